Context: an optimization exercise on an open-source flow, tuned for small area, a short achievable clock period and few clock cycles per item. The choices shown serve that exercise and are no tape-out recipe. RTL that was checked went through simulation tests only; none was proved equivalent to the original. Runs are listed by start time; runs that overlapped did not see each other's results, and the first one shown may already differ from the original design. Some runs may be left out. An edit can pass the tests and still lose a function that they never use. Only the layout flow was run in runs 1, 3 to 5, 10, 11, 15 to 18, 22 and 23; the RTL was not checked for function there. Power is estimated from default activity; no workload was simulated.

File: design/flow/config.mk
export PLATFORM = sky130hd
export DESIGN_NAME = ccu_muldiv_seq
export DESIGN_NICKNAME = ccu_muldiv_seq
export VERILOG_FILES = /design/flow/design.v
export SDC_FILE = /design/flow/constraint.sdc
export NUM_CORES = 4
export LEC_CHECK = 0
export CAP_MARGIN = 20
export CORE_MARGIN = 2
export CORE_UTILIZATION = 40
export SLEW_MARGIN = 20
File: design/flow/constraint.sdc
create_clock -name core_clock -period 10.5 [get_ports {clk}]
set_input_delay 2.1000 -clock core_clock [delete_from_list [all_inputs] [get_ports {clk}]]
set_output_delay 2.1000 -clock core_clock [all_outputs]
set_load 0.01 [all_outputs]
File: design/flow/design.v
module ccu_muldiv_seq (
    input  logic        clk,
    input  logic        rst,
    input  logic        start,
    input  logic [7:0]  alu_mode,
    input  logic [31:0] src1,
    input  logic [31:0] src2,
    input  logic        flush,
    output logic        stall,
    output logic        done,
    output logic [31:0] result,
    output logic        ccu_ans_mux_sel,
    output logic [1:0]  state_dbg
);
    localparam logic [1:0] S_IDLE = 2'd0, S_MUL = 2'd1, S_DIV = 2'd2, S_DONE = 2'd3;
    function automatic logic [5:0] blen(input logic [31:0] x);
        blen = 6'd0;
        for (int i = 0; i < 32; i++)
            if (x[i]) blen = 6'(i + 1);
    endfunction
    logic [1:0]  state;
    logic        dinit;      
    logic [5:0]  ptr;        
    logic [31:0] M;          
    logic [31:0] D;          
    logic [31:0] R;          
    logic [31:0] H;          
    logic        msign;      
    logic        dsign;      
    logic        sel_r;      
    logic        negres;     
    logic [2:0]  op;
    logic        is_md, accept, s1, s2, neg1, neg2, dz, swap, early;
    logic [5:0]  w1, w2, wm;
    logic [6:0]  i0;
    logic [31:0] abs1;
    assign op     = alu_mode[2:0];
    assign is_md  = (alu_mode[7:4] == 4'h4);
    assign accept = (state == S_IDLE) & start & is_md & ~flush;
    assign s1     = op[2] ? ~op[0] : (op[1:0] != 2'b11);
    assign s2     = op[2] ? ~op[0] : ~op[1];
    assign neg1   = s1 & src1[31];
    assign neg2   = s2 & src2[31];
    assign w1     = blen(src1 ^ {32{neg1}});
    assign w2     = blen(src2 ^ {32{neg2}});
    assign dz     = (src2 == 32'd0);
    assign swap   = (w2 < w1);
    assign wm     = swap ? w2 : w1;
    assign i0     = {1'b0, w1} + {6'd0, neg1} - {1'b0, w2};
    assign early  = dz | i0[6];
    assign abs1   = neg1 ? (32'd0 - src1) : src1;
    logic [34:0] mx;           
    logic [2:0]  win;
    logic        dbit;
    logic        b_one, b_two, b_neg;
    logic [34:0] dext, mag, ya, xa, sum;
    logic        is_div, ge;
    assign is_div = (state == S_DIV);
    assign mx     = {{2{msign & M[31]}}, M, 1'b0};
    assign win    = mx[{ptr[4:0], 1'b0} +: 3];
    assign dbit   = mx[ptr + 6'd1];
    assign dext   = {{3{dsign & D[31]}}, D};
    always_comb begin
        if (is_div) begin
            b_one = 1'b0;
            b_two = 1'b1;
            b_neg = ~(dsign & D[31]);
        end else begin
            b_one = win[1] ^ win[0];
            b_two = (win[2] & ~win[1] & ~win[0]) | (~win[2] & win[1] & win[0]);
            b_neg = win[2];
        end
    end
    assign mag = b_one ? dext : (b_two ? {dext[33:0], 1'b0} : 35'd0);
    assign ya  = mag ^ {35{b_neg}};
    assign xa  = {1'b0, is_div ? R[31:30] : 2'b00, R[29:0], is_div & dbit, 1'b0};
    assign sum = xa + ya + {34'd0, b_neg};
    assign ge  = ~sum[34];
    logic [31:0] r_init;
    assign r_init = (M >> 1) >> ptr;
    always_ff @(posedge clk or posedge rst) begin
        if (rst) begin
            state <= S_IDLE;
            dinit <= 1'b0;
        end else begin
            case (state)
                S_IDLE: if (accept) begin
                    if (!op[2])     state <= S_MUL;
                    else if (early) state <= S_DONE;
                    else            state <= S_DIV;
                    dinit <= 1'b1;
                end
                S_MUL: begin
                    if (flush)             state <= S_IDLE;
                    else if (ptr == 6'd0)  state <= S_DONE;
                end
                S_DIV: begin
                    dinit <= 1'b0;
                    if (flush)                     state <= S_IDLE;
                    else if (!dinit && ptr == 6'd0) state <= S_DONE;
                end
                default: state <= S_IDLE;
            endcase
        end
    end
    always_ff @(posedge clk) begin
        case (state)
            S_IDLE: if (accept) begin
                if (op[2]) begin
                    M      <= abs1;
                    D      <= src2;
                    msign  <= 1'b0;
                    dsign  <= s2;
                    ptr    <= i0[5:0];
                    sel_r  <= op[1];
                    negres <= ~early & (op[1] ? neg1 : (neg1 ^ neg2));
                end else begin
                    M      <= swap ? src2 : src1;
                    D      <= swap ? src1 : src2;
                    msign  <= swap ? s2 : s1;
                    dsign  <= swap ? s1 : s2;
                    ptr    <= {1'b0, wm[5:1]};
                    sel_r  <= (op[1:0] == 2'b00);
                    negres <= 1'b0;
                end
                R <= op[2] ? src1 : 32'd0;
                H <= {32{op[2] & dz}};
            end
            S_MUL: begin
                ptr <= ptr - 6'd1;
                R   <= sum[31:0];
                H   <= {H[29:0], R[31:30]} + {{29{sum[34]}}, sum[34:32]};
            end
            S_DIV: begin
                if (dinit) begin
                    R <= r_init;
                end else begin
                    ptr <= ptr - 6'd1;
                    R   <= ge ? sum[32:1] : {R[30:0], dbit};
                    H   <= {H[30:0], ge};
                end
            end
            default: ;
        endcase
    end
    logic [31:0] xres;
    assign xres = sel_r ? R : H;
    assign result          = (xres ^ {32{negres}}) + {31'd0, negres};
    assign stall           = accept | (state == S_MUL) | (state == S_DIV);
    assign done            = (state == S_DONE);
    assign ccu_ans_mux_sel = done;
    assign state_dbg       = state;
endmodule
File: design/flow/run.sh
#!/bin/bash
# synth_recipe.tcl (not shown) runs the flow's synth.tcl, then flattens the netlist and writes it again
# the make line also repeats each setting of config.mk as NAME=value (left out here)
make -C /OpenROAD-flow-scripts/flow DESIGN_CONFIG=/design/flow/config.mk WORK_HOME=/design/flow/orfs CLKGATE_MAP_FILE= SYNTH_SCRIPT=/design/flow/synth_recipe.tcl finish
==> results of run 1 <==
[per-layer routing]
layer / vias to the layer above / routed length [um] / share of wire, % / track usage (%)
met1: 8368 / 26700 / 41 / 35.4
met2: 794 / 30200 / 47 / 44.8
met4: 0 / 3200 / 5.0 / 12.7
met3: 127 / 4500 / 7.0 / 3.42
li1: 8187 / - / - / -
met5: - / 0 / 0 / 0
[through the flow]
step	setup WS, ns	hold slack [ns]	std cells	instance area [um^2]	util, %
3_3_place_gp	0.660	0.560	2783	19600	44.2
2_1_floorplan	1.92	0.539	2199	18000	-
3_5_place_dp	0.527	0.565	2783	19600	44.2
6_report	0.574	0.579	2815	20200	45.5
5_1_grt	0.0797	0.605	2815	20200	45.5
4_1_cts	0.481	0.581	2815	20100	45.5
[critical path, delay by kind of cell (launching register included)]
kind                     cells  cell delay (ns)
multiplexers                 2             0.82
adder cells (fa/ha/maj)      3             1.40
flip-flops                   1             0.83
XOR/XNOR                     2             0.80
AO/OA/AOI/OAI               20             4.81
AND/OR/NAND/NOR              2             0.30
buffers and inverters        3             0.71
[logic make-up (layout without fill, tap and decap cells)]
group / after synthesis / in the layout / share of synthesized area (%)
DFF: 141 / 141 / 23.4
AOI/OAI and AO/OA: 681 / 681 / 24.7
xor gates and xnor gates: 179 / 179 / 8.88
adders and majority gates: 96 / 96 / 6.77
muxes: 179 / 179 / 13.1
buffers and inverters: 235 / 259 / 5.27
and+or+nand+nor: 688 / 688 / 17.9
[cell usage after synthesis, types with 15 or more instances]
master	count
a21o_1	60
a21oi_1	153
a22oi_1	42
a31oi_1	19
and3_1	30
buf_1	19
buf_2	18
clkbuf_1	116
edfxtp_1	138
ha_1	92
inv_1	70
mux2_2	22
mux2i_1	107
mux4_2	42
nand2_1	243
nand2b_1	17
nand3_1	51
nand4_1	15
nor2_1	169
nor2b_1	29
nor3_1	46
o211ai_1	43
o21a_1	15
o21ai_0	172
o21ai_1	18
or3_1	19
xnor2_1	142
xor2_1	35
[state kept, by name, indices dropped and copies added (netlist names)]
register	flops
sel_r	1
R	32
H	32
negres	1
dinit	1
D	32
M	32
ptr	6
msign	1
dsign	1
state	2
[worst paths after layout]
check | from | endpoint | slack, ns | cells past startpoint
hold / removal | H[30] | H[31] | 0.58 | 2
setup reg to reg | ptr[0] | H[31] | 0.57 | 32
min in group asynchronous | rst | state[1] | 1.83 | 2
setup / recovery | ptr[0] | H[31] | 0.57 | 32
max in group asynchronous | rst | dinit | 8.53 | 2
hold reg to reg | H[30] | H[31] | 0.58 | 2
[layout by cell type, fill, tap and decap left out, types with 13 or more instances in the layout]
cell / synthesis / final
a211oi_1: 14 / 14
a21o_1: 60 / 60
a21oi_1: 153 / 151
a22oi_1: 42 / 42
a31oi_1: 19 / 19
a32o_1: 13 / 13
and2_1: 14 / 13
and3_1: 30 / 30
buf_4: 5 / 42
clkbuf_16: 0 / 17
clkdlybuf4s50_1: 0 / 110
edfxtp_1: 138 / 138
ha_1: 92 / 92
inv_1: 70 / 69
mux2_2: 22 / 22
mux2i_1: 107 / 107
mux4_2: 42 / 42
nand2_1: 243 / 243
nand2b_1: 17 / 17
nand3_1: 51 / 51
nand4_1: 15 / 15
nor2_1: 169 / 168
nor2b_1: 29 / 27
nor3_1: 46 / 46
o211ai_1: 43 / 43
o21a_1: 15 / 15
o21ai_0: 172 / 172
o21ai_1: 18 / 17
o22ai_1: 13 / 13
o31ai_1: 14 / 14
or3_1: 19 / 19
xnor2_1: 142 / 142
xor2_1: 35 / 35
[layout make-up]
class	count	area [um^2]	area share, %
Sequential cell	141	4220	20.9
Timing Repair Buffer	154	1440	7.15
Tap cell	592	741	3.68
Clock inverter	14	125	0.621
Multi-Input combinational cell	1823	12900	64.1
Inverter	73	277	1.37
Clock buffer	18	429	2.13
==> impl_metrics.tcl, run 1 <==
set metrics [dict create \
    status "complete, no violations" \
    clock_skew_ns 0.0196 \
    vias 17500 \
    grt_pass1_wl_um 98100 \
    diodes 0 \
    yosys.area.top_type_share_pct 23.0 \
    yosysWarnings 1 \
    cts_resized 0 \
    path_class "reg -> reg" \
    ios 113 \
    tightest_slew_ns 1.17 \
    fin_crit_ns 9.93 \
    synth_edf_count 138 \
    initial_core_util_pct 40.7 \
    antenna_found_initial 0 \
    yosysSeqAreaShare_pct 23.4 \
    clkTransAtPathRegs_ns 0.07 \
    syn_area_per_cell_um2 8.20 \
    cts_root_buf "clkbuf_16" \
    rsz0062_at_grt "false" \
    syn_area_mm2 0.0180 \
    post-route-period-util_pct 94.5 \
    dieArea_mm2 0.0468 \
    via_per_inst 6.21 \
    htree_num_levels 4 \
    core-area_mm2 0.0443 \
    postCtsSetupRepairBufs 0 \
    clock_sinks 141 \
    cp_common_cell "a21oi_1" \
    grt_pass1_vias 16600 \
    die_w_um 216 \
    route.detailed.drc 0 \
    ys_types 97 \
    hold_viol 0 \
    grt_max_degree 73 \
    antenna_left 0 \
    fillers 4445 \
    critPathLaunchType "register" \
    gp_congestion 0.948 \
    async_reset_ff_share_pct 2.13 \
    yosys-top-cells-area "edfxtp_1 23%, xnor2_1 6.9%, ha_1 6.4%" \
    post_drt_wl_per_cell_um 22.9 \
    insertion_delay_ns 0.46 \
    tns_ns 0 \
    finalNetCount 2381 \
    cts_tree "done" \
    areaGrowthSynthToFinish_pct 11.8 \
    dr.first_iter.drc_count 1738 \
    port_buffers 111 \
    synthesis.instances 2199 \
    synth_seq_cells 141 \
    first_pass_iters 6 \
    ctsLongestPathBuffers 2 \
    end_kind "register" \
    setup_viol 0 \
    synth_nets 2370 \
    fp.dieH_um 216 \
    cp_slowest_cell "edfxtp_1" \
    crit_required_ns 10.69 \
    cts_made_buffers 17 \
    path_max_fanout 24 \
    track_usage_pct 27.2 \
    drv_slew 0 \
    rows 77 \
    drive_gt1_share_pct 8.28 \
    routed_wl_um 64600 \
    critPathMaxStageDelay_ns 0.83 \
    relSlewSlack_pct 22.2 \
    hp-class "reg -> reg" \
    max_freq_mhz 101 \
    cap_viol_max_count 0 \
    synthFlopType "edfxtp_1" \
    yosysTopAreaCell "edfxtp_1" \
    grt.overflow.total 0 \
    arrival_ns 10.12 \
    dpl.hpwl_um 50200 \
    holdBufCountCts 0 \
]
Power of run 1 is not shown: default switching activity piles up to over one toggle a cycle in this logic, so the estimate is an artifact.
==> run 2, diff against run 1 <==
==> design/flow/design.v (replaced) <==
module ccu_muldiv_seq (
    input  logic        clk,
    input  logic        rst,
    input  logic        start,
    input  logic [7:0]  alu_mode,
    input  logic [31:0] src1,
    input  logic [31:0] src2,
    input  logic        flush,
    output logic        stall,
    output logic        done,
    output logic [31:0] result,
    output logic        ccu_ans_mux_sel,
    output logic [1:0]  state_dbg
);
    localparam logic [1:0] S_IDLE = 2'd0, S_MUL = 2'd1, S_DIV = 2'd2, S_DONE = 2'd3;
    localparam logic [1:0] P_INIT = 2'd0, P_STEP = 2'd1, P_FIX = 2'd2;
    function automatic logic [5:0] blen(input logic [31:0] x);
        blen = 6'd0;
        for (int i = 0; i < 32; i++)
            if (x[i]) blen = 6'(i + 1);
    endfunction
    logic [1:0]  state, ph;
    logic [5:0]  ptr;        
    logic [31:0] M;          
    logic [31:0] D;          
    logic [31:0] R;          
    logic [31:0] H;          
    logic [2:0]  hc;         
    logic        msign, dsign, sel_r, negres, fix;
    logic        c_one, c_two, c_neg, c_x, c_xz, dbit;
    logic [2:0]  op;
    logic        is_md, accept, s1, s2, neg1, neg2, dz, swap, early;
    logic [5:0]  w1, w2, wm;
    logic [6:0]  i0;
    logic [31:0] x1, x2, abs1;
    assign op     = alu_mode[2:0];
    assign is_md  = (alu_mode[7:4] == 4'h4);
    assign accept = (state == S_IDLE) & start & is_md & ~flush;
    assign s1     = op[2] ? ~op[0] : (op[1:0] != 2'b11);
    assign s2     = op[2] ? ~op[0] : ~op[1];
    assign neg1   = s1 & src1[31];
    assign neg2   = s2 & src2[31];
    assign x1     = src1 ^ {32{neg1}};
    assign x2     = src2 ^ {32{neg2}};
    assign w1     = blen(x1);
    assign w2     = blen(x2);
    assign dz     = (src2 == 32'd0);
    assign swap   = (w2 < w1);
    assign wm     = swap ? w2 : w1;
    assign i0     = {1'b0, w1} + {6'd0, neg1} - {1'b0, w2};
    assign early  = dz | i0[6];
    assign abs1   = neg1 ? (32'd0 - src1) : src1;
    logic        is_div, last, ge;
    logic [5:0]  pn;
    logic [34:0] mx, dext, mag, ya, xa, sum;
    logic [2:0]  win;
    logic [31:0] xres, hsum;
    assign is_div = state[1];
    assign last   = (ptr == 6'd0);
    assign pn     = ptr - 6'd1;
    assign mx     = {{2{msign & M[31]}}, M, 1'b0};
    assign win    = mx[{pn[4:0], 1'b0} +: 3];
    assign dext   = {{3{dsign & D[31]}}, D};
    assign xres   = sel_r ? R : H;
    assign mag = c_one ? dext
               : c_two ? {dext[33:0], 1'b0}
               : c_x   ? {3'd0, xres}
               : 35'd0;
    assign ya  = mag ^ {35{c_neg}};
    assign xa  = c_xz ? 35'd0
               : {1'b0, is_div ? R[31:30] : 2'b00, R[29:0], is_div & dbit, 1'b0};
    assign sum = xa + ya + {34'd0, c_neg};
    assign ge  = ~sum[34];
    assign hsum = H + {{29{hc[2]}}, hc};
    always_ff @(posedge clk or posedge rst) begin
        if (rst) begin
            state <= S_IDLE;
        end else begin
            case (state)
                S_IDLE: if (accept) begin
                    if (!op[2])     state <= S_MUL;
                    else if (early) state <= S_DONE;
                    else            state <= S_DIV;
                end
                S_MUL, S_DIV: begin
                    if (flush)
                        state <= S_IDLE;
                    else if (ph == P_FIX || (ph == P_STEP && last && !fix))
                        state <= S_DONE;
                end
                default: state <= S_IDLE;
            endcase
        end
    end
    always_ff @(posedge clk) begin
        ptr <= pn;
        case (state)
            S_IDLE: begin
                ph     <= op[2] ? P_INIT : P_STEP;
                R      <= op[2] ? src1 : 32'd0;
                H      <= {32{op[2] & dz}};
                hc     <= 3'd0;
                c_one  <= 1'b0;
                c_two  <= 1'b0;
                c_neg  <= 1'b0;
                c_x    <= 1'b0;
                c_xz   <= 1'b0;
                if (accept) begin
                    if (op[2]) begin
                        M      <= abs1;
                        D      <= src2;
                        msign  <= 1'b0;
                        dsign  <= s2;
                        ptr    <= i0[5:0] + 6'd1;
                        sel_r  <= op[1];
                        negres <= ~early & (op[1] ? neg1 : (neg1 ^ neg2));
                        fix    <= ~early & (op[1] ? neg1 : (neg1 ^ neg2));
                    end else begin
                        M      <= swap ? src2 : src1;
                        D      <= swap ? src1 : src2;
                        msign  <= swap ? s2 : s1;
                        dsign  <= swap ? s1 : s2;
                        ptr    <= {1'b0, wm[5:1]} + 6'd1;
                        sel_r  <= (op[1:0] == 2'b00);
                        negres <= 1'b0;
                        fix    <= (op[1:0] != 2'b00);
                    end
                end
            end
            S_MUL: begin
                R     <= sum[31:0];
                H     <= (ph == P_FIX) ? hsum : {hsum[29:0], R[31:30]};
                hc    <= sum[34:32];
                c_one <= win[1] ^ win[0];
                c_two <= (win[2] & ~win[1] & ~win[0]) | (~win[2] & win[1] & win[0]);
                c_neg <= win[2];
                if (last) ph <= P_FIX;
            end
            S_DIV: begin
                dbit <= M[pn[4:0]] & ~pn[5];
                if (ph == P_INIT) begin
                    R     <= M >> ptr;
                    ph    <= P_STEP;
                    c_two <= 1'b1;
                    c_neg <= ~(dsign & D[31]);
                end else if (ph == P_STEP) begin
                    R <= ge ? sum[32:1] : {R[30:0], dbit};
                    H <= {H[30:0], ge};
                    if (last) begin
                        ph    <= P_FIX;
                        c_two <= 1'b0;
                        c_neg <= 1'b1;
                        c_x   <= 1'b1;
                        c_xz  <= 1'b1;
                    end
                end else begin
                    R     <= sum[31:0];
                    sel_r <= 1'b1;
                end
            end
            default: ;
        endcase
    end
    assign result          = xres;
    assign stall           = accept | (state == S_MUL) | (state == S_DIV);
    assign done            = (state == S_DONE);
    assign ccu_ans_mux_sel = done;
    assign state_dbg       = state;
endmodule
==> impl_metrics.tcl, run 2 <==
set metrics [dict create \
    status "complete, no violations" \
    async_reset_ff_share_pct 1.33 \
    tns_ns 0 \
    dp.cells 2767 \
    route.detailed.drc 0 \
    rr_worst_depth 22 \
    cts_resized 0 \
    arrival_ns 8.76 \
    cp_slowest_cell "clkdlybuf4s50_1" \
    worst-path-buf-inv 2 \
    layoutNonFillerInstCount 2801 \
    synthFlopType "edfxtp_1" \
    layout_commonest_cell "nand2_1" \
    initial_core_util_pct 40.4 \
    clock_skew_ns 0.0105 \
    end_kind "register" \
    clkTransAtPathRegs_ns 0.07 \
    grt_max_degree 70 \
    r2r_slack_ns 4.65 \
    leakage_nw 7.83 \
    htree_num_levels 4 \
    syn_area_mm2 0.0178 \
    fin_crit_ns 8.41 \
    post_drt_wl_per_cell_um 24.0 \
    diodes 0 \
    tightest_slew_ns 1.12 \
    routed_wl_um 67300 \
    post-synth-top-count-cell "nand2_1" \
    post-route-period-util_pct 80.1 \
    p_sw_w 0.00337 \
    whs_path_depth 2 \
    ios 113 \
    cts_root_buf "clkbuf_16" \
    antenna_found_initial 1 \
    insertion_delay_ns 0.44 \
    fillers 4396 \
    yosys.area.top_type_share_pct 23.9 \
    grt_pass1_vias 16700 \
    setup_viol 0 \
    yosys-top-cells-area "edfxtp_1 24%, nand2_1 7.0%, ha_1 6.3%" \
    yosysSeqAreaShare_pct 24.9 \
    pwr_density_cell_mw_per_mm2 324 \
    path_delay_family "compound AO/OA/AOI/OAI gates" \
    comb_power_share_pct 73.6 \
    ctsLongestPathBuffers 2 \
    cap_viol_max_count 0 \
    yosysWarnings 1 \
    syn_area_per_cell_um2 8.08 \
    rows 77 \
    cts_tree "done" \
    p_seq_share_pct 16.5 \
    rr_startpoint "c_x" \
    clkPwrFrac_pct 9.9 \
    hp-class "reg -> reg" \
    areaGrowthSynthToFinish_pct 11.4 \
    peakVddDrop_mv 0.158 \
    drv_slew 0 \
    dr.first_iter.drc_count 1833 \
    drive_gt1_share_pct 8.42 \
    yosysTopAreaCell "edfxtp_1" \
    port_buffers 111 \
    finalNetCount 2365 \
    cts_made_buffers 17 \
    hold_viol 0 \
    synth_edf_count 142 \
    postCtsSetupRepairBufs 0 \
    max_freq_mhz 119 \
    relSlewSlack_pct 25.3 \
    first_pass_iters 6 \
    dieArea_mm2 0.0463 \
    ys_types 93 \
    holdPathEnd "state[1]" \
    synth_seq_cells 150 \
    core-area_mm2 0.0441 \
    switching_share_pct 52.3 \
    dpl.hpwl_um 51400 \
    r2r-end "R[3]" \
    worstHoldStart "state[1]" \
    grt_pass1_wl_um 101000 \
    gp_congestion 0.955 \
    layout.cells.most_common_list "332 x nand2_1, 199 x o21ai_0, 142 x edfxtp_1" \
    crit_required_ns 10.85 \
    critPathMaxStageDelay_ns 0.64 \
    fp.dieH_um 215 \
    synth_nets 2377 \
    cp_common_cell "o21a_1" \
    holdBufCountCts 0 \
    synthTopCellsByCount "332 x nand2_1, 199 x o21ai_0, 145 x clkbuf_1" \
    via_per_inst 6.34 \
    path_depth 26 \
    clock_sinks 150 \
    grt.overflow.total 0 \
    die_w_um 215 \
    vias 17800 \
    antenna_left 0 \
    track_usage_pct 28.4 \
    synthesis.instances 2208 \
    critPathLaunchType "input port" \
    path_class "in -> reg" \
    path_max_fanout 38 \
    rsz0062_at_grt "false" \
    p_int_w 0.00307 \
]
[run 2: cell types whose count changed after synthesis, moves of 12 or more]
cell | previous run | this run
xnor2_1 | 142 | 69
o31ai_1 | 14 | 26
nor2_1 | 169 | 122
o21ai_0 | 172 | 199
clkbuf_1 | 116 | 145
mux2i_1 | 107 | 79
mux2_2 | 22 | 44
xor2_1 | 35 | 56
a221o_1 | 2 | 20
a21oi_1 | 153 | 141
o21ai_1 | 18 | 5
nand2_1 | 243 | 332
nor2b_1 | 29 | 55
[run 2: cell families (layout without fill, tap and decap cells)]
family          after synthesis  count (layout)  synth area share [%]
xor+xnor                    125             125                  6.14
fa+ha+maj                    93              93                  6.65
simple gates                725             725                  18.7
flops                       150             150                  24.9
compound gates              706             706                  26.1
buf+inv                     247             248                  5.42
mux                         162             162                  12.1
[run 2: worst max path at each step]
stage | from | to | slack [ns]
4_1_cts | alu_mode[1] | ptr[3] | 2.07
3_3_place_gp | alu_mode[1] | ptr[4] | 1.66
3_5_place_dp | alu_mode[0] | ptr[4] | 1.62
5_1_grt | alu_mode[1] | ptr[3] | 1.52
6_report | alu_mode[0] | ptr[3] | 2.09
2_1_floorplan | alu_mode[1] | ptr[4] | 3.64
[run 2: per-stage QoR]
step                util, %  cell area (um^2)  total power [W]  setup WS [ns]  hold WS, ns
global placement       43.6             19200          0.00564           1.66        0.590
CTS                    44.9             19800          0.00634           2.07        0.605
detailed placement     43.6             19200          0.00568           1.62        0.588
finish                 45.0             19900          0.00644           2.09        0.585
floorplan                 -             17800          0.00441           3.64        0.517
global route           45.0             19900          0.00688           1.52        0.624
[run 2: cell type report]
class / count / area, um^2 / share of cell area [%]
multi-input combinational: 1811 / 12500 / 62.7
sequential: 150 / 4440 / 22.3
timing repair buffer: 143 / 1370 / 6.90
tap: 592 / 741 / 3.73
clock buffer: 17 / 425 / 2.14
inverter: 73 / 274 / 1.38
clock inverter: 15 / 159 / 0.800
[run 2: power groups by stage]
| stage | combinational (W) | sequential [W] | clock (W) |
|---|---|---|---|
| 3_5_place_dp | 0.00461 | 0.00107 | 0 |
| 6_report | 0.00474 | 0.00106 | 0.000639 |
| 3_3_place_gp | 0.00457 | 0.00107 | 0 |
| 2_1_floorplan | 0.00342 | 0.000986 | 0 |
| 5_1_grt | 0.00514 | 0.00107 | 0.000665 |
| 4_1_cts | 0.00464 | 0.00106 | 0.000644 |
[run 2: worst min-delay path, stage by stage, from the launching register on]
cell,delay [ns]
dfrtp_1,0.43
nand2_1,0.07
o31ai_1,0.06
[run 2: layer usage]
metal / up-vias / global-route usage, % / share of wire (%)
met5: - / 0 / 0.013
met4: 2 / 14.3 / 5.3
met3: 152 / 3.43 / 8.5
met2: 904 / 44.8 / 45
met1: 8534 / 38.4 / 41
li1: 8160 / - / -
Testbench counts for the RTL of run 2, summed over its fixed seeds: cycles 27,692, items 3,200.
==> run 3, diff against run 2 <==
==> design/flow/design.v (replaced) <==
module ccu_muldiv_seq (
    input  logic        clk,
    input  logic        rst,
    input  logic        start,
    input  logic [7:0]  alu_mode,
    input  logic [31:0] src1,
    input  logic [31:0] src2,
    input  logic        flush,
    output logic        stall,
    output logic        done,
    output logic [31:0] result,
    output logic        ccu_ans_mux_sel,
    output logic [1:0]  state_dbg
);
    localparam logic [1:0] S_IDLE = 2'd0, S_MUL = 2'd1, S_DIV = 2'd2, S_DONE = 2'd3;
    localparam logic [1:0] P_PREP = 2'd0, P_INIT = 2'd1, P_STEP = 2'd2, P_FIX = 2'd3;
    function automatic logic [31:0] smear(input logic [31:0] x);
        for (int i = 31; i >= 0; i--)
            smear[i] = (i == 31) ? x[31] : (x[i] | smear[i + 1]);
    endfunction
    function automatic logic [5:0] tlen(input logic [31:0] t);
        logic [32:0] te;
        tlen = 6'd0;
        te = {1'b0, t};
        for (int i = 0; i < 32; i++)
            if (te[i] & ~te[i + 1]) tlen = 6'(i + 1);
    endfunction
    logic [1:0]  state, ph;
    logic [5:0]  ptr;        
    logic [31:0] M;          
    logic [31:0] D;          
    logic [31:0] R;          
    logic [31:0] H;          
    logic [2:0]  hc;         
    logic [2:0]  op_r;
    logic        dz_r, msign, dsign, sel_r, fix;
    logic        c_one, c_two, c_neg, c_x, c_xz, dbit;
    logic [2:0]  op;
    logic        is_md, accept;
    assign op     = alu_mode[2:0];
    assign is_md  = (alu_mode[7:4] == 4'h4);
    assign accept = (state == S_IDLE) & start & is_md & ~flush;
    logic        prep, s1, s2, neg1, neg2, swap, early, negr;
    logic [31:0] S1, S2, abs1;
    logic [16:0] T1, T2, Tm, L;
    logic [5:0]  w1, w2;
    logic [6:0]  ip1, cmpa;
    logic [34:0] fx;
    logic [2:0]  wfirst;
    logic [4:0]  jbin;
    assign prep  = (ph == P_PREP);
    assign s1    = op_r[2] ? ~op_r[0] : (op_r[1:0] != 2'b11);
    assign s2    = op_r[2] ? ~op_r[0] : ~op_r[1];
    assign neg1  = s1 & M[31];
    assign neg2  = s2 & D[31];
    assign S1    = smear(M ^ {32{neg1}});
    assign S2    = smear(D ^ {32{neg2}});
    always_comb begin
        T1[0] = 1'b1;
        T2[0] = 1'b1;
        for (int j = 1; j < 17; j++) begin
            T1[j] = S1[2 * j - 1];
            T2[j] = S2[2 * j - 1];
        end
    end
    assign Tm    = T1 & T2;
    assign L     = Tm & ~{1'b0, Tm[16:1]};
    assign swap  = |(T1 & ~T2);
    assign fx    = swap ? {{2{s2 & D[31]}}, D, 1'b0} : {{2{s1 & M[31]}}, M, 1'b0};
    always_comb begin
        wfirst = 3'd0;
        jbin   = 5'd0;
        for (int j = 0; j < 17; j++) begin
            wfirst = wfirst | ({3{L[j]}} & fx[2 * j +: 3]);
            jbin   = jbin | ({5{L[j]}} & 5'(j));
        end
    end
    assign w1    = tlen(S1);
    assign w2    = tlen(S2);
    assign cmpa  = {1'b0, w1} + {6'd0, neg1};
    assign ip1   = cmpa - {1'b0, w2} + 7'd1;
    assign early = dz_r | (cmpa < {1'b0, w2});
    assign abs1  = neg1 ? (32'd0 - M) : M;
    assign negr  = op_r[1] ? neg1 : (neg1 ^ neg2);
    logic        is_div, last, ge;
    logic [5:0]  pn;
    logic [31:0] xres, hsum;
    logic [34:0] mx, dext, mag, ya, xa, sum;
    logic [2:0]  win;
    assign is_div = state[1];
    assign last   = (ptr == 6'd0);
    assign pn     = ptr - 6'd1;
    assign mx     = {{2{msign & M[31]}}, M, 1'b0};
    assign win    = mx[{pn[4:0], 1'b0} +: 3];
    assign dext   = {{3{dsign & D[31]}}, D};
    assign xres   = sel_r ? R : H;
    assign mag = c_one ? dext
               : c_two ? {dext[33:0], 1'b0}
               : c_x   ? {3'd0, xres}
               : 35'd0;
    assign ya  = mag ^ {35{c_neg}};
    assign xa  = c_xz ? 35'd0
               : {1'b0, is_div ? R[31:30] : 2'b00, R[29:0], is_div & dbit, 1'b0};
    assign sum = xa + ya + {34'd0, c_neg};
    assign ge  = ~sum[34];
    assign hsum = H + {{29{hc[2]}}, hc};
    always_ff @(posedge clk or posedge rst) begin
        if (rst) begin
            state <= S_IDLE;
        end else begin
            case (state)
                S_IDLE: if (accept) state <= op[2] ? S_DIV : S_MUL;
                S_MUL, S_DIV: begin
                    if (flush)
                        state <= S_IDLE;
                    else if ((prep & is_div & early) || ph == P_FIX ||
                             (ph == P_STEP && last && !fix))
                        state <= S_DONE;
                end
                default: state <= S_IDLE;
            endcase
        end
    end
    always_ff @(posedge clk) begin
        ptr  <= pn;
        dbit <= M[pn[4:0]] & ~pn[5];
        case (state)
            S_IDLE: begin
                M     <= src1;
                D     <= src2;
                op_r  <= op;
                dz_r  <= (src2 == 32'd0);
                ph    <= P_PREP;
                R     <= op[2] ? src1 : 32'd0;
                H     <= {32{op[2] & (src2 == 32'd0)}};
                hc    <= 3'd0;
                sel_r <= op[2] ? op[1] : (op[1:0] == 2'b00);
                c_one <= 1'b0;
                c_two <= 1'b0;
                c_neg <= 1'b0;
                c_x   <= 1'b0;
                c_xz  <= 1'b0;
            end
            S_MUL: begin
                if (prep) begin
                    M     <= swap ? D : M;
                    D     <= swap ? M : D;
                    msign <= swap ? s2 : s1;
                    dsign <= swap ? s1 : s2;
                    fix   <= (op_r[1:0] != 2'b00);
                    ptr   <= {1'b0, jbin};
                    c_one <= wfirst[1] ^ wfirst[0];
                    c_two <= (wfirst[2] & ~wfirst[1] & ~wfirst[0]) | (~wfirst[2] & wfirst[1] & wfirst[0]);
                    c_neg <= wfirst[2];
                    ph    <= P_STEP;
                end else begin
                    R     <= sum[31:0];
                    H     <= (ph == P_FIX) ? hsum : {hsum[29:0], R[31:30]};
                    hc    <= sum[34:32];
                    c_one <= win[1] ^ win[0];
                    c_two <= (win[2] & ~win[1] & ~win[0]) | (~win[2] & win[1] & win[0]);
                    c_neg <= win[2];
                    if (last) ph <= P_FIX;
                end
            end
            S_DIV: begin
                case (ph)
                    P_PREP: begin
                        M     <= abs1;
                        msign <= 1'b0;
                        dsign <= s2;
                        fix   <= negr;
                        ptr   <= ip1[5:0];
                        c_two <= 1'b1;
                        c_neg <= ~neg2;
                        ph    <= P_INIT;
                    end
                    P_INIT: begin
                        R  <= M >> ptr;
                        ph <= P_STEP;
                    end
                    P_STEP: begin
                        R <= ge ? sum[32:1] : {R[30:0], dbit};
                        H <= {H[30:0], ge};
                        if (last) begin
                            ph    <= P_FIX;
                            c_two <= 1'b0;
                            c_neg <= 1'b1;
                            c_x   <= 1'b1;
                            c_xz  <= 1'b1;
                        end
                    end
                    default: begin
                        R     <= sum[31:0];
                        sel_r <= 1'b1;
                    end
                endcase
            end
            default: ;
        endcase
    end
    assign result          = xres;
    assign stall           = accept | (state == S_MUL) | (state == S_DIV);
    assign done            = (state == S_DONE);
    assign ccu_ans_mux_sel = done;
    assign state_dbg       = state;
endmodule
==> impl_metrics.tcl, run 3 <==
set metrics [dict create \
    status "complete, no violations" \
    postCtsSetupRepairBufs 0 \
    crit_required_ns 10.73 \
    syn_area_mm2 0.0193 \
    worst-path-buf-inv 2 \
    grt_pass1_vias 18400 \
    yosysTopAreaCell "edfxtp_1" \
    antenna_found_initial 1 \
    critPathLaunchType "register" \
    areaGrowthSynthToFinish_pct 11.4 \
    insertion_delay_ns 0.50 \
    drive_gt1_share_pct 12.2 \
    yosys.area.top_type_share_pct 22.6 \
    fin_crit_ns 6.78 \
    worstPathCellList "inv_1 -> or4_1 -> a222oi_1 -> o21ai_1 -> buf_4 -> nor2_1 -> a2111o_1 -> nor3_4 -> mux2_2 -> a2111oi_0 -> nand4_1 -> a21oi_1 -> o21ai_0" \
    path_class "reg -> reg" \
    yosysSeqAreaShare_pct 23.6 \
    cp_slowest_cell "edfxtp_1" \
    clock_sinks 154 \
    htree_num_levels 4 \
    synthTopCellsByCount "229 x nand2_1, 211 x a21oi_1, 189 x o21ai_0" \
    max_freq_mhz 147 \
    drv_slew 0 \
    post-synth-top-count-cell "nand2_1" \
    fp.dieH_um 224 \
    rows 80 \
    layout.cells.most_common_list "229 x nand2_1, 211 x a21oi_1, 188 x o21ai_0" \
    path_depth 13 \
    cts_made_buffers 17 \
    synth_nets 2524 \
    hp-class "reg -> reg" \
    finalNetCount 2516 \
    ctsLongestPathBuffers 2 \
    path_max_fanout 20 \
    yosys-top-cells-area "edfxtp_1 23%, mux2_2 6.2%, ha_1 5.8%" \
    rsz0062_at_grt "false" \
    antenna_left 0 \
    critPathMaxStageDelay_ns 0.84 \
    grt_max_degree 78 \
    dieArea_mm2 0.0500 \
    initial_core_util_pct 40.5 \
    track_usage_pct 33.8 \
    clkTransAtPathRegs_ns 0.07 \
    end_kind "register" \
    ios 113 \
    rr_worst_depth 13 \
    port_buffers 111 \
    ys_types 95 \
    cap_viol_max_count 0 \
    async_reset_ff_share_pct 1.30 \
    fillers 4670 \
    cts_tree "done" \
    grt.overflow.total 0 \
    synth_seq_cells 154 \
    via_per_inst 6.82 \
    whs_path_depth 1 \
    grt_pass1_wl_um 125000 \
    hold_viol 0 \
    cts_resized 0 \
    dpl.hpwl_um 63900 \
    dr.first_iter.drc_count 2969 \
    post-route-period-util_pct 64.6 \
    holdBufCountCts 0 \
    r2r_slack_ns 3.72 \
    first_pass_iters 6 \
    post_drt_wl_per_cell_um 28.9 \
    core-area_mm2 0.0476 \
    yosysWarnings 1 \
    clock_skew_ns 0.0138 \
    die_w_um 224 \
    layout_commonest_cell "nand2_1" \
    arrival_ns 7.02 \
    routed_wl_um 86100 \
    route.detailed.drc 0 \
    tightest_slew_ns 1.06 \
    cts_root_buf "clkbuf_16" \
    synthFlopType "edfxtp_1" \
    gp_congestion 0.978 \
    setup_viol 0 \
    synthesis.instances 2355 \
    syn_area_per_cell_um2 8.19 \
    relSlewSlack_pct 29.6 \
    tns_ns 0 \
    path_delay_family "compound AO/OA/AOI/OAI gates" \
    vias 20300 \
    diodes 0 \
    synth_edf_count 145 \
]
[run 3: final cells by class]
cell class / instances / area, um^2 / area share (%)
timing repair buffer: 174 / 1580 / 7.37
clock buffer: 17 / 425 / 1.98
multi-input combinational: 1941 / 13800 / 64.2
sequential: 154 / 4550 / 21.2
clock inverter: 15 / 141 / 0.658
inverter: 59 / 221 / 1.03
tap: 615 / 769 / 3.58
[run 3: logic make-up (layout without fill, tap and decap cells)]
kind of cell / count (synthesis) / after routing / synth area share (%)
adders and majority gates: 93 / 93 / 6.19
and+or+nand+nor: 715 / 715 / 18.1
xor gates and xnor gates: 129 / 129 / 5.86
AOI/OAI and AO/OA: 800 / 800 / 27.0
DFF: 154 / 154 / 23.6
buffers and inverters: 260 / 265 / 5.34
muxes: 204 / 204 / 14.0
[run 3: metal layers]
metal | vias to the layer above | track usage [%] | wire length [um]
li1 | 8901 | - | -
met1 | 9912 | 48.3 | 36700
met2 | 1294 | 48.7 | 36100
met3 | 175 | 7.52 | 9570
met4 | 0 | 14.8 | 3790
met5 | - | 0 | 0
[run 3: final timing paths]
check,start,endpoint
worst max-delay path,D[31],c_neg
worst min-delay path,state[1],state[1]
worst max register to register,D[31],c_neg
worst min register to register,state[1],state[1]
max in group asynchronous,rst,state[0]
min in group asynchronous,rst,state[1]
[run 3: stage by stage]
step	setup slack, ns	instance area (um^2)	cells	hold slack [ns]	utilization, %
floorplan	4.85	19300	2355	0.541	-
global placement	4.14	20900	2943	0.612	43.9
detailed placement	4.11	20900	2943	0.618	43.9
CTS	4.05	21500	2975	0.644	45.1
global route	3.71	21500	2975	0.679	45.1
finish	3.72	21500	2975	0.639	45.1
Power of run 3 is not shown: the default activity estimate is doubtful for this run.
==> run 4, diff against run 3 <==
==> design/flow/design.v (replaced) <==
module ccu_muldiv_seq (
    input  logic        clk,
    input  logic        rst,
    input  logic        start,
    input  logic [7:0]  alu_mode,
    input  logic [31:0] src1,
    input  logic [31:0] src2,
    input  logic        flush,
    output logic        stall,
    output logic        done,
    output logic [31:0] result,
    output logic        ccu_ans_mux_sel,
    output logic [1:0]  state_dbg
);
    localparam logic [1:0] S_IDLE = 2'd0, S_MUL = 2'd1, S_DIV = 2'd2, S_DONE = 2'd3;
    localparam logic [1:0] P_PREP = 2'd0, P_INIT = 2'd1, P_STEP = 2'd2, P_FIX = 2'd3;
    function automatic logic [31:0] smear(input logic [31:0] x);
        for (int i = 31; i >= 0; i--)
            smear[i] = (i == 31) ? x[31] : (x[i] | smear[i + 1]);
    endfunction
    function automatic logic [5:0] tlen(input logic [31:0] t);
        logic [32:0] te;
        tlen = 6'd0;
        te = {1'b0, t};
        for (int i = 0; i < 32; i++)
            if (te[i] & ~te[i + 1]) tlen = 6'(i + 1);
    endfunction
    logic [1:0]  state, ph;
    logic [5:0]  ptr;        
    logic [31:0] M;          
    logic [31:0] D;          
    logic [31:0] R;          
    logic [31:0] H;          
    logic [4:0]  hc;         
    logic [2:0]  op_r;
    logic        dz_r, msign, dsign, sel_r, fix;
    logic        c_one, c_two, c_neg, c_x, c_xz, dbit;
    logic        h_one, h_two, h_neg;
    logic [2:0]  op;
    logic        is_md, accept;
    assign op     = alu_mode[2:0];
    assign is_md  = (alu_mode[7:4] == 4'h4);
    assign accept = (state == S_IDLE) & start & is_md & ~flush;
    logic        prep, s1, s2, neg1, neg2, swap, early, negr;
    logic [31:0] S1, S2;
    logic [8:0]  T1, T2, Tm, L;
    logic [5:0]  w1, w2;
    logic [6:0]  ip1, cmpa;
    logic [36:0] fx;
    logic [4:0]  wfirst;
    logic [3:0]  jbin;
    assign prep  = (ph == P_PREP);
    assign s1    = op_r[2] ? ~op_r[0] : (op_r[1:0] != 2'b11);
    assign s2    = op_r[2] ? ~op_r[0] : ~op_r[1];
    assign neg1  = s1 & M[31];
    assign neg2  = s2 & D[31];
    assign S1    = smear(M ^ {32{neg1}});
    assign S2    = smear(D ^ {32{neg2}});
    always_comb begin
        T1[0] = 1'b1;
        T2[0] = 1'b1;
        for (int k = 1; k < 9; k++) begin
            T1[k] = S1[4 * k - 1];
            T2[k] = S2[4 * k - 1];
        end
    end
    assign Tm    = T1 & T2;
    assign L     = Tm & ~{1'b0, Tm[8:1]};
    assign swap  = |(T1 & ~T2);
    assign fx    = swap ? {{4{s2 & D[31]}}, D, 1'b0} : {{4{s1 & M[31]}}, M, 1'b0};
    always_comb begin
        wfirst = 5'd0;
        jbin   = 4'd0;
        for (int k = 0; k < 9; k++) begin
            wfirst = wfirst | ({5{L[k]}} & fx[4 * k +: 5]);
            jbin   = jbin | ({4{L[k]}} & 4'(k));
        end
    end
    assign w1    = tlen(S1);
    assign w2    = tlen(S2);
    assign cmpa  = {1'b0, w1} + {6'd0, neg1};
    assign ip1   = cmpa - {1'b0, w2} + 7'd1;
    assign early = dz_r | (cmpa < {1'b0, w2});
    assign negr  = op_r[1] ? neg1 : (neg1 ^ neg2);
    logic        is_div, last, ge;
    logic [5:0]  pn;
    logic [31:0] xres, hsum;
    logic [36:0] mx, dext, mag, hmag, ya, yh, xa, sum;
    logic [4:0]  win;
    assign is_div = state[1];
    assign last   = (ptr == 6'd0);
    assign pn     = ptr - 6'd1;
    assign mx     = {{4{msign & M[31]}}, M, 1'b0};
    assign win    = mx[{pn[3:0], 2'b00} +: 5];
    assign dext   = {{5{dsign & D[31]}}, D};
    assign xres   = sel_r ? R : H;
    assign mag  = c_one ? dext
                : c_two ? {dext[35:0], 1'b0}
                : c_x   ? {5'd0, xres}
                : 37'd0;
    assign hmag = h_one ? dext
                : h_two ? {dext[35:0], 1'b0}
                : 37'd0;
    assign ya  = mag ^ {37{c_neg}};
    assign yh  = {hmag[34:0] ^ {35{h_neg}}, 2'b00};
    assign xa  = c_xz ? 37'd0
               : is_div ? {3'd0, R, dbit, 1'b0}
               : {5'd0, R[27:0], 1'b0, h_neg, 2'b00};
    assign sum = xa + ya + yh + {36'd0, c_neg};
    assign ge  = ~sum[36];
    assign hsum = H + {{27{hc[4]}}, hc};
    always_ff @(posedge clk or posedge rst) begin
        if (rst) begin
            state <= S_IDLE;
        end else begin
            case (state)
                S_IDLE: if (accept) state <= op[2] ? S_DIV : S_MUL;
                S_MUL, S_DIV: begin
                    if (flush)
                        state <= S_IDLE;
                    else if ((prep & is_div & early) || ph == P_FIX ||
                             (ph == P_STEP && last && !fix))
                        state <= S_DONE;
                end
                default: state <= S_IDLE;
            endcase
        end
    end
    logic dneg;
    assign dneg = dsign & D[31];
    always_ff @(posedge clk) begin
        ptr  <= pn;
        dbit <= M[pn[4:0]] & ~pn[5];
        hc   <= (state == S_MUL) ? sum[36:32] : 5'd0;
        R     <= sum[31:0];
        H     <= {hsum[27:0], R[31:28]};
        c_one <= win[1] ^ win[0];
        c_two <= (win[2] & ~win[1] & ~win[0]) | (~win[2] & win[1] & win[0]);
        c_neg <= win[2];
        h_one <= win[3] ^ win[2];
        h_two <= (win[4] & ~win[3] & ~win[2]) | (~win[4] & win[3] & win[2]);
        h_neg <= win[4];
        c_x   <= 1'b0;
        c_xz  <= 1'b0;
        case (state)
            S_IDLE: begin
                R     <= op[2] ? src1 : 32'd0;
                H     <= {32{op[2] & (src2 == 32'd0)}};
                c_one <= 1'b0;
                c_two <= 1'b0;
                c_neg <= op[2] & ~op[0] & src1[31];
                c_x   <= op[2];
                c_xz  <= op[2];
                h_one <= 1'b0;
                h_two <= 1'b0;
                h_neg <= 1'b0;
            end
            S_MUL: begin
                if (prep) begin
                    ptr   <= {2'b0, jbin};
                    c_one <= wfirst[1] ^ wfirst[0];
                    c_two <= (wfirst[2] & ~wfirst[1] & ~wfirst[0]) | (~wfirst[2] & wfirst[1] & wfirst[0]);
                    c_neg <= wfirst[2];
                    h_one <= wfirst[3] ^ wfirst[2];
                    h_two <= (wfirst[4] & ~wfirst[3] & ~wfirst[2]) | (~wfirst[4] & wfirst[3] & wfirst[2]);
                    h_neg <= wfirst[4];
                end
                if (ph == P_FIX) H <= hsum;
            end
            S_DIV: begin
                c_one <= 1'b0;
                c_two <= 1'b1;
                c_neg <= prep ? ~neg2 : ~dneg;
                h_one <= 1'b0;
                h_two <= 1'b0;
                h_neg <= 1'b0;
                H     <= {H[30:0], ge};
                case (ph)
                    P_PREP: begin
                        ptr <= ip1[5:0];
                        R   <= M;
                        H   <= {32{dz_r}};
                    end
                    P_INIT: begin
                        R   <= M >> ptr;
                        H   <= 32'd0;
                    end
                    P_STEP: begin
                        R <= ge ? sum[32:1] : {R[30:0], dbit};
                        if (last) begin
                            c_two <= 1'b0;
                            c_neg <= 1'b1;
                            c_x   <= 1'b1;
                            c_xz  <= 1'b1;
                        end
                    end
                    default: ;
                endcase
            end
            default: ;
        endcase
    end
    always_ff @(posedge clk) begin
        case (state)
            S_IDLE: begin
                M     <= src1;
                D     <= src2;
                op_r  <= op;
                dz_r  <= (src2 == 32'd0);
                ph    <= P_PREP;
                sel_r <= op[2] | (op[1:0] == 2'b00);
            end
            S_MUL: begin
                if (prep) begin
                    M     <= swap ? D : M;
                    D     <= swap ? M : D;
                    msign <= swap ? s2 : s1;
                    dsign <= swap ? s1 : s2;
                    fix   <= (op_r[1:0] != 2'b00);
                    ph    <= P_STEP;
                end else if (last) begin
                    ph    <= P_FIX;
                end
            end
            S_DIV: begin
                case (ph)
                    P_PREP: begin
                        M     <= sum[31:0];
                        sel_r <= op_r[1];
                        msign <= 1'b0;
                        dsign <= s2;
                        fix   <= negr;
                        ph    <= P_INIT;
                    end
                    P_INIT: ph <= P_STEP;
                    P_STEP: if (last) ph <= P_FIX;
                    default: sel_r <= 1'b1;
                endcase
            end
            default: ;
        endcase
    end
    assign result          = xres;
    assign stall           = accept | (state == S_MUL) | (state == S_DIV);
    assign done            = (state == S_DONE);
    assign ccu_ans_mux_sel = done;
    assign state_dbg       = state;
endmodule
--- a/design/flow/config.mk
+++ b/design/flow/config.mk
@@ -8,4 +8,5 @@
 export CAP_MARGIN = 20
 export CORE_MARGIN = 2
 export CORE_UTILIZATION = 40
+export SETUP_SLACK_MARGIN = 5
 export SLEW_MARGIN = 20
==> impl_metrics.tcl, run 4 <==
set metrics [dict create \
    status "complete, no violations" \
    synth.mux.area_fraction_pct 14.7 \
    vias 20700 \
    rsz0062_at_grt "false" \
    grt_max_degree 75 \
    async_reset_ff_share_pct 1.26 \
    dpl.hpwl_um 62300 \
    ys_types 94 \
    cp_slowest_cell "clkdlybuf4s50_1" \
    gp_congestion 1.00 \
    track_usage_pct 34.0 \
    tightest_slew_ns 1.13 \
    clock_sinks 159 \
    htree_num_levels 4 \
    arrival_ns 3.33 \
    tns_ns 0 \
    cts_tree "done" \
    dr.first_iter.drc_count 2851 \
    post-synth-top-count-cell "a21oi_1" \
    hold_viol 0 \
    r2r_slack_ns 5.10 \
    finalNetCount 2661 \
    yosysTopAreaCell "edfxtp_1" \
    insertion_delay_ns 0.51 \
    areaGrowthSynthToFinish_pct 13.7 \
    grt_pass1_wl_um 127000 \
    syn_area_per_cell_um2 7.96 \
    synth-adder-area-share_pct 9.56 \
    critPathMaxStageDelay_ns 0.42 \
    rr_startpoint "sel_r" \
    route.detailed.drc 0 \
    cts_root_buf "clkbuf_16" \
    fin_crit_ns 5.43 \
    die_w_um 225 \
    worstHoldStart "R[31]" \
    synth_seq_cells 159 \
    fillers 4920 \
    drv_slew 0 \
    path_max_fanout 2 \
    worst-path-buf-inv 2 \
    max_freq_mhz 184 \
    yosys.area.top_type_share_pct 11.3 \
    clkTransAtPathRegs_ns 0.08 \
    layout.cells.most_common_list "215 x a21oi_1, 212 x nand2_1, 205 x nor2_1" \
    dieArea_mm2 0.0507 \
    relSlewSlack_pct 22.4 \
    ios 113 \
    r2r-end "R[4]" \
    yosys-top-cells-area "edfxtp_1 11%, dfxtp_1 8.5%, mux2_2 6.0%" \
    post-route-period-util_pct 51.8 \
    layout_commonest_cell "a21oi_1" \
    core-area_mm2 0.0486 \
    hp-class "reg -> reg" \
    critPathLaunchType "input port" \
    post_drt_wl_per_cell_um 28.6 \
    holdPathEnd "H[3]" \
    drive_gt1_share_pct 13.6 \
    cap_viol_max_count 0 \
    initial_core_util_pct 40.2 \
    crit_required_ns 8.40 \
    antenna_left 0 \
    grt_pass1_vias 19100 \
    synth_nets 2665 \
    synth_edf_count 74 \
    path_class "in -> out" \
    rows 81 \
    routed_wl_um 88400 \
    holdBufCountCts 0 \
    synth_comb_area_leader "compound AO/OA/AOI/OAI gates" \
    ctsLongestPathBuffers 2 \
    worstPathCellList "clkdlybuf4s50_1 -> nor4b_2 -> nand3b_1 -> o21ai_0 -> clkdlybuf4s15_1" \
    synth_compound_area_share_pct 27.6 \
    rr_worst_depth 21 \
    cts_made_buffers 17 \
    synth_xor_area_share_pct 6.35 \
    synthTopCellsByCount "221 x a21oi_1, 215 x nand2_1, 210 x nor2_1" \
    synthSimpleGateAreaFrac_pct 15.5 \
    via_per_inst 6.70 \
    synthFlopType "dfxtp_1" \
    port_buffers 111 \
    clock_skew_ns 0.0123 \
    first_pass_iters 8 \
    end_kind "output port" \
    setup_viol 0 \
    synthesis.instances 2461 \
    path_delay_family "buffers and inverters" \
    fp.dieH_um 225 \
    grt.overflow.total 0 \
    syn_area_mm2 0.0196 \
    yosysSeqAreaShare_pct 20.1 \
    antenna_found_initial 0 \
    yosysWarnings 1 \
    whs_path_depth 2 \
]
run 4: changes by cell type in the layout (fill, tap and decap cells not counted), sizes merged, moves of 20 or more:
| cell | change |
|---|---|
| edfxtp | -71 |
| nor2b | -27 |
| nor3 | -22 |
| fa | +32 |
| mux2i | +51 |
| dfxtp | +76 |
| a21o | -27 |
| a221oi | +32 |
| nor2 | +35 |
| buf | +32 |
| nand4 | -20 |
run 4: worst reg2reg max path, stage by stage, from the launching register on:
cell      delay (ns)
edfxtp_1        0.42
buf_12          0.18
mux2_2          0.41
a221oi_2        0.26
a21oi_1         0.09
xor2_1          0.25
fa_1            0.46
ha_2            0.22
a211o_1         0.30
a21oi_4         0.16
o22ai_1         0.13
nor2_2          0.20
nand3_1         0.13
o211ai_1        0.38
a31oi_2         0.23
a31oi_4         0.27
xnor2_4         0.18
buf_4           0.21
buf_12          0.21
mux2_2          0.36
a21oi_1         0.16
nor2_1          0.06
run 4: cell type report:
class | instances | area [um^2] | share of cell area (%)
clock inverters | 15 | 166 | 0.747
repair buffers | 208 | 2010 | 9.02
diodes | 1 | 2.50 | 0.0112
well taps | 622 | 778 | 3.49
multi-input cells | 2002 | 14700 | 66.0
flip-flops and latches | 159 | 3940 | 17.7
inverters | 69 | 260 | 1.17
clock buffers | 17 | 425 | 1.91
run 4: kinds of logic after synthesis:
group,count (synthesis)
flops,159
xor+xnor,142
compound gates,840
buf+inv,300
simple gates,652
fa+ha+maj,128
mux,240
run 4: how the worst max path moves through the flow:
stage               cells past startpoint  endpoint  slack [ns]        start
finish                                  5     stall        5.07  alu_mode[5]
CTS                                    21     R[15]        4.97          c_x
detailed placement                     21     R[15]        4.40          c_x
global route                           21      R[4]        4.98        sel_r
global placement                       21     R[20]        4.50          c_x
floorplan                              22     R[21]        5.22        sel_r
run 4: metrics by stage:
stage	hold WS, ns	instance area, um^2	utilization, %	std cells	worst slack [ns]
after floorplan	0.454	19600	-	2461	5.22
after global placement	0.609	21100	43.4	3031	4.50
after detailed placement	0.597	21100	43.4	3031	4.40
after CTS	0.620	21800	44.8	3063	4.97
after global routing	0.636	22300	45.8	3092	4.98
final	0.640	22300	45.8	3093	5.07
run 4: repair_timing:
| action | CTS | global route |
|---|---|---|
| gates resized for setup | 19 | 39 |
| setup buffers | 0 | 24 |
| setup endpoints to repair | 40 | 41 |
| pin swaps | 1 | 6 |
| gates cloned | 0 | 3 |
run 4: per-layer routing:
| layer | global-route usage (%) | up-vias | routed length [um] |
|---|---|---|---|
| li1 | - | 9130 | - |
| met1 | 46.1 | 10000 | 36000 |
| met2 | 50.8 | 1314 | 37600 |
| met3 | 7.22 | 252 | 9330 |
| met4 | 17.9 | 0 | 5490 |
| met5 | 0 | - | 0 |
Power of run 4 is left out: the tool's default activity adds up to more than one toggle a clock period on the data nets, which glitch-free logic cannot reach.
==> run 5, diff against run 4 <==
--- a/design/flow/design.v
+++ b/design/flow/design.v
@@ -165,7 +165,6 @@
                     h_two <= (wfirst[4] & ~wfirst[3] & ~wfirst[2]) | (~wfirst[4] & wfirst[3] & wfirst[2]);
                     h_neg <= wfirst[4];
                 end
-                if (ph == P_FIX) H <= hsum;
             end
             S_DIV: begin
                 c_one <= 1'b0;
@@ -216,7 +215,7 @@
                     D     <= swap ? M : D;
                     msign <= swap ? s2 : s1;
                     dsign <= swap ? s1 : s2;
-                    fix   <= (op_r[1:0] != 2'b00);
+                    fix   <= 1'b0;
                     ph    <= P_STEP;
                 end else if (last) begin
                     ph    <= P_FIX;
@@ -240,7 +239,7 @@
             default: ;
         endcase
     end
-    assign result          = xres;
+    assign result          = sel_r ? R : hsum;
     assign stall           = accept | (state == S_MUL) | (state == S_DIV);
     assign done            = (state == S_DONE);
     assign ccu_ans_mux_sel = done;
==> impl_metrics.tcl, run 5 <==
set metrics [dict create \
    holdBufCountCts 0 \
    path_delay_family "compound AO/OA/AOI/OAI gates" \
    worst-path-buf-inv 3 \
    hold_viol 0 \
    arrival_ns 3.87 \
    critPathMaxStageDelay_ns 0.41 \
    routed_wl_um 93700 \
    via_per_inst 6.81 \
    initial_core_util_pct 40.7 \
    insertion_delay_ns 0.49 \
    dpl.hpwl_um 67100 \
    drive_gt1_share_pct 18.0 \
    grt_max_degree 75 \
    cts_tree "done" \
    ios 113 \
    yosys.area.top_type_share_pct 11.4 \
    antenna_found_initial 4 \
    grt_pass1_wl_um 134000 \
    layout.cells.most_common_list "216 x nand2_1, 207 x a21oi_1, 205 x nor2_1" \
    clkTransAtPathRegs_ns 0.07 \
    relSlewSlack_pct 19.3 \
    ys_types 89 \
    holdWs_ns 0.548 \
    die_w_um 225 \
    grt.overflow.total 0 \
    dr.first_iter.drc_count 3358 \
    yosysTopAreaCell "edfxtp_1" \
    clock_sinks 159 \
    yosysWarnings 1 \
    tns_ns 0 \
    core-area_mm2 0.0479 \
    post-synth-top-count-cell "a21oi_1" \
    fin_util_pct 48.7 \
    route.detailed.drc 0 \
    fin_area_mm2 0.0233 \
    setup_viol 0 \
    synthesis.instances 2506 \
    cp_slowest_cell "a221o_1" \
    fillers 4573 \
    rows 80 \
    synth_nets 2710 \
    yosys-top-cells-area "edfxtp_1 11%, dfxtp_1 8.5%, ha_1 5.9%" \
    port_buffers 111 \
    cts_root_buf "clkbuf_16" \
    multi_input_area_mm2 0.0151 \
    synthTopCellsByCount "228 x a21oi_1, 219 x o21ai_0, 217 x nand2_1" \
    first_pass_iters 9 \
    synth_edf_count 74 \
    ctsLongestPathBuffers 2 \
    vias 21800 \
    fin_crit_ns 5.97 \
    async_reset_ff_share_pct 1.26 \
    htree_num_levels 4 \
    post-route-period-util_pct 56.8 \
    drv_slew 0 \
    synth_seq_cells 159 \
    dieArea_mm2 0.0505 \
    worstPathCellList "ha_4 -> inv_2 -> fa_2 -> nor2b_1 -> o21a_1 -> o21a_1 -> o311ai_4 -> and4_4 -> nand4b_1 -> a221o_1 -> a2111oi_4 -> buf_4 -> a31oi_2 -> mux2_2 -> nand3_2 -> buf_6" \
    max_freq_mhz 168 \
    yosysSeqAreaShare_pct 20.2 \
    antenna_left 0 \
    layout_commonest_cell "nand2_1" \
    finalNetCount 2775 \
    hp-class "reg -> reg" \
    placed_area_mm2 0.0210 \
    fp.dieH_um 225 \
    areaGrowthSynthToFinish_pct 19.7 \
    register_area_mm2 0.00396 \
    tightest_slew_ns 1.21 \
    post_drt_wl_per_cell_um 29.3 \
    cp_common_cell "o21a_1" \
    grt_pass1_vias 19800 \
    path_class "reg -> out" \
    cap_viol_max_count 0 \
    syn_area_mm2 0.0195 \
    crit_required_ns 8.40 \
    rsz0062_at_grt "true" \
    synthFlopType "dfxtp_1" \
    gp_congestion 1.02 \
    track_usage_pct 35.9 \
    syn_area_per_cell_um2 7.78 \
    cts_made_buffers 17 \
    end_kind "output port" \
    path_max_fanout 3 \
    status "complete, no violations" \
    critPathLaunchType "register" \
    clock_skew_ns 0.0132 \
]
run 5: cells by family after synthesis:
logic type               Yosys count  synth area share, %
AO/OA/AOI/OAI                    881                 29.2
AND/OR/NAND/NOR                  648                 15.3
buffers and inverters            353                 7.09
multiplexers                     199                 12.5
flip-flops                       159                 20.2
XOR/XNOR                         138                 6.20
adder cells (fa/ha/maj)          128                 9.60
run 5: what timing repair did:
action                                  CTS  global route
cloned                                    2             3
setup buffers                            64            27
endpoints found under the setup margin   83            68
resized for setup                       128           142
pin swaps                                34            62
hold endpoints to repair                  0             0
run 5: layout make-up:
class / instances / share of cell area (%)
Antenna cell: 3 / 0.0322
Clock buffer: 17 / 1.82
Clock inverter: 15 / 0.617
Inverter: 127 / 2.07
Multi-Input combinational cell: 1995 / 64.6
Sequential cell: 159 / 17.0
Tap cell: 615 / 3.30
Timing Repair Buffer: 271 / 10.6
run 5: metrics by stage:
step	worst slack (ns)	instances
floorplan	4.99	2506
global placement	3.82	3071
detailed placement	3.83	3071
CTS	4.40	3169
global route	4.43	3200
finish	4.53	3202
run 5: worst register-to-register path: stages, from the launching register on:
cell	delay [ns]
dfxtp_4	0.35
buf_12	0.15
nor2b_4	0.16
buf_12	0.16
a221oi_4	0.32
a21oi_1	0.10
xor2_1	0.20
fa_1	0.59
buf_4	0.13
ha_4	0.20
a211oi_4	0.28
nor4_4	0.08
nor4_2	0.25
buf_4	0.17
a21oi_4	0.08
o31ai_2	0.26
buf_4	0.20
a32o_2	0.27
nor3_4	0.08
a311o_2	0.40
buf_12	0.17
buf_4	0.18
mux2_2	0.28
a21oi_1	0.15
a21oi_1	0.06
run 5: worst paths after layout:
kind	to	cells past startpoint	from	slack, ns
min	H[3]	2	R[31]	0.55
max reg2reg	R[17]	24	c_x	5.11
max	result[30]	16	H[0]	4.53
min in group asynchronous	state[0]	2	rst	1.78
max in group asynchronous	state[1]	2	rst	8.60
min reg2reg	H[3]	2	R[31]	0.55
run 5: metal layers:
metal	global-route usage [%]	routed length, um	part of all wire, %
met1	48.9	37500	40
met2	52.9	39600	42
met3	9.13	11600	12
met4	16.8	5020	5.4
met5	0.587	0	0
Power of run 5 is left out for the same reason.
==> run 6, diff against run 5 <==
==> design/flow/design.v (replaced) <==
module ccu_muldiv_seq (
    input  logic        clk,
    input  logic        rst,
    input  logic        start,
    input  logic [7:0]  alu_mode,
    input  logic [31:0] src1,
    input  logic [31:0] src2,
    input  logic        flush,
    output logic        stall,
    output logic        done,
    output logic [31:0] result,
    output logic        ccu_ans_mux_sel,
    output logic [1:0]  state_dbg
);
    localparam logic [1:0] S_IDLE = 2'd0, S_MUL = 2'd1, S_DIV = 2'd2, S_DONE = 2'd3;
    localparam logic [1:0] P_PREP = 2'd0, P_INIT = 2'd1, P_STEP = 2'd2, P_FIX = 2'd3;
    function automatic logic [31:0] smear(input logic [31:0] x);
        for (int i = 31; i >= 0; i--)
            smear[i] = (i == 31) ? x[31] : (x[i] | smear[i + 1]);
    endfunction
    function automatic logic [5:0] tlen(input logic [31:0] t);
        logic [32:0] te;
        tlen = 6'd0;
        te = {1'b0, t};
        for (int i = 0; i < 32; i++)
            if (te[i] & ~te[i + 1]) tlen = 6'(i + 1);
    endfunction
    function automatic logic [8:0] pairs(input logic [31:0] s);
        pairs[0] = 1'b1;
        for (int k = 1; k < 9; k++)
            pairs[k] = s[4 * k - 1];
    endfunction
    function automatic logic [2:0] booth(input logic [2:0] w);
        booth = {w[1] ^ w[0],
                 (w[2] & ~w[1] & ~w[0]) | (~w[2] & w[1] & w[0]),
                 w[2]};
    endfunction
    logic [1:0]  state, ph;
    logic [5:0]  ptr;        
    logic [31:0] M;          
    logic [31:0] D;          
    logic [31:0] R;          
    logic [31:0] H;          
    logic [4:0]  hc;         
    logic [5:0]  w1_r, w2_r;
    logic [1:0]  op_r;
    logic        n1_r, n2_r, msign, dsign, sel_r, negres;
    logic        c_one, c_two, c_neg, c_x, c_xz, dbit;
    logic        h_one, h_two, h_neg;
    logic [2:0]  op;
    logic        is_md, accept, s1, s2, n1, n2, dz, swap, early;
    logic [31:0] S1, S2, S1n;
    logic [8:0]  T1, T2, Tm, L;
    logic [36:0] f1, f2;
    logic [4:0]  wf1, wf2;
    logic [3:0]  kbin;
    logic [5:0]  bc1, bc2, bcf;
    assign op     = alu_mode[2:0];
    assign is_md  = (alu_mode[7:4] == 4'h4);
    assign accept = (state == S_IDLE) & start & is_md & ~flush;
    assign s1     = op[2] ? ~op[0] : (op[1:0] != 2'b11);
    assign s2     = op[2] ? ~op[0] : ~op[1];
    assign n1     = s1 & src1[31];
    assign n2     = s2 & src2[31];
    assign dz     = (src2 == 32'd0);
    assign S1     = smear(src1 ^ {32{n1}});
    assign S2     = smear(src2 ^ {32{n2}});
    assign T1     = pairs(S1);
    assign T2     = pairs(S2);
    assign Tm     = T1 & T2;
    assign L      = Tm & ~{1'b0, Tm[8:1]};
    assign swap   = |(T1 & ~T2);
    assign f1     = {{4{n1}}, src1, 1'b0};
    assign f2     = {{4{n2}}, src2, 1'b0};
    always_comb begin
        wf1  = 5'd0;
        wf2  = 5'd0;
        kbin = 4'd0;
        for (int k = 0; k < 9; k++) begin
            wf1  = wf1 | ({5{L[k]}} & f1[4 * k +: 5]);
            wf2  = wf2 | ({5{L[k]}} & f2[4 * k +: 5]);
            kbin = kbin | ({4{L[k]}} & 4'(k));
        end
    end
    assign bc1    = {booth(wf1[4:2]), booth(wf1[2:0])};
    assign bc2    = {booth(wf2[4:2]), booth(wf2[2:0])};
    assign bcf    = swap ? bc2 : bc1;
    assign S1n    = n1 ? {S1[30:0], 1'b1} : S1;
    assign early  = dz | (|(S2 & ~S1n));
    logic        is_div, last, ge, dneg;
    logic [5:0]  pn;
    logic [6:0]  ip1;
    logic [31:0] xres, hsum;
    logic [36:0] mx, dext, mag, hmag, ya, yh, xa, sum;
    logic [4:0]  win;
    assign is_div = state[1];
    assign dneg   = dsign & D[31];
    assign last   = (ptr == 6'd0);
    assign pn     = ptr - 6'd1;
    assign mx     = {{4{msign & M[31]}}, M, 1'b0};
    assign win    = mx[{pn[3:0], 2'b00} +: 5];
    assign dext   = {{5{dneg}}, D};
    assign xres   = sel_r ? R : H;
    assign ip1    = {1'b0, w1_r} + {6'd0, n1_r} - {1'b0, w2_r} + 7'd1;
    assign mag  = c_one ? dext
                : c_two ? {dext[35:0], 1'b0}
                : c_x   ? {5'd0, xres}
                : 37'd0;
    assign hmag = h_one ? dext
                : h_two ? {dext[35:0], 1'b0}
                : 37'd0;
    assign ya  = mag ^ {37{c_neg}};
    assign yh  = {hmag[34:0] ^ {35{h_neg}}, 2'b00};
    assign xa  = c_xz ? 37'd0
               : is_div ? {3'd0, R, dbit, 1'b0}
               : {5'd0, R[27:0], 1'b0, h_neg, 2'b00};
    assign sum = xa + ya + yh + {36'd0, c_neg};
    assign ge  = ~sum[36];
    assign hsum = H + {{27{hc[4]}}, hc};
    always_ff @(posedge clk or posedge rst) begin
        if (rst) begin
            state <= S_IDLE;
        end else begin
            case (state)
                S_IDLE: if (accept) state <= !op[2] ? S_MUL : (early ? S_DONE : S_DIV);
                S_MUL: begin
                    if (flush)
                        state <= S_IDLE;
                    else if (ph == P_FIX || (last && !negres))
                        state <= S_DONE;
                end
                S_DIV: begin
                    if (flush)
                        state <= S_IDLE;
                    else if (ph == P_FIX || (ph == P_STEP && last && !negres))
                        state <= S_DONE;
                end
                default: state <= S_IDLE;
            endcase
        end
    end
    always_ff @(posedge clk) begin
        ptr  <= pn;
        dbit <= M[pn[4:0]] & ~pn[5];
        hc   <= (state == S_MUL) ? sum[36:32] : 5'd0;
        R     <= sum[31:0];
        H     <= {hsum[27:0], R[31:28]};
        {h_one, h_two, h_neg, c_one, c_two, c_neg} <= {booth(win[4:2]), booth(win[2:0])};
        c_x   <= 1'b0;
        c_xz  <= 1'b0;
        case (state)
            S_IDLE: begin
                ptr <= {2'b00, kbin};
                R   <= op[2] ? src1 : 32'd0;
                H   <= {32{op[2] & dz}};
                if (op[2])
                    {h_one, h_two, h_neg, c_one, c_two, c_neg} <= {5'b00000, n1};
                else
                    {h_one, h_two, h_neg, c_one, c_two, c_neg} <= bcf;
                c_x  <= op[2];
                c_xz <= op[2];
            end
            S_MUL: if (ph == P_FIX) H <= hsum;
            S_DIV: begin
                {h_one, h_two, h_neg, c_one, c_two, c_neg} <= {5'b00001, ~dneg};
                H <= {H[30:0], ge};
                case (ph)
                    P_PREP: begin
                        ptr   <= ip1[5:0];
                        c_neg <= ~n2_r;
                        H     <= 32'd0;
                    end
                    P_INIT: begin
                        R <= M >> ptr;
                        H <= 32'd0;
                    end
                    P_STEP: begin
                        R <= ge ? sum[32:1] : {R[30:0], dbit};
                        if (last) begin
                            {h_one, h_two, h_neg, c_one, c_two, c_neg} <= 6'b000001;
                            c_x  <= 1'b1;
                            c_xz <= 1'b1;
                        end
                    end
                    default: ;
                endcase
            end
            default: ;
        endcase
    end
    always_ff @(posedge clk) begin
        case (state)
            S_IDLE: begin
                M      <= (!op[2] && swap) ? src2 : src1;
                D      <= (!op[2] && swap) ? src1 : src2;
                msign  <= swap ? s2 : s1;
                dsign  <= swap ? s1 : s2;
                op_r   <= op[1:0];
                w1_r   <= tlen(S1);
                w2_r   <= tlen(S2);
                n1_r   <= n1;
                n2_r   <= n2;
                ph     <= op[2] ? P_PREP : P_STEP;
                negres <= (op[1:0] != 2'b00);
                sel_r  <= op[2] ? (op[1] | ~early) : (op[1:0] == 2'b00);
            end
            S_MUL: if (last) ph <= P_FIX;
            S_DIV: begin
                case (ph)
                    P_PREP: begin
                        M      <= sum[31:0];
                        msign  <= 1'b0;
                        sel_r  <= op_r[1];
                        negres <= op_r[1] ? n1_r : (n1_r ^ n2_r);
                        ph     <= P_INIT;
                    end
                    P_INIT: ph <= P_STEP;
                    P_STEP: if (last) ph <= P_FIX;
                    default: sel_r <= 1'b1;
                endcase
            end
            default: ;
        endcase
    end
    assign result          = xres;
    assign stall           = accept | (state == S_MUL) | (state == S_DIV);
    assign done            = (state == S_DONE);
    assign ccu_ans_mux_sel = done;
    assign state_dbg       = state;
endmodule
--- a/design/flow/config.mk
+++ b/design/flow/config.mk
@@ -5,6 +5,7 @@
 export SDC_FILE = /design/flow/constraint.sdc
 export NUM_CORES = 4
 export LEC_CHECK = 0
+export ABC_AREA = 1
 export CAP_MARGIN = 20
 export CORE_MARGIN = 2
 export CORE_UTILIZATION = 40
==> impl_metrics.tcl, run 6 <==
set metrics [dict create \
    status "complete, but fails checks" \
    so.violations "max-capacitance violations, max-slew violations" \
    synth_xor_area_share_pct 7.44 \
    insertion_delay_ns 0.50 \
    synth_seq_cells 170 \
    layout_commonest_cell "nand2_1" \
    grt_max_degree 54 \
    first_pass_iters 7 \
    rr_worst_depth 32 \
    dieArea_mm2 0.0503 \
    grt.overflow.total 0 \
    path_max_fanout 5 \
    synth_comb_area_leader "compound AO/OA/AOI/OAI gates" \
    max_freq_mhz 171 \
    vias 23100 \
    hp-class "reg -> reg" \
    ios 113 \
    post-synth-top-count-cell "nand2_1" \
    antenna_found_initial 3 \
    ctsLongestPathBuffers 2 \
    holdBufCountCts 0 \
    htree_num_levels 4 \
    grt_pass1_vias 21900 \
    end_kind "register" \
    tns_ns 0 \
    synth_nets 3176 \
    critPathMaxStageDelay_ns 0.51 \
    areaGrowthSynthToFinish_pct 30.5 \
    core-area_mm2 0.0478 \
    crit_required_ns 10.81 \
    grt_pass1_wl_um 139000 \
    tightest_slew_ns 1.53 \
    synth_edf_count 85 \
    critPathLaunchType "input port" \
    syn_area_per_cell_um2 6.52 \
    fp.dieH_um 224 \
    whs_path_depth 2 \
    track_usage_pct 37.5 \
    routed_wl_um 96300 \
    gp_congestion 1.04 \
    drv_slew 13 \
    relSlewSlack_pct -2.33 \
    synthTopCellsByCount "659 x nand2_1, 361 x inv_1, 307 x o21ai_0" \
    r2r_slack_ns 4.69 \
    layout.cells.most_common_list "595 x nand2_1, 347 x inv_1, 257 x o21ai_0" \
    antenna_left 0 \
    synth_compound_area_share_pct 26.4 \
    path_delay_family "simple AND/OR/NAND/NOR gates" \
    synth.mux.area_fraction_pct 0.258 \
    finalNetCount 3391 \
    cp_common_cell "nor2_4" \
    arrival_ns 6.15 \
    dpl.hpwl_um 69800 \
    setup_viol 0 \
    clkTransAtPathRegs_ns 0.08 \
    fillers 4803 \
    synthSimpleGateAreaFrac_pct 24.0 \
    clock_sinks 170 \
    cts_tree "done" \
    yosys-top-cells-area "edfxtp_1 13%, nand2_1 13%, dfxtp_1 8.6%" \
    via_per_inst 6.05 \
    synthesis.instances 2976 \
    port_buffers 111 \
    cp_slowest_cell "dlygate4sd2_1" \
    yosys.area.top_type_share_pct 13.2 \
    rows 80 \
    cts_root_buf "clkbuf_16" \
    syn_area_mm2 0.0194 \
    cts_made_buffers 17 \
    cap_viol_max_count 1 \
    yosysWarnings 1 \
    post_drt_wl_per_cell_um 25.2 \
    ys_types 61 \
    route.detailed.drc 0 \
    rsz0062_at_grt "true" \
    drive_gt1_share_pct 18.7 \
    clock_skew_ns 0.0143 \
    hold_viol 0 \
    initial_core_util_pct 40.6 \
    synth-adder-area-share_pct 9.39 \
    path_depth 29 \
    dr.first_iter.drc_count 2752 \
    yosysSeqAreaShare_pct 22.0 \
    path_class "in -> reg" \
    yosysTopAreaCell "edfxtp_1" \
    post-route-period-util_pct 55.6 \
    fin_crit_ns 5.84 \
    async_reset_ff_share_pct 1.18 \
    die_w_um 224 \
    worst-path-buf-inv 4 \
    synthFlopType "edfxtp_1" \
]
==> run 6: through the flow <==
stage	hold slack, ns	worst slack, ns	instance area [um^2]	util (%)	cells
after global routing	0.582	4.54	25300	52.9	3819
after CTS	0.548	4.75	24000	50.1	3762
after detailed placement	0.530	2.19	21000	44.0	3592
final	0.547	4.66	25300	52.9	3820
after floorplan	0.455	4.96	19500	-	2976
after global placement	0.533	2.29	21000	43.9	3591
==> run 6: what timing repair did <==
action / in CTS / in global routing
setup buffers: 116 / 52
pin swaps: 62 / 133
cloned: 22 / 5
endpoints found under the setup margin: 147 / 117
gates resized for setup: 335 / 233
==> run 6: layout make-up <==
cell class              instances  area (um^2)  area share [%]
well taps                     615          769            3.04
repair buffers                332         3500            13.8
clock inverters                11         68.8           0.272
clock buffers                  21          464            1.83
inverters                     370         1440            5.67
flip-flops and latches        170         4270            16.9
multi-input cells            2295        14700            58.2
diodes                          1         2.50         0.00988
repair inverters                5         77.6           0.306
==> run 6: kinds of logic (layout without fill, tap and decap cells) <==
logic type                 Yosys count  after routing
DFF                                170            170
AOI/OAI and AO/OA                  874            874
and+or+nand+nor                   1120           1128
buffers and inverters              519            739
muxes                                5              5
adders and majority gates          124            124
xor gates and xnor gates           164            164
other                                0              1
==> run 6: routing by layer <==
metal | part of all wire [%] | vias up | wire, um | track usage [%]
met3 | 9.1 | 322 | 8750 | 7.51
met5 | 0.013 | - | 13 | 0
met1 | 40 | 11000 | 38100 | 46.9
met4 | 7.1 | 2 | 6880 | 24.8
met2 | 44 | 1285 | 42600 | 58.9
li1 | - | 10500 | - | -
==> run 6: worst min-delay path: stages, from the launching register on <==
cell and delay [ns]:
dfxtp_1 0.33, nand2_1 0.07, a32oi_1 0.09
==> run 6: worst paths after layout <==
path                       startpoint  endpoint
min reg2reg                      H[2]      H[3]
min                              H[2]      H[3]
max reg2reg                     sel_r      R[7]
max in group asynchronous         rst  state[1]
max                          src2[27]     M[24]
min in group asynchronous         rst  state[1]
Testbench counts for the RTL of run 6, summed over its fixed seeds: cycles 21,296, items 3,200.
Power of run 6 is left out for the same reason.
==> run 7, diff against run 6 <==
--- a/design/flow/config.mk
+++ b/design/flow/config.mk
@@ -5,7 +5,6 @@
 export SDC_FILE = /design/flow/constraint.sdc
 export NUM_CORES = 4
 export LEC_CHECK = 0
-export ABC_AREA = 1
 export CAP_MARGIN = 20
 export CORE_MARGIN = 2
 export CORE_UTILIZATION = 40
==> impl_metrics.tcl, run 7 <==
set metrics [dict create \
    relSlewSlack_pct 28.8 \
    layout.cells.most_common_list "266 x nand2_1, 197 x a21oi_1, 196 x o21ai_0" \
    grt_max_degree 67 \
    yosys.area.top_type_share_pct 12.5 \
    port_buffers 111 \
    die_w_um 230 \
    crit_required_ns 10.88 \
    antenna_left 0 \
    insertion_delay_ns 0.50 \
    synth_seq_cells 170 \
    synthSimpleGateAreaFrac_pct 15.8 \
    ys_types 96 \
    dpl.hpwl_um 64700 \
    tns_ns 0 \
    cap_viol_max_count 0 \
    final.setup.worst_slack_ns 5.02 \
    rsz0062_at_grt "true" \
    dr.first_iter.drc_count 2714 \
    layoutNonFillerInstCount 3252 \
    yosys-top-cells-area "edfxtp_1 13%, dfxtp_1 8.2%, ha_1 5.4%" \
    path_max_fanout 16 \
    route.detailed.drc 0 \
    synthesis.instances 2540 \
    gp_congestion 1.00 \
    fin_util_pct 47.6 \
    initial_core_util_pct 40.6 \
    drive_gt1_share_pct 15.1 \
    fillers 4870 \
    rows 82 \
    synthTopCellsByCount "269 x nand2_1, 206 x o21ai_0, 204 x a21oi_1" \
    routed_wl_um 89300 \
    setup_viol 0 \
    core-area_mm2 0.0502 \
    synth_compound_area_share_pct 29.0 \
    synthFlopType "edfxtp_1" \
    grt_pass1_vias 20100 \
    synth-adder-area-share_pct 8.94 \
    hp-class "reg -> reg" \
    clkTransAtPathRegs_ns 0.07 \
    cts_tree "done" \
    via_per_inst 6.61 \
    track_usage_pct 32.4 \
    critPathLaunchType "register" \
    ctsLongestPathBuffers 2 \
    fp.dieH_um 230 \
    drv_slew 0 \
    arrival_ns 5.86 \
    r2r_slack_ns 5.02 \
    multi_input_area_mm2 0.0155 \
    yosysSeqAreaShare_pct 20.9 \
    grt.overflow.total 0 \
    pre_cts_slack_ns 2.89 \
    synth.mux.area_fraction_pct 13.4 \
    post_drt_wl_per_cell_um 27.5 \
    tightest_slew_ns 1.06 \
    synth_nets 2740 \
    yosysWarnings 1 \
    holdBufCountCts 0 \
    layout_commonest_cell "nand2_1" \
    vias 21500 \
    cts_root_buf "clkbuf_16" \
    synth_xor_area_share_pct 5.89 \
    finalNetCount 2765 \
    hold_viol 0 \
    max_freq_mhz 183 \
    yosysTopAreaCell "edfxtp_1" \
    antenna_found_initial 0 \
    areaGrowthSynthToFinish_pct 17.2 \
    post-route-period-util_pct 52.2 \
    register_area_mm2 0.00427 \
    first_pass_iters 6 \
    path_class "reg -> reg" \
    synth_edf_count 85 \
    syn_area_per_cell_um2 8.02 \
    dieArea_mm2 0.0527 \
    dp.cells 3149 \
    clock_sinks 170 \
    htree_num_levels 4 \
    synth_comb_area_leader "compound AO/OA/AOI/OAI gates" \
    status "complete, no violations" \
    ios 113 \
    cts_made_buffers 17 \
    async_reset_ff_share_pct 1.18 \
    fin_crit_ns 5.48 \
    syn_area_mm2 0.0204 \
    end_kind "register" \
    post-synth-top-count-cell "nand2_1" \
    grt_pass1_wl_um 129000 \
    clock_skew_ns 0.0153 \
]
## run 7: cell types whose count changed after synthesis, sizes merged, moves of 42 or more
cell	previous run	this run
mux2i	5	103
clkbuf	116	158
xor2	139	58
nor2	261	180
inv	364	81
nand3	122	38
mux2	0	84
nand2	667	269
o21ai	378	217
xnor2	25	79
o211ai	84	24
a211oi	5	69
## run 7: metrics by stage
stage          area, um^2  hold WS (ns)
2_1_floorplan       20400         0.445
3_3_place_gp        21800         0.568
3_5_place_dp        21800         0.567
4_1_cts             23000         0.577
5_1_grt             23900         0.606
6_report            23900         0.579
## run 7: critical path: stages, from the launching register on
cell and delay, ns:
edfxtp_1 0.43, buf_6 0.16, buf_12 0.13, clkbuf_16 0.19
mux2_4 0.33, a22oi_2 0.15, o21ai_1 0.09, xor2_1 0.19
fa_1 0.55, ha_4 0.30, nand2_1 0.06, and3_4 0.15
a211o_1 0.34, o31ai_4 0.31, nand4_1 0.27, nand2_2 0.23
a2111oi_4 0.10, a311oi_4 0.24, buf_6 0.21, buf_12 0.15
mux2_2 0.36, a221oi_2 0.30, o21ai_0 0.10
## run 7: final timing paths
path / from / to / cells after the start
worst min register to register: H[29] / H[30] / 2
worst min-delay path: H[29] / H[30] / 2
worst max register to register: sel_r / R[27] / 22
worst max-delay path: sel_r / R[27] / 22
max in group asynchronous: rst / state[1] / 2
min in group asynchronous: rst / state[0] / 2
## run 7: final cells by class
type                       count  share of cell area [%]
clock inverter                13                   0.592
antenna                        2                  0.0210
tap                          672                    3.52
multi-input combinational   2069                    65.1
sequential                   170                    17.9
clock buffer                  19                    1.81
inverter                      83                    1.39
timing repair buffer         224                    9.67
## run 7: kinds of logic (layout without fill, tap and decap cells)
family,count (synthesis),count (layout)
AND/OR/NAND/NOR,696,697
multiplexers,220,220
AO/OA/AOI/OAI,891,891
adder cells (fa/ha/maj),124,124
buffers and inverters,302,339
other,0,2
XOR/XNOR,137,137
flip-flops,170,170
## run 7: repair_timing
action / in CTS / in global routing
endpoints found under the setup margin: 120 / 99
pin swaps: 18 / 24
gates cloned: 3 / 7
setup buffers: 29 / 30
endpoints found under the hold margin: 0 / 0
resized for setup: 90 / 104
## run 7: metal layers
metal  wire [um]  track usage (%)  vias to the layer above
li1            -                -                     9548
met1       34400             40.4                    10300
met2       40900             52.7                     1312
met3        8560             6.08                      298
met4        5510             18.2                        0
met5           0                0                        -
Power of run 7 is left out for the same reason.
==> run 8, diff against run 7 <==
==> design/flow/flow/run.sh (new file) <==
#!/bin/bash
set -euo pipefail
bash standard.sh SETUP_SLACK_MARGIN=5.5 finish > standard_flow.log 2>&1
==> design/flow/standard.sh (new file) <==
#!/bin/bash
# synth_recipe.tcl (not shown) runs the flow's synth.tcl, then flattens the netlist and writes it again
# the make line also repeats each setting of config.mk as NAME=value (left out here)
make -C /OpenROAD-flow-scripts/flow DESIGN_CONFIG=/design/flow/config.mk WORK_HOME=/design/flow/orfs CLKGATE_MAP_FILE= SYNTH_SCRIPT=/design/flow/synth_recipe.tcl "${@:-finish}"
--- a/design/flow/config.mk
+++ b/design/flow/config.mk
@@ -8,5 +8,4 @@
 export CAP_MARGIN = 20
 export CORE_MARGIN = 2
 export CORE_UTILIZATION = 40
-export SETUP_SLACK_MARGIN = 5
 export SLEW_MARGIN = 20
removed: design/flow/run.sh
==> impl_metrics.tcl, run 8 <==
set metrics [dict create \
    holdWs_ns 0.589 \
    yosysSeqAreaShare_pct 20.9 \
    crit_end "R[31]" \
    cts_root_buf "clkbuf_16" \
    fin_area_mm2 0.0253 \
    placed_area_mm2 0.0218 \
    initial_core_util_pct 40.6 \
    yosys.area.top_type_share_pct 12.5 \
    fin_crit_ns 5.38 \
    ios 113 \
    crit_required_ns 10.86 \
    drive_gt1_share_pct 22.6 \
    r2r-end "R[31]" \
    gp_congestion 1.05 \
    routed_wl_um 90900 \
    yosysWarnings 1 \
    insertion_delay_ns 0.48 \
    path_class "reg -> reg" \
    fp.dieH_um 230 \
    drv_slew 0 \
    r2r_slack_ns 5.12 \
    critPathLaunchType "register" \
    fillers 4739 \
    first_pass_iters 6 \
    yosys-top-cells-area "edfxtp_1 13%, dfxtp_1 8.2%, ha_1 5.4%" \
    rsz0062_at_grt "true" \
    synthesis.instances 2540 \
    hold_viol 0 \
    syn_area_per_cell_um2 8.02 \
    hp-class "reg -> reg" \
    syn_area_mm2 0.0204 \
    path_max_fanout 8 \
    htree_num_levels 4 \
    vias 22100 \
    tightest_slew_ns 1.09 \
    rr_worst_depth 24 \
    status "complete, no violations" \
    core-area_mm2 0.0502 \
    post-route-period-util_pct 51.2 \
    arrival_ns 5.74 \
    relSlewSlack_pct 27.2 \
    synth_nets 2740 \
    clock_skew_ns 0.0111 \
    ctsLongestPathBuffers 2 \
    critical_path.startpoint "sel_r" \
    synthFlopType "edfxtp_1" \
    clock_sinks 170 \
    yosysTopAreaCell "edfxtp_1" \
    end_kind "register" \
    grt.overflow.total 0 \
    grt_pass1_wl_um 131000 \
    cts_made_buffers 17 \
    post-synth-top-count-cell "nand2_1" \
    dpl.hpwl_um 64400 \
    antenna_left 0 \
    layout.cells.most_common_list "262 x nand2_1, 184 x a21oi_1, 183 x o21ai_0" \
    ys_types 96 \
    synth_edf_count 85 \
    via_per_inst 6.61 \
    fin_util_pct 50.4 \
    cp_slowest_cell "fa_2" \
    max_freq_mhz 186 \
    tns_ns 0 \
    antenna_found_initial 1 \
    worstPathCellList "buf_12 -> buf_12 -> buf_16 -> mux2_4 -> a22oi_2 -> o21ai_1 -> xor2_1 -> fa_2 -> ha_4 -> or4_4 -> o21a_4 -> a21oi_4 -> o31ai_4 -> nand4_1 -> nand2_2 -> a211o_1 -> a311oi_4 -> buf_6 -> buf_12 -> buf_16 -> buf_6 -> mux2_4 -> a21oi_2 -> a211oi_2" \
    grt_pass1_vias 20600 \
    port_buffers 111 \
    clkTransAtPathRegs_ns 0.07 \
    die_w_um 230 \
    cp_common_cell "buf_12" \
    async_reset_ff_share_pct 1.18 \
    areaGrowthSynthToFinish_pct 24.3 \
    route.detailed.drc 0 \
    cap_viol_max_count 0 \
    synthTopCellsByCount "269 x nand2_1, 206 x o21ai_0, 204 x a21oi_1" \
    rr_startpoint "sel_r" \
    dieArea_mm2 0.0527 \
    finalNetCount 2858 \
    setup_viol 0 \
    post_drt_wl_per_cell_um 27.2 \
    dr.first_iter.drc_count 2783 \
    synth_seq_cells 170 \
    layout_commonest_cell "nand2_1" \
    critPathMaxStageDelay_ns 0.50 \
    track_usage_pct 32.9 \
    cts_tree "done" \
    rows 82 \
    grt_max_degree 67 \
]
==> run 8: cell families after synthesis <==
| family | Yosys count | synth area share [%] |
|---|---|---|
| simple gates | 696 | 15.8 |
| fa+ha+maj | 124 | 8.94 |
| flops | 170 | 20.9 |
| xor+xnor | 137 | 5.89 |
| mux | 220 | 13.4 |
| compound gates | 891 | 29.0 |
| buf+inv | 302 | 6.09 |
==> run 8: worst max-delay path, delay by kind of cell, from the launching register on <==
| kind | cells | cell delay (ns) |
|---|---|---|
| adder cells (fa/ha/maj) | 2 | 0.69 |
| multiplexers | 2 | 0.63 |
| XOR/XNOR | 1 | 0.25 |
| flip-flops | 1 | 0.41 |
| buffers and inverters | 7 | 0.95 |
| AO/OA/AOI/OAI | 9 | 1.58 |
| AND/OR/NAND/NOR | 3 | 0.74 |
==> run 8: worst min path at each step <==
stage / startpoint / endpoint / slack, ns / cells past startpoint
after floorplan: R[31] / H[3] / 0.44 / 2
after global placement: H[29] / H[30] / 0.57 / 2
after detailed placement: H[29] / H[30] / 0.57 / 2
after CTS: H[29] / H[30] / 0.58 / 2
after global routing: H[29] / H[30] / 0.62 / 2
final: H[29] / H[30] / 0.59 / 2
==> run 8: cell type report <==
class                   count  area (um^2)  share of cell area [%]
clock buffers              21          484                    1.91
multi-input cells        2069        16200                    63.8
flip-flops and latches    170         4270                    16.9
repair buffers            317         3100                    12.3
clock inverters            11          109                   0.430
well taps                 672          841                    3.32
diodes                      2         5.00                  0.0198
inverters                  83          337                    1.33
==> run 8: repair_timing <==
item | CTS | global route
cloned | 10 | 2
pin swaps | 41 | 83
hold buffers | 0 | 0
setup endpoints to repair | 154 | 116
setup buffers | 77 | 76
gates resized for setup | 347 | 174
==> run 8: metal layers <==
| layer | GRT usage (%) | vias up | share of wire (%) |
|---|---|---|---|
| met5 | 0 | - | 0.011 |
| li1 | - | 9700 | - |
| met1 | 41.4 | 10700 | 38 |
| met3 | 5.39 | 339 | 9.8 |
| met4 | 19.4 | 2 | 7.0 |
| met2 | 53.2 | 1407 | 45 |
==> run 8: metrics by stage <==
step	setup WS, ns	cells
floorplan	5.50	2540
global placement	2.56	3146
detailed placement	2.46	3146
CTS	5.22	3265
global route	5.02	3343
finish	5.12	3345
Power of run 8 is left out for the same reason.
==> run 9, diff against run 8 <==
--- a/design/flow/design.v
+++ b/design/flow/design.v
@@ -13,7 +13,11 @@
     output logic [1:0]  state_dbg
 );
     localparam logic [1:0] S_IDLE = 2'd0, S_MUL = 2'd1, S_DIV = 2'd2, S_DONE = 2'd3;
-    localparam logic [1:0] P_PREP = 2'd0, P_INIT = 2'd1, P_STEP = 2'd2, P_FIX = 2'd3;
+    localparam logic [2:0] P_PREP = 3'd0,   
+                           P_INIT = 3'd1,   
+                           P_STEP = 3'd2,   
+                           P_CORR = 3'd3,   
+                           P_FIX  = 3'd4;   
     function automatic logic [31:0] smear(input logic [31:0] x);
         for (int i = 31; i >= 0; i--)
             smear[i] = (i == 31) ? x[31] : (x[i] | smear[i + 1]);
@@ -35,17 +39,19 @@
                  (w[2] & ~w[1] & ~w[0]) | (~w[2] & w[1] & w[0]),
                  w[2]};
     endfunction
-    logic [1:0]  state, ph;
+    logic [1:0]  state;
+    logic [2:0]  ph;
     logic [5:0]  ptr;        
     logic [31:0] M;          
     logic [31:0] D;          
     logic [31:0] R;          
+    logic        rs;         
     logic [31:0] H;          
     logic [4:0]  hc;         
     logic [5:0]  w1_r, w2_r;
     logic [1:0]  op_r;
-    logic        n1_r, n2_r, msign, dsign, sel_r, negres;
-    logic        c_one, c_two, c_neg, c_x, c_xz, dbit;
+    logic        n1_r, msign, dsign, sel_r, negres;
+    logic        c_one, c_two, c_neg, c_xr, c_xh, c_xz, dbit;
     logic        h_one, h_two, h_neg;
     logic [2:0]  op;
     logic        is_md, accept, s1, s2, n1, n2, dz, swap, early;
@@ -87,10 +93,10 @@
     assign bcf    = swap ? bc2 : bc1;
     assign S1n    = n1 ? {S1[30:0], 1'b1} : S1;
     assign early  = dz | (|(S2 & ~S1n));
-    logic        is_div, last, ge, dneg;
+    logic        is_div, last, ge, dneg, fixr;
     logic [5:0]  pn;
-    logic [6:0]  ip1;
-    logic [31:0] xres, hsum;
+    logic [6:0]  i0, ip1;
+    logic [31:0] hsum;
     logic [36:0] mx, dext, mag, hmag, ya, yh, xa, sum;
     logic [4:0]  win;
     assign is_div = state[1];
@@ -100,23 +106,23 @@
     assign mx     = {{4{msign & M[31]}}, M, 1'b0};
     assign win    = mx[{pn[3:0], 2'b00} +: 5];
     assign dext   = {{5{dneg}}, D};
-    assign xres   = sel_r ? R : H;
-    assign ip1    = {1'b0, w1_r} + {6'd0, n1_r} - {1'b0, w2_r} + 7'd1;
+    assign i0     = {1'b0, w1_r} + {6'd0, n1_r} - {1'b0, w2_r};
+    assign ip1    = i0 + 7'd1;
     assign mag  = c_one ? dext
                 : c_two ? {dext[35:0], 1'b0}
-                : c_x   ? {5'd0, xres}
-                : 37'd0;
+                : {5'd0, ({32{c_xr}} & R) | ({32{c_xh}} & H)};
     assign hmag = h_one ? dext
                 : h_two ? {dext[35:0], 1'b0}
                 : 37'd0;
     assign ya  = mag ^ {37{c_neg}};
-    assign yh  = {hmag[34:0] ^ {35{h_neg}}, 2'b00};
+    assign yh  = {hmag[34:0] ^ {35{h_neg}}, {2{h_neg & is_div}}};
     assign xa  = c_xz ? 37'd0
-               : is_div ? {3'd0, R, dbit, 1'b0}
+               : is_div ? {{3{rs}}, R, dbit, 1'b0}
                : {5'd0, R[27:0], 1'b0, h_neg, 2'b00};
-    assign sum = xa + ya + yh + {36'd0, c_neg};
+    assign sum = xa + ya + yh + {36'd0, c_neg | (h_neg & is_div)};
     assign ge  = ~sum[36];
     assign hsum = H + {{27{hc[4]}}, hc};
+    assign fixr = op_r[1] & ~ge;
     always_ff @(posedge clk or posedge rst) begin
         if (rst) begin
             state <= S_IDLE;
@@ -132,7 +138,8 @@
                 S_DIV: begin
                     if (flush)
                         state <= S_IDLE;
-                    else if (ph == P_FIX || (ph == P_STEP && last && !negres))
+                    else if (ph == P_FIX || (ph == P_CORR && !negres) ||
+                             (ph == P_STEP && last && !fixr && !negres))
                         state <= S_DONE;
                 end
                 default: state <= S_IDLE;
@@ -143,44 +150,51 @@
         ptr  <= pn;
         dbit <= M[pn[4:0]] & ~pn[5];
         hc   <= (state == S_MUL) ? sum[36:32] : 5'd0;
-        R     <= sum[31:0];
-        H     <= {hsum[27:0], R[31:28]};
+        rs   <= 1'b0;
+        R    <= sum[31:0];
+        H    <= {hsum[27:0], R[31:28]};
         {h_one, h_two, h_neg, c_one, c_two, c_neg} <= {booth(win[4:2]), booth(win[2:0])};
-        c_x   <= 1'b0;
-        c_xz  <= 1'b0;
+        {c_xr, c_xh, c_xz} <= 3'b000;
         case (state)
             S_IDLE: begin
                 ptr <= {2'b00, kbin};
                 R   <= op[2] ? src1 : 32'd0;
                 H   <= {32{op[2] & dz}};
-                if (op[2])
+                if (op[2]) begin
                     {h_one, h_two, h_neg, c_one, c_two, c_neg} <= {5'b00000, n1};
-                else
+                    {c_xr, c_xh, c_xz} <= 3'b101;
+                end else begin
                     {h_one, h_two, h_neg, c_one, c_two, c_neg} <= bcf;
-                c_x  <= op[2];
-                c_xz <= op[2];
+                end
             end
             S_MUL: if (ph == P_FIX) H <= hsum;
             S_DIV: begin
-                {h_one, h_two, h_neg, c_one, c_two, c_neg} <= {5'b00001, ~dneg};
+                {h_one, h_two, h_neg, c_one, c_two, c_neg} <= {5'b00001, ge ^ dneg};
                 H <= {H[30:0], ge};
                 case (ph)
-                    P_PREP: begin
-                        ptr   <= ip1[5:0];
-                        c_neg <= ~n2_r;
-                        H     <= 32'd0;
-                    end
+                    P_PREP: H <= 32'd0;
                     P_INIT: begin
-                        R <= M >> ptr;
-                        H <= 32'd0;
+                        R    <= M >> ip1[5:0];
+                        H    <= 32'd0;
+                        ptr  <= i0[5:0];
+                        dbit <= M[i0[4:0]] & ~i0[5];
+                        c_neg <= ~dneg;
                     end
                     P_STEP: begin
-                        R <= ge ? sum[32:1] : {R[30:0], dbit};
+                        {rs, R} <= sum[33:1];
                         if (last) begin
-                            {h_one, h_two, h_neg, c_one, c_two, c_neg} <= 6'b000001;
-                            c_x  <= 1'b1;
-                            c_xz <= 1'b1;
+                            if (fixr) begin
+                                {h_one, h_two, h_neg, c_one, c_two, c_neg} <= {2'b10, dneg, 3'b000};
+                            end else begin
+                                {h_one, h_two, h_neg, c_one, c_two, c_neg} <= 6'b000001;
+                                {c_xr, c_xh, c_xz} <= {op_r[1], ~op_r[1], 1'b1};
+                            end
                         end
+                    end
+                    P_CORR: begin
+                        R <= sum[33:2];
+                        {h_one, h_two, h_neg, c_one, c_two, c_neg} <= 6'b000001;
+                        {c_xr, c_xh, c_xz} <= 3'b101;
                     end
                     default: ;
                 endcase
@@ -199,30 +213,27 @@
                 w1_r   <= tlen(S1);
                 w2_r   <= tlen(S2);
                 n1_r   <= n1;
-                n2_r   <= n2;
-                ph     <= op[2] ? P_PREP : P_STEP;
-                negres <= (op[1:0] != 2'b00);
-                sel_r  <= op[2] ? (op[1] | ~early) : (op[1:0] == 2'b00);
+                ph     <= op[2] ? (n1 ? P_PREP : P_INIT) : P_STEP;
+                negres <= op[2] ? (op[1] ? n1 : (n1 ^ n2)) : (op[1:0] != 2'b00);
+                sel_r  <= op[2] ? op[1] : (op[1:0] == 2'b00);
             end
             S_MUL: if (last) ph <= P_FIX;
             S_DIV: begin
                 case (ph)
                     P_PREP: begin
-                        M      <= sum[31:0];
-                        msign  <= 1'b0;
-                        sel_r  <= op_r[1];
-                        negres <= op_r[1] ? n1_r : (n1_r ^ n2_r);
-                        ph     <= P_INIT;
+                        M  <= sum[31:0];
+                        ph <= P_INIT;
                     end
                     P_INIT: ph <= P_STEP;
-                    P_STEP: if (last) ph <= P_FIX;
+                    P_STEP: if (last) ph <= fixr ? P_CORR : P_FIX;
+                    P_CORR: ph <= P_FIX;
                     default: sel_r <= 1'b1;
                 endcase
             end
             default: ;
         endcase
     end
-    assign result          = xres;
+    assign result          = sel_r ? R : H;
     assign stall           = accept | (state == S_MUL) | (state == S_DIV);
     assign done            = (state == S_DONE);
     assign ccu_ans_mux_sel = done;
==> design/flow/run.sh (new file) <==
#!/bin/bash
# synth_recipe.tcl (not shown) runs the flow's synth.tcl, then flattens the netlist and writes it again
# the make line also repeats each setting of config.mk as NAME=value (left out here)
make -C /OpenROAD-flow-scripts/flow DESIGN_CONFIG=/design/flow/config.mk WORK_HOME=/design/flow/orfs CLKGATE_MAP_FILE= SYNTH_SCRIPT=/design/flow/synth_recipe.tcl finish
--- a/design/flow/config.mk
+++ b/design/flow/config.mk
@@ -8,4 +8,5 @@
 export CAP_MARGIN = 20
 export CORE_MARGIN = 2
 export CORE_UTILIZATION = 40
+export SETUP_SLACK_MARGIN = 5
 export SLEW_MARGIN = 20
removed: design/flow/flow/run.sh
removed: design/flow/standard.sh
==> impl_metrics.tcl, run 9 <==
set metrics [dict create \
    status "complete, no violations" \
    holdWs_ns 0.604 \
    diodes 0 \
    tns_ns 0 \
    setup_viol 0 \
    arrival_ns 6.06 \
    routed_wl_um 96400 \
    clkTransAtPathRegs_ns 0.08 \
    grt_pass1_wl_um 140000 \
    dpl.hpwl_um 70900 \
    syn_area_mm2 0.0211 \
    rows 84 \
    yosysTopAreaCell "edfxtp_1" \
    ctsLongestPathBuffers 2 \
    cts_made_buffers 17 \
    rr_worst_depth 16 \
    track_usage_pct 34.7 \
    path_max_fanout 8 \
    dr.first_iter.drc_count 2673 \
    critical_path.startpoint "src2[10]" \
    layout_commonest_cell "nand2_1" \
    ys_types 97 \
    die_w_um 234 \
    post-synth-top-count-cell "nand2_1" \
    gp_congestion 0.985 \
    first_pass_iters 8 \
    clock_skew_ns 0.0138 \
    yosys-top-cells-area "edfxtp_1 12%, dfxtp_1 8.2%, a21oi_1 6.4%" \
    cts_tree "done" \
    r2r-end "R[30]" \
    rr_startpoint "h_one" \
    synth_seq_cells 173 \
    route.detailed.drc 0 \
    synth_edf_count 85 \
    path_class "in -> reg" \
    register_area_mm2 0.00433 \
    via_per_inst 6.75 \
    multi_input_area_mm2 0.0158 \
    initial_core_util_pct 40.3 \
    hold_viol 0 \
    layout.cells.most_common_list "277 x nand2_1, 267 x a21oi_1, 227 x nor2_1" \
    end_kind "register" \
    core-area_mm2 0.0523 \
    fp.dieH_um 234 \
    clock_sinks 173 \
    yosys.area.top_type_share_pct 12.1 \
    yosysWarnings 1 \
    grt_max_degree 67 \
    synth_nets 2869 \
    r2r_slack_ns 5.34 \
    synthesis.instances 2672 \
    grt_pass1_vias 21500 \
    fin_crit_ns 5.68 \
    critPathLaunchType "input port" \
    crit_required_ns 10.88 \
    post-route-period-util_pct 54.0 \
    drive_gt1_share_pct 11.3 \
    dieArea_mm2 0.0546 \
    hp-class "reg -> reg" \
    async_reset_ff_share_pct 1.16 \
    areaGrowthSynthToFinish_pct 12.0 \
    rsz0062_at_grt "true" \
    syn_area_per_cell_um2 7.90 \
    yosysSeqAreaShare_pct 20.5 \
    drv_slew 0 \
    post_drt_wl_per_cell_um 28.6 \
    htree_num_levels 4 \
    relSlewSlack_pct 26.6 \
    tightest_slew_ns 1.09 \
    crit_end "state[0]" \
    port_buffers 111 \
    antenna_found_initial 0 \
    antenna_left 0 \
    cts_root_buf "clkbuf_16" \
    fillers 5219 \
    finalNetCount 2862 \
    insertion_delay_ns 0.51 \
    cap_viol_max_count 0 \
    max_freq_mhz 176 \
    ios 113 \
    synthTopCellsByCount "277 x nand2_1, 272 x a21oi_1, 231 x nor2_1" \
    grt.overflow.total 0 \
    vias 22700 \
    synthFlopType "dfxtp_1" \
]
run 9: worst min path at each step:
stage / startpoint / end / slack [ns] / cells after the start
global route: op_r[1] / c_xh / 0.58 / 1
floorplan: op_r[1] / c_xh / 0.46 / 1
CTS: op_r[1] / c_xh / 0.56 / 1
detailed placement: op_r[1] / c_xh / 0.56 / 1
finish: op_r[1] / c_xh / 0.60 / 1
global placement: op_r[1] / c_xh / 0.56 / 1
run 9: per-layer routing:
metal	vias to the layer above	share of wire, %	GRT usage [%]
met5	-	0	0
met1	11000	38	43.0
li1	10000	-	-
met4	0	7.1	22.3
met2	1367	45	54.9
met3	324	9.7	7.09
run 9: cell families after synthesis:
group                    count (synthesis)  synth area share, %
AO/OA/AOI/OAI                          956                 29.3
XOR/XNOR                               155                 6.49
adder cells (fa/ha/maj)                121                 8.56
buffers and inverters                  292                 5.66
flip-flops                             173                 20.5
multiplexers                           200                 12.8
AND/OR/NAND/NOR                        775                 16.7
run 9: critical path, cell delays in order:
cell and delay, ns:
clkdlybuf4s50_1 0.85, nor2_1 0.16, nand3_1 0.17, nor3_1 0.07, and3_1 0.27, a311oi_1 0.57, nand4_1 0.20, or4_1 0.63
nor3_1 0.39, a31oi_2 0.26, mux2_2 0.37
run 9: timing repair:
action                     4_1_cts  5_1_grt
pin swaps                        4       10
setup buffers                    8       18
setup endpoints to repair       83       82
gates resized for setup         52       34
cloned                           2        2
hold buffers                     0        0
run 9: stage by stage:
| stage | setup WS, ns | utilization [%] | std cells | area (um^2) |
|---|---|---|---|---|
| after floorplan | 5.37 | - | 2672 | 21100 |
| after global placement | 2.86 | 43.2 | 3303 | 22600 |
| after detailed placement | 2.76 | 43.3 | 3304 | 22600 |
| after CTS | 4.86 | 44.6 | 3346 | 23400 |
| after global routing | 4.85 | 45.2 | 3366 | 23700 |
| final | 4.82 | 45.2 | 3366 | 23700 |
run 9: layout make-up:
class / count / area share [%]
clock buffer: 18 / 1.81
clock inverter: 14 / 0.619
inverter: 70 / 1.14
multi-input combinational: 2211 / 66.9
sequential: 173 / 18.3
tap: 688 / 3.64
timing repair buffer: 192 / 7.54
Testbench counts for the RTL of run 9, summed over its fixed seeds: cycles 20,920, items 3,200.
Power of run 9 is left out for the same reason.
==> run 10, diff against run 9 <==
--- a/design/flow/design.v
+++ b/design/flow/design.v
@@ -40,6 +40,7 @@
                  w[2]};
     endfunction
     logic [1:0]  state;
+    logic        idle_r, busy_r;    
     logic [2:0]  ph;
     logic [5:0]  ptr;        
     logic [31:0] M;          
@@ -55,7 +56,7 @@
     logic        h_one, h_two, h_neg;
     logic [2:0]  op;
     logic        is_md, accept, s1, s2, n1, n2, dz, swap, early;
-    logic [31:0] S1, S2, S1n;
+    logic [31:0] S1n, U1, U2, V1, V2;
     logic [8:0]  T1, T2, Tm, L;
     logic [36:0] f1, f2;
     logic [4:0]  wf1, wf2;
@@ -63,16 +64,18 @@
     logic [5:0]  bc1, bc2, bcf;
     assign op     = alu_mode[2:0];
     assign is_md  = (alu_mode[7:4] == 4'h4);
-    assign accept = (state == S_IDLE) & start & is_md & ~flush;
+    assign accept = idle_r & start & is_md & ~flush;
     assign s1     = op[2] ? ~op[0] : (op[1:0] != 2'b11);
     assign s2     = op[2] ? ~op[0] : ~op[1];
     assign n1     = s1 & src1[31];
     assign n2     = s2 & src2[31];
     assign dz     = (src2 == 32'd0);
-    assign S1     = smear(src1 ^ {32{n1}});
-    assign S2     = smear(src2 ^ {32{n2}});
-    assign T1     = pairs(S1);
-    assign T2     = pairs(S2);
+    assign U1     = smear(src1);
+    assign U2     = smear(src2);
+    assign V1     = smear({1'b0, src1[30:0] ^ src1[31:1]});
+    assign V2     = smear({1'b0, src2[30:0] ^ src2[31:1]});
+    assign T1     = s1 ? pairs(V1) : pairs(U1);
+    assign T2     = s2 ? pairs(V2) : pairs(U2);
     assign Tm     = T1 & T2;
     assign L      = Tm & ~{1'b0, Tm[8:1]};
     assign swap   = |(T1 & ~T2);
@@ -91,8 +94,8 @@
     assign bc1    = {booth(wf1[4:2]), booth(wf1[2:0])};
     assign bc2    = {booth(wf2[4:2]), booth(wf2[2:0])};
     assign bcf    = swap ? bc2 : bc1;
-    assign S1n    = n1 ? {S1[30:0], 1'b1} : S1;
-    assign early  = dz | (|(S2 & ~S1n));
+    assign S1n    = src1[31] ? {V1[30:0], 1'b1} : V1;
+    assign early  = dz | (~op[0] ? (|(V2 & ~S1n)) : (|(U2 & ~U1)));
     logic        is_div, last, ge, dneg, fixr;
     logic [5:0]  pn;
     logic [6:0]  i0, ip1;
@@ -146,6 +149,36 @@
             endcase
         end
     end
+    logic [1:0] state_n;
+    always_comb begin
+        state_n = state;
+        case (state)
+            S_IDLE: if (accept) state_n = !op[2] ? S_MUL : (early ? S_DONE : S_DIV);
+            S_MUL: begin
+                if (flush)
+                    state_n = S_IDLE;
+                else if (ph == P_FIX || (last && !negres))
+                    state_n = S_DONE;
+            end
+            S_DIV: begin
+                if (flush)
+                    state_n = S_IDLE;
+                else if (ph == P_FIX || (ph == P_CORR && !negres) ||
+                         (ph == P_STEP && last && !fixr && !negres))
+                    state_n = S_DONE;
+            end
+            default: state_n = S_IDLE;
+        endcase
+    end
+    always_ff @(posedge clk or posedge rst) begin
+        if (rst) begin
+            idle_r <= 1'b1;
+            busy_r <= 1'b0;
+        end else begin
+            idle_r <= (state_n == S_IDLE);
+            busy_r <= (state_n == S_MUL) | (state_n == S_DIV);
+        end
+    end
     always_ff @(posedge clk) begin
         ptr  <= pn;
         dbit <= M[pn[4:0]] & ~pn[5];
@@ -210,8 +243,8 @@
                 msign  <= swap ? s2 : s1;
                 dsign  <= swap ? s1 : s2;
                 op_r   <= op[1:0];
-                w1_r   <= tlen(S1);
-                w2_r   <= tlen(S2);
+                w1_r   <= s1 ? tlen(V1) : tlen(U1);
+                w2_r   <= s2 ? tlen(V2) : tlen(U2);
                 n1_r   <= n1;
                 ph     <= op[2] ? (n1 ? P_PREP : P_INIT) : P_STEP;
                 negres <= op[2] ? (op[1] ? n1 : (n1 ^ n2)) : (op[1:0] != 2'b00);
@@ -234,7 +267,7 @@
         endcase
     end
     assign result          = sel_r ? R : H;
-    assign stall           = accept | (state == S_MUL) | (state == S_DIV);
+    assign stall           = accept | busy_r;
     assign done            = (state == S_DONE);
     assign ccu_ans_mux_sel = done;
     assign state_dbg       = state;
==> design/flow/flow/run.sh (new file) <==
#!/bin/bash
set -euo pipefail
bash standard.sh "BUFFER_PORTS_ARGS=-buffer_cell sky130_fd_sc_hd__buf_4" SETUP_SLACK_MARGIN=5.5 finish > standard_flow.log 2>&1
==> design/flow/standard.sh (new file) <==
#!/bin/bash
# synth_recipe.tcl (not shown) runs the flow's synth.tcl, then flattens the netlist and writes it again
# the make line also repeats each setting of config.mk as NAME=value (left out here)
make -C /OpenROAD-flow-scripts/flow DESIGN_CONFIG=/design/flow/config.mk WORK_HOME=/design/flow/orfs CLKGATE_MAP_FILE= SYNTH_SCRIPT=/design/flow/synth_recipe.tcl "${@:-finish}"
--- a/design/flow/config.mk
+++ b/design/flow/config.mk
@@ -8,5 +8,4 @@
 export CAP_MARGIN = 20
 export CORE_MARGIN = 2
 export CORE_UTILIZATION = 40
-export SETUP_SLACK_MARGIN = 5
 export SLEW_MARGIN = 20
removed: design/flow/run.sh
==> impl_metrics.tcl, run 10 <==
set metrics [dict create \
    layout.cells.most_common_list "297 x a21oi_1, 269 x nor2_1, 265 x nand2_1" \
    via_per_inst 6.77 \
    grt_pass1_wl_um 153000 \
    end_kind "register" \
    layout_commonest_cell "a21oi_1" \
    gp_congestion 1.01 \
    dpl.hpwl_um 78600 \
    yosys.area.top_type_share_pct 11.6 \
    route.detailed.drc 0 \
    port_buffers 111 \
    post-route-period-util_pct 51.3 \
    track_usage_pct 36.4 \
    async_reset_ff_share_pct 2.29 \
    tns_ns 0 \
    first_pass_iters 9 \
    grt_pass1_vias 23200 \
    relSlewSlack_pct 26.4 \
    yosysTopAreaCell "edfxtp_1" \
    tightest_slew_ns 1.10 \
    rr_startpoint "c_xr" \
    synthesis.instances 2892 \
    cap_viol_max_count 0 \
    cts_made_buffers 17 \
    vias 25100 \
    drv_slew 0 \
    synthFlopType "dfxtp_1" \
    critPathMaxStageDelay_ns 0.64 \
    dieArea_mm2 0.0569 \
    cp_common_cell "a222oi_1" \
    clock_skew_ns 0.0156 \
    antenna_found_initial 3 \
    final.setup.worst_slack_ns 5.12 \
    finalNetCount 3214 \
    cts_root_buf "clkbuf_16" \
    yosys-top-cells-area "edfxtp_1 12%, dfxtp_1 7.8%, a21oi_1 7.2%" \
    cp_slowest_cell "a222oi_1" \
    synthTopCellsByCount "315 x a21oi_1, 287 x nor2_1, 267 x nand2_1" \
    setup_viol 0 \
    routed_wl_um 107000 \
    clock_sinks 175 \
    hp-class "reg -> reg" \
    arrival_ns 5.77 \
    path_delay_family "compound AO/OA/AOI/OAI gates" \
    critPathLaunchType "input port" \
    fp.dieH_um 239 \
    max_freq_mhz 186 \
    layoutNonFillerInstCount 3707 \
    die_w_um 239 \
    rsz0062_at_grt "true" \
    worstPathCellList "buf_4 -> inv_2 -> ha_4 -> or2_2 -> or3_4 -> buf_12 -> o31a_1 -> o211a_4 -> buf_8 -> a222oi_1 -> o211ai_1 -> nor2_2 -> xor2_1 -> a222oi_1 -> nand2_1" \
    post_drt_wl_per_cell_um 29.0 \
    ys_types 86 \
    status "complete, no violations" \
    synth_nets 3109 \
    htree_num_levels 4 \
    ios 113 \
    worst-path-buf-inv 4 \
    cts_tree "done" \
    synth_seq_cells 175 \
    dr.first_iter.drc_count 3085 \
    dp.cells 3531 \
    clkTransAtPathRegs_ns 0.07 \
    pre_cts_slack_ns 3.30 \
    syn_area_mm2 0.0220 \
    worstHoldStart "op_r[1]" \
    drive_gt1_share_pct 21.4 \
    critical_path.startpoint "src2[24]" \
    rows 85 \
    grt.overflow.total 0 \
    yosysSeqAreaShare_pct 19.9 \
    path_class "in -> reg" \
    areaGrowthSynthToFinish_pct 21.9 \
    crit_required_ns 10.88 \
    antenna_left 0 \
    fin_crit_ns 5.38 \
    fillers 5226 \
    synth_edf_count 85 \
    syn_area_per_cell_um2 7.61 \
    insertion_delay_ns 0.51 \
    path_max_fanout 7 \
    core-area_mm2 0.0541 \
    yosysWarnings 1 \
    post-synth-top-count-cell "a21oi_1" \
    initial_core_util_pct 40.7 \
    grt_max_degree 80 \
    hold_viol 0 \
    ctsLongestPathBuffers 2 \
]
-- run 10: cell types whose count changed after synthesis, moves of 20 or more --
cell,previous run,this run
o21ai_0,197,247
a21oi_1,272,315
ha_1,82,102
nor2_1,231,287
xor2_1,60,85
inv_1,69,104
mux2_2,64,42
nor3_1,49,72
-- run 10: layout make-up --
| type | count | area (um^2) | area share, % |
|---|---|---|---|
| Sequential cell | 175 | 4390 | 16.4 |
| Clock buffer | 17 | 425 | 1.58 |
| Inverter | 106 | 448 | 1.67 |
| Tap cell | 696 | 871 | 3.24 |
| Multi-Input combinational cell | 2399 | 17800 | 66.1 |
| Timing Repair Buffer | 298 | 2790 | 10.4 |
| Clock inverter | 15 | 161 | 0.601 |
| Antenna cell | 1 | 2.50 | 0.00932 |
-- run 10: what timing repair did --
| item | in CTS | in global routing |
|---|---|---|
| pin swaps | 58 | 64 |
| endpoints found under the setup margin | 120 | 98 |
| endpoints found under the hold margin | 0 | 0 |
| gates cloned | 8 | 8 |
| setup buffers | 75 | 52 |
| resized for setup | 177 | 150 |
| hold buffers | 0 | 0 |
-- run 10: final timing paths --
| check | to | slack, ns | cells after the start |
|---|---|---|---|
| worst max-delay path | h_one | 5.12 | 15 |
| worst min-delay path | c_xh | 0.53 | 1 |
| worst max register to register | busy_r | 5.56 | 22 |
| worst min register to register | c_xh | 0.53 | 1 |
| max in group asynchronous | idle_r | 8.79 | 2 |
| min in group asynchronous | busy_r | 1.48 | 2 |
-- run 10: layer usage --
layer  track usage (%)  vias to the layer above  part of all wire, %  wire length, um
met2              57.6                     1516                   45            48100
met5                 0                        -                0.041               44
met4              24.4                        6                  7.9             8490
li1                  -                    11000                    -                -
met3              7.98                      427                  9.1             9790
met1              44.4                    12200                   38            41000
-- run 10: logic make-up (layout without fill, tap and decap cells) --
kind of cell | Yosys count | in the layout | synth area share, %
compound gates | 1026 | 1026 | 29.4
xor+xnor | 185 | 185 | 7.36
fa+ha+maj | 141 | 141 | 9.34
buf+inv | 322 | 436 | 5.67
flops | 175 | 175 | 19.9
mux | 164 | 164 | 10.0
other cells | 0 | 1 | 0
simple gates | 879 | 883 | 18.3
-- run 10: through the flow --
stage	hold slack [ns]	cell area [um^2]	util, %
floorplan	0.444	22300	-
global placement	0.506	23500	43.4
detailed placement	0.509	23500	43.4
CTS	0.520	25700	47.4
global route	0.539	26800	49.6
finish	0.532	26800	49.6
-- run 10: worst register-to-register path, cell delays in order (launching register included) --
cell and delay, ns:
dfxtp_4 0.38, buf_12 0.16, a22oi_1 0.31, nor2_1 0.08, a21oi_1 0.13, o21ai_1 0.08
xor2_1 0.20, fa_1 0.45, ha_2 0.39, o21ai_1 0.10, o211a_1 0.28, o31ai_4 0.26
a211oi_2 0.06, buf_4 0.17, o31ai_4 0.27, and2_1 0.20, o211ai_1 0.12, buf_4 0.19
nor2_4 0.14, o21a_1 0.20, nor2_4 0.06, o41ai_4 0.36, ha_4 0.26
Power of run 10 is left out for the same reason.
==> run 11, diff against run 10 <==
--- a/design/flow/design.v
+++ b/design/flow/design.v
@@ -56,7 +56,7 @@
     logic        h_one, h_two, h_neg;
     logic [2:0]  op;
     logic        is_md, accept, s1, s2, n1, n2, dz, swap, early;
-    logic [31:0] S1n, U1, U2, V1, V2;
+    logic [31:0] S1, S2, S1n;
     logic [8:0]  T1, T2, Tm, L;
     logic [36:0] f1, f2;
     logic [4:0]  wf1, wf2;
@@ -70,12 +70,10 @@
     assign n1     = s1 & src1[31];
     assign n2     = s2 & src2[31];
     assign dz     = (src2 == 32'd0);
-    assign U1     = smear(src1);
-    assign U2     = smear(src2);
-    assign V1     = smear({1'b0, src1[30:0] ^ src1[31:1]});
-    assign V2     = smear({1'b0, src2[30:0] ^ src2[31:1]});
-    assign T1     = s1 ? pairs(V1) : pairs(U1);
-    assign T2     = s2 ? pairs(V2) : pairs(U2);
+    assign S1     = smear(src1 ^ {32{n1}});
+    assign S2     = smear(src2 ^ {32{n2}});
+    assign T1     = pairs(S1);
+    assign T2     = pairs(S2);
     assign Tm     = T1 & T2;
     assign L      = Tm & ~{1'b0, Tm[8:1]};
     assign swap   = |(T1 & ~T2);
@@ -94,8 +92,8 @@
     assign bc1    = {booth(wf1[4:2]), booth(wf1[2:0])};
     assign bc2    = {booth(wf2[4:2]), booth(wf2[2:0])};
     assign bcf    = swap ? bc2 : bc1;
-    assign S1n    = src1[31] ? {V1[30:0], 1'b1} : V1;
-    assign early  = dz | (~op[0] ? (|(V2 & ~S1n)) : (|(U2 & ~U1)));
+    assign S1n    = n1 ? {S1[30:0], 1'b1} : S1;
+    assign early  = dz | (|(S2 & ~S1n));
     logic        is_div, last, ge, dneg, fixr;
     logic [5:0]  pn;
     logic [6:0]  i0, ip1;
@@ -243,8 +241,8 @@
                 msign  <= swap ? s2 : s1;
                 dsign  <= swap ? s1 : s2;
                 op_r   <= op[1:0];
-                w1_r   <= s1 ? tlen(V1) : tlen(U1);
-                w2_r   <= s2 ? tlen(V2) : tlen(U2);
+                w1_r   <= tlen(S1);
+                w2_r   <= tlen(S2);
                 n1_r   <= n1;
                 ph     <= op[2] ? (n1 ? P_PREP : P_INIT) : P_STEP;
                 negres <= op[2] ? (op[1] ? n1 : (n1 ^ n2)) : (op[1:0] != 2'b00);
==> impl_metrics.tcl, run 11 <==
set metrics [dict create \
    status "complete, no violations" \
    core-area_mm2 0.0529 \
    grt_pass1_wl_um 148000 \
    antenna_found_initial 3 \
    via_per_inst 6.70 \
    drive_gt1_share_pct 18.5 \
    synthTopCellsByCount "332 x nand2_1, 269 x nor2_1, 266 x a21oi_1" \
    holdBufCountCts 0 \
    cp_slowest_cell "or4_4" \
    yosysTopAreaCell "edfxtp_1" \
    synthFlopType "dfxtp_1" \
    htree_num_levels 4 \
    fin_util_pct 47.4 \
    hold_viol 0 \
    routed-wl-met3_um 10600 \
    critPathMaxStageDelay_ns 0.61 \
    cts_root_buf "clkbuf_16" \
    critPathLaunchType "input port" \
    cts_made_buffers 17 \
    insertion_delay_ns 0.51 \
    first_pass_iters 6 \
    die_w_um 236 \
    synth_edf_count 85 \
    routed_wl_um 102000 \
    grt_pass1_vias 22000 \
    rsz0062_at_grt "true" \
    synth_nets 2971 \
    setup_viol 0 \
    cap_viol_max_count 0 \
    initial_core_util_pct 40.7 \
    highest_layer "met5" \
    met1Wirelength_um 40000 \
    layout.cells.most_common_list "327 x nand2_1, 261 x nor2_1, 259 x a21oi_1" \
    ys_types 91 \
    route.detailed.drc 0 \
    end_kind "register" \
    ios 113 \
    cts_tree "done" \
    fp.dieH_um 236 \
    post_drt_wl_per_cell_um 29.0 \
    syn_area_mm2 0.0215 \
    clock_sinks 175 \
    ctsLongestPathBuffers 2 \
    grt_max_degree 66 \
    post-synth-top-count-cell "nand2_1" \
    syn_area_per_cell_um2 7.75 \
    fin_area_mm2 0.0251 \
    max_freq_mhz 195 \
    vias 23600 \
    synthesis.instances 2773 \
    rows 84 \
    clock_skew_ns 0.0175 \
    synth_seq_cells 175 \
    worstPathCellList "buf_16 -> mux2_4 -> buf_4 -> nor2_4 -> buf_8 -> a31oi_1 -> a311oi_1 -> a211oi_1 -> or4_4 -> or4_4 -> a211oi_4 -> a211o_1 -> a31o_4 -> ha_4" \
    dpl.hpwl_um 75300 \
    arrival_ns 5.53 \
    dieArea_mm2 0.0556 \
    antenna_left 0 \
    grt.overflow.total 0 \
    relSlewSlack_pct 27.1 \
    yosysWarnings 1 \
    track_usage_pct 35.5 \
    fin_crit_ns 5.14 \
    layout_commonest_cell "nand2_1" \
    clkTransAtPathRegs_ns 0.08 \
    yosys-top-cells-area "edfxtp_1 12%, dfxtp_1 8.0%, a21oi_1 6.2%" \
    gp_congestion 1.02 \
    yosys.area.top_type_share_pct 11.9 \
    post-route-period-util_pct 48.9 \
    async_reset_ff_share_pct 2.29 \
    placed_area_mm2 0.0229 \
    yosysSeqAreaShare_pct 20.4 \
    cp_common_cell "or4_4" \
    crit_required_ns 10.89 \
    path_class "in -> reg" \
    port_buffers 111 \
    tns_ns 0 \
    fillers 5223 \
    finalNetCount 3023 \
    drv_slew 0 \
    tightest_slew_ns 1.09 \
    hp-class "reg -> reg" \
    areaGrowthSynthToFinish_pct 16.6 \
    path_max_fanout 21 \
    dr.first_iter.drc_count 3044 \
    wl_met2_um 44900 \
]
[run 11: cell types whose count changed after synthesis, sizes merged, moves of 12 or more]
cell,change
nand2,+65
o21a,+15
a22oi,-12
nor2,-19
ha,-19
a21oi,-49
buf,+15
xor2,-14
xnor2,-19
a31oi,+13
o21ai,-45
inv,-30
[run 11: worst paths after layout]
check / slack [ns] / startpoint / cells after the start / endpoint
worst max-delay path: 5.36 / alu_mode[2] / 14 / busy_r
worst min-delay path: 0.54 / op_r[1] / 1 / c_xh
worst max register to register: 5.61 / c_xr / 20 / R[9]
worst min register to register: 0.54 / op_r[1] / 1 / c_xh
max in group asynchronous: 8.80 / rst / 2 / idle_r
min in group asynchronous: 1.48 / rst / 2 / state[0]
[run 11: repair_timing]
item | 4_1_cts | 5_1_grt
setup endpoints to repair | 117 | 79
setup buffers | 44 | 31
endpoints found under the hold margin | 0 | 0
gates cloned | 4 | 3
gates resized for setup | 121 | 81
pin swaps | 26 | 33
[run 11: cell type report]
cell class	instances	area, um^2	area share [%]
antenna	1	2.50	0.00998
clock inverter	12	123	0.489
sequential	175	4390	17.5
timing repair inverter	1	7.51	0.0300
timing repair buffer	252	2240	8.94
tap	688	861	3.43
clock buffer	20	457	1.82
multi-input combinational	2302	16700	66.6
inverter	76	302	1.20
[run 11: layer usage]
metal,GRT usage (%),up-vias
met1,46.2,11400
met5,0,-
li1,-,10400
met4,19.8,4
met3,7.42,274
met2,55.0,1547
[run 11: cells by family after synthesis]
group	share of synthesized area (%)
XOR/XNOR	6.19
buffers and inverters	5.44
multiplexers	11.5
AO/OA/AOI/OAI	29.4
AND/OR/NAND/NOR	18.6
flip-flops	20.4
adder cells (fa/ha/maj)	8.46
[run 11: through the flow]
stage | setup WS [ns] | instances | hold WS (ns)
finish | 5.36 | 3527 | 0.543
floorplan | 5.38 | 2773 | 0.463
CTS | 5.38 | 3492 | 0.519
detailed placement | 3.39 | 3412 | 0.522
global route | 5.33 | 3526 | 0.547
global placement | 3.46 | 3412 | 0.515
[run 11: critical path, delay by kind of cell]
kind / cells / cell delay [ns]
AOI/OAI and AO/OA: 6 / 1.07
adders and majority gates: 1 / 0.19
buffers and inverters: 3 / 0.50
muxes: 1 / 0.33
and+or+nand+nor: 3 / 1.30
Power of run 11 is not shown: the default activity estimate is doubtful for this run.
==> run 12, diff against run 11 <==
--- a/design/flow/design.v
+++ b/design/flow/design.v
@@ -40,7 +40,6 @@
                  w[2]};
     endfunction
     logic [1:0]  state;
-    logic        idle_r, busy_r;    
     logic [2:0]  ph;
     logic [5:0]  ptr;        
     logic [31:0] M;          
@@ -64,7 +63,7 @@
     logic [5:0]  bc1, bc2, bcf;
     assign op     = alu_mode[2:0];
     assign is_md  = (alu_mode[7:4] == 4'h4);
-    assign accept = idle_r & start & is_md & ~flush;
+    assign accept = (state == S_IDLE) & start & is_md & ~flush;
     assign s1     = op[2] ? ~op[0] : (op[1:0] != 2'b11);
     assign s2     = op[2] ? ~op[0] : ~op[1];
     assign n1     = s1 & src1[31];
@@ -147,36 +146,6 @@
             endcase
         end
     end
-    logic [1:0] state_n;
-    always_comb begin
-        state_n = state;
-        case (state)
-            S_IDLE: if (accept) state_n = !op[2] ? S_MUL : (early ? S_DONE : S_DIV);
-            S_MUL: begin
-                if (flush)
-                    state_n = S_IDLE;
-                else if (ph == P_FIX || (last && !negres))
-                    state_n = S_DONE;
-            end
-            S_DIV: begin
-                if (flush)
-                    state_n = S_IDLE;
-                else if (ph == P_FIX || (ph == P_CORR && !negres) ||
-                         (ph == P_STEP && last && !fixr && !negres))
-                    state_n = S_DONE;
-            end
-            default: state_n = S_IDLE;
-        endcase
-    end
-    always_ff @(posedge clk or posedge rst) begin
-        if (rst) begin
-            idle_r <= 1'b1;
-            busy_r <= 1'b0;
-        end else begin
-            idle_r <= (state_n == S_IDLE);
-            busy_r <= (state_n == S_MUL) | (state_n == S_DIV);
-        end
-    end
     always_ff @(posedge clk) begin
         ptr  <= pn;
         dbit <= M[pn[4:0]] & ~pn[5];
@@ -265,7 +234,7 @@
         endcase
     end
     assign result          = sel_r ? R : H;
-    assign stall           = accept | busy_r;
+    assign stall           = accept | (state == S_MUL) | (state == S_DIV);
     assign done            = (state == S_DONE);
     assign ccu_ans_mux_sel = done;
     assign state_dbg       = state;
==> impl_metrics.tcl, run 12 <==
set metrics [dict create \
    status "complete, no violations" \
    grt.overflow.total 0 \
    htree_num_levels 4 \
    async_reset_ff_share_pct 1.16 \
    areaGrowthSynthToFinish_pct 13.0 \
    vias 22600 \
    path_class "in -> out" \
    first_pass_iters 8 \
    synth.mux.area_fraction_pct 12.8 \
    drv_slew 0 \
    synthSimpleGateAreaFrac_pct 16.7 \
    clkTransAtPathRegs_ns 0.07 \
    critPathLaunchType "input port" \
    antenna_found_initial 2 \
    ys_types 97 \
    fillers 5208 \
    multi_input_area_mm2 0.0160 \
    gp_congestion 1.04 \
    synthFlopType "dfxtp_1" \
    layout_commonest_cell "nand2_1" \
    syn_area_per_cell_um2 7.90 \
    diodes 0 \
    core-area_mm2 0.0523 \
    die_w_um 234 \
    rows 84 \
    synth_edf_count 85 \
    clock_skew_ns 0.0171 \
    grt_max_degree 67 \
    synthTopCellsByCount "277 x nand2_1, 272 x a21oi_1, 231 x nor2_1" \
    register_area_mm2 0.00434 \
    synth-adder-area-share_pct 8.56 \
    ios 113 \
    rsz0062_at_grt "true" \
    insertion_delay_ns 0.51 \
    arrival_ns 3.22 \
    synth_seq_cells 173 \
    post-synth-top-count-cell "nand2_1" \
    fin_util_pct 45.6 \
    yosys.area.top_type_share_pct 12.1 \
    cts_tree "done" \
    initial_core_util_pct 40.3 \
    max_freq_mhz 188 \
    synth_nets 2869 \
    cap_viol_max_count 0 \
    cts_made_buffers 17 \
    relSlewSlack_pct 33.6 \
    dpl.hpwl_um 70400 \
    synth_compound_area_share_pct 29.3 \
    synth_comb_area_leader "compound AO/OA/AOI/OAI gates" \
    routed_wl_um 95700 \
    synth_xor_area_share_pct 6.49 \
    hold_viol 0 \
    yosys-top-cells-area "edfxtp_1 12%, dfxtp_1 8.2%, a21oi_1 6.4%" \
    setup_viol 0 \
    worst-path-buf-inv 2 \
    dp.cells 3298 \
    post-route-period-util_pct 50.6 \
    drive_gt1_share_pct 16.6 \
    clock_sinks 173 \
    fin_crit_ns 5.32 \
    post_drt_wl_per_cell_um 28.4 \
    layout.cells.most_common_list "275 x nand2_1, 265 x a21oi_1, 225 x nor2_1" \
    yosysWarnings 1 \
    tightest_slew_ns 0.989 \
    tns_ns 0 \
    finalNetCount 2871 \
    holdBufCountCts 0 \
    layoutNonFillerInstCount 3375 \
    crit_required_ns 8.40 \
    route.detailed.drc 0 \
    cts_root_buf "clkbuf_16" \
    syn_area_mm2 0.0211 \
    synthesis.instances 2672 \
    antenna_left 0 \
    ctsLongestPathBuffers 2 \
    critPathMaxStageDelay_ns 0.36 \
    grt_pass1_vias 21000 \
    fp.dieH_um 234 \
    yosysTopAreaCell "edfxtp_1" \
    via_per_inst 6.69 \
    path_max_fanout 2 \
    end_kind "output port" \
    path_delay_family "simple AND/OR/NAND/NOR gates" \
    worstPathCellList "buf_6 -> nor4b_4 -> nand3b_1 -> o211ai_1 -> buf_4" \
    holdWs_ns 0.585 \
    cp_slowest_cell "o211ai_1" \
    yosysSeqAreaShare_pct 20.5 \
    hp-class "reg -> reg" \
    track_usage_pct 34.4 \
    grt_pass1_wl_um 139000 \
    dieArea_mm2 0.0546 \
    port_buffers 111 \
    dr.first_iter.drc_count 2683 \
]
run 12: cell families (layout without fill, tap and decap cells):
family | count (synthesis) | count (layout)
buf+inv | 292 | 304
flops | 173 | 173
simple gates | 775 | 778
xor+xnor | 155 | 155
compound gates | 956 | 956
fa+ha+maj | 121 | 121
mux | 200 | 200
run 12: repair_timing:
action	in CTS	in global routing
pin swaps	9	19
setup endpoints to repair	113	61
resized for setup	50	61
setup buffers	15	25
cloned	2	3
run 12: metal layers:
metal / global-route usage [%] / wire (um)
met1: 43.4 / 36700
met4: 21.8 / 6740
met5: 0 / 10
met2: 53.9 / 42800
met3: 6.99 / 9420
run 12: worst paths after layout:
kind                        startpoint  slack, ns  endpoint  cells after the start
max reg2reg                       c_xr       5.54  state[1]                     18
min in group asynchronous          rst       1.44  state[1]                      2
min reg2reg                    op_r[1]       0.59      c_xh                      1
max                        alu_mode[4]       5.18     stall                      5
min                            op_r[1]       0.59      c_xh                      1
max in group asynchronous          rst       8.94  state[1]                      2
run 12: area by class of cell:
type	instances	area share, %
repair buffers	202	7.15
multi-input cells	2210	67.2
flip-flops and latches	173	18.2
clock buffers	20	1.87
well taps	688	3.61
clock inverters	12	0.771
inverters	70	1.13
run 12: stage by stage:
stage | instance area [um^2] | setup WS (ns)
floorplan | 21200 | 5.48
global placement | 22300 | 3.56
detailed placement | 22400 | 3.50
CTS | 23300 | 5.25
global route | 23900 | 5.22
finish | 23900 | 5.18
Testbench counts for the RTL of run 12, summed over its fixed seeds: cycles 20,920, items 3,200.
Power of run 12 is not shown: default switching activity piles up to over one toggle a cycle in this logic, so the estimate is an artifact.
==> run 13, diff against run 12 <==
==> design/flow/flow/run.sh (replaced) <==
#!/bin/bash
set -euo pipefail
bash standard.sh "BUFFER_PORTS_ARGS=-buffer_cell sky130_fd_sc_hd__buf_4" SETUP_SLACK_MARGIN=5.8 finish > standard_flow.log 2>&1
==> impl_metrics.tcl, run 13 <==
set metrics [dict create \
    worstPathCellList "buf_6 -> nor4b_4 -> nand3b_1 -> o211ai_1 -> buf_4" \
    core-area_mm2 0.0523 \
    die_w_um 234 \
    cp_slowest_cell "o211ai_1" \
    antenna_found_initial 2 \
    arrival_ns 3.19 \
    synth-adder-area-share_pct 8.56 \
    areaGrowthSynthToFinish_pct 23.3 \
    hp-class "reg -> reg" \
    relSlewSlack_pct 25.4 \
    ios 113 \
    clock_skew_ns 0.0148 \
    ys_types 97 \
    critPathMaxStageDelay_ns 0.36 \
    crit_required_ns 8.40 \
    status "complete, no violations" \
    insertion_delay_ns 0.51 \
    vias 23600 \
    synth_nets 2869 \
    port_buffers 111 \
    synth_comb_area_leader "compound AO/OA/AOI/OAI gates" \
    routed_wl_um 98800 \
    synth_seq_cells 173 \
    fillers 4988 \
    synth.mux.area_fraction_pct 12.8 \
    synth_edf_count 85 \
    worst-path-buf-inv 2 \
    route.detailed.drc 0 \
    cts_made_buffers 17 \
    synth_xor_area_share_pct 6.49 \
    synth_compound_area_share_pct 29.3 \
    antenna_left 0 \
    cts_root_buf "clkbuf_16" \
    dr.first_iter.drc_count 2885 \
    layout.cells.most_common_list "272 x nand2_1, 248 x a21oi_1, 213 x buf_4" \
    syn_area_per_cell_um2 7.90 \
    fin_crit_ns 5.29 \
    path_class "in -> out" \
    hold_viol 0 \
    path_delay_family "simple AND/OR/NAND/NOR gates" \
    clock_sinks 173 \
    dieArea_mm2 0.0546 \
    yosys-top-cells-area "edfxtp_1 12%, dfxtp_1 8.2%, a21oi_1 6.4%" \
    tns_ns 0 \
    htree_num_levels 4 \
    first_pass_iters 7 \
    synthesis.instances 2672 \
    fp.dieH_um 234 \
    yosysTopAreaCell "edfxtp_1" \
    layout_commonest_cell "nand2_1" \
    grt.overflow.total 0 \
    ctsLongestPathBuffers 2 \
    end_kind "output port" \
    rows 84 \
    cts_tree "done" \
    cap_viol_max_count 0 \
    critPathLaunchType "input port" \
    grt_pass1_vias 21600 \
    tightest_slew_ns 1.10 \
    async_reset_ff_share_pct 1.16 \
    grt_pass1_wl_um 143000 \
    grt_max_degree 67 \
    syn_area_mm2 0.0211 \
    finalNetCount 2955 \
    initial_core_util_pct 40.3 \
    setup_viol 0 \
    dpl.hpwl_um 69400 \
    clkTransAtPathRegs_ns 0.08 \
    synthTopCellsByCount "277 x nand2_1, 272 x a21oi_1, 231 x nor2_1" \
    synthFlopType "dfxtp_1" \
    post-route-period-util_pct 50.4 \
    drv_slew 0 \
    yosysWarnings 1 \
    path_max_fanout 2 \
    synthSimpleGateAreaFrac_pct 16.7 \
    holdBufCountCts 0 \
    post-synth-top-count-cell "nand2_1" \
    track_usage_pct 35.2 \
    yosysSeqAreaShare_pct 20.5 \
    via_per_inst 6.81 \
    gp_congestion 1.04 \
    drive_gt1_share_pct 24.8 \
    post_drt_wl_per_cell_um 28.6 \
    max_freq_mhz 189 \
    rsz0062_at_grt "true" \
    yosys.area.top_type_share_pct 12.1 \
]
## run 13: final cells by class
type / count / area [um^2] / area share (%)
multi-input combinational: 2214 / 17200 / 66.2
inverter: 70 / 272 / 1.04
timing repair buffer: 282 / 2770 / 10.6
clock buffer: 18 / 439 / 1.69
sequential: 173 / 4350 / 16.7
tap: 688 / 861 / 3.31
antenna: 1 / 2.50 / 0.00961
clock inverter: 14 / 111 / 0.428
## run 13: metrics by stage
| step | utilization, % | setup WS (ns) | hold WS [ns] | area [um^2] | cells |
|---|---|---|---|---|---|
| floorplan | - | 5.48 | 0.464 | 21300 | 2672 |
| global placement | 42.7 | 3.66 | 0.560 | 22400 | 3293 |
| finish | 49.8 | 5.21 | 0.610 | 26000 | 3460 |
| CTS | 47.5 | 5.22 | 0.568 | 24800 | 3428 |
| detailed placement | 42.7 | 3.65 | 0.562 | 22400 | 3293 |
| global route | 49.7 | 5.16 | 0.604 | 26000 | 3459 |
## run 13: final timing paths
path | from | endpoint | slack (ns) | cells past startpoint
worst max-delay path | alu_mode[7] | stall | 5.21 | 5
worst min-delay path | op_r[1] | c_xh | 0.61 | 1
worst max register to register | c_xh | state[0] | 5.66 | 21
worst min register to register | op_r[1] | c_xh | 0.61 | 1
max in group asynchronous | rst | state[1] | 8.86 | 2
min in group asynchronous | rst | state[1] | 1.47 | 2
## run 13: cell families (layout without fill, tap and decap cells)
logic type | Yosys count | after routing
AOI/OAI and AO/OA | 956 | 957
and+or+nand+nor | 775 | 780
buffers and inverters | 292 | 384
muxes | 200 | 201
DFF | 173 | 173
xor gates and xnor gates | 155 | 155
adders and majority gates | 121 | 121
other | 0 | 1
## run 13: what timing repair did
action	CTS	global route
pin swaps	57	78
setup buffers	89	27
endpoints found under the setup margin	118	98
hold endpoints to repair	0	0
cloned	14	3
resized for setup	201	199
## run 13: metal layers
layer | part of all wire [%] | track usage, %
met5 | 0 | 0
met4 | 7.9 | 23.0
met3 | 10 | 6.77
met2 | 44 | 53.9
met1 | 38 | 45.3
Power of run 13 is left out for the same reason.
==> run 14, diff against run 13 <==
==> design/flow/flow/run.sh (replaced) <==
#!/bin/bash
set -euo pipefail
bash standard.sh "BUFFER_PORTS_ARGS=-buffer_cell sky130_fd_sc_hd__buf_4" SETUP_SLACK_MARGIN=5.2 finish > standard_flow.log 2>&1
==> impl_metrics.tcl, run 14 <==
set metrics [dict create \
    status "complete, no violations" \
    antenna_left 0 \
    post-route-period-util_pct 50.5 \
    drv_slew 0 \
    syn_area_per_cell_um2 7.90 \
    post_drt_wl_per_cell_um 28.6 \
    r2r-end "state[1]" \
    critical_path.startpoint "src1[31]" \
    grt_pass1_vias 21300 \
    route.detailed.drc 0 \
    vias 22700 \
    yosysSeqAreaShare_pct 20.5 \
    holdPathEnd "c_xh" \
    synth_edf_count 85 \
    highest_layer "met5" \
    rsz0062_at_grt "true" \
    end_kind "register" \
    routed_wl_um 95600 \
    antenna_found_initial 4 \
    clock_sinks 173 \
    ctsLongestPathBuffers 2 \
    setup_viol 0 \
    layout_commonest_cell "nand2_1" \
    initial_core_util_pct 40.3 \
    rows 84 \
    fillers 5306 \
    synthFlopType "dfxtp_1" \
    dieArea_mm2 0.0546 \
    cts_tree "done" \
    hold_viol 0 \
    via_per_inst 6.78 \
    relSlewSlack_pct 21.8 \
    htree_num_levels 4 \
    path_class "in -> reg" \
    gp_congestion 0.976 \
    post-synth-top-count-cell "nand2_1" \
    async_reset_ff_share_pct 1.16 \
    critPathLaunchType "input port" \
    syn_area_mm2 0.0211 \
    layout.cells.most_common_list "276 x nand2_1, 267 x a21oi_1, 226 x nor2_1" \
    cts_root_buf "clkbuf_16" \
    max_freq_mhz 189 \
    wl_met2_um 42700 \
    clkTransAtPathRegs_ns 0.08 \
    grt_pass1_wl_um 140000 \
    first_pass_iters 6 \
    die_w_um 234 \
    synth_seq_cells 173 \
    synth_nets 2869 \
    fin_crit_ns 5.30 \
    ios 113 \
    clock_skew_ns 0.0138 \
    arrival_ns 5.63 \
    insertion_delay_ns 0.51 \
    finalNetCount 2842 \
    yosysWarnings 1 \
    yosysTopAreaCell "edfxtp_1" \
    core-area_mm2 0.0523 \
    drive_gt1_share_pct 14.6 \
    yosys-top-cells-area "edfxtp_1 12%, dfxtp_1 8.2%, a21oi_1 6.4%" \
    dr.first_iter.drc_count 2863 \
    r2r_slack_ns 5.42 \
    path_max_fanout 20 \
    yosys.area.top_type_share_pct 12.1 \
    track_usage_pct 34.5 \
    routed-wl-met3_um 8470 \
    holdWs_ns 0.585 \
    worstHoldStart "op_r[1]" \
    ys_types 97 \
    fp.dieH_um 234 \
    rr_worst_depth 20 \
    areaGrowthSynthToFinish_pct 10.3 \
    synthTopCellsByCount "277 x nand2_1, 272 x a21oi_1, 231 x nor2_1" \
    crit_required_ns 10.83 \
    grt.overflow.total 0 \
    grt_max_degree 73 \
    met1Wirelength_um 37600 \
    tightest_slew_ns 1.16 \
    hp-class "reg -> reg" \
    rr_startpoint "c_xh" \
    dpl.hpwl_um 70800 \
    synthesis.instances 2672 \
    whs_path_depth 1 \
    port_buffers 111 \
    cts_made_buffers 17 \
    cap_viol_max_count 0 \
    tns_ns 0 \
    holdBufCountCts 0 \
]
run 14: area by class of cell:
type | instances | area (um^2) | share of cell area [%]
diodes | 1 | 2.50 | 0.0107
clock buffers | 17 | 425 | 1.83
clock inverters | 15 | 173 | 0.741
inverters | 70 | 267 | 1.14
multi-input cells | 2209 | 15800 | 67.8
flip-flops and latches | 173 | 4340 | 18.6
well taps | 688 | 861 | 3.70
repair buffers | 174 | 1430 | 6.15
run 14: kinds of logic (layout without fill, tap and decap cells):
family,Yosys count,in the layout,share of synthesized area [%]
adder cells (fa/ha/maj),121,121,8.56
other,0,1,0
AO/OA/AOI/OAI,956,956,29.3
multiplexers,200,200,12.8
flip-flops,173,173,20.5
XOR/XNOR,155,155,6.49
buffers and inverters,292,276,5.66
AND/OR/NAND/NOR,775,777,16.7
run 14: worst max path at each step:
stage | endpoint | slack [ns]
6_report | ptr[0] | 5.20
5_1_grt | state[1] | 5.17
3_3_place_gp | M[13] | 3.66
2_1_floorplan | D[15] | 5.37
4_1_cts | state[1] | 5.21
3_5_place_dp | M[6] | 3.60
run 14: stage by stage:
step	util [%]	cells	instance area [um^2]	worst slack, ns
floorplan	-	2672	21100	5.37
global placement	42.6	3296	22300	3.66
detailed placement	42.6	3296	22300	3.60
CTS	44.0	3336	23000	5.21
global route	44.5	3346	23300	5.17
finish	44.5	3347	23300	5.20
run 14: worst max-delay path: stages:
cell and delay, ns:
buf_4 0.22, or2_1 0.27, or4_1 0.56, a22oi_2 0.51, and4_1 0.59, or2_2 0.31
a21oi_1 0.12, o41ai_1 0.67, o221ai_1 0.27
run 14: metal layers:
layer | track usage, % | up-vias
li1 | - | 9966
met1 | 44.2 | 11100
met2 | 54.0 | 1339
met3 | 5.46 | 304
met4 | 22.2 | 2
met5 | 0 | -
run 14: repair_timing:
| item | in CTS | in global routing |
|---|---|---|
| cloned | 1 | 2 |
| setup buffers | 7 | 8 |
| gates resized for setup | 19 | 33 |
| pin swaps | 5 | 8 |
| setup endpoints to repair | 82 | 47 |
Power of run 14 is left out for the same reason.
==> run 15, diff against run 14 <==
--- a/design/flow/design.v
+++ b/design/flow/design.v
@@ -132,7 +132,7 @@
                 S_MUL: begin
                     if (flush)
                         state <= S_IDLE;
-                    else if (ph == P_FIX || (last && !negres))
+                    else if (last)
                         state <= S_DONE;
                 end
                 S_DIV: begin
@@ -167,7 +167,6 @@
                     {h_one, h_two, h_neg, c_one, c_two, c_neg} <= bcf;
                 end
             end
-            S_MUL: if (ph == P_FIX) H <= hsum;
             S_DIV: begin
                 {h_one, h_two, h_neg, c_one, c_two, c_neg} <= {5'b00001, ge ^ dneg};
                 H <= {H[30:0], ge};
@@ -214,10 +213,9 @@
                 w2_r   <= tlen(S2);
                 n1_r   <= n1;
                 ph     <= op[2] ? (n1 ? P_PREP : P_INIT) : P_STEP;
-                negres <= op[2] ? (op[1] ? n1 : (n1 ^ n2)) : (op[1:0] != 2'b00);
+                negres <= op[2] & (op[1] ? n1 : (n1 ^ n2));
                 sel_r  <= op[2] ? op[1] : (op[1:0] == 2'b00);
             end
-            S_MUL: if (last) ph <= P_FIX;
             S_DIV: begin
                 case (ph)
                     P_PREP: begin
@@ -233,7 +231,7 @@
             default: ;
         endcase
     end
-    assign result          = sel_r ? R : H;
+    assign result          = sel_r ? R : hsum;
     assign stall           = accept | (state == S_MUL) | (state == S_DIV);
     assign done            = (state == S_DONE);
     assign ccu_ans_mux_sel = done;
==> impl_metrics.tcl, run 15 <==
set metrics [dict create \
    status "complete, no violations" \
    via_per_inst 6.62 \
    rsz0062_at_grt "true" \
    vias 22600 \
    fin_crit_ns 5.49 \
    fillers 5048 \
    port_buffers 111 \
    dr.first_iter.drc_count 2750 \
    synth_seq_cells 173 \
    drv_slew 0 \
    ios 113 \
    track_usage_pct 35.0 \
    hold_viol 0 \
    clkTransAtPathRegs_ns 0.07 \
    die_w_um 231 \
    synthFlopType "dfxtp_1" \
    fp.dieH_um 231 \
    areaGrowthSynthToFinish_pct 16.5 \
    yosysSeqAreaShare_pct 21.1 \
    rows 83 \
    first_pass_iters 6 \
    post-route-period-util_pct 52.3 \
    syn_area_per_cell_um2 7.68 \
    tns_ns 0 \
    setup_viol 0 \
    synthTopCellsByCount "307 x nand2_1, 277 x a21oi_1, 259 x nor2_1" \
    crit_required_ns 8.40 \
    synth_nets 2871 \
    r2r_slack_ns 5.33 \
    grt_pass1_vias 20700 \
    synthesis.instances 2674 \
    holdPathEnd "H[24]" \
    grt_pass1_wl_um 138000 \
    syn_area_mm2 0.0205 \
    clock_skew_ns 0.0140 \
    grt_max_degree 67 \
    routed_wl_um 96500 \
    arrival_ns 3.39 \
    ctsLongestPathBuffers 2 \
    layout_commonest_cell "nand2_1" \
    grt.overflow.total 0 \
    initial_core_util_pct 40.3 \
    antenna_found_initial 4 \
    ys_types 89 \
    cts_root_buf "clkbuf_16" \
    clock_sinks 173 \
    gp_congestion 0.996 \
    cap_viol_max_count 0 \
    insertion_delay_ns 0.50 \
    rr_worst_depth 22 \
    dieArea_mm2 0.0532 \
    synth_edf_count 85 \
    yosysWarnings 1 \
    cts_tree "done" \
    antenna_left 0 \
    yosys.area.top_type_share_pct 12.4 \
    tightest_slew_ns 1.13 \
    yosysTopAreaCell "edfxtp_1" \
    drive_gt1_share_pct 18.0 \
    path_class "reg -> out" \
    diodes 0 \
    dpl.hpwl_um 71500 \
    htree_num_levels 4 \
    end_kind "output port" \
    async_reset_ff_share_pct 1.16 \
    path_max_fanout 6 \
    post-synth-top-count-cell "nand2_1" \
    core-area_mm2 0.0510 \
    layout.cells.most_common_list "305 x nand2_1, 259 x a21oi_1, 245 x nor2_1" \
    yosys-top-cells-area "edfxtp_1 12%, dfxtp_1 8.4%, a21oi_1 6.8%" \
    finalNetCount 2915 \
    worstHoldStart "H[23]" \
    whs_path_depth 2 \
    max_freq_mhz 182 \
    relSlewSlack_pct 24.2 \
    r2r-end "R[20]" \
    cts_made_buffers 17 \
    hp-class "reg -> reg" \
    post_drt_wl_per_cell_um 28.3 \
    route.detailed.drc 0 \
    critPathLaunchType "register" \
    rr_startpoint "c_xr" \
]
-- run 15: cell types whose count changed after synthesis, sizes merged, moves of 13 or more --
cell and change:
a31oi -15, a211oi +13, mux2 -28, mux4 -14
inv +17, nor2 +27, a22oi -15, nand3 -16
nand2 +30
-- run 15: routing by layer --
metal | vias up | global-route usage, % | wire length, um
met5 | - | 0 | 0
met4 | 0 | 20.2 | 6330
met3 | 225 | 5.04 | 8330
met2 | 1314 | 54.8 | 43200
met1 | 11000 | 46.1 | 38600
li1 | 10000 | - | -
-- run 15: cells by family (layout without fill, tap and decap cells) --
kind of cell               Yosys count  in the layout  share of synthesized area, %
AOI/OAI and AO/OA                  960            960                          30.2
and+or+nand+nor                    815            821                          17.7
buffers and inverters              296            347                          5.66
DFF                                173            173                          21.1
muxes                              160            160                          10.2
xor gates and xnor gates           149            149                          6.36
adders and majority gates          121            121                          8.80
-- run 15: worst max path at each step --
stage / startpoint / to / slack (ns)
after global placement: src1[31] / D[25] / 3.94
final: hc[4] / result[28] / 5.01
after detailed placement: src1[31] / D[25] / 3.95
after global routing: hc[4] / result[28] / 4.89
after floorplan: alu_mode[1] / D[30] / 5.26
after CTS: hc[4] / result[28] / 4.94
-- run 15: cell type report --
class | instances | area (um^2) | share of cell area [%]
Sequential cell | 173 | 4350 | 18.2
Tap cell | 680 | 851 | 3.56
Timing Repair Buffer | 228 | 1870 | 7.80
Multi-Input combinational cell | 2211 | 15900 | 66.6
Clock inverter | 15 | 161 | 0.675
Clock buffer | 17 | 425 | 1.78
Inverter | 87 | 334 | 1.40
-- run 15: worst max-delay path, stage by stage, from the launching register on --
cell and delay, ns:
dfxtp_4 0.39, clkbuf_16 0.17, ha_1 0.30, inv_1 0.09, nor2_1 0.14, nor2_1 0.08, a21oi_1 0.36, o21a_1 0.28
o2111ai_4 0.15, a21oi_4 0.23, o31ai_2 0.09, nor3b_2 0.17, o31ai_2 0.25, buf_4 0.18
-- run 15: metrics by stage --
stage               hold slack, ns  instances  util, %  setup slack (ns)  cell area (um^2)
CTS                          0.543       3376     45.3              4.94             23100
finish                       0.545       3411     46.9              5.01             23900
global route                 0.580       3411     46.9              4.89             23900
detailed placement           0.529       3304     42.8              3.95             21800
global placement             0.529       3304     42.8              3.94             21800
floorplan                    0.488       2674        -              5.26             20500
-- run 15: repair_timing --
item                       CTS  global route
pin swaps                   30            51
gates cloned                 4             5
setup endpoints to repair  119           102
resized for setup           93           105
hold buffers                 0             0
setup buffers               36            30
Power of run 15 is left out for the same reason.
==> run 16, diff against run 15 <==
--- a/design/flow/design.v
+++ b/design/flow/design.v
@@ -121,7 +121,12 @@
                : {5'd0, R[27:0], 1'b0, h_neg, 2'b00};
     assign sum = xa + ya + yh + {36'd0, c_neg | (h_neg & is_div)};
     assign ge  = ~sum[36];
-    assign hsum = H + {{27{hc[4]}}, hc};
+    logic [6:0]  hlo;
+    logic [26:0] hup, hdn;
+    assign hlo  = {2'b00, H[4:0]} + {{2{hc[4]}}, hc};
+    assign hup  = H[31:5] + 27'd1;
+    assign hdn  = H[31:5] - 27'd1;
+    assign hsum = {hlo[6] ? hdn : (hlo[5] ? hup : H[31:5]), hlo[4:0]};
     assign fixr = op_r[1] & ~ge;
     always_ff @(posedge clk or posedge rst) begin
         if (rst) begin
==> impl_metrics.tcl, run 16 <==
set metrics [dict create \
    status "complete, no violations" \
    cap_viol_max_count 0 \
    grt_pass1_wl_um 135000 \
    critPathLaunchType "register" \
    syn_area_mm2 0.0203 \
    holdWs_ns 0.565 \
    ios 113 \
    synthesis.instances 2679 \
    dieArea_mm2 0.0526 \
    tightest_slew_ns 1.05 \
    post_drt_wl_per_cell_um 27.4 \
    rows 82 \
    htree_num_levels 4 \
    dpl.hpwl_um 69100 \
    async_reset_ff_share_pct 1.16 \
    worstPathCellList "ha_1 -> a21o_1 -> a21oi_2 -> o21bai_2 -> xnor2_2 -> or4_4 -> nor4_4 -> o22ai_1 -> xnor2_1 -> mux2_4 -> buf_6" \
    grt_pass1_vias 20500 \
    critPathMaxStageDelay_ns 0.50 \
    clkTransAtPathRegs_ns 0.08 \
    clock_sinks 173 \
    cp_slowest_cell "or4_4" \
    synthTopCellsByCount "393 x nand2_1, 251 x a21oi_1, 245 x nor2_1" \
    layout_commonest_cell "nand2_1" \
    synth_nets 2854 \
    first_pass_iters 6 \
    cts_made_buffers 17 \
    synth-adder-area-share_pct 7.54 \
    yosys-top-cells-area "edfxtp_1 13%, dfxtp_1 8.5%, nand2_1 7.3%" \
    ctsLongestPathBuffers 2 \
    fin_crit_ns 5.48 \
    cts_tree "done" \
    path_max_fanout 4 \
    routed_wl_um 92300 \
    drive_gt1_share_pct 15.7 \
    synth_xor_area_share_pct 6.95 \
    antenna_found_initial 4 \
    yosys.area.top_type_share_pct 12.6 \
    synth_seq_cells 173 \
    fin_util_pct 46.0 \
    drv_slew 0 \
    end_kind "output port" \
    post-route-period-util_pct 52.2 \
    yosysSeqAreaShare_pct 21.3 \
    via_per_inst 6.62 \
    synthFlopType "dfxtp_1" \
    initial_core_util_pct 40.5 \
    arrival_ns 3.38 \
    dr.first_iter.drc_count 3208 \
    post-synth-top-count-cell "nand2_1" \
    synth_edf_count 85 \
    die_w_um 229 \
    fp.dieH_um 229 \
    vias 22300 \
    core-area_mm2 0.0502 \
    synthSimpleGateAreaFrac_pct 20.2 \
    yosysTopAreaCell "edfxtp_1" \
    max_freq_mhz 183 \
    crit_required_ns 8.40 \
    synth_compound_area_share_pct 27.2 \
    rsz0062_at_grt "true" \
    syn_area_per_cell_um2 7.58 \
    synth_comb_area_leader "compound AO/OA/AOI/OAI gates" \
    grt.overflow.total 0 \
    areaGrowthSynthToFinish_pct 13.6 \
    tns_ns 0 \
    finalNetCount 2856 \
    path_class "reg -> out" \
    antenna_left 0 \
    relSlewSlack_pct 29.7 \
    synth.mux.area_fraction_pct 10.8 \
    ys_types 93 \
    insertion_delay_ns 0.48 \
    track_usage_pct 33.8 \
    grt_max_degree 67 \
    setup_viol 0 \
    gp_congestion 1.02 \
    clock_skew_ns 0.0163 \
    hold_viol 0 \
    yosysWarnings 1 \
    hp-class "reg -> reg" \
    cts_root_buf "clkbuf_16" \
    route.detailed.drc 0 \
    port_buffers 111 \
    layout.cells.most_common_list "391 x nand2_1, 241 x a21oi_1, 235 x nor2_1" \
]
-- run 16: cell types whose count changed after synthesis, sizes merged, moves of 10 or more --
cell,change
nand2,+86
a21oi,-24
ha,-22
a211oi,-15
mux2,-14
nor2,-14
nor4,+13
o21ai,-12
a22o,-10
a22oi,+10
mux4,+10
-- run 16: cells by family after synthesis --
family / Yosys count
simple gates: 916
fa+ha+maj: 99
compound gates: 869
buf+inv: 306
xor+xnor: 158
flops: 173
mux: 158
-- run 16: layout make-up --
class / count / area, um^2
fill: 5044 / 27100
multi-input combinational: 2201 / 15300
sequential: 173 / 4350
timing repair buffer: 208 / 1700
tap: 672 / 841
clock buffer: 21 / 482
inverter: 80 / 308
clock inverter: 11 / 97.6
antenna: 1 / 2.50
-- run 16: path summary, 6_finish.rpt --
path | startpoint | to | slack (ns) | depth (start not counted)
worst max-delay path | H[2] | result[28] | 5.02 | 11
worst min-delay path | H[4] | H[5] | 0.56 | 2
worst max register to register | H[1] | R[11] | 5.29 | 21
worst min register to register | H[4] | H[5] | 0.56 | 2
max in group asynchronous | rst | state[1] | 8.90 | 2
min in group asynchronous | rst | state[0] | 1.48 | 2
-- run 16: what timing repair did --
action	4_1_cts	5_1_grt
resized for setup	67	88
cloned	0	2
hold endpoints to repair	0	0
setup endpoints to repair	112	79
setup buffers	20	26
pin swaps	18	26
hold buffers	0	0
-- run 16: through the flow --
stage / cells / area (um^2) / setup WS, ns
final: 3367 / 23100 / 5.02
after global routing: 3366 / 23100 / 4.91
after CTS: 3338 / 22500 / 5.04
after detailed placement: 3286 / 21500 / 3.72
after global placement: 3285 / 21500 / 3.82
after floorplan: 2679 / 20300 / 5.38
-- run 16: critical path, delay by kind of cell (launching register included) --
kind / cells / cell delay (ns)
and+or+nand+nor: 2 / 0.84
AOI/OAI and AO/OA: 4 / 0.64
buffers and inverters: 1 / 0.12
DFF: 1 / 0.37
xor gates and xnor gates: 2 / 0.32
muxes: 1 / 0.28
adders and majority gates: 1 / 0.34
-- run 16: metal layers --
layer	GRT usage, %	vias up	wire [um]
li1	-	9857	-
met1	45.3	10700	37200
met3	7.06	258	9670
met4	16.1	8	4970
met5	0	-	114
met2	51.9	1445	40300
Power of run 16 is left out for the same reason.
==> run 17, diff against run 16 <==
==> design/flow/flow/run.sh (replaced) <==
#!/bin/bash
set -euo pipefail
bash standard.sh "BUFFER_PORTS_ARGS=-buffer_cell sky130_fd_sc_hd__buf_4" SETUP_SLACK_MARGIN=5.5 finish > standard_flow.log 2>&1
--- a/design/flow/config.mk
+++ b/design/flow/config.mk
@@ -7,5 +7,5 @@
 export LEC_CHECK = 0
 export CAP_MARGIN = 20
 export CORE_MARGIN = 2
-export CORE_UTILIZATION = 40
+export CORE_UTILIZATION = 50
 export SLEW_MARGIN = 20
==> impl_metrics.tcl, run 17 <==
set metrics [dict create \
    diodes 0 \
    crit_required_ns 8.40 \
    r2r-end "H[15]" \
    fin_util_pct 60.8 \
    grt_pass1_vias 22100 \
    antenna_left 0 \
    dr.first_iter.drc_count 3924 \
    grt.overflow.total 0 \
    layout.cells.most_common_list "385 x nand2_1, 237 x buf_4, 235 x a21oi_1" \
    path_class "reg -> out" \
    yosys.area.top_type_share_pct 12.6 \
    yosysSeqAreaShare_pct 21.3 \
    initial_core_util_pct 50.9 \
    synth_nets 2854 \
    tightest_slew_ns 1.03 \
    dieArea_mm2 0.0423 \
    synthesis.instances 2679 \
    rsz0062_at_grt "true" \
    fin_crit_ns 5.71 \
    yosys-top-cells-area "edfxtp_1 13%, dfxtp_1 8.5%, nand2_1 7.3%" \
    r2r_slack_ns 4.97 \
    crit_end "result[24]" \
    synth_edf_count 85 \
    grt_max_degree 67 \
    tns_ns 0 \
    clkTransAtPathRegs_ns 0.07 \
    ctsLongestPathBuffers 2 \
    fillers 3490 \
    syn_area_mm2 0.0203 \
    fp.dieH_um 206 \
    rr_startpoint "H[1]" \
    yosysTopAreaCell "edfxtp_1" \
    relSlewSlack_pct 30.4 \
    setup_viol 0 \
    end_kind "output port" \
    grt_pass1_wl_um 143000 \
    synthFlopType "dfxtp_1" \
    antenna_found_initial 5 \
    final.setup.worst_slack_ns 4.79 \
    critical_path.startpoint "H[1]" \
    cts_root_buf "clkbuf_16" \
    synthTopCellsByCount "393 x nand2_1, 251 x a21oi_1, 245 x nor2_1" \
    yosysWarnings 1 \
    rr_worst_depth 36 \
    drive_gt1_share_pct 20.7 \
    die_w_um 206 \
    port_buffers 111 \
    post-route-period-util_pct 54.4 \
    hold_viol 0 \
    ios 113 \
    route.detailed.drc 0 \
    pre_cts_slack_ns 4.25 \
    core-area_mm2 0.0399 \
    cap_viol_max_count 0 \
    async_reset_ff_share_pct 1.16 \
    layout_commonest_cell "nand2_1" \
    clock_sinks 173 \
    synth_seq_cells 173 \
    first_pass_iters 10 \
    post_drt_wl_per_cell_um 30.7 \
    syn_area_per_cell_um2 7.58 \
    ys_types 93 \
    path_max_fanout 4 \
    track_usage_pct 46.2 \
    htree_num_levels 4 \
    routed_wl_um 101000 \
    via_per_inst 7.25 \
    cts_made_buffers 17 \
    gp_congestion 1.06 \
    holdBufCountCts 0 \
    cts_tree "done" \
    clock_skew_ns 0.0140 \
    drv_slew 0 \
    finalNetCount 2941 \
    areaGrowthSynthToFinish_pct 19.5 \
    vias 24000 \
    post-synth-top-count-cell "nand2_1" \
    status "complete, no violations" \
    hp-class "reg -> reg" \
    critPathLaunchType "register" \
    rows 73 \
    dpl.hpwl_um 69700 \
    insertion_delay_ns 0.51 \
    max_freq_mhz 175 \
    arrival_ns 3.61 \
]
## run 17: cell families after synthesis
logic type	count (synthesis)	share of synthesized area [%]
simple gates	916	20.2
compound gates	869	27.2
buf+inv	306	5.97
flops	173	21.3
xor+xnor	158	6.95
mux	158	10.8
fa+ha+maj	99	7.54
## run 17: timing repair
| item | in CTS | in global routing |
|---|---|---|
| setup buffers | 108 | 27 |
| gates resized for setup | 158 | 154 |
| pin swaps | 38 | 45 |
| endpoints found under the setup margin | 129 | 90 |
| cloned | 1 | 1 |
## run 17: through the flow
stage | instances | cell area [um^2] | hold WS, ns
6_report | 3304 | 24300 | 0.542
5_1_grt | 3304 | 24300 | 0.581
4_1_cts | 3276 | 23400 | 0.535
3_5_place_dp | 3135 | 21300 | 0.517
3_3_place_gp | 3135 | 21300 | 0.513
2_1_floorplan | 2679 | 20300 | 0.484
## run 17: cell type report
class	instances	area, um^2	area share, %
inverters	80	323	1.33
clock inverters	13	145	0.598
flip-flops and latches	173	4350	17.9
multi-input cells	2200	15900	65.3
repair buffers	294	2510	10.3
well taps	525	657	2.71
clock buffers	19	433	1.78
## run 17: worst min path at each step
| stage | from | end | cells after the start |
|---|---|---|---|
| finish | H[2] | H[3] | 2 |
| global route | H[2] | H[3] | 2 |
| CTS | H[2] | H[3] | 2 |
| detailed placement | H[0] | H[1] | 2 |
| global placement | H[0] | H[1] | 2 |
| floorplan | op_r[1] | c_xh | 1 |
## run 17: metal layers
metal  routed length [um]  vias up  part of all wire, %  global-route usage, %
met3                14300      592                   14                   15.2
met5                   13        -                0.013                      0
li1                     -    10000                    -                      -
met1                36000    11300                   35                   57.0
met2                43300     2068                   43                   70.0
met4                 7860        2                  7.7                   27.4
## run 17: critical path: stages, from the launching register on
cell      delay (ns)
dfxtp_4         0.36
ha_4            0.22
a21o_1          0.16
a21o_1          0.19
a21oi_4         0.28
o21bai_4        0.14
xnor2_4         0.17
or4_4           0.51
buf_6           0.16
nor3_4          0.29
o22ai_2         0.14
xor2_1          0.20
mux2i_1         0.10
buf_4           0.18
Power of run 17 is left out for the same reason.
==> run 18, diff against run 17 <==
==> design/flow/flow/run.sh (replaced) <==
#!/bin/bash
set -euo pipefail
bash standard.sh "BUFFER_PORTS_ARGS=-buffer_cell sky130_fd_sc_hd__buf_4" SETUP_SLACK_MARGIN=5.2 finish > standard_flow.log 2>&1
==> impl_metrics.tcl, run 18 <==
set metrics [dict create \
    synthFlopType "dfxtp_1" \
    clock_sinks 173 \
    antenna_found_initial 4 \
    grt_pass1_vias 21100 \
    holdBufCountCts 0 \
    gp_congestion 1.06 \
    rsz0062_at_grt "true" \
    arrival_ns 3.37 \
    cts_made_buffers 17 \
    cap_viol_max_count 0 \
    fp.dieH_um 206 \
    async_reset_ff_share_pct 1.16 \
    areaGrowthSynthToFinish_pct 13.2 \
    track_usage_pct 44.9 \
    ys_types 93 \
    setup_viol 0 \
    end_kind "output port" \
    cts_root_buf "clkbuf_16" \
    drive_gt1_share_pct 16.2 \
    syn_area_mm2 0.0203 \
    clock_skew_ns 0.0169 \
    htree_num_levels 4 \
    synth_edf_count 85 \
    layoutNonFillerInstCount 3222 \
    critPathLaunchType "register" \
    synth_comb_area_leader "compound AO/OA/AOI/OAI gates" \
    layout_commonest_cell "nand2_1" \
    dr.first_iter.drc_count 3321 \
    grt_max_degree 67 \
    fin_util_pct 57.6 \
    clkTransAtPathRegs_ns 0.08 \
    path_max_fanout 4 \
    fillers 3688 \
    cts_tree "done" \
    port_buffers 111 \
    post_drt_wl_per_cell_um 29.9 \
    dpl.hpwl_um 70500 \
    dp.cells 3131 \
    via_per_inst 7.12 \
    path_class "reg -> out" \
    max_freq_mhz 183 \
    insertion_delay_ns 0.50 \
    antenna_left 0 \
    ios 113 \
    yosys.area.top_type_share_pct 12.6 \
    synth-adder-area-share_pct 7.54 \
    vias 22900 \
    rows 73 \
    yosysTopAreaCell "edfxtp_1" \
    synth.mux.area_fraction_pct 10.8 \
    yosysWarnings 1 \
    hp-class "reg -> reg" \
    synth_nets 2854 \
    status "complete, no violations" \
    drv_slew 0 \
    tightest_slew_ns 1.09 \
    synth_xor_area_share_pct 6.95 \
    grt.overflow.total 0 \
    synth_compound_area_share_pct 27.2 \
    r2r_slack_ns 5.28 \
    layout.cells.most_common_list "389 x nand2_1, 242 x a21oi_1, 234 x nor2_1" \
    synth_seq_cells 173 \
    synthSimpleGateAreaFrac_pct 20.2 \
    first_pass_iters 8 \
    syn_area_per_cell_um2 7.58 \
    yosys-top-cells-area "edfxtp_1 13%, dfxtp_1 8.5%, nand2_1 7.3%" \
    fin_crit_ns 5.47 \
    grt_pass1_wl_um 138000 \
    relSlewSlack_pct 27.3 \
    post-synth-top-count-cell "nand2_1" \
    tns_ns 0 \
    routed_wl_um 96200 \
    hold_viol 0 \
    route.detailed.drc 0 \
    post-route-period-util_pct 52.1 \
    initial_core_util_pct 50.9 \
    yosysSeqAreaShare_pct 21.3 \
    synthTopCellsByCount "393 x nand2_1, 251 x a21oi_1, 245 x nor2_1" \
    finalNetCount 2854 \
    crit_required_ns 8.40 \
    synthesis.instances 2679 \
    ctsLongestPathBuffers 2 \
    dieArea_mm2 0.0423 \
    die_w_um 206 \
    core-area_mm2 0.0399 \
]
==> run 18: cell types whose count changed in the layout (fill, tap and decap cells not counted), moves of 5 or more <==
cell      change
a211oi_1      +5
a21oi_1       +7
buf_12        -6
buf_4        -47
buf_6        -37
diode_2       +5
o21ai_0      +17
o21ai_1      -13
xnor2_1       +6
==> run 18: layout make-up <==
type | instances | area, um^2 | area share (%)
Tap cell | 525 | 657 | 2.86
Clock buffer | 17 | 425 | 1.85
Clock inverter | 15 | 170 | 0.740
Inverter | 80 | 309 | 1.34
Sequential cell | 173 | 4350 | 18.9
Multi-Input combinational cell | 2201 | 15400 | 67.0
Timing Repair Buffer | 206 | 1660 | 7.24
Antenna cell | 5 | 12.5 | 0.0544
==> run 18: stage by stage <==
stage          setup WS [ns]  hold slack [ns]  area, um^2
5_1_grt                 4.94            0.576       23000
6_report                5.03            0.548       23000
2_1_floorplan           5.38            0.484       20300
3_3_place_gp            3.52            0.542       21200
4_1_cts                 5.09            0.538       22400
3_5_place_dp            3.45            0.537       21200
==> run 18: repair_timing <==
action                                  CTS  global route
endpoints found under the setup margin  135            73
gates cloned                              1             2
pin swaps                                21            29
gates resized for setup                  82            86
setup buffers                            24            27
==> run 18: kinds of logic (layout without fill, tap and decap cells) <==
group	after synthesis	in the layout
compound gates	869	869
xor+xnor	158	159
fa+ha+maj	99	99
buf+inv	306	318
flops	173	173
mux	158	158
other cells	0	5
simple gates	916	916
==> run 18: layer usage <==
layer	wire length [um]	vias up	global-route usage, %
met3	12200	401	12.6
met1	35100	11000	56.2
li1	-	9858	-
met4	6830	0	26.6
met5	0	-	0
met2	42000	1740	68.8
==> run 18: worst paths after layout <==
path | startpoint | endpoint | depth (start not counted)
hold reg to reg | H[0] | H[1] | 2
setup / recovery | H[2] | result[28] | 11
min in group asynchronous | rst | state[0] | 2
setup reg to reg | h_one | R[31] | 16
hold / removal | H[0] | H[1] | 2
max in group asynchronous | rst | state[1] | 2
==> run 18: critical path, cell delays in order, from the launching register on <==
cell,delay [ns]
dfxtp_2,0.36
ha_1,0.36
a21o_1,0.24
a21oi_2,0.14
o21bai_2,0.11
xnor2_2,0.19
or4_4,0.51
nor4_4,0.26
o22ai_2,0.15
xnor2_1,0.14
mux2_2,0.27
buf_4,0.14
Power of run 18 is left out for the same reason.
==> run 19, diff against run 18 <==
--- a/design/flow/design.v
+++ b/design/flow/design.v
@@ -121,12 +121,7 @@
                : {5'd0, R[27:0], 1'b0, h_neg, 2'b00};
     assign sum = xa + ya + yh + {36'd0, c_neg | (h_neg & is_div)};
     assign ge  = ~sum[36];
-    logic [6:0]  hlo;
-    logic [26:0] hup, hdn;
-    assign hlo  = {2'b00, H[4:0]} + {{2{hc[4]}}, hc};
-    assign hup  = H[31:5] + 27'd1;
-    assign hdn  = H[31:5] - 27'd1;
-    assign hsum = {hlo[6] ? hdn : (hlo[5] ? hup : H[31:5]), hlo[4:0]};
+    assign hsum = H + {{27{hc[4]}}, hc};
     assign fixr = op_r[1] & ~ge;
     always_ff @(posedge clk or posedge rst) begin
         if (rst) begin
@@ -137,7 +132,7 @@
                 S_MUL: begin
                     if (flush)
                         state <= S_IDLE;
-                    else if (last)
+                    else if (ph == P_FIX || (last && !negres))
                         state <= S_DONE;
                 end
                 S_DIV: begin
@@ -172,6 +167,7 @@
                     {h_one, h_two, h_neg, c_one, c_two, c_neg} <= bcf;
                 end
             end
+            S_MUL: if (ph == P_FIX) H <= hsum;
             S_DIV: begin
                 {h_one, h_two, h_neg, c_one, c_two, c_neg} <= {5'b00001, ge ^ dneg};
                 H <= {H[30:0], ge};
@@ -218,9 +214,10 @@
                 w2_r   <= tlen(S2);
                 n1_r   <= n1;
                 ph     <= op[2] ? (n1 ? P_PREP : P_INIT) : P_STEP;
-                negres <= op[2] & (op[1] ? n1 : (n1 ^ n2));
+                negres <= op[2] ? (op[1] ? n1 : (n1 ^ n2)) : (op[1:0] != 2'b00);
                 sel_r  <= op[2] ? op[1] : (op[1:0] == 2'b00);
             end
+            S_MUL: if (last) ph <= P_FIX;
             S_DIV: begin
                 case (ph)
                     P_PREP: begin
@@ -236,7 +233,7 @@
             default: ;
         endcase
     end
-    assign result          = sel_r ? R : hsum;
+    assign result          = sel_r ? R : H;
     assign stall           = accept | (state == S_MUL) | (state == S_DIV);
     assign done            = (state == S_DONE);
     assign ccu_ans_mux_sel = done;
==> design/flow/flow/run.sh (replaced) <==
#!/bin/bash
set -euo pipefail
bash standard.sh "BUFFER_PORTS_ARGS=-buffer_cell sky130_fd_sc_hd__buf_4" SETUP_SLACK_MARGIN=5.5 finish > standard_flow.log 2>&1
==> impl_metrics.tcl, run 19 <==
set metrics [dict create \
    layoutNonFillerInstCount 3244 \
    drive_gt1_share_pct 17.1 \
    fillers 3918 \
    path_class "in -> reg" \
    route.detailed.drc 0 \
    antenna_left 0 \
    synth_edf_count 85 \
    grt_pass1_wl_um 137000 \
    port_buffers 111 \
    crit_required_ns 10.88 \
    yosys-top-cells-area "edfxtp_1 12%, dfxtp_1 8.2%, a21oi_1 6.4%" \
    vias 22900 \
    synth_seq_cells 173 \
    r2r_slack_ns 5.55 \
    synthFlopType "dfxtp_1" \
    track_usage_pct 41.7 \
    areaGrowthSynthToFinish_pct 12.5 \
    status "complete, no violations" \
    fin_crit_ns 5.06 \
    yosys.area.top_type_share_pct 12.1 \
    insertion_delay_ns 0.50 \
    clkTransAtPathRegs_ns 0.07 \
    post_drt_wl_per_cell_um 28.7 \
    yosysTopAreaCell "edfxtp_1" \
    dieArea_mm2 0.0439 \
    drv_slew 0 \
    tightest_slew_ns 1.08 \
    final.setup.worst_slack_ns 5.44 \
    tns_ns 0 \
    routed_wl_um 93100 \
    syn_area_per_cell_um2 7.90 \
    fin_util_pct 56.8 \
    grt.overflow.total 0 \
    initial_core_util_pct 50.4 \
    first_pass_iters 6 \
    hold_viol 0 \
    fp.dieH_um 209 \
    synthesis.instances 2672 \
    relSlewSlack_pct 28.0 \
    core-area_mm2 0.0419 \
    clock_skew_ns 0.0115 \
    gp_congestion 1.09 \
    cts_tree "done" \
    cap_viol_max_count 0 \
    max_freq_mhz 198 \
    yosysWarnings 1 \
    layout.cells.most_common_list "276 x nand2_1, 269 x a21oi_1, 224 x nor2_1" \
    cts_root_buf "clkbuf_16" \
    ios 113 \
    syn_area_mm2 0.0211 \
    hp-class "reg -> reg" \
    die_w_um 209 \
    ys_types 97 \
    post-synth-top-count-cell "nand2_1" \
    rows 75 \
    finalNetCount 2886 \
    arrival_ns 5.44 \
    ctsLongestPathBuffers 2 \
    yosysSeqAreaShare_pct 20.5 \
    layout_commonest_cell "nand2_1" \
    path_max_fanout 2 \
    holdBufCountCts 0 \
    antenna_found_initial 2 \
    post-route-period-util_pct 48.2 \
    pre_cts_slack_ns 3.68 \
    cts_made_buffers 17 \
    dp.cells 3147 \
    dr.first_iter.drc_count 3632 \
    setup_viol 0 \
    synthTopCellsByCount "277 x nand2_1, 272 x a21oi_1, 231 x nor2_1" \
    grt_max_degree 71 \
    grt_pass1_vias 20800 \
    synth_nets 2869 \
    clock_sinks 173 \
    dpl.hpwl_um 69200 \
    end_kind "register" \
    htree_num_levels 4 \
    async_reset_ff_share_pct 1.16 \
    via_per_inst 7.05 \
    critPathLaunchType "input port" \
    rsz0062_at_grt "true" \
]
## run 19: changes by cell type after synthesis, moves of 8 or more
cell,delta
and4_1,-8
nor4_1,-14
a21oi_1,+21
and2_1,+10
a22o_1,+8
nand2_1,-116
mux2_2,+47
nor2_1,-14
nand3_1,+8
a31oi_1,+15
ha_1,+22
## run 19: final cells by class
| class | instances | area, um^2 | area share (%) |
|---|---|---|---|
| Clock buffer | 24 | 524 | 2.21 |
| Tap cell | 539 | 674 | 2.84 |
| Multi-Input combinational cell | 2211 | 16100 | 67.6 |
| Antenna cell | 3 | 7.51 | 0.0316 |
| Inverter | 70 | 273 | 1.15 |
| Clock inverter | 8 | 52.6 | 0.221 |
| Sequential cell | 173 | 4330 | 18.2 |
| Timing Repair Buffer | 216 | 1840 | 7.74 |
## run 19: layer usage
| layer | vias up | part of all wire, % | track usage [%] |
|---|---|---|---|
| met5 | - | 0.0086 | 0 |
| met3 | 263 | 13 | 12.3 |
| met2 | 1598 | 41 | 58.3 |
| met1 | 11000 | 42 | 58.7 |
| li1 | 10100 | - | - |
| met4 | 2 | 4.8 | 19.4 |
## run 19: cell families after synthesis
group	after synthesis	synth area share, %
AO/OA/AOI/OAI	956	29.3
XOR/XNOR	155	6.49
adder cells (fa/ha/maj)	121	8.56
buffers and inverters	292	5.66
flip-flops	173	20.5
multiplexers	200	12.8
AND/OR/NAND/NOR	775	16.7
## run 19: stage by stage
step,area [um^2],hold slack (ns)
final,23800,0.613
after global routing,23800,0.619
after global placement,22100,0.569
after CTS,23400,0.596
after floorplan,21200,0.464
after detailed placement,22200,0.583
## run 19: final timing paths
kind                             startpoint  endpoint  cells after the start
worst max-delay path            alu_mode[7]  state[0]                     25
worst max register to register      w2_r[0]      R[6]                     15
min in group asynchronous               rst  state[0]                      2
worst min register to register      op_r[1]      c_xh                      1
max in group asynchronous               rst  state[1]                      2
worst min-delay path                op_r[1]      c_xh                      1
## run 19: what timing repair did
action,CTS,global route
gates cloned,5,1
pin swaps,11,15
setup endpoints to repair,111,79
setup buffers,36,20
resized for setup,61,48
## run 19: critical path: stages
cell      delay [ns]
buf_6           0.10
nor4b_4         0.25
nand3b_1        0.13
buf_4           0.15
buf_4           0.12
buf_4           0.12
buf_4           0.12
buf_4           0.12
buf_4           0.12
buf_4           0.12
buf_4           0.12
buf_4           0.12
buf_4           0.12
buf_4           0.12
buf_4           0.12
buf_4           0.12
buf_4           0.12
buf_4           0.12
buf_4           0.12
buf_4           0.12
buf_4           0.12
nand2_1         0.05
nand2_1         0.07
a31oi_2         0.18
mux2_2          0.36
Testbench counts for the RTL of run 19, summed over its fixed seeds: cycles 20,920, items 3,200.
Power of run 19 is left out for the same reason.
==> run 20, diff against run 19 <==
==> design/flow/flow/run.sh (replaced) <==
#!/bin/bash
set -euo pipefail
bash standard.sh "BUFFER_PORTS_ARGS=-buffer_cell sky130_fd_sc_hd__buf_4" SETUP_SLACK_MARGIN=5.2 finish > standard_flow.log 2>&1
==> impl_metrics.tcl, run 20 <==
set metrics [dict create \
    antenna_left 0 \
    clock_skew_ns 0.0113 \
    route.detailed.drc 0 \
    worst-path-buf-inv 6 \
    status "complete, no violations" \
    pre_cts_slack_ns 3.22 \
    setup_viol 0 \
    drv_slew 0 \
    vias 22900 \
    relSlewSlack_pct 26.4 \
    critPathLaunchType "input port" \
    post-synth-top-count-cell "nand2_1" \
    antenna_found_initial 7 \
    rr_startpoint "h_one" \
    arrival_ns 5.57 \
    dpl.hpwl_um 70100 \
    ctsLongestPathBuffers 2 \
    clock_sinks 173 \
    critical_path.startpoint "src2[31]" \
    grt.overflow.total 0 \
    path_delay_family "buffers and inverters" \
    async_reset_ff_share_pct 1.16 \
    fp.dieH_um 209 \
    cts_tree "done" \
    synth_nets 2869 \
    initial_core_util_pct 50.4 \
    end_kind "register" \
    holdBufCountCts 0 \
    cp_slowest_cell "or2_2" \
    synth_seq_cells 173 \
    grt_pass1_vias 21000 \
    layoutNonFillerInstCount 3209 \
    synth_edf_count 85 \
    worstPathCellList "buf_4 -> clkinvlp_4 -> buf_4 -> nor2_4 -> buf_4 -> mux2i_4 -> buf_4 -> nand2_1 -> a21oi_1 -> a2111oi_4 -> buf_4 -> or2_2 -> nand2_1 -> o21ai_0" \
    synthFlopType "dfxtp_1" \
    fin_crit_ns 5.39 \
    dr.first_iter.drc_count 3448 \
    grt_pass1_wl_um 137000 \
    post_drt_wl_per_cell_um 29.1 \
    die_w_um 209 \
    register_area_mm2 0.00433 \
    yosys-top-cells-area "edfxtp_1 12%, dfxtp_1 8.2%, a21oi_1 6.4%" \
    insertion_delay_ns 0.51 \
    synthesis.instances 2672 \
    finalNetCount 2850 \
    grt_max_degree 67 \
    path_max_fanout 18 \
    areaGrowthSynthToFinish_pct 9.21 \
    dieArea_mm2 0.0439 \
    routed_wl_um 93500 \
    layout.cells.most_common_list "276 x nand2_1, 270 x a21oi_1, 225 x nor2_1" \
    clkTransAtPathRegs_ns 0.07 \
    rsz0062_at_grt "true" \
    htree_num_levels 4 \
    synthTopCellsByCount "277 x nand2_1, 272 x a21oi_1, 231 x nor2_1" \
    post-route-period-util_pct 51.4 \
    yosysWarnings 1 \
    layout_commonest_cell "nand2_1" \
    cp_common_cell "buf_4" \
    yosysTopAreaCell "edfxtp_1" \
    critPathMaxStageDelay_ns 0.49 \
    tightest_slew_ns 1.09 \
    hold_viol 0 \
    first_pass_iters 6 \
    syn_area_mm2 0.0211 \
    fillers 4035 \
    drive_gt1_share_pct 15.0 \
    yosysSeqAreaShare_pct 20.5 \
    ios 113 \
    cts_root_buf "clkbuf_16" \
    multi_input_area_mm2 0.0158 \
    yosys.area.top_type_share_pct 12.1 \
    hp-class "reg -> reg" \
    syn_area_per_cell_um2 7.90 \
    cts_made_buffers 17 \
    gp_congestion 1.06 \
    ys_types 97 \
    cap_viol_max_count 0 \
    rows 75 \
    path_class "in -> reg" \
    via_per_inst 7.13 \
    dp.cells 3150 \
    core-area_mm2 0.0419 \
    r2r_slack_ns 5.39 \
    track_usage_pct 41.8 \
    port_buffers 111 \
    tns_ns 0 \
    max_freq_mhz 185 \
    crit_required_ns 10.68 \
    final.setup.worst_slack_ns 5.11 \
    worstHoldStart "op_r[1]" \
]
## run 20: changes by cell type in the layout (fill, tap and decap cells not counted), sizes merged
cell / change
buf: -32
inv: +2
clkbuf: -4
bufbuf: -2
clkinv: +2
nor2b: -1
and4: -1
diode: +1
## run 20: worst register-to-register path, cell delays in order, from the launching register on
cell	delay (ns)
dfxtp_1	0.33
buf_6	0.30
nor2b_2	0.08
buf_6	0.21
a22oi_1	0.26
xnor2_1	0.13
fa_1	0.46
ha_1	0.42
o211ai_1	0.16
a21bo_2	0.24
a221o_1	0.41
a2111o_1	0.50
a21boi_2	0.23
or4_1	0.13
o2111ai_1	0.32
a32o_1	0.37
a41oi_1	0.21
o21ai_1	0.19
## run 20: cell families (layout without fill, tap and decap cells)
family                   count (synthesis)  after routing  synth area share [%]
AO/OA/AOI/OAI                          956            956                  29.3
XOR/XNOR                               155            155                  6.49
adder cells (fa/ha/maj)                121            121                  8.56
buffers and inverters                  292            284                  5.66
flip-flops                             173            173                  20.5
multiplexers                           200            200                  12.8
other                                    0              4                     0
AND/OR/NAND/NOR                        775            777                  16.7
## run 20: per-stage QoR
step                cell area (um^2)  hold slack [ns]  utilization, %
finish                         23100            0.625            55.1
global placement               22100            0.584            52.9
detailed placement             22100            0.583            52.9
floorplan                      21100            0.464               -
global route                   23100            0.599            55.1
CTS                            22900            0.597            54.6
## run 20: worst paths after layout
| path | end | depth (start not counted) |
|---|---|---|
| min in group asynchronous | state[0] | 2 |
| setup reg to reg | R[30] | 17 |
| hold reg to reg | c_xh | 1 |
| max in group asynchronous | state[1] | 2 |
| setup / recovery | D[31] | 14 |
| hold / removal | c_xh | 1 |
## run 20: cell type report
cell class / instances / share of cell area, %
Antenna cell: 4 / 0.0434
Clock buffer: 21 / 2.09
Sequential cell: 173 / 18.8
Tap cell: 539 / 2.92
Timing Repair inverter: 1 / 0.0217
Multi-Input combinational cell: 2209 / 68.5
Inverter: 70 / 1.17
Timing Repair Buffer: 181 / 6.09
Clock inverter: 11 / 0.336
## run 20: what timing repair did
| item | CTS | global route |
|---|---|---|
| setup buffers | 8 | 12 |
| pin swaps | 4 | 7 |
| resized for setup | 23 | 18 |
| gates cloned | 1 | 2 |
| endpoints found under the setup margin | 92 | 48 |
## run 20: per-layer routing
layer | wire length (um) | vias up | GRT usage [%]
met4 | 4540 | 2 | 19.5
met3 | 11600 | 270 | 11.5
met1 | 39100 | 11100 | 59.3
li1 | - | 9988 | -
met5 | 18 | - | 0
met2 | 38200 | 1526 | 58.6
Power of run 20 is left out for the same reason.
==> run 21, diff against run 20 <==
==> design/flow/flow/run.sh (replaced) <==
#!/bin/bash
set -euo pipefail
bash standard.sh "BUFFER_PORTS_ARGS=-buffer_cell sky130_fd_sc_hd__buf_2" SETUP_SLACK_MARGIN=5.5 finish > standard_flow.log 2>&1
==> impl_metrics.tcl, run 21 <==
set metrics [dict create \
    status "complete, no violations" \
    hold_viol 0 \
    synth_seq_cells 173 \
    worst-path-buf-inv 3 \
    setup_viol 0 \
    critPathLaunchType "input port" \
    holdPathEnd "c_xh" \
    synth_edf_count 85 \
    synthTopCellsByCount "277 x nand2_1, 272 x a21oi_1, 231 x nor2_1" \
    rr_worst_depth 17 \
    port_buffers 111 \
    crit_required_ns 10.87 \
    path_delay_family "compound AO/OA/AOI/OAI gates" \
    async_reset_ff_share_pct 1.16 \
    max_freq_mhz 196 \
    critPathMaxStageDelay_ns 0.55 \
    whs_path_depth 1 \
    syn_area_per_cell_um2 7.90 \
    arrival_ns 5.47 \
    ios 113 \
    initial_core_util_pct 50.4 \
    routed_wl_um 95400 \
    drv_slew 0 \
    post_drt_wl_per_cell_um 29.5 \
    synthesis.instances 2672 \
    post-synth-top-count-cell "nand2_1" \
    cts_root_buf "clkbuf_16" \
    synth_nets 2869 \
    dpl.hpwl_um 69600 \
    clock_skew_ns 0.0135 \
    yosysTopAreaCell "edfxtp_1" \
    dr.first_iter.drc_count 3706 \
    fin_crit_ns 5.10 \
    syn_area_mm2 0.0211 \
    r2r-end "R[30]" \
    antenna_found_initial 8 \
    layout_commonest_cell "nand2_1" \
    end_kind "register" \
    relSlewSlack_pct 29.4 \
    track_usage_pct 42.2 \
    rsz0062_at_grt "true" \
    cts_tree "done" \
    route.detailed.drc 0 \
    holdBufCountCts 0 \
    fillers 4036 \
    ctsLongestPathBuffers 2 \
    areaGrowthSynthToFinish_pct 11.9 \
    gp_congestion 1.01 \
    cp_common_cell "a222oi_1" \
    die_w_um 209 \
    r2r_slack_ns 5.60 \
    htree_num_levels 4 \
    cap_viol_max_count 0 \
    yosysWarnings 1 \
    layout.cells.most_common_list "276 x nand2_1, 267 x a21oi_1, 225 x nor2_1" \
    path_class "in -> reg" \
    first_pass_iters 7 \
    cp_slowest_cell "a222oi_1" \
    grt_max_degree 68 \
    core-area_mm2 0.0419 \
    finalNetCount 2880 \
    path_max_fanout 19 \
    cts_made_buffers 17 \
    tns_ns 0 \
    yosys-top-cells-area "edfxtp_1 12%, dfxtp_1 8.2%, a21oi_1 6.4%" \
    grt_pass1_vias 20900 \
    fp.dieH_um 209 \
    clock_sinks 173 \
    dieArea_mm2 0.0439 \
    antenna_left 0 \
    grt_pass1_wl_um 138000 \
    drive_gt1_share_pct 17.4 \
    tightest_slew_ns 1.05 \
    insertion_delay_ns 0.50 \
    post-route-period-util_pct 48.5 \
    via_per_inst 7.19 \
    worstHoldStart "op_r[1]" \
    rr_startpoint "h_one" \
    grt.overflow.total 0 \
    clkTransAtPathRegs_ns 0.08 \
    ys_types 97 \
    rows 75 \
    worstPathCellList "buf_6 -> mux2_4 -> or3_4 -> a222oi_1 -> buf_4 -> buf_12 -> and4_4 -> a2111oi_1 -> a31oi_1 -> nand3_2 -> xor2_1 -> a222oi_1 -> nand2_1" \
    yosysSeqAreaShare_pct 20.5 \
    vias 23300 \
    synthFlopType "dfxtp_1" \
    yosys.area.top_type_share_pct 12.1 \
    critical_path.startpoint "alu_mode[2]" \
    hp-class "reg -> reg" \
]
==> run 21: cell counts after synthesis <==
No cell type changed its count.
==> run 21: worst register-to-register path, cell delays in order, from the launching register on <==
cell and delay [ns]:
dfxtp_1 0.34, buf_8 0.27, nor2b_4 0.10, buf_12 0.17, a22oi_1 0.21, xnor2_1 0.17
fa_1 0.45, ha_2 0.40, o211ai_1 0.15, a21bo_2 0.24, a221o_1 0.44, a2111o_1 0.49
a21boi_2 0.21, or4_1 0.14, o2111ai_2 0.26, a32o_1 0.34, a41oi_1 0.20, o21ai_1 0.17
==> run 21: worst max-delay path by stage <==
| stage | end | depth (start not counted) |
|---|---|---|
| after CTS | M[13] | 12 |
| final | h_one | 13 |
| after global routing | stall | 5 |
| after floorplan | M[21] | 13 |
| after global placement | M[12] | 12 |
| after detailed placement | M[13] | 12 |
==> run 21: through the flow <==
step                      instances  hold slack [ns]  utilization, %  setup WS [ns]  instance area (um^2)
final                          3237            0.598            56.4           5.40                 23600
after global routing           3235            0.601            56.4           5.38                 23600
after CTS                      3207            0.587            55.1           5.43                 23100
after detailed placement       3148            0.584            52.3           3.40                 21900
after global placement         3146            0.577            52.2           3.43                 21900
after floorplan                2672            0.464               -           5.48                 21200
==> run 21: area by class of cell <==
| type | instances | area (um^2) | share of cell area, % |
|---|---|---|---|
| Antenna cell | 2 | 5.00 | 0.0212 |
| Sequential cell | 173 | 4340 | 18.4 |
| Clock inverter | 13 | 154 | 0.651 |
| Timing Repair Buffer | 208 | 1500 | 6.33 |
| Multi-Input combinational cell | 2213 | 16200 | 68.7 |
| Clock buffer | 19 | 454 | 1.92 |
| Inverter | 70 | 270 | 1.14 |
| Tap cell | 539 | 674 | 2.85 |
==> run 21: routing by layer <==
layer / share of wire [%] / GRT usage [%] / vias up
met4: 5.4 / 17.4 / 6
met2: 41 / 60.2 / 1786
met3: 13 / 12.5 / 347
li1: - / - / 10100
met1: 41 / 59.5 / 11100
met5: 0.046 / 0 / -
==> run 21: logic make-up after synthesis <==
| kind of cell | count (synthesis) | synth area share [%] |
|---|---|---|
| DFF | 173 | 20.5 |
| adders and majority gates | 121 | 8.56 |
| buffers and inverters | 292 | 5.66 |
| muxes | 200 | 12.8 |
| and+or+nand+nor | 775 | 16.7 |
| xor gates and xnor gates | 155 | 6.49 |
| AOI/OAI and AO/OA | 956 | 29.3 |
==> run 21: what timing repair did <==
item                                    CTS  global route
resized for setup                        72            71
endpoints found under the setup margin  112            91
setup buffers                            22            25
pin swaps                                13            23
cloned                                    5             3
Power of run 21 is left out for the same reason.
==> run 22, diff against run 21 <==
--- a/design/flow/design.v
+++ b/design/flow/design.v
@@ -121,7 +121,12 @@
                : {5'd0, R[27:0], 1'b0, h_neg, 2'b00};
     assign sum = xa + ya + yh + {36'd0, c_neg | (h_neg & is_div)};
     assign ge  = ~sum[36];
-    assign hsum = H + {{27{hc[4]}}, hc};
+    logic [6:0]  hlo;
+    logic [26:0] hup, hdn;
+    assign hlo  = {2'b00, H[4:0]} + {{2{hc[4]}}, hc};
+    assign hup  = H[31:5] + 27'd1;
+    assign hdn  = H[31:5] - 27'd1;
+    assign hsum = {hlo[6] ? hdn : (hlo[5] ? hup : H[31:5]), hlo[4:0]};
     assign fixr = op_r[1] & ~ge;
     always_ff @(posedge clk or posedge rst) begin
         if (rst) begin
@@ -132,7 +137,7 @@
                 S_MUL: begin
                     if (flush)
                         state <= S_IDLE;
-                    else if (ph == P_FIX || (last && !negres))
+                    else if (last)
                         state <= S_DONE;
                 end
                 S_DIV: begin
@@ -167,7 +172,6 @@
                     {h_one, h_two, h_neg, c_one, c_two, c_neg} <= bcf;
                 end
             end
-            S_MUL: if (ph == P_FIX) H <= hsum;
             S_DIV: begin
                 {h_one, h_two, h_neg, c_one, c_two, c_neg} <= {5'b00001, ge ^ dneg};
                 H <= {H[30:0], ge};
@@ -214,10 +218,9 @@
                 w2_r   <= tlen(S2);
                 n1_r   <= n1;
                 ph     <= op[2] ? (n1 ? P_PREP : P_INIT) : P_STEP;
-                negres <= op[2] ? (op[1] ? n1 : (n1 ^ n2)) : (op[1:0] != 2'b00);
+                negres <= op[2] & (op[1] ? n1 : (n1 ^ n2));
                 sel_r  <= op[2] ? op[1] : (op[1:0] == 2'b00);
             end
-            S_MUL: if (last) ph <= P_FIX;
             S_DIV: begin
                 case (ph)
                     P_PREP: begin
@@ -233,7 +236,7 @@
             default: ;
         endcase
     end
-    assign result          = sel_r ? R : H;
+    assign result          = sel_r ? R : hsum;
     assign stall           = accept | (state == S_MUL) | (state == S_DIV);
     assign done            = (state == S_DONE);
     assign ccu_ans_mux_sel = done;
==> design/flow/flow/run.sh (replaced) <==
#!/bin/bash
set -euo pipefail
bash standard.sh "BUFFER_PORTS_ARGS=-buffer_cell sky130_fd_sc_hd__buf_4" SETUP_SLACK_MARGIN=5.5 finish > standard_flow.log 2>&1
--- a/design/flow/config.mk
+++ b/design/flow/config.mk
@@ -7,5 +7,5 @@
 export LEC_CHECK = 0
 export CAP_MARGIN = 20
 export CORE_MARGIN = 2
-export CORE_UTILIZATION = 50
+export CORE_UTILIZATION = 40
 export SLEW_MARGIN = 20
==> impl_metrics.tcl, run 22 <==
set metrics [dict create \
    status "complete, no violations" \
    ios 113 \
    dieArea_mm2 0.0526 \
    synthesis.instances 2679 \
    yosys-top-cells-area "edfxtp_1 13%, dfxtp_1 8.5%, nand2_1 7.3%" \
    port_buffers 111 \
    yosysSeqAreaShare_pct 21.3 \
    grt_max_degree 67 \
    path_max_fanout 4 \
    grt_pass1_vias 21700 \
    synth_nets 2854 \
    synthTopCellsByCount "393 x nand2_1, 251 x a21oi_1, 245 x nor2_1" \
    antenna_left 0 \
    cts_root_buf "clkbuf_16" \
    tightest_slew_ns 1.18 \
    diodes 0 \
    first_pass_iters 7 \
    yosysTopAreaCell "edfxtp_1" \
    syn_area_mm2 0.0203 \
    route.detailed.drc 0 \
    clock_skew_ns 0.0245 \
    tns_ns 0 \
    max_freq_mhz 171 \
    cap_viol_max_count 0 \
    arrival_ns 3.75 \
    routed_wl_um 101000 \
    post_drt_wl_per_cell_um 29.0 \
    cts_made_buffers 17 \
    async_reset_ff_share_pct 1.16 \
    rows 82 \
    layout_commonest_cell "nand2_1" \
    end_kind "output port" \
    initial_core_util_pct 40.5 \
    track_usage_pct 36.4 \
    cts_tree "done" \
    syn_area_per_cell_um2 7.58 \
    die_w_um 229 \
    gp_congestion 1.00 \
    hold_viol 0 \
    grt_pass1_wl_um 143000 \
    core-area_mm2 0.0502 \
    register_area_mm2 0.00435 \
    relSlewSlack_pct 20.3 \
    finalNetCount 2992 \
    clkTransAtPathRegs_ns 0.07 \
    post-route-period-util_pct 55.7 \
    drv_slew 0 \
    dr.first_iter.drc_count 3179 \
    setup_viol 0 \
    vias 23500 \
    holdBufCountCts 0 \
    grt.overflow.total 0 \
    ys_types 93 \
    fillers 4811 \
    path_class "reg -> out" \
    yosys.area.top_type_share_pct 12.6 \
    drive_gt1_share_pct 22.7 \
    via_per_inst 6.72 \
    clock_sinks 173 \
    hp-class "reg -> reg" \
    crit_required_ns 8.40 \
    antenna_found_initial 1 \
    layout.cells.most_common_list "387 x nand2_1, 249 x buf_4, 234 x a21oi_1" \
    yosysWarnings 1 \
    fin_crit_ns 5.85 \
    synth_seq_cells 173 \
    critPathLaunchType "register" \
    ctsLongestPathBuffers 2 \
    areaGrowthSynthToFinish_pct 23.2 \
    synth_edf_count 85 \
    post-synth-top-count-cell "nand2_1" \
    multi_input_area_mm2 0.0158 \
    insertion_delay_ns 0.52 \
    synthFlopType "dfxtp_1" \
    rsz0062_at_grt "true" \
    fp.dieH_um 229 \
    htree_num_levels 4 \
    dpl.hpwl_um 70900 \
]
==> run 22: cell types whose count changed in the layout (fill, tap and decap cells not counted), sizes merged, moves of 16 or more <==
cell   delta
buf     +134
nand2   +116
ha       -22
mux2     -42
a31oi    -16
a21oi    -21
==> run 22: routing by layer <==
| layer | vias up | part of all wire, % | GRT usage, % |
|---|---|---|---|
| li1 | 10100 | - | - |
| met5 | - | 0.012 | 0 |
| met1 | 11500 | 39 | 48.1 |
| met4 | 2 | 6.0 | 19.9 |
| met3 | 351 | 10 | 6.16 |
| met2 | 1610 | 44 | 56.7 |
==> run 22: cell families (layout without fill, tap and decap cells) <==
logic type / Yosys count / count (layout) / share of synthesized area, %
AOI/OAI and AO/OA: 869 / 869 / 27.2
xor gates and xnor gates: 158 / 158 / 6.95
adders and majority gates: 99 / 99 / 7.54
buffers and inverters: 306 / 457 / 5.97
DFF: 173 / 173 / 21.3
muxes: 158 / 158 / 10.8
and+or+nand+nor: 916 / 916 / 20.2
==> run 22: area by class of cell <==
cell class / instances / share of cell area (%)
Clock buffer: 20 / 1.91
Clock inverter: 12 / 0.465
Inverter: 80 / 1.29
Multi-Input combinational cell: 2200 / 63.2
Sequential cell: 173 / 17.4
Tap cell: 672 / 3.36
Timing Repair Buffer: 345 / 12.4
==> run 22: repair_timing <==
action	in CTS	in global routing
cloned	4	2
pin swaps	46	48
gates resized for setup	189	163
setup buffers	138	40
setup endpoints to repair	144	96
==> run 22: path summary, 6_finish.rpt <==
kind,slack (ns),endpoint,start,cells past startpoint
worst max-delay path,4.65,result[13],H[1],14
worst min-delay path,0.58,H[0],R[28],2
worst max register to register,4.80,H[13],H[1],39
worst min register to register,0.58,H[0],R[28],2
max in group asynchronous,8.93,state[1],rst,2
min in group asynchronous,1.44,state[0],rst,2
==> run 22: worst max-delay path: stages (launching register included) <==
cell,delay (ns)
dfxtp_4,0.37
buf_6,0.12
ha_4,0.19
a21o_1,0.16
a21o_1,0.18
a21oi_2,0.15
o21bai_2,0.12
xnor2_2,0.18
buf_4,0.20
nor3_2,0.45
nand4_1,0.39
o31ai_4,0.21
xnor2_2,0.13
o21ai_1,0.22
buf_4,0.16
==> run 22: stage by stage <==
step	area, um^2	utilization, %	worst slack [ns]	hold WS (ns)	cells
6_report	25000	49.9	4.65	0.580	3502
3_3_place_gp	21500	42.9	3.81	0.560	3285
2_1_floorplan	20300	-	5.50	0.484	2679
4_1_cts	24000	47.8	5.04	0.554	3460
3_5_place_dp	21500	42.9	3.76	0.573	3286
5_1_grt	25000	49.9	4.66	0.579	3502
Power of run 22 is left out for the same reason.
==> run 23, diff against run 22 <==
--- a/design/flow/config.mk
+++ b/design/flow/config.mk
@@ -7,5 +7,5 @@
 export LEC_CHECK = 0
 export CAP_MARGIN = 20
 export CORE_MARGIN = 2
-export CORE_UTILIZATION = 40
+export CORE_UTILIZATION = 45
 export SLEW_MARGIN = 20
==> impl_metrics.tcl, run 23 <==
set metrics [dict create \
    status "complete, no violations" \
    diodes 0 \
    critPathLaunchType "register" \
    cts_made_buffers 17 \
    drive_gt1_share_pct 21.7 \
    layout_commonest_cell "nand2_1" \
    yosysTopAreaCell "edfxtp_1" \
    clock_sinks 173 \
    cts_root_buf "clkbuf_16" \
    async_reset_ff_share_pct 1.16 \
    synth_nets 2854 \
    worstPathCellList "ha_4 -> a21o_1 -> a21o_1 -> a21oi_2 -> o21bai_2 -> xnor2_2 -> buf_4 -> nor3_1 -> nand4_1 -> o31ai_4 -> xnor2_2 -> o21ai_1 -> buf_4" \
    synth_edf_count 85 \
    synth_seq_cells 173 \
    cp_slowest_cell "nor3_1" \
    end_kind "output port" \
    critPathMaxStageDelay_ns 0.49 \
    areaGrowthSynthToFinish_pct 22.0 \
    holdBufCountCts 0 \
    antenna_left 0 \
    layout.cells.most_common_list "388 x nand2_1, 244 x buf_4, 234 x nor2_1" \
    dr.first_iter.drc_count 3762 \
    tightest_slew_ns 1.27 \
    post_drt_wl_per_cell_um 30.0 \
    ctsLongestPathBuffers 2 \
    drv_slew 0 \
    synthFlopType "dfxtp_1" \
    route.detailed.drc 0 \
    vias 23400 \
    clock_skew_ns 0.0130 \
    final.setup.worst_slack_ns 4.86 \
    hp-class "reg -> reg" \
    hold_viol 0 \
    post-route-period-util_pct 53.7 \
    fin_util_pct 55.8 \
    rsz0062_at_grt "true" \
    first_pass_iters 6 \
    finalNetCount 2981 \
    grt_max_degree 67 \
    initial_core_util_pct 45.7 \
    yosysWarnings 1 \
    core-area_mm2 0.0444 \
    arrival_ns 3.54 \
    post-synth-top-count-cell "nand2_1" \
    worst-path-buf-inv 2 \
    yosys-top-cells-area "edfxtp_1 13%, dfxtp_1 8.5%, nand2_1 7.3%" \
    rows 77 \
    fp.dieH_um 216 \
    routed_wl_um 102000 \
    ys_types 93 \
    clkTransAtPathRegs_ns 0.08 \
    setup_viol 0 \
    dpl.hpwl_um 72400 \
    path_class "reg -> out" \
    gp_congestion 1.00 \
    grt.overflow.total 0 \
    crit_required_ns 8.40 \
    port_buffers 111 \
    fin_crit_ns 5.64 \
    syn_area_mm2 0.0203 \
    grt_pass1_vias 21200 \
    fillers 4139 \
    pre_cts_slack_ns 3.93 \
    synthesis.instances 2679 \
    ios 113 \
    relSlewSlack_pct 13.9 \
    synthTopCellsByCount "393 x nand2_1, 251 x a21oi_1, 245 x nor2_1" \
    die_w_um 216 \
    yosys.area.top_type_share_pct 12.6 \
    syn_area_per_cell_um2 7.58 \
    dieArea_mm2 0.0469 \
    cap_viol_max_count 0 \
    tns_ns 0 \
    antenna_found_initial 3 \
    htree_num_levels 4 \
    path_max_fanout 4 \
    yosysSeqAreaShare_pct 21.3 \
    cts_tree "done" \
    via_per_inst 6.86 \
    path_delay_family "compound AO/OA/AOI/OAI gates" \
    insertion_delay_ns 0.50 \
    max_freq_mhz 177 \
    grt_pass1_wl_um 143000 \
    track_usage_pct 41.3 \
]
## run 23: worst register-to-register path, delay by kind of cell, from the launching register on
kind	cells	cell delay (ns)
buf+inv	28	2.94
simple gates	4	0.74
fa+ha+maj	2	0.50
flops	1	0.41
compound gates	4	0.39
xor+xnor	2	0.31
## run 23: final timing paths
path,from,depth (start not counted),to,slack [ns]
min,H[3],2,H[4],0.56
max in group asynchronous,rst,2,state[1],8.93
max,H[1],13,result[13],4.86
max reg2reg,H[0],40,H[13],5.12
min reg2reg,H[3],2,H[4],0.56
min in group asynchronous,rst,2,state[0],1.45
## run 23: cells by family after synthesis
family          share of synthesized area (%)
compound gates                           27.2
xor+xnor                                 6.95
mux                                      10.8
buf+inv                                  5.97
fa+ha+maj                                7.54
simple gates                             20.2
flops                                    21.3
## run 23: final cells by class
class	instances	area [um^2]	area share [%]
Inverter	80	320	1.29
Sequential cell	173	4350	17.6
Clock buffer	20	479	1.93
Timing Repair Buffer	333	2960	11.9
Multi-Input combinational cell	2201	15800	63.9
Clock inverter	12	101	0.409
Tap cell	592	741	2.99
## run 23: per-layer routing
layer  vias to the layer above  track usage, %  part of all wire (%)
li1                      10100               -                     -
met1                     11200            56.2                    39
met2                      1731            61.9                    43
met3                       349            10.3                    12
met4                         4            18.6                   5.6
met5                         -               0                 0.020
## run 23: through the flow
stage                     instance area (um^2)  instances  hold WS [ns]
after floorplan                          20300       2679         0.484
after global placement                   21400       3203         0.534
after detailed placement                 21400       3203         0.534
after CTS                                23600       3361         0.553
after global routing                     24800       3411         0.611
final                                    24800       3411         0.556
## run 23: what timing repair did
item	in CTS	in global routing
endpoints found under the setup margin	143	94
gates cloned	2	3
resized for setup	170	166
setup buffers	124	47
pin swaps	46	54
Power of run 23 is left out for the same reason.

## afterwards: timing with drivers on the ports
How much do the figures lean on ideal ports? The routed layouts below were timed once more, with nothing changed but the port constraints. Step 1 (the two cells are an assumption about what drives the block):
set clk [get_ports {clk}]
set_driving_cell -lib_cell sky130_fd_sc_hd__clkbuf_16 $clk
set_driving_cell -lib_cell sky130_fd_sc_hd__buf_2 [delete_from_list [all_inputs] $clk]
Step 2, shift: input delay + t, output delay - t, t = (earliest + latest rising clock arrival at the registers) / 2. This alone moves slack from input paths to output paths. a / b / c = ideal / step 1 / step 2; a / b = the first two.
| run | shift t [ns] | setup WS [ns] | latest minus earliest clock arrival (ns) |
|---|---|---|---|
| run 1 | 0.503 | 0.574 / 0.574 / 0.574 | 0.019 / 0.020 |
| run 2 | 0.489 | 2.087 / 2.117 / 1.627 | 0.013 / 0.013 |
| run 3 | 0.550 | 3.718 / 3.718 / 3.718 | 0.015 / 0.015 |
| run 4 | 0.555 | 5.066 / 5.043 / 5.043 | 0.012 / 0.012 |
| run 5 | 0.543 | 4.534 / 4.471 / 4.607 | 0.014 / 0.014 |
| run 6 | 0.545 | 4.661 / 4.677 / 4.132 | 0.015 / 0.014 |
| run 7 | 0.553 | 5.023 / 5.023 / 4.592 | 0.015 / 0.016 |
| run 8 | 0.531 | 5.121 / 5.121 / 4.924 | 0.011 / 0.012 |
| run 9 | 0.560 | 4.825 / 4.859 / 4.299 | 0.014 / 0.014 |
| run 10 | 0.559 | 5.116 / 5.125 / 4.566 | 0.015 / 0.016 |
| run 11 | 0.563 | 5.361 / 5.355 / 4.792 | 0.017 / 0.018 |
| run 12 | 0.557 | 5.184 / 5.149 / 4.899 | 0.017 / 0.017 |
| run 13 | 0.565 | 5.208 / 5.173 / 4.886 | 0.015 / 0.015 |
| run 14 | 0.561 | 5.200 / 5.189 / 4.664 | 0.015 / 0.015 |
| run 15 | 0.546 | 5.011 / 4.954 / 4.694 | 0.014 / 0.015 |
| run 16 | 0.526 | 5.023 / 4.966 / 4.690 | 0.017 / 0.017 |
| run 17 | 0.559 | 4.786 / 4.724 / 4.975 | 0.014 / 0.015 |
| run 18 | 0.553 | 5.033 / 4.976 / 4.754 | 0.018 / 0.018 |
| run 19 | 0.552 | 5.439 / 5.428 / 4.907 | 0.013 / 0.013 |
| run 20 | 0.565 | 5.107 / 5.144 / 4.579 | 0.011 / 0.011 |
| run 21 | 0.556 | 5.403 / 5.415 / 4.866 | 0.016 / 0.017 |
| run 22 | 0.566 | 4.650 / 4.593 / 4.801 | 0.024 / 0.025 |
| run 23 | 0.559 | 4.863 / 4.800 / 4.964 | 0.013 / 0.013 |
The setup slack of run 11, which loses most, moves by -0.006 ns with the drivers and by -0.569 ns with both steps.
